What follows belongs to an exercise in optimizing a design on an open flow for a short achievable clock period and few clock cycles; a production flow would make more cautious choices.
At most, simulation tests tie the RTL to the original design; equivalence was not proved.
Order is by start time. A run may have started before the one above it ended, and the first run may already hold edits.
Some runs may be left out. An edit can pass the tests and still lose a function that they never use.
The RTL of runs 2 to 5 and 9 was laid out without a check of its function.

`flow/config.mk`:
```
export PLATFORM = sky130hd
export DESIGN_NAME = cpu_top
export DESIGN_NICKNAME = cpu_top
export VERILOG_FILES = /design/flow/design.v
export SDC_FILE = /design/flow/constraint.sdc
export NUM_CORES = 4
export LEC_CHECK = 0
export CAP_MARGIN = 20
export CORE_MARGIN = 2
export CORE_UTILIZATION = 40
export SLEW_MARGIN = 20
```
`flow/constraint.sdc`:
```
create_clock -name core_clock -period 10.0 [get_ports {clk}]
set_input_delay 2.0000 -clock core_clock [delete_from_list [all_inputs] [get_ports {clk}]]
set_output_delay 2.0000 -clock core_clock [all_outputs]
set_load 0.01 [all_outputs]
```
`flow/design.v`:
```
`timescale 1ns/1ps
`default_nettype none
package cpu_pkg;
    typedef enum logic [3:0] {
        OP_ADD  = 4'b0000,
        OP_SUB  = 4'b0001,
        OP_AND  = 4'b0010,
        OP_OR   = 4'b0011,
        OP_XOR  = 4'b0100,
        OP_NOT  = 4'b0101,
        OP_SLA  = 4'b0110,
        OP_SRA  = 4'b0111,
        OP_LI   = 4'b1000,
        OP_LW   = 4'b1001,
        OP_SW   = 4'b1010,
        OP_BIZ  = 4'b1011,
        OP_BNZ  = 4'b1100,
        OP_HALT = 4'b1101,   
        OP_JMP  = 4'b1110,
        OP_RSVD = 4'b1111    
    } opcode_t;
    typedef logic [$clog2(16)-1:0] reg_idx_t;
    typedef union packed {
        struct packed {
            opcode_t  opcode;
            reg_idx_t dest;
            reg_idx_t src1;
            reg_idx_t src2;
        } regs;
        struct packed {
            opcode_t    opcode;
            reg_idx_t   dest;
            logic [7:0] imm8;    
        } imm;
    } instr_t;
    typedef enum logic [1:0] {
        B1_REG = 2'd0,   
        B1_PC  = 2'd1,   
        B1_IMM = 2'd2    
    } bus1_sel_t;
    typedef enum logic [1:0] {
        B2_ALU  = 2'd0,
        B2_BUS1 = 2'd1,
        B2_MEM  = 2'd2   
    } bus2_sel_t;
    typedef enum logic {
        ADDR_PC  = 1'b0,
        ADDR_IMM = 1'b1
    } addr_sel_t;
    typedef struct packed {
        bus1_sel_t bus1_sel;
        bus2_sel_t bus2_sel;
        addr_sel_t addr_sel;
        logic      sext;             
        reg_idx_t  rf_rd_addr;
        logic      rf_we;
        reg_idx_t  rf_wr_addr;
        logic      y_ld;             
        opcode_t   alu_op;
        logic      ir_ld;
        logic      pc_inc;
        logic      pc_ld;
        logic      pc_offset_sel;    
        logic      mem_write;
    } ctrl_t;
    typedef struct packed {
        logic [8-1:0] addr;
        logic [16-1:0] wdata;
        logic                   write;
    } mem_req_t;
endpackage
`default_nettype wire
`timescale 1ns/1ps
`default_nettype none
module cpu_control (
    input  logic   clk,
    input  logic   rst,
    input  cpu_pkg::instr_t instr,            
    input  logic   rd_zero,          
    input  logic   mem_req_ready,
    output cpu_pkg::ctrl_t  ctrl,
    output logic   mem_req_valid,
    output logic   halted
);
    typedef enum logic [2:0] {
        S_IDLE   = 3'd0,
        S_FETCH  = 3'd1,
        S_DECODE = 3'd2,
        S_EX     = 3'd3,     
        S_RD     = 3'd4,
        S_WR     = 3'd5,
        S_HALT   = 3'd6
    } state_t;
    state_t  state;
    state_t  next_state;
    cpu_pkg::opcode_t opcode;
    assign opcode = instr.regs.opcode;
    assign halted = (state == S_HALT);
    always_ff @(posedge clk or negedge rst) begin
        if (!rst) begin
            state <= S_IDLE;
        end else begin
            state <= next_state;
        end
    end
    always_comb begin
        ctrl            = '0;
        ctrl.bus1_sel   = cpu_pkg::B1_REG;
        ctrl.bus2_sel   = cpu_pkg::B2_ALU;
        ctrl.addr_sel   = cpu_pkg::ADDR_PC;
        ctrl.alu_op     = opcode;
        ctrl.rf_rd_addr = instr.regs.src1;
        ctrl.rf_wr_addr = instr.regs.dest;
        mem_req_valid   = 1'b0;
        next_state      = state;
        case (state)
            S_IDLE: begin
                next_state = S_FETCH;    
            end
            S_FETCH: begin
                mem_req_valid = 1'b1;
                ctrl.addr_sel = cpu_pkg::ADDR_PC;
                if (mem_req_ready) begin
                    ctrl.ir_ld  = 1'b1;    
                    ctrl.pc_inc = 1'b1;
                    next_state  = S_DECODE;
                end
            end
            S_DECODE: begin
                next_state = S_FETCH;    
                case (opcode)
                    cpu_pkg::OP_ADD, cpu_pkg::OP_SUB, cpu_pkg::OP_AND, cpu_pkg::OP_OR, cpu_pkg::OP_XOR: begin
                        ctrl.y_ld  = 1'b1;   
                        next_state = S_EX;
                    end
                    cpu_pkg::OP_NOT, cpu_pkg::OP_SLA, cpu_pkg::OP_SRA: begin
                        ctrl.bus2_sel = cpu_pkg::B2_ALU;
                        ctrl.rf_we    = 1'b1;
                    end
                    cpu_pkg::OP_LI: begin
                        ctrl.sext     = 1'b1;
                        ctrl.bus1_sel = cpu_pkg::B1_IMM;
                        ctrl.bus2_sel = cpu_pkg::B2_BUS1;
                        ctrl.rf_we    = 1'b1;
                    end
                    cpu_pkg::OP_LW: next_state = S_RD;
                    cpu_pkg::OP_SW: next_state = S_WR;
                    cpu_pkg::OP_BIZ: begin
                        ctrl.rf_rd_addr    = instr.regs.dest;    
                        ctrl.pc_offset_sel = 1'b1;
                        ctrl.pc_ld         = rd_zero;
                    end
                    cpu_pkg::OP_BNZ: begin
                        ctrl.rf_rd_addr    = instr.regs.dest;
                        ctrl.pc_offset_sel = 1'b1;
                        ctrl.pc_ld         = !rd_zero;
                    end
                    cpu_pkg::OP_JMP: begin
                        ctrl.pc_offset_sel = 1'b1;   
                        ctrl.pc_ld         = 1'b1;
                    end
                    cpu_pkg::OP_HALT: next_state = S_HALT;
                    default: next_state = S_FETCH;   
                endcase
            end
            S_EX: begin
                ctrl.rf_rd_addr = instr.regs.src2;   
                ctrl.bus2_sel   = cpu_pkg::B2_ALU;
                ctrl.rf_we      = 1'b1;
                next_state      = S_FETCH;
            end
            S_RD: begin
                mem_req_valid = 1'b1;
                ctrl.addr_sel = cpu_pkg::ADDR_IMM;
                ctrl.bus2_sel = cpu_pkg::B2_MEM;
                if (mem_req_ready) begin
                    ctrl.rf_we = 1'b1;   
                    next_state = S_FETCH;
                end
            end
            S_WR: begin
                mem_req_valid   = 1'b1;
                ctrl.addr_sel   = cpu_pkg::ADDR_IMM;
                ctrl.mem_write  = 1'b1;
                ctrl.rf_rd_addr = instr.regs.dest;   
                if (mem_req_ready) begin
                    next_state = S_FETCH;
                end
            end
            S_HALT: begin
                next_state = S_HALT;     
            end
            default: begin
                next_state = S_IDLE;
            end
        endcase
    end
endmodule
`default_nettype wire
`timescale 1ns/1ps
`default_nettype none
module cpu_fetch_unit (
    input  logic                   clk,
    input  logic                   rst,
    input  cpu_pkg::ctrl_t                  ctrl,
    input  logic [16-1:0] rf_rdata,
    input  logic [16-1:0] mem_rdata,
    output cpu_pkg::instr_t                 instr,
    output logic [16-1:0] bus1,
    output cpu_pkg::mem_req_t               mem_req
);
    logic [8-1:0] pc;
    cpu_pkg::instr_t                 ir;
    logic [16-1:0] imm_sext;
    logic [16-1:0] imm_zext;
    assign instr    = ir;
    assign imm_sext = {{(16-8){ir.imm.imm8[7]}}, ir.imm.imm8};
    assign imm_zext = {{(16-8){1'b0}}, ir.imm.imm8};
    always_ff @(posedge clk or negedge rst) begin
        if (!rst) begin
            pc <= '0;
            ir <= '0;
        end else begin
            if (ctrl.pc_ld) begin
                pc <= ctrl.pc_offset_sel ? pc + imm_sext[8-1:0]
                                         : bus1[8-1:0];
            end else if (ctrl.pc_inc) begin
                pc <= pc + 1'b1;
            end
            if (ctrl.ir_ld) begin
                ir <= cpu_pkg::instr_t'(mem_rdata);
            end
        end
    end
    always_comb begin
        case (ctrl.bus1_sel)
            cpu_pkg::B1_PC:   bus1 = {{(16-8){1'b0}}, pc};
            cpu_pkg::B1_IMM:  bus1 = ctrl.sext ? imm_sext : imm_zext;
            default: bus1 = rf_rdata;
        endcase
    end
    assign mem_req.addr  = (ctrl.addr_sel == cpu_pkg::ADDR_IMM) ? imm_zext[8-1:0] : pc;
    assign mem_req.wdata = bus1;
    assign mem_req.write = ctrl.mem_write;
endmodule
`default_nettype wire
`timescale 1ns/1ps
`default_nettype none
module cpu_regfile (
    input  logic                   clk,
    input  logic                   rst,
    input  cpu_pkg::ctrl_t                  ctrl,
    input  logic [16-1:0] wdata,     
    output logic [16-1:0] rdata,
    output logic                   rd_zero    
);
    logic [16-1:0] regs [16];
    always_ff @(posedge clk or negedge rst) begin
        if (!rst) begin
            for (int i = 0; i < 16; i++) begin
                regs[i] <= '0;
            end
        end else if (ctrl.rf_we) begin
            regs[ctrl.rf_wr_addr] <= wdata;
        end
    end
    assign rdata   = regs[ctrl.rf_rd_addr];
    assign rd_zero = (rdata == '0);
endmodule
`default_nettype wire
`timescale 1ns/1ps
`default_nettype none
module cpu_execute (
    input  logic                   clk,
    input  logic                   rst,
    input  cpu_pkg::ctrl_t                  ctrl,
    input  logic [16-1:0] bus1,
    input  logic [16-1:0] mem_rdata,
    output logic [16-1:0] bus2
);
    logic [16-1:0] y_reg;       
    logic [16-1:0] alu_res;
    always_ff @(posedge clk or negedge rst) begin
        if (!rst) begin
            y_reg <= '0;
        end else if (ctrl.y_ld) begin
            y_reg <= bus1;
        end
    end
    always_comb begin
        case (ctrl.alu_op)
            cpu_pkg::OP_ADD:  alu_res = y_reg + bus1;
            cpu_pkg::OP_SUB:  alu_res = y_reg - bus1;
            cpu_pkg::OP_AND:  alu_res = y_reg & bus1;
            cpu_pkg::OP_OR:   alu_res = y_reg | bus1;
            cpu_pkg::OP_XOR:  alu_res = y_reg ^ bus1;
            cpu_pkg::OP_NOT:  alu_res = ~bus1;
            cpu_pkg::OP_SLA:  alu_res = {bus1[16-2:0], 1'b0};
            cpu_pkg::OP_SRA:  alu_res = {bus1[16-1], bus1[16-1:1]};   
            default: alu_res = bus1;     
        endcase
    end
    always_comb begin
        case (ctrl.bus2_sel)
            cpu_pkg::B2_BUS1: bus2 = bus1;
            cpu_pkg::B2_MEM:  bus2 = mem_rdata;
            default: bus2 = alu_res;
        endcase
    end
endmodule
`default_nettype wire
`timescale 1ns/1ps
`default_nettype none
module cpu_top (
    input  logic                   clk,
    input  logic                   rst,
    output logic [8-1:0] mem_addr,
    output logic [16-1:0] mem_wdata,
    output logic                   mem_we,
    output logic                   mem_req_valid,
    input  logic                   mem_req_ready,
    input  logic [16-1:0] mem_rdata,      
    output logic                   halted
);
    cpu_pkg::ctrl_t                  ctrl;
    cpu_pkg::instr_t                 instr;
    logic                   rd_zero;
    logic [16-1:0] rf_rdata;
    logic [16-1:0] bus1;
    logic [16-1:0] bus2;
    cpu_pkg::mem_req_t      mem_req;
    assign mem_addr  = mem_req.addr;
    assign mem_wdata = mem_req.wdata;
    assign mem_we    = mem_req.write;
    cpu_control control_inst (
        .clk           (clk),
        .rst           (rst),
        .instr         (instr),
        .rd_zero       (rd_zero),
        .mem_req_ready (mem_req_ready),
        .ctrl          (ctrl),
        .mem_req_valid (mem_req_valid),
        .halted        (halted)
    );
    cpu_fetch_unit fetch_inst (
        .clk       (clk),
        .rst       (rst),
        .ctrl      (ctrl),
        .rf_rdata  (rf_rdata),
        .mem_rdata (mem_rdata),
        .instr     (instr),
        .bus1      (bus1),
        .mem_req   (mem_req)
    );
    cpu_regfile regfile_inst (
        .clk     (clk),
        .rst     (rst),
        .ctrl    (ctrl),
        .wdata   (bus2),
        .rdata   (rf_rdata),
        .rd_zero (rd_zero)
    );
    cpu_execute execute_inst (
        .clk       (clk),
        .rst       (rst),
        .ctrl      (ctrl),
        .bus1      (bus1),
        .mem_rdata (mem_rdata),
        .bus2      (bus2)
    );
endmodule
`default_nettype wire
```
`flow/run.sh`:
```
#!/bin/bash
# synth_recipe.tcl (not shown) runs the flow's synth.tcl, then flattens the netlist and writes it again
# the make line also repeats each setting of config.mk as NAME=value (left out here)
make -C /OpenROAD-flow-scripts/flow DESIGN_CONFIG=/design/flow/config.mk WORK_HOME=/design/flow/orfs CLKGATE_MAP_FILE= SYNTH_SCRIPT=/design/flow/synth_recipe.tcl finish
```
==> flow_summary.ini, run 1 <==
[outcome]
status = timing/DRC/antenna clean

[hold_path]
hold_start = fetch_inst.pc[7]$_DFFE_PN0P_
whs_path_depth = 1
hold_end = fetch_inst.pc[7]$_DFFE_PN0P_
hold_path_class = reg2reg

[timing]
rsz0062_at_grt = false
finClkSkew_ns = 0.0298
slew_headroom_pct = 19.5
finalSetupViolCount = 0
tns_ns = 0
worst_slew_pin_slew_ns = 1.21
fmax_ghz = 0.117
fin_ws_ns = 1.49
fin_crit_sh_pct = 85.1
hold_viol_final = 0
drv_slew = 0
period_needed_ns = 8.51

[logic_synthesis]
netlist_area_um2 = 17300
ys.flop_type = dfrtp_1
syn-num-nets = 1886
async_reset_ff_share_pct = 100
synth.ff_latch_count = 299
ys_warn_count = 5
synth_edf_count = 0
synth_cell_types = 86
syn_avg_cell_area_um2 = 9.59
ys_seq_area_share_pct = 43.2
synthCells = 1806

[global_routing]
grt_pass1_vias = 14300
grt_max_degree = 108
antenna_found_initial = 1
grtUsageTotal_pct = 26.4
grt_pass1_wl_mm = 89.7
overflow = 0

[placed_design]
io_buffers = 45
place_ws_ns = 1.46
dpl.cell_count = 2355
gp_congestion = 0.925
dp_hpwl_mm = 39.2

[floorplanning]
dieWidth_um = 212
die_height_um = 212
io_pins = 46
die-area_um2 = 45000
rows = 76
core_area_um2 = 42900
initial_core_util_pct = 40.4

[cells_and_area]
postLayoutCoreUtil_pct = 45.9
layout_common_cells = 299 x dfrtp_1, 251 x nand2_1, 167 x o21ai_0
largest_register_ffs = 256
layout_commonest_cell = dfrtp_1
fillers = 4068
drive_gt1_share_pct = 16.9
stdcell_count = 2420
nets = 1888
syn_to_final_growth_pct = 13.6

[critical_path]
reg2reg_to = regfile_inst.regs[6][15]$_DFFE_PN0P_
rr_startpoint = fetch_inst.ir[14]$_DFFE_PN0P_
rr_worst_depth = 26
cp_max_fo = 17
reg2reg_slack_ns = 1.49
cp.arrival_ns = 8.92
crit_type = reg2reg
cp.required_ns = 10.41
cp-end-kind = register
cp-start-kind = register

[routing]
drt_iter0_markers = 1578
first_pass_iters = 6
drt-wirelength-per-cell_um = 24.3
post-route-drc-count = 0
antenna_left = 0
wirelength_mm = 58.7
vias = 14700
via_per_inst = 6.08

[clocking]
cts_resized = 0
htreeDepth = 2
cts-root-buf = clkbuf_16
cts_buffer_depth = 3
cts.sinks = 299
holdBufCountCts = 0
clkSlewWorstSetupHoldPaths_ns = 0.06
clock_latency_ns = 0.58
cts_tree = done
post_cts_buffers = 0
numCtsBuffers = 36

[run]
cap_violations = 0
-- logic make-up after synthesis --
group	count (synthesis)	share of synthesized area, %
buffers and inverters	187	4.57
XOR/XNOR	36	1.82
multiplexers	196	12.7
AO/OA/AOI/OAI	511	19.7
flip-flops	299	43.2
adder cells (fa/ha/maj)	61	4.49
AND/OR/NAND/NOR	516	13.5
-- per-stage QoR --
stage	cell area (um^2)	hold slack (ns)
2_1_floorplan	17300	0.436
3_3_place_gp	18400	0.457
3_5_place_dp	18400	0.463
4_1_cts	19700	0.474
5_1_grt	19700	0.492
6_report	19700	0.466
-- per-layer routing --
metal	vias to the layer above	global-route usage (%)	part of all wire, %
met3	130	4.00	8.1
met5	-	0	0
met2	684	40.9	45
met1	7305	36.9	43
met4	0	11.1	3.9
li1	6591	-	-
-- cells in the mapped netlist (5+ instances only) --
library cell	number	area share, %
o22ai_1	20	0.72
nand4_1	14	0.51
inv_1	48	1.0
nand3_1	35	1.0
nand2b_1	8	0.29
o211ai_1	17	0.74
a31oi_1	9	0.33
buf_2	23	0.66
a221o_1	11	0.64
a22oi_1	39	1.7
a21o_1	9	0.39
clkbuf_1	92	2.0
nand3b_1	5	0.22
a22o_1	13	0.66
a221oi_1	37	1.9
nand2_1	251	5.4
and3_1	7	0.25
mux2i_1	35	2.0
dfrtp_1	299	43
o21ai_0	167	4.8
buf_6	6	0.39
o221ai_1	12	0.61
a21oi_1	89	2.6
xnor2_1	33	1.7
nor3_1	25	0.72
a311oi_1	8	0.40
buf_1	13	0.28
a31o_2	5	0.25
a211oi_1	10	0.43
or3_1	18	0.65
mux2_2	157	10
nor2b_1	12	0.43
o211a_1	6	0.35
nor2_1	103	2.2
ha_1	59	4.3
and2_1	10	0.36
-- layout make-up --
class / instances / area, um^2 / area share [%]
Antenna cell: 1 / 2.50 / 0.0127
Clock buffer: 48 / 1050 / 5.32
Clock inverter: 16 / 194 / 0.986
Inverter: 49 / 184 / 0.935
Multi-Input combinational cell: 1320 / 9130 / 46.4
Sequential cell: 299 / 7480 / 38.0
Tap cell: 585 / 732 / 3.72
Timing Repair Buffer: 102 / 903 / 4.59
-- worst max path at each step --
stage                                                  endpoint                           from  slack [ns]  cells after the start
final                      regfile_inst.regs[6][15]$_DFFE_PN0P_  fetch_inst.ir[14]$_DFFE_PN0P_        1.49                     26
after global routing      regfile_inst.regs[14][15]$_DFFE_PN0P_  fetch_inst.ir[14]$_DFFE_PN0P_        0.91                     26
after CTS                  regfile_inst.regs[6][15]$_DFFE_PN0P_  fetch_inst.ir[14]$_DFFE_PN0P_        1.43                     26
after detailed placement   regfile_inst.regs[6][15]$_DFFE_PN0P_  fetch_inst.ir[14]$_DFFE_PN0P_        1.46                     25
after global placement     regfile_inst.regs[1][14]$_DFFE_PN0P_  fetch_inst.ir[14]$_DFFE_PN0P_        1.57                     27
after floorplan           regfile_inst.regs[10][14]$_DFFE_PN0P_  fetch_inst.ir[14]$_DFFE_PN0P_        3.45                     31
-- critical path, cell delays in order (launching register included) --
cell and delay [ns]:
dfrtp_1 0.63, nor4bb_2 0.77, or4b_1 0.27, o311a_1 0.79, buf_4 0.30, nor2_1 0.12, a22o_1 0.27, a222oi_1 0.40
o211a_1 0.32, o31a_1 0.38, inv_1 0.19, nor3_1 0.72, nor2_1 0.11, xnor2_1 0.16, ha_1 0.32, o211ai_1 0.14
nand3b_1 0.15, a31o_2 0.28, nand4_1 0.12, a31oi_1 0.13, a21o_1 0.20, a21oi_1 0.20, o21ai_0 0.14, xnor2_1 0.23
a211oi_1 0.14, nor2_1 0.64, o21ai_0 0.21
Testbench counts, summed over its fixed seeds: cycles 86,495.
Power of run 1 is not shown: default switching activity piles up to over one toggle a cycle in this logic, so the estimate is an artifact.
==> run 2, diff against run 1 <==
==> flow/design.v (replaced) <==
`timescale 1ns/1ps
`default_nettype none
package cpu_pkg;
    typedef enum logic [3:0] {
        OP_ADD  = 4'b0000,
        OP_SUB  = 4'b0001,
        OP_AND  = 4'b0010,
        OP_OR   = 4'b0011,
        OP_XOR  = 4'b0100,
        OP_NOT  = 4'b0101,
        OP_SLA  = 4'b0110,
        OP_SRA  = 4'b0111,
        OP_LI   = 4'b1000,
        OP_LW   = 4'b1001,
        OP_SW   = 4'b1010,
        OP_BIZ  = 4'b1011,
        OP_BNZ  = 4'b1100,
        OP_HALT = 4'b1101,   
        OP_JMP  = 4'b1110,
        OP_RSVD = 4'b1111    
    } opcode_t;
endpackage
`default_nettype wire
`timescale 1ns/1ps
`default_nettype none
module cpu_control (
    input  logic                   clk,
    input  logic                   rst,
    input  logic                   mem_req_ready,
    input  logic [16-1:0] mem_rdata,
    output logic [8-1:0] mem_addr,
    output logic [16-1:0] mem_wdata,
    output logic                   mem_we,
    output logic                   mem_req_valid,
    output logic                   halted,
    output logic                   rf_we,
    output logic [3:0]             rf_waddr,
    output logic [16-1:0] rf_wdata,
    output logic                   rf_wzero,
    output logic [3:0]             rf_ra1,
    output logic [3:0]             rf_ra2,
    output logic [3:0]             rf_ra3,
    input  logic [16-1:0] rf_rd3,
    input  logic [16-1:0] rf_zflags,
    output logic [3:0]             alu_op,
    output logic [7:0]             alu_imm,
    input  logic [16-1:0] alu_res,
    input  logic                   alu_zero,
    output logic [8-1:0] fu_pc,
    output logic                   fu_d_zero,
    input  logic [8-1:0] fu_next_pc
);
    logic                   req_valid;
    logic [8-1:0] req_addr;
    logic                   req_we;
    logic                   req_ld;
    logic [16-1:0] req_wdata;
    logic [16-1:0] ir;
    logic                   ex_valid;
    logic [8-1:0] npc;
    logic                   halt_r;
    logic                   fetch_acc;
    logic [3:0]             f_op;
    logic [3:0]             f_d;
    logic                   haz;
    assign mem_req_valid = req_valid;
    assign mem_addr      = req_addr;
    assign mem_we        = req_we;
    assign mem_wdata     = req_wdata;
    assign halted        = halt_r;
    assign fetch_acc = req_valid & mem_req_ready & !req_we & !req_ld;
    assign f_op      = mem_rdata[15:12];
    assign f_d       = mem_rdata[11:8];
    assign alu_op   = ir[15:12];
    assign alu_imm  = ir[7:0];
    assign rf_ra1   = ir[7:4];
    assign rf_ra2   = ir[3:0];
    assign rf_waddr = ir[11:8];
    assign rf_we    = ex_valid | (req_ld & mem_req_ready);
    assign rf_wdata = req_ld ? mem_rdata : alu_res;
    assign rf_wzero = req_ld ? (mem_rdata == '0) : alu_zero;
    assign haz       = ex_valid & (ir[11:8] == f_d);
    assign rf_ra3    = f_d;
    assign fu_d_zero = haz ? alu_zero : rf_zflags[f_d];
    assign fu_pc     = req_addr;
    always_ff @(posedge clk or negedge rst) begin
        if (!rst) begin
            req_valid <= 1'b1;
            req_addr  <= '0;
            req_we    <= 1'b0;
            req_ld    <= 1'b0;
            ex_valid  <= 1'b0;
            halt_r    <= 1'b0;
        end else begin
            ex_valid <= fetch_acc & (!f_op[3] | (f_op == cpu_pkg::OP_LI));
            if (req_valid & mem_req_ready) begin
                if (req_we | req_ld) begin
                    req_addr <= npc;
                    req_we   <= 1'b0;
                    req_ld   <= 1'b0;
                end else begin
                    case (f_op)
                        cpu_pkg::OP_LW: begin
                            req_addr <= mem_rdata[7:0];
                            req_ld   <= 1'b1;
                        end
                        cpu_pkg::OP_SW: begin
                            req_addr <= mem_rdata[7:0];
                            req_we   <= 1'b1;
                        end
                        cpu_pkg::OP_HALT: begin
                            req_valid <= 1'b0;
                            halt_r    <= 1'b1;
                        end
                        default: req_addr <= fu_next_pc;
                    endcase
                end
            end
        end
    end
    always_ff @(posedge clk) begin
        if (fetch_acc) begin
            ir        <= mem_rdata;
            npc       <= req_addr + 1'b1;
            req_wdata <= haz ? alu_res : rf_rd3;
        end
    end
endmodule
`default_nettype wire
`timescale 1ns/1ps
`default_nettype none
module cpu_fetch_unit (
    input  logic [8-1:0] pc,        
    input  logic [16-1:0] instr,
    input  logic                   d_zero,    
    output logic [8-1:0] next_pc
);
    logic [3:0]             op;
    logic [8-1:0] seq;
    logic [8-1:0] target;
    logic                   taken;
    assign op     = instr[15:12];
    assign seq    = pc + 1'b1;
    assign target = pc + instr[7:0] + 1'b1;
    always_comb begin
        case (op)
            cpu_pkg::OP_BIZ: taken = d_zero;
            cpu_pkg::OP_BNZ: taken = !d_zero;
            cpu_pkg::OP_JMP: taken = 1'b1;
            default:         taken = 1'b0;
        endcase
    end
    assign next_pc = taken ? target : seq;
endmodule
`default_nettype wire
`timescale 1ns/1ps
`default_nettype none
module cpu_regfile (
    input  logic                   clk,
    input  logic                   rst,
    input  logic                   we,
    input  logic [3:0]             waddr,
    input  logic [16-1:0] wdata,
    input  logic                   wzero,     
    input  logic [3:0]             ra1,
    input  logic [3:0]             ra2,
    input  logic [3:0]             ra3,
    output logic [16-1:0] rd1,
    output logic [16-1:0] rd2,
    output logic [16-1:0] rd3,
    output logic [16-1:0] zflags
);
    logic [16-1:0] regs [16];
    always_ff @(posedge clk or negedge rst) begin
        if (!rst) begin
            for (int i = 0; i < 16; i++) begin
                regs[i]   <= '0;
                zflags[i] <= 1'b1;
            end
        end else if (we) begin
            regs[waddr]   <= wdata;
            zflags[waddr] <= wzero;
        end
    end
    assign rd1 = regs[ra1];
    assign rd2 = regs[ra2];
    assign rd3 = regs[ra3];
endmodule
`default_nettype wire
`timescale 1ns/1ps
`default_nettype none
module cpu_execute (
    input  logic [3:0]             op,
    input  logic [7:0]             imm,
    input  logic [16-1:0] a,
    input  logic [16-1:0] b,
    output logic [16-1:0] res,
    output logic                   zero
);
    logic [16-1:0] add_carry;
    assign add_carry = {a[16-2:0] | b[16-2:0], 1'b0};
    always_comb begin
        case (op)
            cpu_pkg::OP_ADD: begin res = a + b;  zero = ((a ^ b) == add_carry); end
            cpu_pkg::OP_SUB: begin res = a - b;  zero = (a == b); end
            cpu_pkg::OP_AND: begin res = a & b;  zero = ((a & b) == '0); end
            cpu_pkg::OP_OR:  begin res = a | b;  zero = ((a | b) == '0); end
            cpu_pkg::OP_XOR: begin res = a ^ b;  zero = (a == b); end
            cpu_pkg::OP_NOT: begin res = ~a;     zero = (a == '1); end
            cpu_pkg::OP_SLA: begin
                res  = {a[16-2:0], 1'b0};
                zero = (a[16-2:0] == '0);
            end
            cpu_pkg::OP_SRA: begin
                res  = {a[16-1], a[16-1:1]};
                zero = (a[16-1:1] == '0);
            end
            default: begin   
                res  = {{(16-8){imm[7]}}, imm};
                zero = (imm == '0);
            end
        endcase
    end
endmodule
`default_nettype wire
`timescale 1ns/1ps
`default_nettype none
module cpu_top (
    input  logic                   clk,
    input  logic                   rst,
    output logic [8-1:0] mem_addr,
    output logic [16-1:0] mem_wdata,
    output logic                   mem_we,
    output logic                   mem_req_valid,
    input  logic                   mem_req_ready,
    input  logic [16-1:0] mem_rdata,      
    output logic                   halted
);
    logic                     rf_we;
    logic [3:0]               rf_waddr;
    logic [16-1:0]   rf_wdata;
    logic                     rf_wzero;
    logic [3:0]               rf_ra1;
    logic [3:0]               rf_ra2;
    logic [3:0]               rf_ra3;
    logic [16-1:0]   rf_rd1;
    logic [16-1:0]   rf_rd2;
    logic [16-1:0]   rf_rd3;
    logic [16-1:0] rf_zflags;
    logic [3:0]               alu_op;
    logic [7:0]               alu_imm;
    logic [16-1:0]   alu_res;
    logic                     alu_zero;
    logic [8-1:0]   fu_pc;
    logic                     fu_d_zero;
    logic [8-1:0]   fu_next_pc;
    cpu_control control_inst (
        .clk           (clk),
        .rst           (rst),
        .mem_req_ready (mem_req_ready),
        .mem_rdata     (mem_rdata),
        .mem_addr      (mem_addr),
        .mem_wdata     (mem_wdata),
        .mem_we        (mem_we),
        .mem_req_valid (mem_req_valid),
        .halted        (halted),
        .rf_we         (rf_we),
        .rf_waddr      (rf_waddr),
        .rf_wdata      (rf_wdata),
        .rf_wzero      (rf_wzero),
        .rf_ra1        (rf_ra1),
        .rf_ra2        (rf_ra2),
        .rf_ra3        (rf_ra3),
        .rf_rd3        (rf_rd3),
        .rf_zflags     (rf_zflags),
        .alu_op        (alu_op),
        .alu_imm       (alu_imm),
        .alu_res       (alu_res),
        .alu_zero      (alu_zero),
        .fu_pc         (fu_pc),
        .fu_d_zero     (fu_d_zero),
        .fu_next_pc    (fu_next_pc)
    );
    cpu_regfile regfile_inst (
        .clk    (clk),
        .rst    (rst),
        .we     (rf_we),
        .waddr  (rf_waddr),
        .wdata  (rf_wdata),
        .wzero  (rf_wzero),
        .ra1    (rf_ra1),
        .ra2    (rf_ra2),
        .ra3    (rf_ra3),
        .rd1    (rf_rd1),
        .rd2    (rf_rd2),
        .rd3    (rf_rd3),
        .zflags (rf_zflags)
    );
    cpu_execute execute_inst (
        .op   (alu_op),
        .imm  (alu_imm),
        .a    (rf_rd1),
        .b    (rf_rd2),
        .res  (alu_res),
        .zero (alu_zero)
    );
    cpu_fetch_unit fetch_inst (
        .pc      (fu_pc),
        .instr   (mem_rdata),
        .d_zero  (fu_d_zero),
        .next_pc (fu_next_pc)
    );
endmodule
`default_nettype wire
==> flow_summary.ini, run 2 <==
[routing]
via_per_inst = 7.00
drt_iter0_markers = 3325
first_pass_iters = 9
antenna_left = 0
drt-wirelength-per-cell_um = 32.4
wirelength_mm = 103
vias = 22200
post-route-drc-count = 0

[critical_path]
rr_startpoint = control_inst.ir[0]$_DFFE_PP_
cp_max_fo = 25
cp-end-kind = register
cp.required_ns = 10.39
worstSetupEndpoint = regfile_inst.regs[15][15]$_DFFE_PN0P_
reg2reg_slack_ns = 3.31
cp-start-kind = register
critPathLaunch = control_inst.ir[0]$_DFFE_PP_
reg2reg_to = regfile_inst.regs[15][15]$_DFFE_PN0P_
cp.arrival_ns = 7.08
rr_worst_depth = 18
crit_type = reg2reg

[logic_synthesis]
synth_edf_count = 40
synthCells = 2445
ys_warn_count = 5
ys.flop_type = dfrtp_1
synth_most_common_cell = nand2_1
synth_cell_types = 105
synth_common_cells = 312 x nand2_1, 268 x dfrtp_1, 234 x o21ai_0
synth_top_area_share_pct = 30.4
netlist.top_cell.by_area = dfrtp_1
netlist_area_um2 = 22000
ys_seq_area_share_pct = 37.9
syn-num-nets = 2527
syn_avg_cell_area_um2 = 9.02
synth_area_leaders = dfrtp_1 30%, edfxtp_1 5.4%, nand2_1 5.3%, o21ai_0 5.3%, a22oi_1 5.0%
synth.ff_latch_count = 325
async_reset_ff_share_pct = 87.7

[floorplanning]
core_area_um2 = 54800
die_height_um = 239
die-area_um2 = 57000
dieWidth_um = 239
rows = 86
io_pins = 46
initial_core_util_pct = 40.3

[timing]
holdWs_ns = 0.484
tns_ns = 0
slew_headroom_pct = 9.15
hold_viol_final = 0
drv_slew = 0
finalSetupViolCount = 0
finClkSkew_ns = 0.0370
period_needed_ns = 6.69
fmax_ghz = 0.149
fin_crit_sh_pct = 66.9
rsz0062_at_grt = false
worst_slew_pin_slew_ns = 1.36

[hold_path]
hold_start = regfile_inst.zflags[13]$_DFFE_PN1N_
whs_path_depth = 2
hold_path_class = reg2reg

[cells_and_area]
syn_to_final_growth_pct = 11.6
largest_register = regfile_inst.regs
fillers = 5339
layout_common_cells = 308 x nand2_1, 268 x dfrtp_1, 234 x o21ai_0
layout_commonest_cell = nand2_1
largest_register_ffs = 256
nets = 2513
drive_gt1_share_pct = 14.0

[global_routing]
overflow = 0
grt_pass1_vias = 21000
grtUsageTotal_pct = 35.7
grt_max_degree = 174
antenna_found_initial = 5
grt_pass1_wl_mm = 149

[placed_design]
gp_congestion = 1.04
dp_hpwl_mm = 70.0
io_buffers = 45

[clocking]
clkSlewWorstSetupHoldPaths_ns = 0.07
cts-root-buf = clkbuf_16
cts.sinks = 325
holdBufCountCts = 0
cts_tree = done
htreeDepth = 2
numCtsBuffers = 40
clock_latency_ns = 0.59
cts_buffer_depth = 3
cts_resized = 0
post_cts_buffers = 0

[outcome]
status = timing/DRC/antenna clean

[run]
cap_violations = 0
## run 2: cell types whose count changed after synthesis, moves of 28 or more
cell | before | now
inv_1 | 48 | 82
dfrtp_1 | 299 | 268
clkbuf_1 | 92 | 132
nand3_1 | 35 | 63
mux2_2 | 157 | 91
nand4_1 | 14 | 43
a22o_1 | 13 | 58
o21ai_0 | 167 | 234
a221oi_1 | 37 | 69
nand2_1 | 251 | 312
a22oi_1 | 39 | 147
edfxtp_1 | 0 | 40
## run 2: worst min path at each step
stage / to / slack (ns)
6_report: regfile_inst.zflags[13]$_DFFE_PN1N_ / 0.48
5_1_grt: control_inst.req_valid$_DFFE_PN1P_ / 0.51
4_1_cts: regfile_inst.zflags[13]$_DFFE_PN1N_ / 0.48
3_5_place_dp: regfile_inst.zflags[13]$_DFFE_PN1N_ / 0.48
3_3_place_gp: regfile_inst.zflags[5]$_DFFE_PN1N_ / 0.47
2_1_floorplan: regfile_inst.zflags[13]$_DFFE_PN1N_ / 0.46
## run 2: critical path, cell delays in order, from the launching register on
cell      delay (ns)
edfxtp_1        0.95
nand2b_1        0.38
nor2_1          0.78
buf_4           0.34
a22oi_1         0.09
nand3_1         0.16
o22a_1          0.34
ha_1            0.36
a21o_1          0.21
a21oi_1         0.30
o21ba_2         0.22
o41ai_1         0.13
o41ai_1         0.78
o21bai_1        0.14
a21oi_1         0.22
xnor2_1         0.09
a211oi_1        0.32
a31o_2          0.48
o21ai_0         0.18
## run 2: final cells by class
cell class	instances	area, um^2	share of cell area, %
antenna	2	5.00	0.0203
clock buffer	52	1110	4.50
inverter	86	323	1.31
multi-input combinational	1844	12600	51.2
sequential	325	8350	34.0
clock inverter	20	196	0.798
timing repair buffer	134	1130	4.61
tap	704	881	3.58
## run 2: per-stage QoR
stage | instances | worst slack (ns) | area (um^2) | utilization (%)
floorplan | 2445 | 4.94 | 22000 | -
detailed placement | 3093 | 3.74 | 23300 | 42.5
finish | 3167 | 3.31 | 24600 | 44.9
global route | 3165 | 3.15 | 24600 | 44.9
CTS | 3165 | 3.69 | 24600 | 44.9
global placement | 3092 | 3.85 | 23300 | 42.5
## run 2: metal layers
layer	global-route usage, %	routed length, um	share of wire [%]	vias up
met3	10.8	12700	12	426
met2	52.1	43100	42	1677
met4	18.3	6300	6.1	4
met5	0	23	0.022	-
met1	47.6	40500	39	10900
li1	-	-	-	9205
## run 2: cell families (layout without fill, tap and decap cells)
| group | Yosys count | count (layout) | synth area share [%] |
|---|---|---|---|
| AO/OA/AOI/OAI | 872 | 872 | 27.5 |
| AND/OR/NAND/NOR | 710 | 710 | 15.4 |
| flip-flops | 325 | 325 | 37.9 |
| buffers and inverters | 276 | 292 | 5.53 |
| multiplexers | 154 | 154 | 8.11 |
| adder cells (fa/ha/maj) | 63 | 63 | 3.68 |
| XOR/XNOR | 45 | 45 | 1.89 |
| other | 0 | 2 | 0 |
Power of run 2 is not shown: the default activity estimate is doubtful for this run.
==> run 3, diff against run 2 <==
--- a/flow/config.mk
+++ b/flow/config.mk
@@ -6,6 +6,8 @@
 export NUM_CORES = 4
 export LEC_CHECK = 0
+export ABC_CLOCK_PERIOD_IN_PS = 2500
 export CAP_MARGIN = 20
 export CORE_MARGIN = 2
 export CORE_UTILIZATION = 40
+export SETUP_SLACK_MARGIN = 5
 export SLEW_MARGIN = 20
==> flow_summary.ini, run 3 <==
[cells_and_area]
stdcell_area_um2 = 26600
layout_commonest_cell = nand2_1
largest_register_ffs = 256
largest_register = regfile_inst.regs
syn_to_final_growth_pct = 20.7
layout_common_cells = 305 x nand2_1, 268 x dfrtp_1, 227 x o21ai_0
postLayoutCoreUtil_pct = 48.6
antenna_cells = 0
drive_gt1_share_pct = 21.6
fillers = 5136
nets = 2607

[routing]
drt-wirelength-per-cell_um = 33.3
dr_wl_met2_mm = 44.8
vias = 22800
antenna_left = 0
wl_met1_mm = 42.0
wirelength_mm = 109
post-route-drc-count = 0
via_per_inst = 7.01
drt_iter0_markers = 3594
first_pass_iters = 8
dr_wl_met3_mm = 13.8
dr.max_layer_used = met5

[global_routing]
grt_pass1_wl_mm = 152
grt_max_degree = 166
grt_pass1_vias = 21100
grtUsageTotal_pct = 36.8
antenna_found_initial = 1
overflow = 0

[timing]
rsz0062_at_grt = true
finClkSkew_ns = 0.0309
worst_slew_pin_slew_ns = 1.06
fin_crit_sh_pct = 50.5
slew_headroom_pct = 27.8
fin_ws_ns = 4.95
drv_slew = 0
hold_viol_final = 0
finalSetupViolCount = 0
period_needed_ns = 5.05
tns_ns = 0
fmax_ghz = 0.198

[logic_synthesis]
syn-num-nets = 2527
synth_edf_count = 40
ys_warn_count = 5
synth_area_leaders = dfrtp_1 30%, edfxtp_1 5.4%, nand2_1 5.3%, o21ai_0 5.3%, a22oi_1 5.0%
netlist.top_cell.by_area = dfrtp_1
synth.ff_latch_count = 325
synth_cell_types = 105
ys.flop_type = dfrtp_1
syn_avg_cell_area_um2 = 9.02
synth_most_common_cell = nand2_1
netlist_area_um2 = 22000
synth_top_area_share_pct = 30.4
synthCells = 2445
synth_common_cells = 312 x nand2_1, 268 x dfrtp_1, 234 x o21ai_0
async_reset_ff_share_pct = 87.7
ys_seq_area_share_pct = 37.9

[placed_design]
placed_cell_area_um2 = 23300
gp_congestion = 1.03
io_buffers = 45
place_ws_ns = 3.33
dp_hpwl_mm = 71.6

[critical_path]
cp_max_fo = 16
worst_path_max_delay_cell = clkdlybuf4s50_1
cp-end-kind = register
crit_type = in2reg
crit_family = simple AND/OR/NAND/NOR gates
critPathMaxStageDelay_ns = 0.86
critPathBufInv = 1
crit_chain = clkdlybuf4s50_1 -> nor2_1 -> nand2_1 -> o22ai_1 -> o21ai_0
cp.arrival_ns = 5.27
cp.required_ns = 10.23
cp-start-kind = input port

[outcome]
status = timing/DRC/antenna clean

[clocking]
cts-root-buf = clkbuf_16
clock_latency_ns = 0.59
clkSlewWorstSetupHoldPaths_ns = 0.06
cts_buffer_depth = 3
cts.sinks = 325
numCtsBuffers = 40
cts_tree = done
htreeDepth = 2

[floorplanning]
rows = 86
initial_core_util_pct = 40.3
io_pins = 46
die_height_um = 239
dieWidth_um = 239
die-area_um2 = 57000
core_area_um2 = 54800

[hold_path]
hold_path_class = reg2reg

[run]
cap_violations = 0
==> run 3: cell counts after synthesis <==
No cell type changed its count.
==> run 3: area by class of cell <==
class | instances | area [um^2] | area share (%)
Clock buffer | 56 | 1170 | 4.41
Clock inverter | 16 | 211 | 0.794
Inverter | 86 | 337 | 1.26
Multi-Input combinational cell | 1847 | 13500 | 50.6
Sequential cell | 325 | 8350 | 31.4
Tap cell | 704 | 881 | 3.31
Timing Repair Buffer | 225 | 2180 | 8.20
==> run 3: worst paths after layout <==
| check | from | end | slack (ns) | cells after the start |
|---|---|---|---|---|
| max | mem_rdata[9] | control_inst.req_wdata[4]$_DFFE_PP_ | 4.95 | 5 |
| max in group asynchronous | rst | regfile_inst.regs[10][14]$_DFFE_PN0P_ | 7.04 | 2 |
| min reg2reg | regfile_inst.zflags[1]$_DFFE_PN1N_ | regfile_inst.zflags[1]$_DFFE_PN1N_ | 0.48 | 2 |
| max reg2reg | control_inst.ir[7]$_DFFE_PP_ | regfile_inst.regs[4][14]$_DFFE_PN0P_ | 5.06 | 20 |
| min in group asynchronous | rst | regfile_inst.regs[11][3]$_DFFE_PN0P_ | 1.45 | 1 |
| min | regfile_inst.zflags[1]$_DFFE_PN1N_ | regfile_inst.zflags[1]$_DFFE_PN1N_ | 0.48 | 2 |
==> run 3: kinds of logic (layout without fill, tap and decap cells) <==
family,Yosys count,after routing,share of synthesized area [%]
compound gates,872,874,27.5
fa+ha+maj,63,63,3.68
buf+inv,276,383,5.53
mux,154,155,8.11
flops,325,325,37.9
simple gates,710,710,15.4
xor+xnor,45,45,1.89
==> run 3: metrics by stage <==
stage                     hold slack, ns  instances
after floorplan                    0.455       2445
after global placement             0.470       3090
after detailed placement           0.475       3091
after CTS                          0.483       3194
after global routing               0.510       3259
final                              0.483       3259
==> run 3: repair_timing <==
item	CTS	global route
setup buffers	27	57
pin swaps	17	42
endpoints found under the setup margin	245	203
gates resized for setup	130	93
cloned	4	8
hold buffers	0	0
==> run 3: worst min-delay path, cell delays in order, from the launching register on <==
cell	delay [ns]
dfstp_2	0.37
nand2_1	0.04
o21ai_0	0.07
==> run 3: layer usage <==
metal  vias to the layer above  track usage [%]
met4                         2             21.3
met3                       504             12.0
li1                       9413                -
met2                      1813             53.0
met5                         -                0
met1                     11100             48.1
Power of run 3 is not shown: the default activity estimate is doubtful for this run.
==> run 4, diff against run 3 <==
==> flow/flow/run.sh (new file) <==
#!/bin/bash
# Standard layout, with timing repair aiming well below the design's period
set -euo pipefail
bash standard.sh finish SETUP_SLACK_MARGIN=${MARGIN:-7.5} > standard.log 2>&1
==> flow/standard.sh (new file) <==
#!/bin/bash
# synth_recipe.tcl (not shown) runs the flow's synth.tcl, then flattens the netlist and writes it again
# the make line also repeats each setting of config.mk as NAME=value (left out here)
make -C /OpenROAD-flow-scripts/flow DESIGN_CONFIG=/design/flow/config.mk WORK_HOME=/design/flow/orfs CLKGATE_MAP_FILE= SYNTH_SCRIPT=/design/flow/synth_recipe.tcl "${@:-finish}"
removed: flow/run.sh
==> flow_summary.ini, run 4 <==
[outcome]
status = timing/DRC/antenna clean

[logic_synthesis]
synth_edf_count = 40
synth_top_area_share_pct = 30.4
ys_seq_area_share_pct = 37.9
synth_cell_types = 105
netlist.top_cell.by_area = dfrtp_1
synth.ff_latch_count = 325
ys.flop_type = dfrtp_1
syn-num-nets = 2527
synthCells = 2445
ys_warn_count = 5
netlist_area_um2 = 22000
async_reset_ff_share_pct = 87.7
synth_area_leaders = dfrtp_1 30%, edfxtp_1 5.4%, nand2_1 5.3%, o21ai_0 5.3%, a22oi_1 5.0%
synth_common_cells = 312 x nand2_1, 268 x dfrtp_1, 234 x o21ai_0
syn_avg_cell_area_um2 = 9.02
synth_most_common_cell = nand2_1

[routing]
via_per_inst = 7.12
post-route-drc-count = 0
vias = 24500
antenna_left = 0
first_pass_iters = 8
drt_iter0_markers = 4086
drt-wirelength-per-cell_um = 34.4
wirelength_mm = 118

[global_routing]
overflow = 0
antenna_found_initial = 3
grt_max_degree = 83
grt_pass1_wl_mm = 167
grt_pass1_vias = 23200
grtUsageTotal_pct = 40.4

[cells_and_area]
layout_common_cells = 288 x nand2_1, 259 x dfrtp_1, 209 x buf_4
nets = 2789
syn_to_final_growth_pct = 39.8
drive_gt1_share_pct = 37.5
multiInputGateArea_um2 = 15200
largest_register = regfile_inst.regs
register_area_um2 = 8370
fillers = 4689
layout_commonest_cell = nand2_1
largest_register_ffs = 256
postLayoutCoreUtil_pct = 56.3

[timing]
slew_headroom_pct = 18.9
fin_crit_sh_pct = 49.4
tns_ns = 0
finalSetupViolCount = 0
drv_slew = 0
hold_viol_final = 0
fmax_ghz = 0.202
worst_slew_pin_slew_ns = 1.22
period_needed_ns = 4.94
rsz0062_at_grt = true
finClkSkew_ns = 0.0578

[hold_path]
hold_path_class = reg2reg

[critical_path]
critPathBufInv = 7
crit_type = reg2reg
cp.required_ns = 10.43
cp-end-kind = register
cp-start-kind = register
cp_max_fo = 11
crit_chain = buf_12 -> nand2b_4 -> buf_4 -> nor3_4 -> buf_4 -> nand2_1 -> nand4_1 -> o22a_4 -> inv_2 -> fa_2 -> a21o_1 -> a21oi_2 -> o21bai_1 -> a21o_1 -> a2111oi_4 -> nor3_2 -> a221oi_2 -> buf_4 -> xnor2_1 -> o221ai_2 -> mux2i_4 -> buf_12 -> buf_12 -> o21ai_1
crit_family = compound AO/OA/AOI/OAI gates
worst_path_max_delay_cell = edfxtp_1
cp.arrival_ns = 5.38
critPathMaxStageDelay_ns = 0.44
reg2reg_slack_ns = 5.06

[floorplanning]
die-area_um2 = 57000
die_height_um = 239
io_pins = 46
initial_core_util_pct = 40.3
rows = 86
core_area_um2 = 54800
dieWidth_um = 239

[placed_design]
gp_congestion = 0.993
io_buffers = 45
dp_hpwl_mm = 70.6

[clocking]
cts-root-buf = clkbuf_16
clock_latency_ns = 0.62
cts_buffer_depth = 3
htreeDepth = 2
numCtsBuffers = 40
cts_tree = done
cts.sinks = 325
clkSlewWorstSetupHoldPaths_ns = 0.06

[run]
cap_violations = 0
run 4: cell counts after synthesis:
No cell type changed its count.
run 4: cell families after synthesis:
family                     count (synthesis)  share of synthesized area, %
adders and majority gates                 63                          3.68
buffers and inverters                    276                          5.53
and+or+nand+nor                          710                          15.4
muxes                                    154                          8.11
xor gates and xnor gates                  45                          1.89
DFF                                      325                          37.9
AOI/OAI and AO/OA                        872                          27.5
run 4: final timing paths:
check | start | depth (start not counted) | end
min in group asynchronous | rst | 1 | regfile_inst.regs[13][10]$_DFFE_PN0P_
hold reg to reg | regfile_inst.zflags[9]$_DFFE_PN1N_ | 2 | regfile_inst.zflags[9]$_DFFE_PN1N_
max in group asynchronous | rst | 2 | control_inst.req_addr[1]$_DFFE_PN0P_
hold / removal | regfile_inst.zflags[9]$_DFFE_PN1N_ | 2 | regfile_inst.zflags[9]$_DFFE_PN1N_
setup / recovery | control_inst.ir[2]$_DFFE_PP_ | 24 | regfile_inst.regs[9][12]$_DFFE_PN0P_
setup reg to reg | control_inst.ir[2]$_DFFE_PP_ | 24 | regfile_inst.regs[9][12]$_DFFE_PN0P_
run 4: per-layer routing:
metal | up-vias | GRT usage, % | part of all wire, %
li1 | 9830 | - | -
met1 | 12000 | 49.7 | 36
met2 | 2011 | 58.1 | 42
met3 | 657 | 16.3 | 14
met4 | 6 | 26.6 | 8.4
met5 | - | 0.433 | 0.088
run 4: what timing repair did:
action / 4_1_cts / 5_1_grt
resized for setup: 611 / 259
hold buffers: 0 / 0
pin swaps: 107 / 122
setup buffers: 197 / 56
setup endpoints to repair: 515 / 399
gates cloned: 27 / 6
run 4: through the flow:
step / cell area [um^2] / hold WS, ns / setup WS [ns] / instances
6_report: 30800 / 0.474 / 5.06 / 3443
5_1_grt: 30800 / 0.492 / 4.96 / 3440
4_1_cts: 29400 / 0.463 / 5.21 / 3378
3_5_place_dp: 23700 / 0.458 / 3.42 / 3083
3_3_place_gp: 23700 / 0.453 / 3.60 / 3083
2_1_floorplan: 22900 / 0.442 / 5.25 / 2445
run 4: worst reg2reg max path: cells and delay by family, from the launching register on:
family / cells / cell delay (ns)
DFF: 1 / 0.44
xor gates and xnor gates: 1 / 0.13
buffers and inverters: 7 / 1.25
AOI/OAI and AO/OA: 9 / 1.69
muxes: 1 / 0.22
adders and majority gates: 1 / 0.39
and+or+nand+nor: 5 / 0.70
run 4: cell type report:
class,instances,share of cell area [%]
multi-input combinational,1850,49.4
sequential,325,27.1
timing repair buffer,404,14.9
clock buffer,57,3.78
tap,704,2.86
inverter,86,1.16
clock inverter,14,0.710
antenna,3,0.0244
Power of run 4 is not shown: the default activity estimate is doubtful for this run.
==> run 5, diff against run 4 <==
--- a/flow/design.v
+++ b/flow/design.v
@@ -41,8 +41,12 @@
     output logic [3:0]             rf_ra2,
     output logic [3:0]             rf_ra3,
+    input  logic [16-1:0] rf_rd1,
+    input  logic [16-1:0] rf_rd2,
     input  logic [16-1:0] rf_rd3,
     input  logic [16-1:0] rf_zflags,
     output logic [3:0]             alu_op,
     output logic [7:0]             alu_imm,
+    output logic [16-1:0] alu_a,
+    output logic [16-1:0] alu_b,
     input  logic [16-1:0] alu_res,
     input  logic                   alu_zero,
@@ -55,7 +59,10 @@
     logic                   req_we;
     logic                   req_ld;
-    logic [16-1:0] req_wdata;
-    logic [16-1:0] ir;
+    logic [3:0]             ex_op;
+    logic [3:0]             ex_d;
+    logic [7:0]             ex_imm;
     logic                   ex_valid;
+    logic [16-1:0] opa;
+    logic [16-1:0] opb;     
     logic [8-1:0] npc;
     logic                   halt_r;
@@ -63,24 +70,28 @@
     logic [3:0]             f_op;
     logic [3:0]             f_d;
-    logic                   haz;
+    logic [3:0]             f_s1;
+    logic [3:0]             f_s2;
     assign mem_req_valid = req_valid;
     assign mem_addr      = req_addr;
     assign mem_we        = req_we;
-    assign mem_wdata     = req_wdata;
+    assign mem_wdata     = opb;
     assign halted        = halt_r;
     assign fetch_acc = req_valid & mem_req_ready & !req_we & !req_ld;
     assign f_op      = mem_rdata[15:12];
     assign f_d       = mem_rdata[11:8];
-    assign alu_op   = ir[15:12];
-    assign alu_imm  = ir[7:0];
-    assign rf_ra1   = ir[7:4];
-    assign rf_ra2   = ir[3:0];
-    assign rf_waddr = ir[11:8];
+    assign f_s1      = mem_rdata[7:4];
+    assign f_s2      = mem_rdata[3:0];
+    assign alu_op   = ex_op;
+    assign alu_imm  = ex_imm;
+    assign alu_a    = opa;
+    assign alu_b    = opb;
+    assign rf_waddr = ex_d;
     assign rf_we    = ex_valid | (req_ld & mem_req_ready);
     assign rf_wdata = req_ld ? mem_rdata : alu_res;
     assign rf_wzero = req_ld ? (mem_rdata == '0) : alu_zero;
-    assign haz       = ex_valid & (ir[11:8] == f_d);
+    assign rf_ra1    = f_s1;
+    assign rf_ra2    = f_s2;
     assign rf_ra3    = f_d;
-    assign fu_d_zero = haz ? alu_zero : rf_zflags[f_d];
+    assign fu_d_zero = (ex_valid & (ex_d == f_d)) ? alu_zero : rf_zflags[f_d];
     assign fu_pc     = req_addr;
     always_ff @(posedge clk or negedge rst) begin
@@ -121,7 +132,13 @@
     always_ff @(posedge clk) begin
         if (fetch_acc) begin
-            ir        <= mem_rdata;
-            npc       <= req_addr + 1'b1;
-            req_wdata <= haz ? alu_res : rf_rd3;
+            ex_op  <= f_op;
+            ex_d   <= f_d;
+            ex_imm <= mem_rdata[7:0];
+            npc    <= req_addr + 1'b1;
+            opa    <= (ex_valid & (ex_d == f_s1)) ? alu_res : rf_rd1;
+            if (f_op == cpu_pkg::OP_SW)
+                opb <= (ex_valid & (ex_d == f_d)) ? alu_res : rf_rd3;
+            else
+                opb <= (ex_valid & (ex_d == f_s2)) ? alu_res : rf_rd2;
         end
     end
@@ -250,4 +267,6 @@
     logic [3:0]               alu_op;
     logic [7:0]               alu_imm;
+    logic [16-1:0]   alu_a;
+    logic [16-1:0]   alu_b;
     logic [16-1:0]   alu_res;
     logic                     alu_zero;
@@ -272,8 +291,12 @@
         .rf_ra2        (rf_ra2),
         .rf_ra3        (rf_ra3),
+        .rf_rd1        (rf_rd1),
+        .rf_rd2        (rf_rd2),
         .rf_rd3        (rf_rd3),
         .rf_zflags     (rf_zflags),
         .alu_op        (alu_op),
         .alu_imm       (alu_imm),
+        .alu_a         (alu_a),
+        .alu_b         (alu_b),
         .alu_res       (alu_res),
         .alu_zero      (alu_zero),
@@ -300,6 +323,6 @@
         .op   (alu_op),
         .imm  (alu_imm),
-        .a    (rf_rd1),
-        .b    (rf_rd2),
+        .a    (alu_a),
+        .b    (alu_b),
         .res  (alu_res),
         .zero (alu_zero)
==> flow_summary.ini, run 5 <==
[logic_synthesis]
ys_warn_count = 5
syn-num-nets = 2531
syn_avg_cell_area_um2 = 8.98
synth.ff_latch_count = 341
synth_common_cells = 272 x nand2_1, 268 x dfrtp_1, 232 x a22oi_1
ys_seq_area_share_pct = 40.2
synth_most_common_cell = nand2_1
ys.flop_type = dfrtp_1
synth_top_area_share_pct = 30.5
netlist_area_um2 = 22000
synthCells = 2449
synth_cell_types = 90
async_reset_ff_share_pct = 83.6
netlist.top_cell.by_area = dfrtp_1
synth_edf_count = 56
synth_area_leaders = dfrtp_1 30%, a22oi_1 7.9%, edfxtp_1 7.6%, o21ai_0 5.0%, nand2_1 4.6%

[cells_and_area]
largest_register = regfile_inst.regs
layout_common_cells = 261 x dfrtp_1, 247 x buf_4, 222 x nand2_1
layout_commonest_cell = dfrtp_1
stdcell_area_um2 = 35100
postLayoutCoreUtil_pct = 64.8
drive_gt1_share_pct = 45.9
syn_to_final_growth_pct = 59.4
nets = 2962
largest_register_ffs = 256

[routing]
wirelength_mm = 141
via_per_inst = 7.72
first_pass_iters = 19
drt-wirelength-per-cell_um = 39.1
antenna_left = 0
post-route-drc-count = 0
drt_iter0_markers = 6200
vias = 27900

[clocking]
cts.sinks = 341
cts-root-buf = clkbuf_16
numCtsBuffers = 41
clock_latency_ns = 0.66
htreeDepth = 2
clkSlewWorstSetupHoldPaths_ns = 0.06
cts_buffer_depth = 3
cts_tree = done

[placed_design]
placed_cell_area_um2 = 24100
io_buffers = 45
dp_hpwl_mm = 67.8
gp_congestion = 0.981

[critical_path]
cp.arrival_ns = 4.18
crit_chain = buf_8 -> buf_12 -> mux4_2 -> mux2i_4 -> mux2i_4 -> a21oi_2 -> and3_4 -> nor3_4 -> buf_12 -> mux2_4 -> o31ai_2
worst_path_max_delay_cell = mux4_2
cp-end-kind = register
crit_type = in2reg
cp_max_fo = 7
cp-start-kind = input port
critPathMaxStageDelay_ns = 0.53
cp.required_ns = 10.53

[floorplanning]
die-area_um2 = 56900
io_pins = 46
core_area_um2 = 54100
initial_core_util_pct = 40.6
dieWidth_um = 239
rows = 85
die_height_um = 239

[timing]
fmax_ghz = 0.274
slew_headroom_pct = 22.8
worst_slew_pin_slew_ns = 1.16
drv_slew = 0
period_needed_ns = 3.65
hold_viol_final = 0
holdWs_ns = 0.499
tns_ns = 0
finClkSkew_ns = 0.0385
finalSetupViolCount = 0
rsz0062_at_grt = true
fin_crit_sh_pct = 36.5

[global_routing]
grt_max_degree = 82
grt_pass1_wl_mm = 181
antenna_found_initial = 5
overflow = 0
grt_pass1_vias = 25000
grtUsageTotal_pct = 44.1

[hold_path]
hold_path_class = reg2reg

[run]
cap_violations = 0

[outcome]
status = timing/DRC/antenna clean
run 5: changes by cell type in the layout (fill, tap and decap cells not counted), moves of 26 or more:
cell and delta:
o21ai_1 +26, a221oi_1 -30, mux2_2 -51, nand2_8 +36, nand2_1 -66, a22oi_1 +48
mux2_4 +26, buf_4 +38, a22oi_2 +36, nand4_1 +28, o21ai_0 -54, buf_6 +40
buf_12 +59
run 5: area by class of cell:
type | count | area, um^2
Fill cell | 3993 | 19100
Sequential cell | 341 | 8840
Antenna cell | 8 | 20.0
Multi-Input combinational cell | 1872 | 17000
Clock buffer | 52 | 1150
Timing Repair Buffer | 554 | 6690
Inverter | 70 | 292
Clock inverter | 22 | 181
Tap cell | 696 | 871
run 5: routing by layer:
metal	global-route usage, %	up-vias	part of all wire, %
met5	2.42	-	0.56
met4	30.3	22	11
met3	21.7	1170	17
met2	62.7	2866	39
met1	51.9	13500	33
li1	-	10300	-
run 5: per-stage QoR:
stage,cells,setup slack [ns]
2_1_floorplan,2449,6.06
3_3_place_gp,3075,4.47
3_5_place_dp,3077,4.43
4_1_cts,3480,6.35
5_1_grt,3608,6.31
6_report,3615,6.35
run 5: path summary, 6_finish.rpt:
check                                                         from                              endpoint  slack (ns)  cells after the start
worst max-delay path                                  mem_rdata[8]  control_inst.req_addr[5]$_DFFE_PN0P_        6.35                     11
worst min-delay path            regfile_inst.zflags[1]$_DFFE_PN1N_    regfile_inst.zflags[1]$_DFFE_PN1N_        0.50                      2
min in group asynchronous                                      rst   regfile_inst.regs[7][2]$_DFFE_PN0P_        1.29                      1
worst min register to register  regfile_inst.zflags[1]$_DFFE_PN1N_    regfile_inst.zflags[1]$_DFFE_PN1N_        0.50                      2
max in group asynchronous                                      rst  regfile_inst.regs[1][13]$_DFFE_PN0P_        7.68                      2
worst max register to register      control_inst.opa[12]$_DFFE_PP_   regfile_inst.zflags[10]$_DFFE_PN1N_        6.40                     10
run 5: cells by family after synthesis:
logic type,count (synthesis),share of synthesized area (%)
AOI/OAI and AO/OA,915,28.4
and+or+nand+nor,719,16.0
DFF,341,40.2
buffers and inverters,263,4.63
muxes,105,5.46
adders and majority gates,63,3.68
xor gates and xnor gates,43,1.71
run 5: timing repair:
action                                  4_1_cts  5_1_grt
setup buffers                               291      103
gates cloned                                 38       24
hold buffers                                  0        0
resized for setup                           880      386
endpoints found under the setup margin      633      529
pin swaps                                   206      226
run 5: worst max-delay path: cells and delay by family:
kind                   cells  cell delay, ns
AOI/OAI and AO/OA          2            0.39
buffers and inverters      3            0.36
muxes                      4            1.16
and+or+nand+nor            2            0.26
Power of run 5 is not shown: the default activity estimate is doubtful for this run.
==> run 6, diff against run 5 <==
--- a/flow/design.v
+++ b/flow/design.v
@@ -52,6 +52,6 @@
     input  logic                   alu_zero,
     output logic [8-1:0] fu_pc,
-    output logic                   fu_d_zero,
-    input  logic [8-1:0] fu_next_pc
+    input  logic [8-1:0] fu_next_z1,
+    input  logic [8-1:0] fu_next_z0
 );
     logic                   req_valid;
@@ -64,5 +64,6 @@
     logic                   ex_valid;
     logic [16-1:0] opa;
-    logic [16-1:0] opb;     
+    logic [16-1:0] opb;
+    logic [16-1:0] sdata;   
     logic [8-1:0] npc;
     logic                   halt_r;
@@ -72,8 +73,12 @@
     logic [3:0]             f_s1;
     logic [3:0]             f_s2;
+    logic [16-1:0] zf;      
+    logic                   d_zero;
+    logic [8-1:0] addr_z1;
+    logic [8-1:0] addr_z0;
     assign mem_req_valid = req_valid;
     assign mem_addr      = req_addr;
     assign mem_we        = req_we;
-    assign mem_wdata     = opb;
+    assign mem_wdata     = sdata;
     assign halted        = halt_r;
     assign fetch_acc = req_valid & mem_req_ready & !req_we & !req_ld;
@@ -93,6 +98,25 @@
     assign rf_ra2    = f_s2;
     assign rf_ra3    = f_d;
-    assign fu_d_zero = (ex_valid & (ex_d == f_d)) ? alu_zero : rf_zflags[f_d];
-    assign fu_pc     = req_addr;
+    always_comb begin
+        zf = rf_zflags;
+        if (ex_valid) zf[ex_d] = alu_zero;
+    end
+    assign d_zero = zf[f_d];
+    assign fu_pc  = req_addr;
+    always_comb begin
+        if (!(req_valid & mem_req_ready)) begin
+            addr_z1 = req_addr;
+            addr_z0 = req_addr;
+        end else if (req_we | req_ld) begin
+            addr_z1 = npc;
+            addr_z0 = npc;
+        end else if (f_op == cpu_pkg::OP_LW || f_op == cpu_pkg::OP_SW) begin
+            addr_z1 = mem_rdata[7:0];
+            addr_z0 = mem_rdata[7:0];
+        end else begin
+            addr_z1 = fu_next_z1;
+            addr_z0 = fu_next_z0;
+        end
+    end
     always_ff @(posedge clk or negedge rst) begin
         if (!rst) begin
@@ -105,24 +129,18 @@
         end else begin
             ex_valid <= fetch_acc & (!f_op[3] | (f_op == cpu_pkg::OP_LI));
+            req_addr <= d_zero ? addr_z1 : addr_z0;
             if (req_valid & mem_req_ready) begin
                 if (req_we | req_ld) begin
-                    req_addr <= npc;
                     req_we   <= 1'b0;
                     req_ld   <= 1'b0;
                 end else begin
                     case (f_op)
-                        cpu_pkg::OP_LW: begin
-                            req_addr <= mem_rdata[7:0];
-                            req_ld   <= 1'b1;
-                        end
-                        cpu_pkg::OP_SW: begin
-                            req_addr <= mem_rdata[7:0];
-                            req_we   <= 1'b1;
-                        end
+                        cpu_pkg::OP_LW: req_ld <= 1'b1;
+                        cpu_pkg::OP_SW: req_we <= 1'b1;
                         cpu_pkg::OP_HALT: begin
                             req_valid <= 1'b0;
                             halt_r    <= 1'b1;
                         end
-                        default: req_addr <= fu_next_pc;
+                        default: ;
                     endcase
                 end
@@ -131,14 +149,14 @@
     end
     always_ff @(posedge clk) begin
+        ex_op  <= f_op;
+        ex_imm <= mem_rdata[7:0];
+        opa    <= (ex_valid & (ex_d == f_s1)) ? alu_res : rf_rd1;
+        opb    <= (ex_valid & (ex_d == f_s2)) ? alu_res : rf_rd2;
+    end
+    always_ff @(posedge clk) begin
         if (fetch_acc) begin
-            ex_op  <= f_op;
-            ex_d   <= f_d;
-            ex_imm <= mem_rdata[7:0];
-            npc    <= req_addr + 1'b1;
-            opa    <= (ex_valid & (ex_d == f_s1)) ? alu_res : rf_rd1;
-            if (f_op == cpu_pkg::OP_SW)
-                opb <= (ex_valid & (ex_d == f_d)) ? alu_res : rf_rd3;
-            else
-                opb <= (ex_valid & (ex_d == f_s2)) ? alu_res : rf_rd2;
+            ex_d  <= f_d;
+            npc   <= req_addr + 1'b1;
+            sdata <= (ex_valid & (ex_d == f_d)) ? alu_res : rf_rd3;
         end
     end
@@ -148,25 +166,17 @@
 `default_nettype none
 module cpu_fetch_unit (
-    input  logic [8-1:0] pc,        
+    input  logic [8-1:0] pc,         
     input  logic [16-1:0] instr,
-    input  logic                   d_zero,    
-    output logic [8-1:0] next_pc
+    output logic [8-1:0] next_z1,    
+    output logic [8-1:0] next_z0     
 );
     logic [3:0]             op;
     logic [8-1:0] seq;
     logic [8-1:0] target;
-    logic                   taken;
     assign op     = instr[15:12];
     assign seq    = pc + 1'b1;
     assign target = pc + instr[7:0] + 1'b1;
-    always_comb begin
-        case (op)
-            cpu_pkg::OP_BIZ: taken = d_zero;
-            cpu_pkg::OP_BNZ: taken = !d_zero;
-            cpu_pkg::OP_JMP: taken = 1'b1;
-            default:         taken = 1'b0;
-        endcase
-    end
-    assign next_pc = taken ? target : seq;
+    assign next_z1 = (op == cpu_pkg::OP_BIZ || op == cpu_pkg::OP_JMP) ? target : seq;
+    assign next_z0 = (op == cpu_pkg::OP_BNZ || op == cpu_pkg::OP_JMP) ? target : seq;
 endmodule
 `default_nettype wire
@@ -272,6 +282,6 @@
     logic                     alu_zero;
     logic [8-1:0]   fu_pc;
-    logic                     fu_d_zero;
-    logic [8-1:0]   fu_next_pc;
+    logic [8-1:0]   fu_next_z1;
+    logic [8-1:0]   fu_next_z0;
     cpu_control control_inst (
         .clk           (clk),
@@ -302,6 +312,6 @@
         .alu_zero      (alu_zero),
         .fu_pc         (fu_pc),
-        .fu_d_zero     (fu_d_zero),
-        .fu_next_pc    (fu_next_pc)
+        .fu_next_z1    (fu_next_z1),
+        .fu_next_z0    (fu_next_z0)
     );
     cpu_regfile regfile_inst (
@@ -331,6 +341,6 @@
         .pc      (fu_pc),
         .instr   (mem_rdata),
-        .d_zero  (fu_d_zero),
-        .next_pc (fu_next_pc)
+        .next_z1 (fu_next_z1),
+        .next_z0 (fu_next_z0)
     );
 endmodule
==> flow_summary.ini, run 6 <==
[global_routing]
overflow = 0
grt_pass1_wl_mm = 183
antenna_found_initial = 9
grt_max_degree = 78
grtUsageTotal_pct = 44.5
grt_pass1_vias = 25900

[timing]
hold_viol_final = 0
drv_slew = 0
finClkSkew_ns = 0.0304
period_needed_ns = 3.88
rsz0062_at_grt = true
tns_ns = 0
finalSetupViolCount = 0
fmax_ghz = 0.258
worst_slew_pin_slew_ns = 1.17
slew_headroom_pct = 21.8
fin_crit_sh_pct = 38.8

[placed_design]
gp_congestion = 0.989
dp_hpwl_mm = 62.2
io_buffers = 45

[hold_path]
whs_path_depth = 1
hold_end = control_inst.halt_r$_DFFE_PN0P_
hold_start = control_inst.halt_r$_DFFE_PN0P_
hold_path_class = reg2reg

[logic_synthesis]
synth_area_leaders = dfrtp_1 30%, a22oi_1 8.7%, o21ai_0 5.8%, nand2_1 5.3%, dfxtp_1 4.0%
netlist.top_cell.by_area = dfrtp_1
async_reset_ff_share_pct = 79.8
syn_avg_cell_area_um2 = 8.70
synth_most_common_cell = nand2_1
synth_common_cells = 312 x nand2_1, 268 x dfrtp_1, 256 x a22oi_1
synth_top_area_share_pct = 30.4
netlist_area_um2 = 22100
ys.flop_type = dfrtp_1
synthCells = 2535
synth_cell_types = 86
ys_seq_area_share_pct = 40.2
syn-num-nets = 2617
ys_warn_count = 4
synth_edf_count = 28
synth.ff_latch_count = 357

[run]
cap_violations = 0

[clocking]
numCtsBuffers = 40
cts.sinks = 357
htreeDepth = 2
cts-root-buf = clkbuf_16
clkSlewWorstSetupHoldPaths_ns = 0.06
holdBufCountCts = 0
clock_latency_ns = 0.63
cts_buffer_depth = 3
cts_tree = done

[floorplanning]
core_area_um2 = 54800
die-area_um2 = 57000
die_height_um = 239
rows = 86
io_pins = 46
dieWidth_um = 239
initial_core_util_pct = 40.3

[critical_path]
crit_chain = inv_1 -> ha_4 -> nand2b_1 -> nor2_2 -> nor3_1 -> and3_1 -> o221ai_1 -> a211o_1 -> a31o_4 -> or3b_4 -> a21bo_1 -> a31o_1
rr_startpoint = control_inst.ex_d[0]$_DFFE_PP_
rr_worst_depth = 12
cp-end-kind = register
reg2reg_slack_ns = 6.12
cp.arrival_ns = 4.38
cp-start-kind = register
critPathMaxStageDelay_ns = 0.64
crit_family = simple AND/OR/NAND/NOR gates
cp.required_ns = 10.50
reg2reg_to = control_inst.req_addr[0]$_DFFE_PN0P_
cp_max_fo = 9
critPathBufInv = 1
worst_path_max_delay_cell = nor3_1
crit_type = reg2reg

[routing]
drt-wirelength-per-cell_um = 38.0
via_per_inst = 7.69
antenna_left = 0
wirelength_mm = 141
first_pass_iters = 22
drt_iter0_markers = 6897
vias = 28500
post-route-drc-count = 0

[cells_and_area]
syn_to_final_growth_pct = 60.8
nets = 3050
layout_commonest_cell = nand2_1
largest_register = regfile_inst.regs
layout_common_cells = 259 x nand2_1, 258 x dfrtp_1, 228 x buf_4
largest_register_ffs = 256
drive_gt1_share_pct = 46.5

[outcome]
status = timing/DRC/antenna clean
[run 6: worst max path at each step]
stage / startpoint / to / slack, ns / cells past startpoint
final: control_inst.ex_d[0]$_DFFE_PP_ / control_inst.req_addr[0]$_DFFE_PN0P_ / 6.12 / 12
after global routing: control_inst.ex_d[0]$_DFFE_PP_ / control_inst.req_addr[3]$_DFFE_PN0P_ / 6.16 / 13
after CTS: mem_rdata[11] / control_inst.req_addr[0]$_DFFE_PN0P_ / 6.35 / 12
after detailed placement: mem_rdata[8] / control_inst.req_addr[0]$_DFFE_PN0P_ / 3.94 / 11
after global placement: mem_rdata[8] / control_inst.req_addr[0]$_DFFE_PN0P_ / 4.02 / 11
after floorplan: mem_rdata[9] / control_inst.req_addr[0]$_DFFE_PN0P_ / 5.81 / 12
[run 6: worst register-to-register path: stages, from the launching register on]
cell      delay [ns]
edfxtp_1        0.39
inv_1           0.20
ha_4            0.30
nand2b_1        0.33
nor2_2          0.16
nor3_1          0.64
and3_1          0.27
o221ai_1        0.14
a211o_1         0.28
a31o_4          0.24
or3b_4          0.43
a21bo_1         0.21
a31o_1          0.20
[run 6: layout make-up]
cell class                 instances  area (um^2)
multi-input combinational       1948        17100
antenna                            9         22.5
timing repair buffer             559         6950
clock buffer                      60         1190
inverter                          62          258
clock inverter                    11          166
sequential                       357         8930
fill                            4004        19300
tap                              704          881
[run 6: routing by layer]
metal,part of all wire (%),track usage (%),wire [um],vias up
met1,33,51.4,45900,13600
met5,0.57,3.29,809,-
met2,38,60.7,53900,3030
li1,-,-,-,10600
met4,11,31.9,15800,22
met3,17,25.6,24400,1322
[run 6: cells by family (layout without fill, tap and decap cells)]
logic type	count (synthesis)	in the layout	share of synthesized area, %
muxes	95	96	4.70
and+or+nand+nor	759	782	16.1
adders and majority gates	63	63	3.68
buffers and inverters	256	692	4.54
other	0	9	0
AOI/OAI and AO/OA	961	963	28.9
DFF	357	357	40.2
xor gates and xnor gates	44	44	1.78
[run 6: timing repair]
item                                    in CTS  in global routing
endpoints found under the setup margin     599                498
pin swaps                                  284                286
setup buffers                              326                 96
gates cloned                                37                 12
gates resized for setup                    850                383
[run 6: per-stage QoR]
stage | instance area [um^2] | setup slack [ns] | hold slack, ns | util (%) | instances
after CTS | 32600 | 6.35 | 0.464 | 59.4 | 3593
after detailed placement | 24300 | 3.94 | 0.454 | 44.4 | 3159
final | 35500 | 6.12 | 0.467 | 64.7 | 3710
after global routing | 35400 | 6.16 | 0.476 | 64.7 | 3704
after global placement | 24300 | 4.02 | 0.455 | 44.4 | 3159
after floorplan | 24200 | 5.81 | 0.458 | - | 2535
Testbench counts for the RTL of run 6, summed over its fixed seeds: cycles 48,854.
Power of run 6 is not shown: the default activity estimate is doubtful for this run.
==> run 7, diff against run 6 <==
--- a/flow/config.mk
+++ b/flow/config.mk
@@ -9,5 +9,5 @@
 export CAP_MARGIN = 20
 export CORE_MARGIN = 2
-export CORE_UTILIZATION = 40
+export CORE_UTILIZATION = 30
 export SETUP_SLACK_MARGIN = 5
 export SLEW_MARGIN = 20
==> flow_summary.ini, run 7 <==
[timing]
finClkSkew_ns = 0.0225
tns_ns = 0
slew_headroom_pct = 25.0
fin_crit_sh_pct = 37.3
fmax_ghz = 0.268
rsz0062_at_grt = true
period_needed_ns = 3.73
hold_viol_final = 0
finalSetupViolCount = 0
drv_slew = 0
worst_slew_pin_slew_ns = 1.12
holdWs_ns = 0.483

[logic_synthesis]
synth_top_area_share_pct = 30.4
synth_most_common_cell = nand2_1
netlist_area_um2 = 22100
syn_avg_cell_area_um2 = 8.70
syn-num-nets = 2617
synth_area_leaders = dfrtp_1 30%, a22oi_1 8.7%, o21ai_0 5.8%, nand2_1 5.3%, dfxtp_1 4.0%
ys_warn_count = 4
synth.ff_latch_count = 357
synthCells = 2535
synth_edf_count = 28
netlist.top_cell.by_area = dfrtp_1
async_reset_ff_share_pct = 79.8
synth_cell_types = 86
ys.flop_type = dfrtp_1
ys_seq_area_share_pct = 40.2
synth_common_cells = 312 x nand2_1, 268 x dfrtp_1, 256 x a22oi_1

[routing]
drt_iter0_markers = 4756
antenna_left = 0
vias = 26300
via_per_inst = 6.83
drt-wirelength-per-cell_um = 33.6
first_pass_iters = 10
wirelength_mm = 129
post-route-drc-count = 0

[critical_path]
crit_chain = buf_12 -> or2_4 -> buf_4 -> nor2_1 -> a221oi_2 -> o2111ai_1 -> a21o_1 -> a31o_4 -> or3b_4 -> a21bo_1 -> a31o_1
cp-start-kind = input port
crit_family = compound AO/OA/AOI/OAI gates
worst_path_max_delay_cell = or3b_4
cp-end-kind = register
cp.arrival_ns = 4.22
critPathMaxStageDelay_ns = 0.47
critPathBufInv = 2
cp.required_ns = 10.49
crit_type = in2reg
cp_max_fo = 8

[clocking]
cts_buffer_depth = 3
clock_latency_ns = 0.60
cts_tree = done
htreeDepth = 2
numCtsBuffers = 39
holdBufCountCts = 0
cts-root-buf = clkbuf_16
clkSlewWorstSetupHoldPaths_ns = 0.06
cts.sinks = 357

[global_routing]
overflow = 0
grt_max_degree = 76
grt_pass1_wl_mm = 174
antenna_found_initial = 2
grtUsageTotal_pct = 31.5
grt_pass1_vias = 24400

[cells_and_area]
largest_register = regfile_inst.regs
drive_gt1_share_pct = 39.6
layout_commonest_cell = nand2_1
stdcell_area_um2 = 33500
largest_register_ffs = 256
nets = 2941
syn_to_final_growth_pct = 51.9
postLayoutCoreUtil_pct = 46.0
layout_common_cells = 267 x nand2_1, 257 x dfrtp_1, 228 x a22oi_1

[outcome]
status = timing/DRC/antenna clean

[floorplanning]
core_area_um2 = 72800
initial_core_util_pct = 30.3
rows = 99
dieWidth_um = 275
io_pins = 46
die_height_um = 275
die-area_um2 = 75700

[placed_design]
io_buffers = 45
gp_congestion = 0.986
placed_cell_area_um2 = 24700
dp_hpwl_mm = 65.5

[hold_path]
hold_path_class = reg2reg

[run]
cap_violations = 0
run 7: tightest hold or removal path, cell delays in order, from the launching register on:
cell and delay, ns:
dfstp_2 0.38, nand2_1 0.05, o21ai_1 0.05
run 7: kinds of logic after synthesis:
logic type                 count (synthesis)  synth area share, %
adders and majority gates                 63                 3.68
muxes                                     95                 4.70
DFF                                      357                 40.2
xor gates and xnor gates                  44                 1.78
and+or+nand+nor                          759                 16.1
buffers and inverters                    256                 4.54
AOI/OAI and AO/OA                        961                 28.9
run 7: timing repair:
item,4_1_cts,5_1_grt
setup endpoints to repair,607,497
gates resized for setup,735,246
pin swaps,162,152
setup buffers,238,83
gates cloned,26,16
run 7: cell type report:
class	instances	area, um^2
diodes	4	10.0
clock buffers	64	1340
clock inverters	8	113
fillers	6474	39300
inverters	62	244
multi-input cells	1941	16000
flip-flops and latches	357	8930
well taps	959	1200
repair buffers	458	5670
run 7: metal layers:
layer | vias to the layer above | part of all wire (%) | global-route usage (%) | routed length, um
met5 | - | 0.049 | 0.188 | 64
met4 | 2 | 10 | 20.7 | 13200
met3 | 942 | 14 | 12.3 | 18400
met2 | 2434 | 41 | 45.6 | 52500
met1 | 12600 | 35 | 38.6 | 45400
li1 | 10300 | - | - | -
run 7: worst paths after layout:
kind | startpoint | end | slack, ns | cells past startpoint
setup / recovery | mem_rdata[8] | control_inst.req_addr[0]$_DFFE_PN0P_ | 6.27 | 11
hold / removal | regfile_inst.zflags[1]$_DFFE_PN1N_ | regfile_inst.zflags[1]$_DFFE_PN1N_ | 0.48 | 2
setup reg to reg | control_inst.ex_d[0]$_DFFE_PP_ | control_inst.req_addr[0]$_DFFE_PN0P_ | 6.30 | 12
hold reg to reg | regfile_inst.zflags[1]$_DFFE_PN1N_ | regfile_inst.zflags[1]$_DFFE_PN1N_ | 0.48 | 2
max in group asynchronous | rst | regfile_inst.regs[13][14]$_DFFE_PN0P_ | 7.60 | 3
min in group asynchronous | rst | regfile_inst.regs[9][3]$_DFFE_PN0P_ | 1.33 | 1
run 7: metrics by stage:
| stage | setup slack [ns] | cells |
|---|---|---|
| finish | 6.27 | 3853 |
| global route | 6.14 | 3850 |
| CTS | 6.35 | 3750 |
| detailed placement | 3.92 | 3414 |
| global placement | 3.92 | 3414 |
| floorplan | 5.81 | 2535 |
Power of run 7 is not shown: the default activity estimate is doubtful for this run.
==> run 8, diff against run 7 <==
==> flow/design.v (replaced) <==
`timescale 1ns/1ps
`default_nettype none
package cpu_pkg;
    typedef enum logic [3:0] {
        OP_ADD  = 4'b0000,
        OP_SUB  = 4'b0001,
        OP_AND  = 4'b0010,
        OP_OR   = 4'b0011,
        OP_XOR  = 4'b0100,
        OP_NOT  = 4'b0101,
        OP_SLA  = 4'b0110,
        OP_SRA  = 4'b0111,
        OP_LI   = 4'b1000,
        OP_LW   = 4'b1001,
        OP_SW   = 4'b1010,
        OP_BIZ  = 4'b1011,
        OP_BNZ  = 4'b1100,
        OP_HALT = 4'b1101,   
        OP_JMP  = 4'b1110,
        OP_RSVD = 4'b1111    
    } opcode_t;
endpackage
`default_nettype wire
`timescale 1ns/1ps
`default_nettype none
module cpu_control #(
    parameter int PF_AHEAD = 24      
) (
    input  logic                   clk,
    input  logic                   rst,
    input  logic                   mem_req_ready,
    input  logic [16-1:0] mem_rdata,
    output logic [8-1:0] mem_addr,
    output logic [16-1:0] mem_wdata,
    output logic                   mem_we,
    output logic                   mem_req_valid,
    output logic                   halted,
    output logic                   rf_we,
    output logic [3:0]             rf_waddr,
    output logic [16-1:0] rf_wdata,
    output logic                   rf_wzero,
    output logic [3:0]             rf_ra1,
    output logic [3:0]             rf_ra2,
    output logic [3:0]             rf_ra3,
    input  logic [16-1:0] rf_rd1,
    input  logic [16-1:0] rf_rd2,
    input  logic [16-1:0] rf_rd3,
    input  logic [16-1:0] rf_zflags,
    output logic [3:0]             alu_op,
    output logic [7:0]             alu_imm,
    output logic [16-1:0] alu_a,
    output logic [16-1:0] alu_b,
    input  logic [16-1:0] alu_res,
    input  logic                   alu_zero,
    output logic                   ic_fill,
    output logic [8-1:0] ic_fill_addr,
    output logic                   ic_swap,
    output logic [8-1:0] ic_swap_addr,
    output logic [8-1:0] ic_swap_nxt,
    output logic [8-1:0] ic_swap_alt,
    output logic                   ic_swap_pred,
    output logic [8-1:0] ic_a_addr,
    input  logic                   ic_a_hit,
    input  logic [16-1:0] ic_a_word,
    input  logic [8-1:0] ic_a_nxt,
    input  logic [8-1:0] ic_a_alt,
    input  logic                   ic_a_pred,
    output logic [8-1:0] ic_b_addr,
    input  logic                   ic_b_hit,
    input  logic [16-1:0] ic_b_word,
    input  logic [8-1:0] ic_b_nxt,
    input  logic [8-1:0] ic_b_alt,
    input  logic                   ic_b_pred,
    output logic [8-1:0] ic_d_addr,
    input  logic                   ic_d_hit,
    input  logic [16-1:0] ic_d_word,
    input  logic [8-1:0] ic_d_nxt,
    input  logic [8-1:0] ic_d_alt,
    input  logic                   ic_d_pred,
    output logic [8-1:0] ic_c_addr,
    input  logic                   ic_c_hit,
    output logic                   dc_wr_en,
    output logic [8-1:0] dc_wr_addr,
    output logic [16-1:0] dc_wr_data,
    output logic [8-1:0] dc_rd_addr,
    input  logic                   dc_hit,
    input  logic [16-1:0] dc_rd_data
);
    logic                   req_valid;
    logic [8-1:0] req_addr;
    logic                   req_we;
    logic                   req_ld;
    logic [16-1:0] sdata;       
    logic [8-1:0] pc;          
    logic [8-1:0] pc1;         
    logic                   ir_valid;    
    logic [16-1:0] ir_word;
    logic [8-1:0] ir_nxt;      
    logic [8-1:0] ir_alt;      
    logic                   ir_pred;     
    logic                   ir_mem;      
    logic                   ld_wait;     
    logic                   halt_r;
    logic [8-1:0] fpc;         
    logic [3:0]             ex_op;
    logic [3:0]             ex_d;        
    logic [7:0]             ex_imm;
    logic                   ex_valid;
    logic [16-1:0] opa;
    logic [16-1:0] opb;
    logic                   port_free;   
    logic                   req_fetch;
    logic                   fill;
    logic                   load_done;
    logic [8-1:0] m_tgt;
    logic [8-1:0] m_tgt1;
    logic                   m_pred;
    logic                   e_pred;
    logic [8-1:0] e_nxt;
    logic [8-1:0] e_alt;
    logic [8-1:0] e_nxt1;
    logic [8-1:0] e_alt1;
    logic [3:0]             w_op;
    logic [3:0]             w_d;
    logic                   avail;
    logic                   needs_port;
    logic                   issue;
    logic                   issue_a;
    logic                   issue_b;
    logic                   wb_valid;
    logic [16-1:0] wb_data;
    logic                   wb_zero;
    logic [8-1:0] wb_addr;
    logic                   fw;
    logic [16-1:0] fw_data;
    logic                   fw_zero;
    logic [1:0]             mq_cnt;
    logic                   mq0_ld;
    logic [8-1:0] mq0_addr;
    logic [16-1:0] mq0_data;
    logic                   mq1_ld;
    logic [8-1:0] mq1_addr;
    logic [16-1:0] mq1_data;
    logic                   enq;         
    logic                   mo_avail;    
    logic                   mo_ld;
    logic [8-1:0] mo_addr;
    logic [16-1:0] mo_data;
    logic                   byp_nxt;
    logic                   byp_alt;
    logic                   is_sw;
    logic                   is_ld;
    logic                   is_halt;
    logic                   is_cond;
    logic                   d_zero;
    logic [8-1:0] pc2;
    logic [8-1:0] nxt1;
    logic [8-1:0] alt1;
    logic                   byp_a;       
    logic                   byp_b;       
    logic                   byp_d;       
    logic [16-1:0] st_data;
    logic                   ld_miss;
    logic [8-1:0] pf_dist;
    logic                   pf_in;       
    logic                   pf_out;      
    logic [1:0]             taken;
    logic [1:0]             pred_ok;
    logic [8-1:0] n_pc   [2];
    logic [8-1:0] n_pc1  [2];
    logic [1:0]             n_hit;
    logic [1:0]             n_byp;
    logic [1:0]             f_valid;     
    logic [8-1:0] f_addr [2];
    logic [1:0]             f_we;
    logic [1:0]             f_ld;
    logic [8-1:0] f_fpc  [2];
    logic [8-1:0] b_fpc;       
    assign mem_req_valid = req_valid;
    assign mem_addr      = req_addr;
    assign mem_we        = req_we;
    assign mem_wdata     = sdata;
    assign halted        = halt_r;
    assign port_free = !req_valid | mem_req_ready;
    assign req_fetch = req_valid & !req_we & !req_ld;
    assign fill      = req_fetch & mem_req_ready;
    assign load_done = req_valid & req_ld & mem_req_ready;
    assign ic_fill      = fill;
    assign ic_fill_addr = req_addr;
    assign w_op    = ir_word[15:12];
    assign w_d     = ir_word[11:8];
    assign is_sw   = (w_op == cpu_pkg::OP_SW);
    assign is_ld   = (w_op == cpu_pkg::OP_LW);
    assign is_halt = (w_op == cpu_pkg::OP_HALT);
    assign is_cond = (w_op == cpu_pkg::OP_BIZ) || (w_op == cpu_pkg::OP_BNZ);
    assign avail      = ir_valid & !ld_wait & !halt_r;
    assign needs_port = (is_ld & !dc_hit) | is_sw | is_halt;
    assign issue_a    = avail & !(is_sw | is_ld | is_halt);
    assign issue_b    = avail & (is_sw | is_ld) & (mq_cnt != 2'd2) & !(is_sw & wb_valid);
    assign issue      = issue_a | issue_b |
                        (avail & is_halt & (mq_cnt == 2'd0) & !req_valid);
    assign ld_miss    = is_ld & !dc_hit;
    assign d_zero = (fw && ex_d == w_d) ? fw_zero : rf_zflags[w_d];
    assign taken[1]   = (w_op == cpu_pkg::OP_BIZ) || (w_op == cpu_pkg::OP_JMP);
    assign taken[0]   = (w_op == cpu_pkg::OP_BNZ) || (w_op == cpu_pkg::OP_JMP);
    assign pc2        = pc1 + 1'b1;
    assign nxt1       = ir_nxt + 1'b1;
    assign alt1       = ir_alt + 1'b1;
    assign m_tgt  = pc1 + ir_word[7:0];
    assign m_tgt1 = pc2 + ir_word[7:0];
    assign m_pred = (w_op == cpu_pkg::OP_JMP) || (w_op == cpu_pkg::OP_BNZ) ||
                    (w_op == cpu_pkg::OP_BIZ && ir_word[7]);
    assign e_pred = ir_mem ? m_pred : ir_pred;
    assign e_nxt  = !ir_mem ? ir_nxt : m_pred ? m_tgt  : pc1;
    assign e_alt  = !ir_mem ? ir_alt : m_pred ? pc1    : m_tgt;
    assign e_nxt1 = !ir_mem ? nxt1   : m_pred ? m_tgt1 : pc2;
    assign e_alt1 = !ir_mem ? alt1   : m_pred ? pc2    : m_tgt1;
    assign pred_ok[1] = (taken[1] == e_pred);
    assign pred_ok[0] = (taken[0] == e_pred);
    assign ic_a_addr = ir_nxt;
    assign ic_b_addr = ir_alt;
    assign ic_d_addr = pc;
    assign ic_c_addr = fpc;
    assign byp_d     = req_fetch && req_addr == pc;
    assign byp_nxt = !ir_mem ? (req_addr == ir_nxt) : (!m_pred && req_addr == pc1);
    assign byp_alt = !ir_mem ? (req_addr == ir_alt) : ( m_pred && req_addr == pc1);
    always_comb begin
        for (int z = 0; z < 2; z++) begin
            n_pc[z]  = pred_ok[z] ? e_nxt  : e_alt;
            n_pc1[z] = pred_ok[z] ? e_nxt1 : e_alt1;
            n_hit[z] = !ir_mem && (pred_ok[z] ? ic_a_hit : ic_b_hit);
            n_byp[z] = req_fetch && (pred_ok[z] ? byp_nxt : byp_alt);
        end
    end
    assign ic_swap      = issue & is_cond & ic_d_hit & !(d_zero ? pred_ok[1] : pred_ok[0]);
    assign ic_swap_addr = pc;
    assign ic_swap_nxt  = e_alt;
    assign ic_swap_alt  = e_nxt;
    assign ic_swap_pred = !e_pred;
    assign alu_op   = ex_op;
    assign alu_imm  = ex_imm;
    assign alu_a    = opa;
    assign alu_b    = opb;
    assign rf_waddr = ex_d;
    assign rf_we    = ex_valid | wb_valid;
    assign rf_wdata = ex_valid ? alu_res : wb_data;
    assign rf_wzero = ex_valid ? alu_zero : wb_zero;
    assign fw       = ex_valid | wb_valid;
    assign fw_data  = ex_valid ? alu_res : wb_data;
    assign fw_zero  = ex_valid ? alu_zero : wb_zero;
    always_ff @(posedge clk or negedge rst) begin
        if (!rst) begin
            wb_valid <= 1'b0;
        end else begin
            wb_valid <= load_done;
        end
    end
    always_ff @(posedge clk) begin
        if (load_done) begin
            wb_data <= mem_rdata;
            wb_zero <= (mem_rdata == '0);
            wb_addr <= req_addr;
        end
    end
    assign rf_ra1  = ir_word[7:4];
    assign rf_ra2  = ir_word[3:0];
    assign rf_ra3  = w_d;
    assign st_data = (fw && ex_d == w_d) ? fw_data : rf_rd3;
    assign dc_rd_addr = ir_word[7:0];
    assign dc_wr_en   = wb_valid | (issue & is_sw);
    assign dc_wr_addr = wb_valid ? wb_addr : ir_word[7:0];
    assign dc_wr_data = wb_valid ? wb_data : st_data;
    assign pf_dist = fpc - pc;
    assign pf_in   = (pf_dist != '0) && (pf_dist <= PF_AHEAD);
    assign pf_out  = (pf_dist == '0) || pf_dist[8-1];
    always_comb begin
        for (int z = 0; z < 2; z++) begin
            f_valid[z] = 1'b0;
            f_addr[z]  = req_addr;
            f_we[z]    = 1'b0;
            f_ld[z]    = 1'b0;
            f_fpc[z]   = fpc;
            if (halt_r) begin
                f_valid[z] = 1'b0;
            end else if (avail && is_halt) begin
                f_valid[z] = 1'b0;
            end else if (issue && !n_hit[z] && !n_byp[z] &&
                         !(ir_mem && taken[z] && ir_word[7])) begin
                f_valid[z] = 1'b1;
                f_addr[z]  = n_pc[z];
                f_fpc[z]   = n_pc1[z];
            end else if (!ir_valid && !byp_d) begin
                f_valid[z] = !ic_d_hit;
                f_addr[z]  = pc;
                f_fpc[z]   = ic_d_hit ? fpc : pc1;
            end else if (pf_in && !ic_c_hit) begin
                f_valid[z] = 1'b1;
                f_addr[z]  = fpc;
                f_fpc[z]   = fpc + 1'b1;
            end else if (pf_in) begin
                f_fpc[z]   = fpc + 1'b1;
            end else if (pf_out) begin
                f_fpc[z]   = pc1;
            end
        end
    end
    assign enq      = issue & (is_sw | ld_miss);
    assign mo_avail = (mq_cnt != 2'd0) | enq;
    assign mo_ld    = (mq_cnt != 2'd0) ? mq0_ld   : ld_miss;
    assign mo_addr  = (mq_cnt != 2'd0) ? mq0_addr : ir_word[7:0];
    assign mo_data  = (mq_cnt != 2'd0) ? mq0_data : st_data;
    always_ff @(posedge clk or negedge rst) begin
        if (!rst) begin
            mq_cnt <= 2'd0;
        end else begin
            case (mq_cnt)
                2'd0:    if (enq && !port_free) mq_cnt <= 2'd1;
                2'd1:    if (port_free) mq_cnt <= enq ? 2'd1 : 2'd0;
                         else if (enq)  mq_cnt <= 2'd2;
                default: if (port_free) mq_cnt <= 2'd1;
            endcase
        end
    end
    always_ff @(posedge clk) begin
        if (port_free && mq_cnt != 2'd0) begin
            if (mq_cnt == 2'd2) begin
                mq0_ld   <= mq1_ld;
                mq0_addr <= mq1_addr;
                mq0_data <= mq1_data;
            end else begin
                mq0_ld   <= ld_miss;
                mq0_addr <= ir_word[7:0];
                mq0_data <= st_data;
            end
        end else if (!port_free && mq_cnt == 2'd0) begin
            mq0_ld   <= ld_miss;
            mq0_addr <= ir_word[7:0];
            mq0_data <= st_data;
        end
        if (!port_free && mq_cnt == 2'd1) begin
            mq1_ld   <= ld_miss;
            mq1_addr <= ir_word[7:0];
            mq1_data <= st_data;
        end
    end
    always_comb begin
        if (pf_in && ic_c_hit)
            b_fpc = fpc + 1'b1;
        else if (pf_out)
            b_fpc = pc1;
        else
            b_fpc = fpc;
    end
    always_ff @(posedge clk or negedge rst) begin
        if (!rst) begin
            req_valid <= 1'b1;
            req_addr  <= '0;
            req_we    <= 1'b0;
            req_ld    <= 1'b0;
            pc        <= '0;
            pc1       <= 8'd1;
            fpc       <= 8'd1;
            ir_valid  <= 1'b0;
            ld_wait   <= 1'b0;
            ex_valid  <= 1'b0;
            halt_r    <= 1'b0;
        end else begin
            if (port_free && mo_avail && !halt_r) begin
                req_valid <= 1'b1;
                req_addr  <= mo_addr;
                req_we    <= !mo_ld;
                req_ld    <= mo_ld;
                fpc       <= b_fpc;
            end else if (port_free) begin
                req_valid <= d_zero ? f_valid[1] : f_valid[0];
                req_addr  <= d_zero ? f_addr[1]  : f_addr[0];
                req_we    <= d_zero ? f_we[1]    : f_we[0];
                req_ld    <= d_zero ? f_ld[1]    : f_ld[0];
                fpc       <= d_zero ? f_fpc[1]   : f_fpc[0];
            end else begin
                fpc       <= b_fpc;
            end
            if (issue) begin
                pc       <= d_zero ? n_pc[1]  : n_pc[0];
                pc1      <= d_zero ? n_pc1[1] : n_pc1[0];
                ir_valid <= d_zero ? (n_hit[1] | (fill & n_byp[1]))
                                   : (n_hit[0] | (fill & n_byp[0]));
            end else if (!ir_valid) begin
                ir_valid <= ic_d_hit | (fill & byp_d);
            end
            ld_wait  <= (issue & ld_miss) | (ld_wait & !load_done);
            ex_valid <= issue & (!w_op[3] | (w_op == cpu_pkg::OP_LI) | (is_ld & dc_hit));
            halt_r   <= halt_r | (issue & is_halt);
        end
    end
    logic [1:0] take_a;      
    logic [1:0] take_b;
    logic       sel_a;
    logic       sel_b;
    assign take_a[1] = !ir_mem & pred_ok[1] & ic_a_hit;
    assign take_a[0] = !ir_mem & pred_ok[0] & ic_a_hit;
    assign take_b[1] = !ir_mem & !pred_ok[1] & ic_b_hit;
    assign take_b[0] = !ir_mem & !pred_ok[0] & ic_b_hit;
    assign sel_a     = d_zero ? take_a[1] : take_a[0];
    assign sel_b     = d_zero ? take_b[1] : take_b[0];
    always_ff @(posedge clk) begin
        if (issue) begin
            ir_word <= (sel_a | sel_b) ? (sel_a ? ic_a_word : ic_b_word) : mem_rdata;
            ir_nxt  <= sel_a ? ic_a_nxt  : ic_b_nxt;
            ir_alt  <= sel_a ? ic_a_alt  : ic_b_alt;
            ir_pred <= sel_a ? ic_a_pred : ic_b_pred;
            ir_mem  <= !(sel_a | sel_b);
        end else if (!ir_valid) begin
            ir_word <= ic_d_hit ? ic_d_word : mem_rdata;
            ir_nxt  <= ic_d_nxt;
            ir_alt  <= ic_d_alt;
            ir_pred <= ic_d_pred;
            ir_mem  <= !ic_d_hit;
        end
    end
    always_ff @(posedge clk) begin
        ex_op  <= w_op;
        ex_imm <= ir_word[7:0];
        opa    <= (fw && ex_d == ir_word[7:4]) ? fw_data : rf_rd1;
        if (is_ld)
            opb <= dc_rd_data;
        else
            opb <= (fw && ex_d == ir_word[3:0]) ? fw_data : rf_rd2;
    end
    always_ff @(posedge clk) begin
        if (issue) ex_d <= w_d;
        if (port_free) sdata <= mo_data;
    end
endmodule
`default_nettype wire
`timescale 1ns/1ps
`default_nettype none
module cpu_fetch_unit #(
    parameter int IDX_W = 5
) (
    input  logic                   clk,
    input  logic                   rst,
    input  logic                   fill,
    input  logic [8-1:0] fill_addr,
    input  logic [16-1:0] fill_data,
    input  logic                   swap,
    input  logic [8-1:0] swap_addr,
    input  logic [8-1:0] swap_nxt,
    input  logic [8-1:0] swap_alt,
    input  logic                   swap_pred,
    input  logic [8-1:0] a_addr,
    output logic                   a_hit,
    output logic [16-1:0] a_word,
    output logic [8-1:0] a_nxt,
    output logic [8-1:0] a_alt,
    output logic                   a_pred,
    input  logic [8-1:0] b_addr,
    output logic                   b_hit,
    output logic [16-1:0] b_word,
    output logic [8-1:0] b_nxt,
    output logic [8-1:0] b_alt,
    output logic                   b_pred,
    input  logic [8-1:0] d_addr,
    output logic                   d_hit,
    output logic [16-1:0] d_word,
    output logic [8-1:0] d_nxt,
    output logic [8-1:0] d_alt,
    output logic                   d_pred,
    input  logic [8-1:0] c_addr,
    output logic                   c_hit
);
    localparam int N     = 1 << IDX_W;
    localparam int TAG_W = 8 - IDX_W;
    logic [16-1:0] words [N];
    logic [TAG_W-1:0]       tags  [N];
    logic [8-1:0] nxts  [N];
    logic [8-1:0] alts  [N];
    logic [N-1:0]           preds;
    logic [N-1:0]           valid;
    logic                   fr_valid;
    logic [8-1:0] fr_addr;
    logic [16-1:0] fr_word;
    logic [3:0]             fr_op;
    logic [8-1:0] fr_seq;
    logic [8-1:0] fr_target;
    logic                   fr_pred;
    logic [8-1:0] fr_nxt;
    logic [8-1:0] fr_alt;
    logic                   sw_valid;
    logic [8-1:0] sw_addr;
    logic [8-1:0] sw_nxt;
    logic [8-1:0] sw_alt;
    logic                   sw_pred;
    logic [IDX_W-1:0]       fi;
    logic [IDX_W-1:0]       si;
    logic [IDX_W-1:0]       ai;
    logic [IDX_W-1:0]       bi;
    logic [IDX_W-1:0]       di;
    logic [IDX_W-1:0]       ci;
    always_ff @(posedge clk or negedge rst) begin
        if (!rst) begin
            fr_valid <= 1'b0;
            sw_valid <= 1'b0;
        end else begin
            fr_valid <= fill;
            sw_valid <= swap && !(fr_valid && fr_addr[IDX_W-1:0] == swap_addr[IDX_W-1:0]);
        end
    end
    always_ff @(posedge clk) begin
        if (swap) begin
            sw_addr <= swap_addr;
            sw_nxt  <= swap_nxt;
            sw_alt  <= swap_alt;
            sw_pred <= swap_pred;
        end
    end
    always_ff @(posedge clk) begin
        if (fill) begin
            fr_addr <= fill_addr;
            fr_word <= fill_data;
        end
    end
    assign fr_op     = fr_word[15:12];
    assign fr_seq    = fr_addr + 1'b1;
    assign fr_target = fr_seq + fr_word[7:0];
    assign fr_pred   = (fr_op == cpu_pkg::OP_JMP) || (fr_op == cpu_pkg::OP_BNZ) ||
                       (fr_op == cpu_pkg::OP_BIZ && fr_word[7]);
    assign fr_nxt    = fr_pred ? fr_target : fr_seq;
    assign fr_alt    = fr_pred ? fr_seq : fr_target;
    assign fi = fr_addr[IDX_W-1:0];
    assign si = sw_addr[IDX_W-1:0];
    assign ai = a_addr[IDX_W-1:0];
    assign bi = b_addr[IDX_W-1:0];
    assign di = d_addr[IDX_W-1:0];
    assign ci = c_addr[IDX_W-1:0];
    always_ff @(posedge clk or negedge rst) begin
        if (!rst) begin
            valid <= '0;
        end else if (fr_valid) begin
            valid[fi] <= 1'b1;
        end
    end
    always_ff @(posedge clk) begin
        if (fr_valid) begin
            words[fi] <= fr_word;
            tags[fi]  <= fr_addr[8-1:IDX_W];
        end
        if (fr_valid) begin
            nxts[fi]  <= fr_nxt;
            alts[fi]  <= fr_alt;
            preds[fi] <= fr_pred;
        end
        if (sw_valid && !(fr_valid && fi == si)) begin
            nxts[si]  <= sw_nxt;
            alts[si]  <= sw_alt;
            preds[si] <= sw_pred;
        end
    end
    logic a_fr, b_fr, d_fr, c_fr;
    assign a_fr = fr_valid && fr_addr == a_addr;
    assign b_fr = fr_valid && fr_addr == b_addr;
    assign d_fr = fr_valid && fr_addr == d_addr;
    assign c_fr = fr_valid && fr_addr == c_addr;
    assign a_hit  = a_fr || (valid[ai] && tags[ai] == a_addr[8-1:IDX_W]);
    assign a_word = a_fr ? fr_word : words[ai];
    assign a_nxt  = a_fr ? fr_nxt  : nxts[ai];
    assign a_alt  = a_fr ? fr_alt  : alts[ai];
    assign a_pred = a_fr ? fr_pred : preds[ai];
    assign b_hit  = b_fr || (valid[bi] && tags[bi] == b_addr[8-1:IDX_W]);
    assign b_word = b_fr ? fr_word : words[bi];
    assign b_nxt  = b_fr ? fr_nxt  : nxts[bi];
    assign b_alt  = b_fr ? fr_alt  : alts[bi];
    assign b_pred = b_fr ? fr_pred : preds[bi];
    assign d_hit  = d_fr || (valid[di] && tags[di] == d_addr[8-1:IDX_W]);
    assign d_word = d_fr ? fr_word : words[di];
    assign d_nxt  = d_fr ? fr_nxt  : nxts[di];
    assign d_alt  = d_fr ? fr_alt  : alts[di];
    assign d_pred = d_fr ? fr_pred : preds[di];
    assign c_hit  = c_fr || (valid[ci] && tags[ci] == c_addr[8-1:IDX_W]);
endmodule
`default_nettype wire
`timescale 1ns/1ps
`default_nettype none
module cpu_regfile (
    input  logic                   clk,
    input  logic                   rst,
    input  logic                   we,
    input  logic [3:0]             waddr,
    input  logic [16-1:0] wdata,
    input  logic                   wzero,     
    input  logic [3:0]             ra1,
    input  logic [3:0]             ra2,
    input  logic [3:0]             ra3,
    output logic [16-1:0] rd1,
    output logic [16-1:0] rd2,
    output logic [16-1:0] rd3,
    output logic [16-1:0] zflags
);
    logic [16-1:0] regs [16];
    always_ff @(posedge clk or negedge rst) begin
        if (!rst) begin
            for (int i = 0; i < 16; i++) begin
                regs[i]   <= '0;
                zflags[i] <= 1'b1;
            end
        end else if (we) begin
            regs[waddr]   <= wdata;
            zflags[waddr] <= wzero;
        end
    end
    assign rd1 = regs[ra1];
    assign rd2 = regs[ra2];
    assign rd3 = regs[ra3];
endmodule
`default_nettype wire
`timescale 1ns/1ps
`default_nettype none
module cpu_execute (
    input  logic [3:0]             op,
    input  logic [7:0]             imm,
    input  logic [16-1:0] a,
    input  logic [16-1:0] b,
    output logic [16-1:0] res,
    output logic                   zero
);
    logic z_add, z_eq, z_and, z_or, z_not, z_sla, z_sra, z_li, z_b;
    assign z_add = ((a ^ b) == {a[16-2:0] | b[16-2:0], 1'b0});
    assign z_eq  = (a == b);             
    assign z_and = ((a & b) == '0);
    assign z_or  = (a == '0) && (b == '0);
    assign z_not = (a == '1);
    assign z_sla = (a[16-2:0] == '0);
    assign z_sra = (a[16-1:1] == '0);
    assign z_li  = (imm == '0);
    assign z_b   = (b == '0);            
    always_comb begin
        case (op)
            cpu_pkg::OP_ADD: res = a + b;
            cpu_pkg::OP_SUB: res = a - b;
            cpu_pkg::OP_AND: res = a & b;
            cpu_pkg::OP_OR:  res = a | b;
            cpu_pkg::OP_XOR: res = a ^ b;
            cpu_pkg::OP_NOT: res = ~a;
            cpu_pkg::OP_SLA: res = {a[16-2:0], 1'b0};
            cpu_pkg::OP_SRA: res = {a[16-1], a[16-1:1]};
            cpu_pkg::OP_LW:  res = b;
            default:         res = {{(16-8){imm[7]}}, imm};    
        endcase
    end
    assign zero = (op == cpu_pkg::OP_ADD                          && z_add) ||
                  ((op == cpu_pkg::OP_SUB || op == cpu_pkg::OP_XOR) && z_eq)  ||
                  (op == cpu_pkg::OP_AND                          && z_and) ||
                  (op == cpu_pkg::OP_OR                           && z_or)  ||
                  (op == cpu_pkg::OP_NOT                          && z_not) ||
                  (op == cpu_pkg::OP_SLA                          && z_sla) ||
                  (op == cpu_pkg::OP_SRA                          && z_sra) ||
                  (op == cpu_pkg::OP_LW                           && z_b)   ||
                  (op[3] && op != cpu_pkg::OP_LW                  && z_li);
endmodule
`default_nettype wire
`timescale 1ns/1ps
`default_nettype none
module cpu_dcache #(
    parameter int IDX_W = 4
) (
    input  logic                   clk,
    input  logic                   rst,
    input  logic                   wr_en,
    input  logic [8-1:0] wr_addr,
    input  logic [16-1:0] wr_data,
    input  logic [8-1:0] rd_addr,
    output logic                   hit,
    output logic [16-1:0] rd_data
);
    localparam int N     = 1 << IDX_W;
    localparam int TAG_W = 8 - IDX_W;
    logic [16-1:0] words [N];
    logic [TAG_W-1:0]       tags  [N];
    logic [N-1:0]           valid;
    logic                   dw_valid;
    logic [8-1:0] dw_addr;
    logic [16-1:0] dw_data;
    logic                   dw_hit;
    always_ff @(posedge clk or negedge rst) begin
        if (!rst) begin
            dw_valid <= 1'b0;
            valid    <= '0;
        end else begin
            dw_valid <= wr_en;
            if (dw_valid) valid[dw_addr[IDX_W-1:0]] <= 1'b1;
        end
    end
    always_ff @(posedge clk) begin
        if (wr_en) begin
            dw_addr <= wr_addr;
            dw_data <= wr_data;
        end
        if (dw_valid) begin
            words[dw_addr[IDX_W-1:0]] <= dw_data;
            tags[dw_addr[IDX_W-1:0]]  <= dw_addr[8-1:IDX_W];
        end
    end
    assign dw_hit  = dw_valid && dw_addr == rd_addr;
    assign hit     = dw_hit ||
                     (valid[rd_addr[IDX_W-1:0]] && tags[rd_addr[IDX_W-1:0]] == rd_addr[8-1:IDX_W]);
    assign rd_data = dw_hit ? dw_data : words[rd_addr[IDX_W-1:0]];
endmodule
`default_nettype wire
`timescale 1ns/1ps
`default_nettype none
module cpu_top (
    input  logic                   clk,
    input  logic                   rst,
    output logic [8-1:0] mem_addr,
    output logic [16-1:0] mem_wdata,
    output logic                   mem_we,
    output logic                   mem_req_valid,
    input  logic                   mem_req_ready,
    input  logic [16-1:0] mem_rdata,      
    output logic                   halted
);
    logic                     rf_we;
    logic [3:0]               rf_waddr;
    logic [16-1:0]   rf_wdata;
    logic                     rf_wzero;
    logic [3:0]               rf_ra1;
    logic [3:0]               rf_ra2;
    logic [3:0]               rf_ra3;
    logic [16-1:0]   rf_rd1;
    logic [16-1:0]   rf_rd2;
    logic [16-1:0]   rf_rd3;
    logic [16-1:0] rf_zflags;
    logic [3:0]               alu_op;
    logic [7:0]               alu_imm;
    logic [16-1:0]   alu_a;
    logic [16-1:0]   alu_b;
    logic [16-1:0]   alu_res;
    logic                     alu_zero;
    logic                     ic_fill;
    logic [8-1:0]   ic_fill_addr;
    logic                     ic_swap;
    logic [8-1:0]   ic_swap_addr;
    logic [8-1:0]   ic_swap_nxt;
    logic [8-1:0]   ic_swap_alt;
    logic                     ic_swap_pred;
    logic [8-1:0]   ic_a_addr;
    logic                     ic_a_hit;
    logic [16-1:0]   ic_a_word;
    logic [8-1:0]   ic_a_nxt;
    logic [8-1:0]   ic_a_alt;
    logic                     ic_a_pred;
    logic [8-1:0]   ic_b_addr;
    logic                     ic_b_hit;
    logic [16-1:0]   ic_b_word;
    logic [8-1:0]   ic_b_nxt;
    logic [8-1:0]   ic_b_alt;
    logic                     ic_b_pred;
    logic [8-1:0]   ic_d_addr;
    logic                     ic_d_hit;
    logic [16-1:0]   ic_d_word;
    logic [8-1:0]   ic_d_nxt;
    logic [8-1:0]   ic_d_alt;
    logic                     ic_d_pred;
    logic [8-1:0]   ic_c_addr;
    logic                     ic_c_hit;
    logic                     dc_wr_en;
    logic [8-1:0]   dc_wr_addr;
    logic [16-1:0]   dc_wr_data;
    logic [8-1:0]   dc_rd_addr;
    logic                     dc_hit;
    logic [16-1:0]   dc_rd_data;
    cpu_control control_inst (
        .clk           (clk),
        .rst           (rst),
        .mem_req_ready (mem_req_ready),
        .mem_rdata     (mem_rdata),
        .mem_addr      (mem_addr),
        .mem_wdata     (mem_wdata),
        .mem_we        (mem_we),
        .mem_req_valid (mem_req_valid),
        .halted        (halted),
        .rf_we         (rf_we),
        .rf_waddr      (rf_waddr),
        .rf_wdata      (rf_wdata),
        .rf_wzero      (rf_wzero),
        .rf_ra1        (rf_ra1),
        .rf_ra2        (rf_ra2),
        .rf_ra3        (rf_ra3),
        .rf_rd1        (rf_rd1),
        .rf_rd2        (rf_rd2),
        .rf_rd3        (rf_rd3),
        .rf_zflags     (rf_zflags),
        .alu_op        (alu_op),
        .alu_imm       (alu_imm),
        .alu_a         (alu_a),
        .alu_b         (alu_b),
        .alu_res       (alu_res),
        .alu_zero      (alu_zero),
        .ic_fill       (ic_fill),
        .ic_fill_addr  (ic_fill_addr),
        .ic_swap       (ic_swap),
        .ic_swap_addr  (ic_swap_addr),
        .ic_swap_nxt   (ic_swap_nxt),
        .ic_swap_alt   (ic_swap_alt),
        .ic_swap_pred  (ic_swap_pred),
        .ic_a_addr     (ic_a_addr),
        .ic_a_hit      (ic_a_hit),
        .ic_a_word     (ic_a_word),
        .ic_a_nxt      (ic_a_nxt),
        .ic_a_alt      (ic_a_alt),
        .ic_a_pred     (ic_a_pred),
        .ic_b_addr     (ic_b_addr),
        .ic_b_hit      (ic_b_hit),
        .ic_b_word     (ic_b_word),
        .ic_b_nxt      (ic_b_nxt),
        .ic_b_alt      (ic_b_alt),
        .ic_b_pred     (ic_b_pred),
        .ic_d_addr     (ic_d_addr),
        .ic_d_hit      (ic_d_hit),
        .ic_d_word     (ic_d_word),
        .ic_d_nxt      (ic_d_nxt),
        .ic_d_alt      (ic_d_alt),
        .ic_d_pred     (ic_d_pred),
        .ic_c_addr     (ic_c_addr),
        .ic_c_hit      (ic_c_hit),
        .dc_wr_en      (dc_wr_en),
        .dc_wr_addr    (dc_wr_addr),
        .dc_wr_data    (dc_wr_data),
        .dc_rd_addr    (dc_rd_addr),
        .dc_hit        (dc_hit),
        .dc_rd_data    (dc_rd_data)
    );
    cpu_dcache dcache_inst (
        .clk     (clk),
        .rst     (rst),
        .wr_en   (dc_wr_en),
        .wr_addr (dc_wr_addr),
        .wr_data (dc_wr_data),
        .rd_addr (dc_rd_addr),
        .hit     (dc_hit),
        .rd_data (dc_rd_data)
    );
    cpu_regfile regfile_inst (
        .clk    (clk),
        .rst    (rst),
        .we     (rf_we),
        .waddr  (rf_waddr),
        .wdata  (rf_wdata),
        .wzero  (rf_wzero),
        .ra1    (rf_ra1),
        .ra2    (rf_ra2),
        .ra3    (rf_ra3),
        .rd1    (rf_rd1),
        .rd2    (rf_rd2),
        .rd3    (rf_rd3),
        .zflags (rf_zflags)
    );
    cpu_execute execute_inst (
        .op   (alu_op),
        .imm  (alu_imm),
        .a    (alu_a),
        .b    (alu_b),
        .res  (alu_res),
        .zero (alu_zero)
    );
    cpu_fetch_unit fetch_inst (
        .clk         (clk),
        .rst         (rst),
        .fill        (ic_fill),
        .fill_addr   (ic_fill_addr),
        .fill_data   (mem_rdata),
        .swap        (ic_swap),
        .swap_addr   (ic_swap_addr),
        .swap_nxt    (ic_swap_nxt),
        .swap_alt    (ic_swap_alt),
        .swap_pred   (ic_swap_pred),
        .a_addr      (ic_a_addr),
        .a_hit       (ic_a_hit),
        .a_word      (ic_a_word),
        .a_nxt       (ic_a_nxt),
        .a_alt       (ic_a_alt),
        .a_pred      (ic_a_pred),
        .b_addr      (ic_b_addr),
        .b_hit       (ic_b_hit),
        .b_word      (ic_b_word),
        .b_nxt       (ic_b_nxt),
        .b_alt       (ic_b_alt),
        .b_pred      (ic_b_pred),
        .d_addr      (ic_d_addr),
        .d_hit       (ic_d_hit),
        .d_word      (ic_d_word),
        .d_nxt       (ic_d_nxt),
        .d_alt       (ic_d_alt),
        .d_pred      (ic_d_pred),
        .c_addr      (ic_c_addr),
        .c_hit       (ic_c_hit)
    );
endmodule
`default_nettype wire
==> flow/flow/run.sh (replaced) <==
#!/bin/bash
# Standard layout, with timing repair aiming well below the design's period,
# sizing free to change a cell's footprint, and port buffers that can drive
set -euo pipefail
bash standard.sh finish SETUP_SLACK_MARGIN=${MARGIN:-7.5} MATCH_CELL_FOOTPRINT=0 \
    "BUFFER_PORTS_ARGS=-buffer_cell sky130_fd_sc_hd__buf_4" > standard.log 2>&1
--- a/flow/config.mk
+++ b/flow/config.mk
@@ -9,5 +9,6 @@
 export CAP_MARGIN = 20
 export CORE_MARGIN = 2
-export CORE_UTILIZATION = 30
+export CORE_UTILIZATION = 45
 export SETUP_SLACK_MARGIN = 5
 export SLEW_MARGIN = 20
+export TNS_END_PERCENT = 20
==> flow_summary.ini, run 8 <==
[outcome]
status = timing/DRC/antenna clean

[logic_synthesis]
ys_seq_area_share_pct = 50.2
synth_common_cells = 1639 x edfxtp_1, 1180 x mux4_2, 846 x nand2_1
ys.flop_type = edfxtp_1
ys_warn_count = 10
synth_area_leaders = edfxtp_1 41%, mux4_2 22%, dfrtp_1 7.2%, nand2_1 2.7%, a21oi_1 2.5%
synth_most_common_cell = edfxtp_1
synth_cell_types = 98
netlist_area_um2 = 120000
syn-num-nets = 9277
synth_top_area_share_pct = 41.1
synthCells = 9153
netlist.top_cell.by_area = edfxtp_1
synth_edf_count = 1639
synth.ff_latch_count = 2094
syn_avg_cell_area_um2 = 13.1
async_reset_ff_share_pct = 17.4

[cells_and_area]
fillers = 21200
multiInputGateArea_um2 = 61100
layout_commonest_cell = edfxtp_1
register_area_um2 = 60400
largest_register_ffs = 512
stdcell_area_um2 = 146000
syn_to_final_growth_pct = 21.7
largest_register = fetch_inst.words
layout_common_cells = 1639 x edfxtp_1, 1180 x mux4_2, 805 x nand2_1
drive_gt1_share_pct = 36.0
nets = 9674
postLayoutCoreUtil_pct = 55.0

[global_routing]
grt_pass1_wl_mm = 689
grt_pass1_vias = 89900
met3_usage_pct = 11.5
antenna_found_initial = 22
grt_max_degree = 131
grt-busiest-layer = met2
grtUsageTotal_pct = 35.8
overflow = 0
grt_use_met1_pct = 47.2
met2_usage_pct = 52.4

[clocking]
numCtsBuffers = 236
clock_latency_ns = 0.97
cts_tree = done
cts-root-buf = clkbuf_16
clkSlewWorstSetupHoldPaths_ns = 0.06
cts.sinks = 2094
htreeDepth = 4
cts_buffer_depth = 4

[timing]
finalSetupViolCount = 0
rsz0062_at_grt = true
tns_ns = 0
finClkSkew_ns = 0.0904
worst_slew_pin_slew_ns = 1.33
fin_crit_sh_pct = 39.8
slew_headroom_pct = 10.6
period_needed_ns = 3.98
hold_viol_final = 0
fmax_ghz = 0.251
drv_slew = 0

[placed_design]
gp_congestion = 0.989
io_buffers = 45
placed_cell_area_um2 = 126000
dp_hpwl_mm = 284

[hold_path]
hold_end = dcache_inst.valid[11]$_DFFE_PN0P_
hold_path_class = reg2reg
whs_path_depth = 1
hold_start = dcache_inst.valid[11]$_DFFE_PN0P_

[floorplanning]
die_height_um = 520
dieWidth_um = 520
initial_core_util_pct = 45.2
core_area_um2 = 265000
die-area_um2 = 270000
rows = 189
io_pins = 46

[critical_path]
cp.required_ns = 10.67
reg2reg_slack_ns = 6.02
cp-start-kind = register
rr_worst_depth = 11
cp-end-kind = register
crit_type = reg2reg
rr_startpoint = control_inst.ir_alt[5]$_DFFE_PN_
reg2reg_to = control_inst.ir_word[12]$_DFFE_PN_
cp_max_fo = 40
cp.arrival_ns = 4.65

[routing]
wirelength_mm = 504
vias = 94400
drt_iter0_markers = 14800
first_pass_iters = 10
post-route-drc-count = 0
via_per_inst = 7.10
antenna_left = 0
drt-wirelength-per-cell_um = 37.9

[run]
cap_violations = 0
==> run 8: cell types whose count changed after synthesis, sizes merged, moves of 55 or more <==
cell    before   now
a21oi      126   597
buf         21   201
clkbuf     173   640
dfrtp      268   346
edfxtp      28  1639
inv         61   124
mux2i       26   259
mux4         0  1180
nand2      312   847
nand3       75   130
nor2       132   749
o21ai      265   608
xnor2       32   116
xor2        12    73
==> run 8: metrics by stage <==
step	hold WS, ns	setup WS (ns)	cells
floorplan	0.343	6.22	9153
global placement	0.434	4.17	12200
detailed placement	0.439	4.13	12200
CTS	0.453	6.06	13100
global route	0.465	5.99	13300
finish	0.453	6.02	13300
==> run 8: cell type report <==
type / count / share of cell area (%)
inverters: 126 / 0.386
clock inverters: 132 / 1.07
clock buffers: 304 / 4.35
flip-flops and latches: 2094 / 41.4
repair buffers: 987 / 7.81
well taps: 3533 / 3.03
diodes: 14 / 0.0240
multi-input cells: 6103 / 41.9
repair inverters: 2 / 0.0112
==> run 8: how the worst max path moves through the flow <==
stage | startpoint | to | slack [ns] | cells after the start
5_1_grt | control_inst.ir_word[12]$_DFFE_PN_ | control_inst.ir_word[14]$_DFFE_PN_ | 5.99 | 13
2_1_floorplan | control_inst.pc[1]$_DFFE_PN0N_ | control_inst.fpc[4]$_DFFE_PN0P_ | 6.22 | 19
4_1_cts | control_inst.opa[2]$_DFF_P_ | control_inst.ir_word[5]$_DFFE_PN_ | 6.06 | 14
3_3_place_gp | control_inst.pc[1]$_DFFE_PN0N_ | fetch_inst.sw_alt[2]$_DFFE_PP_ | 4.17 | 9
3_5_place_dp | register | control_inst.fpc[3]$_DFFE_PN0P_ | 4.13 | 12
6_report | control_inst.ir_alt[5]$_DFFE_PN_ | control_inst.ir_word[12]$_DFFE_PN_ | 6.02 | 11
==> run 8: critical path, cell delays in order, from the launching register on <==
cell and delay (ns):
edfxtp_1 0.99, xnor2_1 0.19, nand4_1 0.16, nor3_2 0.31, buf_4 0.69, nor2_1 0.18, nor3_4 0.26, buf_12 0.18
buf_4 0.12, mux2_4 0.28, o211ai_1 0.19, o21ai_1 0.13
==> run 8: timing repair <==
action,4_1_cts,5_1_grt
hold buffers,0,0
cloned,62,26
gates resized for setup,785,443
setup buffers,338,189
setup endpoints to repair,2440,2313
pin swaps,105,109
==> run 8: logic make-up after synthesis <==
kind of cell,after synthesis,synth area share [%]
compound gates,2048,10.6
xor+xnor,189,1.38
fa+ha+maj,105,1.13
buf+inv,967,3.15
flops,2094,50.2
mux,1559,25.5
simple gates,2191,8.00
==> run 8: per-layer routing <==
| layer | vias to the layer above | routed length (um) |
|---|---|---|
| met5 | - | 324 |
| met4 | 26 | 37500 |
| met3 | 1935 | 71900 |
| met2 | 7777 | 216000 |
| met1 | 47600 | 179000 |
| li1 | 37100 | - |
Testbench counts for the RTL of run 8, summed over its fixed seeds: cycles 34,772.
Power of run 8 is not shown: the default activity estimate is doubtful for this run.
==> run 9, diff against run 8 <==
--- a/flow/design.v
+++ b/flow/design.v
@@ -135,4 +135,9 @@
     logic [16-1:0] fw_data;
     logic                   fw_zero;
+    logic                   zp;          
+    logic                   zp_ok;       
+    logic                   ex_zp;
+    logic                   ex_zp_ok;
+    logic                   z_late;      
     logic [1:0]             mq_cnt;
     logic                   mq0_ld;
@@ -196,5 +201,5 @@
     assign avail      = ir_valid & !ld_wait & !halt_r;
     assign needs_port = (is_ld & !dc_hit) | is_sw | is_halt;
-    assign issue_a    = avail & !(is_sw | is_ld | is_halt);
+    assign issue_a    = avail & !(is_sw | is_ld | is_halt) & !z_late;
     assign issue_b    = avail & (is_sw | is_ld) & (mq_cnt != 2'd2) & !(is_sw & wb_valid);
     assign issue      = issue_a | issue_b |
@@ -202,4 +207,14 @@
     assign ld_miss    = is_ld & !dc_hit;
     assign d_zero = (fw && ex_d == w_d) ? fw_zero : rf_zflags[w_d];
+    assign zp_ok  = (w_op == cpu_pkg::OP_LI) || is_ld ||
+                    !(fw && (ex_d == ir_word[7:4] || ex_d == ir_word[3:0]));
+    assign z_late = is_cond && ex_valid && !ex_zp_ok && ex_d == w_d;
+    cpu_zero zero_pre (
+        .op   (w_op),
+        .imm  (ir_word[7:0]),
+        .a    (rf_rd1),
+        .b    (is_ld ? dc_rd_data : rf_rd2),
+        .zero (zp)
+    );
     assign taken[1]   = (w_op == cpu_pkg::OP_BIZ) || (w_op == cpu_pkg::OP_JMP);
     assign taken[0]   = (w_op == cpu_pkg::OP_BNZ) || (w_op == cpu_pkg::OP_JMP);
@@ -245,8 +260,8 @@
     assign rf_we    = ex_valid | wb_valid;
     assign rf_wdata = ex_valid ? alu_res : wb_data;
-    assign rf_wzero = ex_valid ? alu_zero : wb_zero;
+    assign rf_wzero = ex_valid ? (ex_zp_ok ? ex_zp : alu_zero) : wb_zero;
     assign fw       = ex_valid | wb_valid;
     assign fw_data  = ex_valid ? alu_res : wb_data;
-    assign fw_zero  = ex_valid ? alu_zero : wb_zero;
+    assign fw_zero  = ex_valid ? ex_zp : wb_zero;
     always_ff @(posedge clk or negedge rst) begin
         if (!rst) begin
@@ -420,6 +435,8 @@
     end
     always_ff @(posedge clk) begin
-        ex_op  <= w_op;
-        ex_imm <= ir_word[7:0];
+        ex_op    <= w_op;
+        ex_imm   <= ir_word[7:0];
+        ex_zp    <= zp;
+        ex_zp_ok <= zp_ok;
         opa    <= (fw && ex_d == ir_word[7:4]) ? fw_data : rf_rd1;
         if (is_ld)
@@ -624,14 +641,11 @@
     output logic                   zero
 );
-    logic z_add, z_eq, z_and, z_or, z_not, z_sla, z_sra, z_li, z_b;
-    assign z_add = ((a ^ b) == {a[16-2:0] | b[16-2:0], 1'b0});
-    assign z_eq  = (a == b);             
-    assign z_and = ((a & b) == '0);
-    assign z_or  = (a == '0) && (b == '0);
-    assign z_not = (a == '1);
-    assign z_sla = (a[16-2:0] == '0);
-    assign z_sra = (a[16-1:1] == '0);
-    assign z_li  = (imm == '0);
-    assign z_b   = (b == '0);            
+    cpu_zero zero_inst (
+        .op   (op),
+        .imm  (imm),
+        .a    (a),
+        .b    (b),
+        .zero (zero)
+    );
     always_comb begin
         case (op)
@@ -648,13 +662,4 @@
         endcase
     end
-    assign zero = (op == cpu_pkg::OP_ADD                          && z_add) ||
-                  ((op == cpu_pkg::OP_SUB || op == cpu_pkg::OP_XOR) && z_eq)  ||
-                  (op == cpu_pkg::OP_AND                          && z_and) ||
-                  (op == cpu_pkg::OP_OR                           && z_or)  ||
-                  (op == cpu_pkg::OP_NOT                          && z_not) ||
-                  (op == cpu_pkg::OP_SLA                          && z_sla) ||
-                  (op == cpu_pkg::OP_SRA                          && z_sra) ||
-                  (op == cpu_pkg::OP_LW                           && z_b)   ||
-                  (op[3] && op != cpu_pkg::OP_LW                  && z_li);
 endmodule
 `default_nettype wire
@@ -707,4 +712,34 @@
 endmodule
 `default_nettype wire
+`timescale 1ns/1ps
+`default_nettype none
+module cpu_zero (
+    input  logic [3:0]             op,
+    input  logic [7:0]             imm,
+    input  logic [16-1:0] a,
+    input  logic [16-1:0] b,
+    output logic                   zero
+);
+    logic z_add, z_eq, z_and, z_or, z_not, z_sla, z_sra, z_li, z_b;
+    assign z_add = ((a ^ b) == {a[16-2:0] | b[16-2:0], 1'b0});
+    assign z_eq  = (a == b);             
+    assign z_and = ((a & b) == '0);
+    assign z_or  = (a == '0) && (b == '0);
+    assign z_not = (a == '1);
+    assign z_sla = (a[16-2:0] == '0);
+    assign z_sra = (a[16-1:1] == '0);
+    assign z_li  = (imm == '0);
+    assign z_b   = (b == '0);            
+    assign zero = (op == cpu_pkg::OP_ADD                          && z_add) ||
+                  ((op == cpu_pkg::OP_SUB || op == cpu_pkg::OP_XOR) && z_eq)  ||
+                  (op == cpu_pkg::OP_AND                          && z_and) ||
+                  (op == cpu_pkg::OP_OR                           && z_or)  ||
+                  (op == cpu_pkg::OP_NOT                          && z_not) ||
+                  (op == cpu_pkg::OP_SLA                          && z_sla) ||
+                  (op == cpu_pkg::OP_SRA                          && z_sra) ||
+                  (op == cpu_pkg::OP_LW                           && z_b)   ||
+                  (op[3] && op != cpu_pkg::OP_LW                  && z_li);
+endmodule
+`default_nettype wire
 `timescale 1ns/1ps
 `default_nettype none
==> flow_summary.ini, run 9 <==
[timing]
hold_viol_final = 0
drv_slew = 0
rsz0062_at_grt = true
holdWs_ns = 0.459
slew_headroom_pct = 16.3
worst_slew_pin_slew_ns = 1.25
finalSetupViolCount = 0
tns_ns = 0
fmax_ghz = 0.249
fin_crit_sh_pct = 40.2
finClkSkew_ns = 0.105
period_needed_ns = 4.02

[logic_synthesis]
synth_edf_count = 1639
synth.ff_latch_count = 2096
netlist_area_um2 = 122000
ys_seq_area_share_pct = 49.4
synth_top_area_share_pct = 40.4
synthCells = 9408
synth_area_leaders = edfxtp_1 40%, mux4_2 22%, dfrtp_1 7.1%, a21oi_1 2.6%, o21ai_0 2.5%
syn-num-nets = 9563
netlist.top_cell.by_area = edfxtp_1
synth_common_cells = 1639 x edfxtp_1, 1176 x mux4_2, 793 x nor2_1
syn_avg_cell_area_um2 = 13.0
synth_most_common_cell = edfxtp_1
async_reset_ff_share_pct = 17.4
ys_warn_count = 10
ys.flop_type = edfxtp_1
synth_cell_types = 104

[cells_and_area]
syn_to_final_growth_pct = 24.6
nets = 10100
largest_register = fetch_inst.words
drive_gt1_share_pct = 39.6
layout_commonest_cell = edfxtp_1
largest_register_ffs = 512
layout_common_cells = 1639 x edfxtp_1, 1176 x mux4_2, 708 x nand2_1

[placed_design]
io_buffers = 45
gp_congestion = 0.990
dp_hpwl_mm = 294

[global_routing]
grtUsageTotal_pct = 37.0
antenna_found_initial = 20
grt_pass1_vias = 92700
grt_max_degree = 139
overflow = 0
grt_pass1_wl_mm = 718

[clocking]
cts_tree = done
cts_buffer_depth = 4
numCtsBuffers = 234
htreeDepth = 4
holdBufCountCts = 0
clkSlewWorstSetupHoldPaths_ns = 0.07
cts-root-buf = clkbuf_16
cts.sinks = 2096
clock_latency_ns = 0.96

[critical_path]
cp-start-kind = register
critPathMaxStageDelay_ns = 0.53
cp.arrival_ns = 4.78
cp-end-kind = register
worst_path_max_delay_cell = mux4_2
crit_chain = buf_4 -> mux4_2 -> mux4_2 -> mux2i_4 -> nor4_4 -> buf_4 -> o21ai_4 -> buf_12 -> a22oi_2 -> buf_12 -> a21oi_4 -> a222oi_1 -> mux2_4
cp_max_fo = 22
cp.required_ns = 10.76
crit_type = reg2reg

[routing]
first_pass_iters = 19
post-route-drc-count = 0
vias = 99300
drt_iter0_markers = 17700
drt-wirelength-per-cell_um = 38.6
antenna_left = 0
wirelength_mm = 530
via_per_inst = 7.23

[floorplanning]
dieWidth_um = 524
initial_core_util_pct = 45.1
rows = 191
core_area_um2 = 270000
die_height_um = 524
io_pins = 46
die-area_um2 = 275000

[outcome]
status = timing/DRC/antenna clean

[run]
cap_violations = 0

[hold_path]
hold_path_class = reg2reg
-- run 9: layout make-up --
class / count / area, um^2
antenna: 10 / 25.0
clock buffer: 280 / 6160
clock inverter: 147 / 1480
fill: 21100 / 118000
inverter: 162 / 694
multi-input combinational: 6300 / 64500
sequential: 2096 / 60400
tap: 3570 / 4470
timing repair buffer: 1166 / 14100
timing repair inverter: 3 / 18.8
-- run 9: routing by layer --
| metal | routed length, um | global-route usage (%) | part of all wire [%] |
|---|---|---|---|
| met1 | 186000 | 49.1 | 35 |
| met5 | 236 | 0.502 | 0.045 |
| met3 | 79100 | 12.0 | 15 |
| met4 | 42800 | 22.3 | 8.1 |
| met2 | 222000 | 52.7 | 42 |
-- run 9: kinds of logic (layout without fill, tap and decap cells) --
logic type | Yosys count | in the layout | synth area share, %
and+or+nand+nor | 2212 | 2226 | 8.01
AOI/OAI and AO/OA | 2140 | 2141 | 11.0
DFF | 2096 | 2096 | 49.4
muxes | 1589 | 1590 | 25.2
buffers and inverters | 1028 | 1758 | 3.41
xor gates and xnor gates | 207 | 207 | 1.49
adders and majority gates | 136 | 136 | 1.43
other | 0 | 10 | 0
-- run 9: path summary, 6_finish.rpt --
kind | from | slack (ns) | endpoint | cells after the start
worst max register to register | control_inst.ir_nxt[1]$_DFFE_PN_ | 5.98 | register | 13
max in group asynchronous | rst | 6.98 | regfile_inst.regs[8][0]$_DFFE_PN0P_ | 3
worst min register to register | dcache_inst.valid[12]$_DFFE_PN0P_ | 0.46 | dcache_inst.valid[12]$_DFFE_PN0P_ | 1
worst min-delay path | dcache_inst.valid[12]$_DFFE_PN0P_ | 0.46 | dcache_inst.valid[12]$_DFFE_PN0P_ | 1
min in group asynchronous | rst | 1.07 | regfile_inst.regs[11][11]$_DFFE_PN0P_ | 1
worst max-delay path | control_inst.ir_nxt[1]$_DFFE_PN_ | 5.98 | register | 13
-- run 9: timing repair --
action / 4_1_cts / 5_1_grt
gates resized for setup: 1050 / 851
gates cloned: 117 / 43
endpoints found under the setup margin: 2516 / 2462
setup buffers: 356 / 276
pin swaps: 108 / 290
-- run 9: per-stage QoR --
step,cells,utilization [%],area (um^2),worst slack (ns)
after floorplan,9408,-,124000,5.82
after global placement,12500,47.2,128000,4.08
after detailed placement,12500,47.3,128000,4.06
after CTS,13400,53.8,145000,6.13
after global routing,13700,56.2,152000,6.02
final,13700,56.2,152000,5.98
-- run 9: critical path, delay by kind of cell (launching register included) --
family / cells / cell delay [ns]
muxes: 4 / 1.58
buffers and inverters: 4 / 0.95
AOI/OAI and AO/OA: 4 / 0.78
DFF: 1 / 0.37
and+or+nand+nor: 1 / 0.09
Power of run 9 is not shown: the default activity estimate is doubtful for this run.
==> run 10, diff against run 9 <==
==> flow/design.v: back to that of run 8 <==
--- a/flow/config.mk
+++ b/flow/config.mk
@@ -9,5 +9,5 @@
 export CAP_MARGIN = 20
 export CORE_MARGIN = 2
-export CORE_UTILIZATION = 45
+export CORE_UTILIZATION = 55
 export SETUP_SLACK_MARGIN = 5
 export SLEW_MARGIN = 20
==> flow_summary.ini, run 10 <==
[clocking]
holdBufCountCts = 0
htreeDepth = 4
numCtsBuffers = 226
cts_tree = done
clkSlewWorstSetupHoldPaths_ns = 0.06
clock_latency_ns = 0.96
cts_buffer_depth = 3
cts-root-buf = clkbuf_16
cts.sinks = 2094

[routing]
drt_iter0_markers = 16100
drt-wirelength-per-cell_um = 39.2
wirelength_mm = 491
vias = 94000
post-route-drc-count = 0
first_pass_iters = 13
via_per_inst = 7.50
wl_met1_mm = 175
dr_wl_met2_mm = 209
dr_wl_met3_mm = 75.7
dr.max_layer_used = met5
antenna_left = 0

[cells_and_area]
register_area_um2 = 60400
syn_to_final_growth_pct = 20.4
stdcell_area_um2 = 144000
largest_register_ffs = 512
drive_gt1_share_pct = 36.1
layout_common_cells = 1639 x edfxtp_1, 1180 x mux4_2, 823 x nand2_1
multiInputGateArea_um2 = 61500
largest_register = fetch_inst.words
nets = 9609
fillers = 15300
layout_commonest_cell = edfxtp_1

[global_routing]
grt_max_degree = 145
grtUsageTotal_pct = 43.3
overflow = 0
grt_pass1_wl_mm = 679
antenna_found_initial = 29
grt_pass1_vias = 89700

[timing]
fin_crit_sh_pct = 40.2
worst_slew_pin_slew_ns = 1.21
hold_viol_final = 0
slew_headroom_pct = 16.8
finClkSkew_ns = 0.0976
fmax_ghz = 0.249
finalSetupViolCount = 0
tns_ns = 0
period_needed_ns = 4.02
rsz0062_at_grt = true
drv_slew = 0

[floorplanning]
die-area_um2 = 222000
io_pins = 46
rows = 171
initial_core_util_pct = 55.3
die_height_um = 471
dieWidth_um = 471
core_area_um2 = 217000

[critical_path]
cp.required_ns = 10.61
cp_max_fo = 8
critPathLaunch = control_inst.opb[10]$_DFF_P_
critPathMaxStageDelay_ns = 0.52
rr_startpoint = control_inst.opb[10]$_DFF_P_
cp-end-kind = register
cp.arrival_ns = 4.63
crit_chain = inv_4 -> ha_4 -> nor4_4 -> nand4_1 -> or4_4 -> o221a_4 -> a31oi_4 -> a21oi_4 -> mux2i_4 -> nor3_4 -> buf_4 -> buf_12 -> buf_16 -> buf_12 -> buf_4 -> a31oi_2 -> o21ai_1
worst_path_max_delay_cell = or4_4
crit_type = reg2reg
cp-start-kind = register

[logic_synthesis]
ys_warn_count = 10
synth_area_leaders = edfxtp_1 41%, mux4_2 22%, dfrtp_1 7.2%, nand2_1 2.7%, a21oi_1 2.5%
syn-num-nets = 9277
ys.flop_type = edfxtp_1
syn_avg_cell_area_um2 = 13.1
netlist_area_um2 = 120000
synth_top_area_share_pct = 41.1
synth_cell_types = 98
synthCells = 9153
synth_edf_count = 1639
ys_seq_area_share_pct = 50.2
async_reset_ff_share_pct = 17.4
synth.ff_latch_count = 2094
synth_common_cells = 1639 x edfxtp_1, 1180 x mux4_2, 846 x nand2_1
synth_most_common_cell = edfxtp_1
netlist.top_cell.by_area = edfxtp_1

[placed_design]
gp_congestion = 1.01
io_buffers = 45
placed_cell_area_um2 = 125000
dp_hpwl_mm = 284

[hold_path]
hold_path_class = reg2reg
hold_start = dcache_inst.valid[10]$_DFFE_PN0P_

[outcome]
status = timing/DRC/antenna clean

[run]
cap_violations = 0
==> run 10: final cells by class <==
type	instances	area share, %
Sequential cell	2094	41.9
Tap cell	2854	2.48
Clock buffer	287	4.16
Timing Repair Buffer	928	7.40
Multi-Input combinational cell	6106	42.6
Timing Repair inverter	3	0.0173
Antenna cell	10	0.0173
Inverter	126	0.391
Clock inverter	133	1.05
==> run 10: repair_timing <==
item,in CTS,in global routing
endpoints found under the hold margin,0,0
setup buffers,353,128
setup endpoints to repair,2422,2360
gates cloned,64,21
resized for setup,849,485
pin swaps,161,148
==> run 10: per-layer routing <==
| layer | global-route usage (%) | up-vias |
|---|---|---|
| li1 | - | 37000 |
| met3 | 15.5 | 1895 |
| met4 | 21.4 | 30 |
| met2 | 62.1 | 7750 |
| met5 | 0.0649 | - |
| met1 | 58.8 | 47400 |
==> run 10: cell families (layout without fill, tap and decap cells) <==
kind of cell             Yosys count  count (layout)  share of synthesized area, %
AO/OA/AOI/OAI                   2048            2051                          10.6
XOR/XNOR                         189             189                          1.38
adder cells (fa/ha/maj)          105             105                          1.13
buffers and inverters            967            1477                          3.15
flip-flops                      2094            2094                          50.2
multiplexers                    1559            1560                          25.5
other                              0              10                             0
AND/OR/NAND/NOR                 2191            2201                          8.00
==> run 10: worst max-delay path, delay by kind of cell (launching register included) <==
family	cells	cell delay (ns)
AOI/OAI and AO/OA	5	0.95
adders and majority gates	1	0.25
buffers and inverters	6	0.82
DFF	1	0.39
muxes	1	0.26
and+or+nand+nor	4	1.03
==> run 10: path summary, 6_finish.rpt <==
check	to	slack [ns]	depth (start not counted)
max in group asynchronous	regfile_inst.regs[14][15]$_DFFE_PN0P_	7.42	2
max	control_inst.ir_alt[6]$_DFFE_PN_	5.98	17
max reg2reg	control_inst.ir_alt[6]$_DFFE_PN_	5.98	17
min in group asynchronous	control_inst.halt_r$_DFF_PN0_	1.12	1
min	dcache_inst.valid[10]$_DFFE_PN0P_	0.46	1
min reg2reg	dcache_inst.valid[10]$_DFFE_PN0P_	0.46	1
==> run 10: through the flow <==
stage | worst slack, ns | utilization, % | hold slack [ns] | std cells
2_1_floorplan | 6.22 | - | 0.343 | 9153
3_3_place_gp | 4.22 | 57.8 | 0.434 | 11500
3_5_place_dp | 4.22 | 57.8 | 0.443 | 11500
4_1_cts | 6.08 | 64.9 | 0.457 | 12400
5_1_grt | 5.96 | 66.6 | 0.478 | 12500
6_report | 5.98 | 66.6 | 0.459 | 12500
Testbench counts for the RTL of run 10, summed over its fixed seeds: cycles 34,772.
Power of run 10 is not shown: the default activity estimate is doubtful for this run.
==> run 11, diff against run 10 <==
--- a/flow/design.v
+++ b/flow/design.v
@@ -100,4 +100,5 @@
     logic                   ir_pred;     
     logic                   ir_mem;      
+    logic [3:0]             ir_d_st;     
     logic                   ld_wait;     
     logic                   halt_r;
@@ -265,6 +266,6 @@
     assign rf_ra1  = ir_word[7:4];
     assign rf_ra2  = ir_word[3:0];
-    assign rf_ra3  = w_d;
-    assign st_data = (fw && ex_d == w_d) ? fw_data : rf_rd3;
+    assign rf_ra3  = ir_d_st;
+    assign st_data = (fw && ex_d == ir_d_st) ? fw_data : rf_rd3;
     assign dc_rd_addr = ir_word[7:0];
     assign dc_wr_en   = wb_valid | (issue & is_sw);
@@ -404,6 +405,12 @@
     assign sel_a     = d_zero ? take_a[1] : take_a[0];
     assign sel_b     = d_zero ? take_b[1] : take_b[0];
-    always_ff @(posedge clk) begin
-        if (issue) begin
+    always_ff @(posedge clk or negedge rst) begin
+        if (!rst) begin
+            ir_word <= '0;
+            ir_nxt  <= '0;
+            ir_alt  <= '0;
+            ir_pred <= 1'b0;
+            ir_mem  <= 1'b0;
+        end else if (issue) begin
             ir_word <= (sel_a | sel_b) ? (sel_a ? ic_a_word : ic_b_word) : mem_rdata;
             ir_nxt  <= sel_a ? ic_a_nxt  : ic_b_nxt;
@@ -420,4 +427,10 @@
     end
     always_ff @(posedge clk) begin
+        if (issue)
+            ir_d_st <= (sel_a | sel_b) ? (sel_a ? ic_a_word[11:8] : ic_b_word[11:8]) : mem_rdata[11:8];
+        else if (!ir_valid)
+            ir_d_st <= ic_d_hit ? ic_d_word[11:8] : mem_rdata[11:8];
+    end
+    always_ff @(posedge clk) begin
         ex_op  <= w_op;
         ex_imm <= ir_word[7:0];
@@ -428,7 +441,12 @@
             opb <= (fw && ex_d == ir_word[3:0]) ? fw_data : rf_rd2;
     end
-    always_ff @(posedge clk) begin
-        if (issue) ex_d <= w_d;
-        if (port_free) sdata <= mo_data;
+    always_ff @(posedge clk or negedge rst) begin
+        if (!rst) begin
+            ex_d  <= '0;
+            sdata <= '0;
+        end else begin
+            if (issue) ex_d <= w_d;
+            if (port_free) sdata <= mo_data;
+        end
     end
 endmodule
--- a/flow/config.mk
+++ b/flow/config.mk
@@ -9,5 +9,5 @@
 export CAP_MARGIN = 20
 export CORE_MARGIN = 2
-export CORE_UTILIZATION = 55
+export CORE_UTILIZATION = 45
 export SETUP_SLACK_MARGIN = 5
 export SLEW_MARGIN = 20
==> flow_summary.ini, run 11 <==
[outcome]
status = timing/DRC/antenna clean

[logic_synthesis]
synth_edf_count = 1589
syn-num-nets = 9331
synth_compound_area_share_pct = 11.3
synthAdderAreaFrac_pct = 1.13
netlist.top_cell.by_area = edfxtp_1
synth_common_cells = 1589 x edfxtp_1, 1198 x mux4_2, 814 x nand2_1
synth_comb_area_leader = multiplexers
synthCells = 9207
synth_top_area_share_pct = 39.7
synthXorXnorAreaFrac_pct = 1.37
yosys.area_share.simple_pct = 7.90
async_reset_ff_share_pct = 20.1
synth.ff_latch_count = 2084
synth_most_common_cell = edfxtp_1
syn_avg_cell_area_um2 = 13.0
synth_cell_types = 103
ys.flop_type = edfxtp_1
ys_seq_area_share_pct = 49.8
ys_warn_count = 10
netlist_area_um2 = 120000
muxShareOfSynthArea_pct = 25.3
synth_area_leaders = edfxtp_1 40%, mux4_2 22%, dfrtp_1 8.3%, a21oi_1 2.6%, nand2_1 2.5%

[critical_path]
worst_path_max_delay_cell = dfstp_2
cp.required_ns = 10.82
reg2reg_slack_ns = 6.01
crit_chain = buf_12 -> clkbuf_16 -> buf_12 -> buf_4 -> mux4_2 -> mux4_2 -> o21ai_1 -> or4_4 -> nand3b_1 -> buf_4 -> buf_6 -> mux2i_1 -> nand2_1 -> o211ai_1 -> a221oi_1
reg2reg_to = control_inst.req_addr[4]$_DFFE_PN0P_
rr_worst_depth = 15
cp-start-kind = register
cp_max_fo = 6
cp-end-kind = register
critPathMaxStageDelay_ns = 0.60
rr_startpoint = control_inst.fpc[0]$_DFFE_PN1P_
crit_type = reg2reg
cp.arrival_ns = 4.81

[global_routing]
grt_pass1_vias = 90100
antenna_found_initial = 16
overflow = 0
grt_max_degree = 165
grt_pass1_wl_mm = 680
grtUsageTotal_pct = 35.1

[routing]
post-route-drc-count = 0
vias = 94700
drt_iter0_markers = 14900
antenna_left = 0
via_per_inst = 7.10
first_pass_iters = 12
drt-wirelength-per-cell_um = 37.7
wirelength_mm = 504

[clocking]
cts_buffer_depth = 4
htreeDepth = 4
clock_latency_ns = 0.99
holdBufCountCts = 0
cts_tree = done
numCtsBuffers = 232
cts.sinks = 2084
cts-root-buf = clkbuf_16
clkSlewWorstSetupHoldPaths_ns = 0.07

[cells_and_area]
drive_gt1_share_pct = 36.6
layout_common_cells = 1589 x edfxtp_1, 1198 x mux4_2, 777 x nand2_1
nets = 9726
layout_commonest_cell = edfxtp_1
largest_register = fetch_inst.words
postLayoutCoreUtil_pct = 55.3
syn_to_final_growth_pct = 22.2
largest_register_ffs = 512

[timing]
drv_slew = 0
fin_crit_sh_pct = 39.9
tns_ns = 0
period_needed_ns = 3.99
finalSetupViolCount = 0
finClkSkew_ns = 0.0945
slew_headroom_pct = 21.7
worst_slew_pin_slew_ns = 1.17
fmax_ghz = 0.250
hold_viol_final = 0
rsz0062_at_grt = true

[placed_design]
dp_hpwl_mm = 286
gp_congestion = 0.958
io_buffers = 45

[floorplanning]
rows = 189
die-area_um2 = 271000
die_height_um = 521
dieWidth_um = 521
io_pins = 46
initial_core_util_pct = 45.3
core_area_um2 = 265000

[run]
cap_violations = 0

[hold_path]
hold_start = dcache_inst.valid[2]$_DFFE_PN0P_
hold_end = dcache_inst.valid[2]$_DFFE_PN0P_
whs_path_depth = 1
hold_path_class = reg2reg
==> run 11: timing repair <==
| item | in CTS | in global routing |
|---|---|---|
| resized for setup | 799 | 547 |
| setup buffers | 319 | 200 |
| pin swaps | 168 | 86 |
| endpoints found under the setup margin | 2274 | 2328 |
| cloned | 59 | 52 |
==> run 11: logic make-up after synthesis <==
kind of cell,Yosys count
buf+inv,988
flops,2084
mux,1526
fa+ha+maj,105
simple gates,2163
compound gates,2154
xor+xnor,187
==> run 11: layout make-up <==
cell class                 count  area [um^2]
tap                         3533         4420
timing repair buffer        1000        12100
antenna                       12         30.0
clock inverter               138         1440
multi-input combinational   6146        62000
inverter                     137          633
sequential                  2084        59900
clock buffer                 292         6220
fill                       21300       119000
timing repair inverter         1         7.51
==> run 11: worst max path at each step <==
| stage | startpoint | to | slack, ns |
|---|---|---|---|
| floorplan | control_inst.fpc[0]$_DFFE_PN1P_ | control_inst.fpc[6]$_DFFE_PN0P_ | 6.22 |
| global placement | control_inst.ir_alt[1]$_DFFE_PN0P_ | control_inst.ir_d_st[0]$_DFFE_PP_ | 3.99 |
| detailed placement | control_inst.ir_alt[1]$_DFFE_PN0P_ | control_inst.ir_d_st[0]$_DFFE_PP_ | 4.07 |
| CTS | control_inst.fpc[0]$_DFFE_PN1P_ | control_inst.fpc[6]$_DFFE_PN0P_ | 6.10 |
| global route | control_inst.fpc[0]$_DFFE_PN1P_ | control_inst.req_addr[4]$_DFFE_PN0P_ | 5.90 |
| finish | control_inst.fpc[0]$_DFFE_PN1P_ | control_inst.req_addr[4]$_DFFE_PN0P_ | 6.01 |
==> run 11: worst max-delay path, delay by kind of cell (launching register included) <==
family | cells | cell delay (ns)
DFF | 1 | 0.60
buffers and inverters | 6 | 0.83
and+or+nand+nor | 3 | 0.47
muxes | 3 | 1.14
AOI/OAI and AO/OA | 3 | 0.78
==> run 11: per-layer routing <==
metal	global-route usage [%]	up-vias	share of wire (%)	routed length, um
met1	45.8	47800	35	176000
li1	-	37400	-	-
met5	0	-	0.0085	43
met3	9.24	2034	13	65400
met2	52.9	7495	44	221000
met4	20.7	8	8.2	41500
==> run 11: per-stage QoR <==
stage	std cells	setup slack [ns]	hold slack, ns	cell area [um^2]
after detailed placement	12300	4.07	0.421	126000
after global placement	12300	3.99	0.434	126000
final	13300	6.01	0.458	147000
after global routing	13300	5.90	0.472	147000
after CTS	13100	6.10	0.458	142000
after floorplan	9207	6.22	0.366	123000
Testbench counts for the RTL of run 11, summed over its fixed seeds: cycles 34,772.
Power of run 11 is not shown: the default activity estimate is doubtful for this run.
==> run 12, diff against run 11 <==
--- a/flow/design.v
+++ b/flow/design.v
@@ -199,6 +199,5 @@
     assign issue_a    = avail & !(is_sw | is_ld | is_halt);
     assign issue_b    = avail & (is_sw | is_ld) & (mq_cnt != 2'd2) & !(is_sw & wb_valid);
-    assign issue      = issue_a | issue_b |
-                        (avail & is_halt & (mq_cnt == 2'd0) & !req_valid);
+    assign issue      = issue_a | issue_b;
     assign ld_miss    = is_ld & !dc_hit;
     assign d_zero = (fw && ex_d == w_d) ? fw_zero : rf_zflags[w_d];
@@ -392,5 +391,5 @@
             ld_wait  <= (issue & ld_miss) | (ld_wait & !load_done);
             ex_valid <= issue & (!w_op[3] | (w_op == cpu_pkg::OP_LI) | (is_ld & dc_hit));
-            halt_r   <= halt_r | (issue & is_halt);
+            halt_r   <= halt_r | (avail & is_halt & (mq_cnt == 2'd0) & port_free);
         end
     end
==> flow_summary.ini, run 12 <==
[outcome]
status = timing/DRC/antenna clean

[global_routing]
antenna_found_initial = 21
grt_max_degree = 106
grt_pass1_vias = 91900
grtUsageTotal_pct = 35.9
grt_pass1_wl_mm = 693
overflow = 0

[critical_path]
cp.arrival_ns = 4.98
rr_startpoint = control_inst.ir_nxt[1]$_DFFE_PN0P_
worstSetupEndpoint = control_inst.ir_word[8]$_DFFE_PN0P_
cp.required_ns = 10.83
cp-end-kind = register
critPathLaunch = control_inst.ir_nxt[1]$_DFFE_PN0P_
cp_max_fo = 56
reg2reg_to = control_inst.ir_word[8]$_DFFE_PN0P_
reg2reg_slack_ns = 5.85
cp-start-kind = register
rr_worst_depth = 11
crit_type = reg2reg

[timing]
finClkSkew_ns = 0.114
rsz0062_at_grt = true
fin_crit_sh_pct = 41.5
finalSetupViolCount = 0
fin_ws_ns = 5.85
slew_headroom_pct = 21.9
tns_ns = 0
fmax_ghz = 0.241
hold_viol_final = 0
drv_slew = 0
worst_slew_pin_slew_ns = 1.17
period_needed_ns = 4.15

[clocking]
cts-root-buf = clkbuf_16
cts.sinks = 2084
clock_latency_ns = 1.00
holdBufCountCts = 0
cts_buffer_depth = 4
clkSlewWorstSetupHoldPaths_ns = 0.06
cts_tree = done
htreeDepth = 4
numCtsBuffers = 232

[routing]
drt_iter0_markers = 17100
wirelength_mm = 513
antenna_left = 0
via_per_inst = 7.26
post-route-drc-count = 0
vias = 97300
drt-wirelength-per-cell_um = 38.3
first_pass_iters = 10

[floorplanning]
die-area_um2 = 270000
dieWidth_um = 519
rows = 189
core_area_um2 = 265000
io_pins = 46
initial_core_util_pct = 45.1
die_height_um = 519

[placed_design]
place_ws_ns = 4.35
io_buffers = 45
dp_hpwl_mm = 277
gp_congestion = 0.975
placed_cell_area_um2 = 125000

[logic_synthesis]
ys.flop_type = edfxtp_1
async_reset_ff_share_pct = 20.1
syn_avg_cell_area_um2 = 13.2
ys_warn_count = 10
synthCells = 9027
synth_cell_types = 113
synth.ff_latch_count = 2084
synth_area_leaders = edfxtp_1 40%, mux4_2 23%, dfrtp_1 8.4%, a21oi_1 2.6%, o21ai_0 2.5%
netlist_area_um2 = 119000
synth_common_cells = 1589 x edfxtp_1, 1225 x mux4_2, 733 x nor2_1
ys_seq_area_share_pct = 50.0
synth_most_common_cell = edfxtp_1
netlist.top_cell.by_area = edfxtp_1
synth_edf_count = 1589
syn-num-nets = 9151
synth_top_area_share_pct = 39.9

[cells_and_area]
syn_to_final_growth_pct = 25.7
largest_register = fetch_inst.words
nets = 9763
largest_register_ffs = 512
layout_commonest_cell = edfxtp_1
drive_gt1_share_pct = 40.5
stdcell_area_um2 = 150000
postLayoutCoreUtil_pct = 56.7
layout_common_cells = 1589 x edfxtp_1, 1226 x mux4_2, 658 x nand2_1

[hold_path]
hold_path_class = reg2reg

[run]
cap_violations = 0
## run 12: area by class of cell
| class | count | area [um^2] |
|---|---|---|
| clock buffers | 287 | 6230 |
| repair buffers | 1214 | 15000 |
| repair inverters | 2 | 16.3 |
| clock inverters | 145 | 1730 |
| inverters | 148 | 657 |
| fillers | 20500 | 114000 |
| well taps | 3533 | 4420 |
| multi-input cells | 5957 | 62100 |
| diodes | 23 | 57.6 |
| flip-flops and latches | 2084 | 60000 |
## run 12: metal layers
layer | part of all wire (%) | global-route usage (%) | up-vias
met5 | 0.081 | 0.142 | -
met4 | 8.3 | 22.5 | 20
met3 | 15 | 11.1 | 2476
met2 | 43 | 52.7 | 8781
met1 | 34 | 46.5 | 48700
li1 | - | - | 37300
## run 12: worst max-delay path, stage by stage, from the launching register on
cell	delay (ns)
dfrtp_4	0.61
buf_12	0.15
buf_12	0.27
buf_12	0.33
buf_16	0.33
mux4_2	0.37
mux4_2	0.49
mux2i_2	0.31
nor3_1	0.14
a221oi_4	0.35
o21ai_1	0.12
mux2_2	0.28
## run 12: timing repair
item,4_1_cts,5_1_grt
endpoints found under the setup margin,2491,2557
gates cloned,92,44
pin swaps,217,182
setup buffers,414,282
resized for setup,1077,686
hold endpoints to repair,0,0
## run 12: worst min path at each step
stage                                                     from                                end  slack (ns)  cells after the start
after floorplan           control_inst.ir_word[13]$_DFFE_PN0P_      control_inst.ex_op[1]$_DFF_P_        0.35                      0
after global placement       dcache_inst.valid[11]$_DFFE_PN0P_  dcache_inst.valid[11]$_DFFE_PN0P_        0.44                      1
after detailed placement     dcache_inst.valid[10]$_DFFE_PN0P_  dcache_inst.valid[10]$_DFFE_PN0P_        0.44                      1
after CTS                    dcache_inst.valid[10]$_DFFE_PN0P_  dcache_inst.valid[10]$_DFFE_PN0P_        0.46                      1
after global routing          dcache_inst.valid[5]$_DFFE_PN0P_   dcache_inst.valid[5]$_DFFE_PN0P_        0.47                      1
final                        dcache_inst.valid[10]$_DFFE_PN0P_  dcache_inst.valid[10]$_DFFE_PN0P_        0.45                      1
## run 12: logic make-up (layout without fill, tap and decap cells)
logic type,count (synthesis),in the layout,synth area share [%]
and+or+nand+nor,2032,2039,7.56
buffers and inverters,997,1796,3.34
other,0,23,0
xor gates and xnor gates,188,188,1.38
DFF,2084,2084,50.0
adders and majority gates,105,105,1.14
AOI/OAI and AO/OA,2137,2139,11.2
muxes,1484,1486,25.4
## run 12: per-stage QoR
stage | hold slack [ns] | std cells
after detailed placement | 0.441 | 12100
after global routing | 0.470 | 13400
final | 0.455 | 13400
after floorplan | 0.345 | 9027
after global placement | 0.436 | 12100
after CTS | 0.456 | 13000
Testbench counts for the RTL of run 12, summed over its fixed seeds: cycles 34,617.
Power of run 12 is not shown: the default activity estimate is doubtful for this run.
==> run 13, diff against run 12 <==
--- a/flow/design.v
+++ b/flow/design.v
@@ -100,5 +100,4 @@
     logic                   ir_pred;     
     logic                   ir_mem;      
-    logic [3:0]             ir_d_st;     
     logic                   ld_wait;     
     logic                   halt_r;
@@ -265,6 +264,6 @@
     assign rf_ra1  = ir_word[7:4];
     assign rf_ra2  = ir_word[3:0];
-    assign rf_ra3  = ir_d_st;
-    assign st_data = (fw && ex_d == ir_d_st) ? fw_data : rf_rd3;
+    assign rf_ra3  = w_d;
+    assign st_data = (fw && ex_d == w_d) ? fw_data : rf_rd3;
     assign dc_rd_addr = ir_word[7:0];
     assign dc_wr_en   = wb_valid | (issue & is_sw);
@@ -404,12 +403,6 @@
     assign sel_a     = d_zero ? take_a[1] : take_a[0];
     assign sel_b     = d_zero ? take_b[1] : take_b[0];
-    always_ff @(posedge clk or negedge rst) begin
-        if (!rst) begin
-            ir_word <= '0;
-            ir_nxt  <= '0;
-            ir_alt  <= '0;
-            ir_pred <= 1'b0;
-            ir_mem  <= 1'b0;
-        end else if (issue) begin
+    always_ff @(posedge clk) begin
+        if (issue) begin
             ir_word <= (sel_a | sel_b) ? (sel_a ? ic_a_word : ic_b_word) : mem_rdata;
             ir_nxt  <= sel_a ? ic_a_nxt  : ic_b_nxt;
@@ -426,10 +419,4 @@
     end
     always_ff @(posedge clk) begin
-        if (issue)
-            ir_d_st <= (sel_a | sel_b) ? (sel_a ? ic_a_word[11:8] : ic_b_word[11:8]) : mem_rdata[11:8];
-        else if (!ir_valid)
-            ir_d_st <= ic_d_hit ? ic_d_word[11:8] : mem_rdata[11:8];
-    end
-    always_ff @(posedge clk) begin
         ex_op  <= w_op;
         ex_imm <= ir_word[7:0];
@@ -440,12 +427,7 @@
             opb <= (fw && ex_d == ir_word[3:0]) ? fw_data : rf_rd2;
     end
-    always_ff @(posedge clk or negedge rst) begin
-        if (!rst) begin
-            ex_d  <= '0;
-            sdata <= '0;
-        end else begin
-            if (issue) ex_d <= w_d;
-            if (port_free) sdata <= mo_data;
-        end
+    always_ff @(posedge clk) begin
+        if (issue) ex_d <= w_d;
+        if (port_free) sdata <= mo_data;
     end
 endmodule
==> flow_summary.ini, run 13 <==
[critical_path]
crit_chain = nor4_1 -> nand4_1 -> o41ai_1 -> a21oi_1 -> o211ai_1 -> buf_4 -> a31oi_4 -> mux2i_4 -> nor3_4 -> buf_6 -> buf_12 -> mux2i_4 -> buf_6 -> a221o_1 -> o21ai_1
rr_worst_depth = 15
critPathBufInv = 4
cp.required_ns = 10.66
crit_type = reg2reg
crit_family = compound AO/OA/AOI/OAI gates
critPathMaxStageDelay_ns = 0.53
reg2reg_slack_ns = 6.01
reg2reg_to = control_inst.ir_alt[4]$_DFFE_PN_
cp-end-kind = register
cp_max_fo = 5
cp-start-kind = register
cp.arrival_ns = 4.64
worst_path_max_delay_cell = nor4_1
rr_startpoint = control_inst.opb[11]$_DFF_P_

[global_routing]
grt_pass1_wl_mm = 682
antenna_found_initial = 21
grt_max_degree = 154
grt_pass1_vias = 91000
overflow = 0
grtUsageTotal_pct = 35.1

[logic_synthesis]
synth_cell_types = 93
synth_common_cells = 1639 x edfxtp_1, 1171 x mux4_2, 948 x nand2_1
ys_seq_area_share_pct = 50.1
synth_top_area_share_pct = 41.0
syn_avg_cell_area_um2 = 12.9
synth_edf_count = 1639
ys_warn_count = 10
synth_area_leaders = edfxtp_1 41%, mux4_2 22%, dfrtp_1 7.2%, nand2_1 3.0%, o21ai_0 2.7%
synthCells = 9315
async_reset_ff_share_pct = 17.4
netlist_area_um2 = 120000
syn-num-nets = 9439
ys.flop_type = edfxtp_1
netlist.top_cell.by_area = edfxtp_1
synth.ff_latch_count = 2094
synth_most_common_cell = edfxtp_1

[timing]
worst_slew_pin_slew_ns = 1.27
tns_ns = 0
hold_viol_final = 0
rsz0062_at_grt = true
fin_crit_sh_pct = 39.9
slew_headroom_pct = 14.9
period_needed_ns = 3.99
fmax_ghz = 0.251
finClkSkew_ns = 0.0878
drv_slew = 0
finalSetupViolCount = 0

[routing]
first_pass_iters = 14
via_per_inst = 7.19
wirelength_mm = 503
antenna_left = 0
drt-wirelength-per-cell_um = 37.4
drt_iter0_markers = 16700
post-route-drc-count = 0
vias = 96600

[cells_and_area]
fillers = 20900
syn_to_final_growth_pct = 22.3
layout_commonest_cell = edfxtp_1
largest_register = fetch_inst.words
largest_register_ffs = 512
drive_gt1_share_pct = 36.0
stdcell_count = 13400
layout_common_cells = 1639 x edfxtp_1, 1171 x mux4_2, 874 x nand2_1
nets = 9827

[floorplanning]
initial_core_util_pct = 45.3
rows = 189
io_pins = 46
core_area_um2 = 265000
die_height_um = 521
die-area_um2 = 271000
dieWidth_um = 521

[hold_path]
whs_path_depth = 1
hold_start = dcache_inst.valid[4]$_DFFE_PN0P_
hold_path_class = reg2reg
hold_end = dcache_inst.valid[4]$_DFFE_PN0P_

[clocking]
clkSlewWorstSetupHoldPaths_ns = 0.06
clock_latency_ns = 0.97
cts.sinks = 2094
numCtsBuffers = 229
htreeDepth = 4
holdBufCountCts = 0
cts-root-buf = clkbuf_16
cts_buffer_depth = 4
cts_tree = done

[placed_design]
gp_congestion = 0.966
io_buffers = 45
dpl.cell_count = 12400
dp_hpwl_mm = 278

[run]
cap_violations = 0

[outcome]
status = timing/DRC/antenna clean
[run 13: cell types whose count changed in the layout (fill, tap and decap cells not counted), sizes merged, moves of 55 or more]
cell and delta:
nand2 +269, a211oi -55, mux2i +123, buf -207
mux4 -55, o21ai +63
[run 13: logic make-up after synthesis]
kind of cell | after synthesis | synth area share [%]
AOI/OAI and AO/OA | 2109 | 10.8
muxes | 1532 | 25.0
buffers and inverters | 981 | 3.19
DFF | 2094 | 50.1
xor gates and xnor gates | 196 | 1.43
adders and majority gates | 105 | 1.13
and+or+nand+nor | 2298 | 8.31
[run 13: cell type report]
class                      instances  area (um^2)  share of cell area (%)
multi-input combinational       6264        62100                    42.2
sequential                      2094        60400                    41.1
timing repair buffer             979        11600                    7.92
clock buffer                     282         6070                    4.13
tap                             3533         4420                    3.01
clock inverter                   139         1710                    1.16
inverter                         132          586                   0.399
antenna                            8         20.0                  0.0136
timing repair inverter             3         18.8                  0.0128
[run 13: stage by stage]
stage	area, um^2	hold WS (ns)	utilization [%]	worst slack (ns)
after floorplan	122000	0.346	-	6.23
after global placement	126000	0.435	47.5	4.13
after detailed placement	126000	0.445	47.5	4.12
after CTS	141000	0.456	53.3	6.23
after global routing	147000	0.469	55.4	6.03
final	147000	0.456	55.4	6.01
[run 13: layer usage]
metal	up-vias	track usage [%]	routed length, um
li1	37600	-	-
met1	48000	46.4	173000
met2	8717	51.4	214000
met3	2283	11.3	75700
met4	12	19.1	40000
met5	-	0.333	245
[run 13: repair_timing]
item	in CTS	in global routing
gates cloned	64	53
endpoints found under the setup margin	2408	2465
resized for setup	830	645
setup buffers	327	179
pin swaps	172	148
[run 13: worst max-delay path by stage]
stage | slack [ns] | start | cells after the start | end
after global routing | 6.03 | register | 15 | register
after floorplan | 6.23 | mem_req_ready | 4 | control_inst.mq1_addr[0]$_DFFE_PP_
after global placement | 4.13 | control_inst.pc[2]$_DFFE_PN0N_ | 14 | control_inst.fpc[6]$_DFFE_PN0P_
after CTS | 6.23 | control_inst.opb[4]$_DFF_P_ | 16 | control_inst.ir_word[12]$_DFFE_PN_
final | 6.01 | control_inst.opb[11]$_DFF_P_ | 15 | control_inst.ir_alt[4]$_DFFE_PN_
after detailed placement | 4.12 | control_inst.pc[2]$_DFFE_PN0N_ | 14 | control_inst.fpc[6]$_DFFE_PN0P_
Testbench counts for the RTL of run 13, summed over its fixed seeds: cycles 34,617.
Power of run 13 is not shown: the default activity estimate is doubtful for this run.
==> run 14, diff against run 13 <==
--- a/flow/design.v
+++ b/flow/design.v
@@ -100,4 +100,5 @@
     logic                   ir_pred;     
     logic                   ir_mem;      
+    logic [3:0]             ir_d_st;     
     logic                   ld_wait;     
     logic                   halt_r;
@@ -264,6 +265,6 @@
     assign rf_ra1  = ir_word[7:4];
     assign rf_ra2  = ir_word[3:0];
-    assign rf_ra3  = w_d;
-    assign st_data = (fw && ex_d == w_d) ? fw_data : rf_rd3;
+    assign rf_ra3  = ir_d_st;
+    assign st_data = (fw && ex_d == ir_d_st) ? fw_data : rf_rd3;
     assign dc_rd_addr = ir_word[7:0];
     assign dc_wr_en   = wb_valid | (issue & is_sw);
@@ -271,6 +272,13 @@
     assign dc_wr_data = wb_valid ? wb_data : st_data;
     assign pf_dist = fpc - pc;
-    assign pf_in   = (pf_dist != '0) && (pf_dist <= PF_AHEAD);
-    assign pf_out  = (pf_dist == '0) || pf_dist[8-1];
+    always_ff @(posedge clk or negedge rst) begin
+        if (!rst) begin
+            pf_in  <= 1'b0;
+            pf_out <= 1'b0;
+        end else begin
+            pf_in  <= (pf_dist != '0) && (pf_dist <= PF_AHEAD);
+            pf_out <= (pf_dist == '0) || pf_dist[8-1];
+        end
+    end
     always_comb begin
         for (int z = 0; z < 2; z++) begin
@@ -403,6 +411,12 @@
     assign sel_a     = d_zero ? take_a[1] : take_a[0];
     assign sel_b     = d_zero ? take_b[1] : take_b[0];
-    always_ff @(posedge clk) begin
-        if (issue) begin
+    always_ff @(posedge clk or negedge rst) begin
+        if (!rst) begin
+            ir_word <= '0;
+            ir_nxt  <= '0;
+            ir_alt  <= '0;
+            ir_pred <= 1'b0;
+            ir_mem  <= 1'b0;
+        end else if (issue) begin
             ir_word <= (sel_a | sel_b) ? (sel_a ? ic_a_word : ic_b_word) : mem_rdata;
             ir_nxt  <= sel_a ? ic_a_nxt  : ic_b_nxt;
@@ -419,4 +433,10 @@
     end
     always_ff @(posedge clk) begin
+        if (issue)
+            ir_d_st <= (sel_a | sel_b) ? (sel_a ? ic_a_word[11:8] : ic_b_word[11:8]) : mem_rdata[11:8];
+        else if (!ir_valid)
+            ir_d_st <= ic_d_hit ? ic_d_word[11:8] : mem_rdata[11:8];
+    end
+    always_ff @(posedge clk) begin
         ex_op  <= w_op;
         ex_imm <= ir_word[7:0];
@@ -427,7 +447,12 @@
             opb <= (fw && ex_d == ir_word[3:0]) ? fw_data : rf_rd2;
     end
-    always_ff @(posedge clk) begin
-        if (issue) ex_d <= w_d;
-        if (port_free) sdata <= mo_data;
+    always_ff @(posedge clk or negedge rst) begin
+        if (!rst) begin
+            ex_d  <= '0;
+            sdata <= '0;
+        end else begin
+            if (issue) ex_d <= w_d;
+            if (port_free) sdata <= mo_data;
+        end
     end
 endmodule
==> flow_summary.ini, run 14 <==
[outcome]
status = timing/DRC/antenna clean

[clocking]
htreeDepth = 4
cts.sinks = 2086
clock_latency_ns = 0.96
clkSlewWorstSetupHoldPaths_ns = 0.07
holdBufCountCts = 0
cts_tree = done
cts-root-buf = clkbuf_16
numCtsBuffers = 232
cts_buffer_depth = 4

[critical_path]
cp_max_fo = 10
cp-end-kind = register
crit_type = reg2reg
cp.arrival_ns = 4.63
cp.required_ns = 10.69
cp-start-kind = register

[routing]
antenna_left = 0
first_pass_iters = 11
drt_iter0_markers = 15700
wirelength_mm = 507
drt-wirelength-per-cell_um = 38.1
vias = 94500
via_per_inst = 7.12
post-route-drc-count = 0

[floorplanning]
initial_core_util_pct = 45.1
dieWidth_um = 519
io_pins = 46
core_area_um2 = 265000
die_height_um = 519
die-area_um2 = 269000
rows = 189

[cells_and_area]
layout_common_cells = 1589 x edfxtp_1, 1224 x mux4_2, 738 x nand2_1
drive_gt1_share_pct = 39.5
largest_register = fetch_inst.words
layout_commonest_cell = edfxtp_1
nets = 9674
largest_register_ffs = 512
stdcell_area_um2 = 148000
fillers = 20600
syn_to_final_growth_pct = 24.4

[logic_synthesis]
synth_edf_count = 1589
synth.ff_latch_count = 2086
synth_cell_types = 108
synthCells = 9055
ys_seq_area_share_pct = 50.1
syn-num-nets = 9178
synth_most_common_cell = edfxtp_1
netlist_area_um2 = 119000
synth_common_cells = 1589 x edfxtp_1, 1224 x mux4_2, 789 x nand2_1
ys.flop_type = edfxtp_1
ys_warn_count = 10
synth_top_area_share_pct = 40.0
synth_area_leaders = edfxtp_1 40%, mux4_2 23%, dfrtp_1 8.4%, a21oi_1 2.7%, o21ai_0 2.5%
netlist.top_cell.by_area = edfxtp_1
async_reset_ff_share_pct = 20.2
syn_avg_cell_area_um2 = 13.2

[placed_design]
gp_congestion = 0.940
dp_hpwl_mm = 271
placed_cell_area_um2 = 125000
place_ws_ns = 4.50
io_buffers = 45

[timing]
hold_viol_final = 0
drv_slew = 0
worst_slew_pin_slew_ns = 1.21
fin_crit_sh_pct = 39.4
slew_headroom_pct = 18.8
tns_ns = 0
finClkSkew_ns = 0.121
finalSetupViolCount = 0
fin_ws_ns = 6.06
rsz0062_at_grt = true
period_needed_ns = 3.94
fmax_ghz = 0.254

[global_routing]
grt_pass1_vias = 90400
grt_pass1_wl_mm = 695
grt_max_degree = 121
grtUsageTotal_pct = 36.3
antenna_found_initial = 15
overflow = 0

[hold_path]
hold_path_class = reg2reg

[run]
cap_violations = 0
## run 14: cell types whose count changed after synthesis, sizes merged, moves of 53 or more
| cell | previous run | this run |
|---|---|---|
| a211oi | 18 | 84 |
| a22oi | 276 | 159 |
| dfrtp | 346 | 402 |
| mux2i | 276 | 195 |
| mux4 | 1171 | 1224 |
| nand2 | 948 | 790 |
| o21ai | 671 | 611 |
## run 14: routing by layer
layer,track usage [%],vias to the layer above,share of wire (%)
li1,-,37000,-
met1,47.4,47600,35
met4,20.2,16,7.2
met5,0.373,-,0.030
met3,11.5,1952,14
met2,53.6,7927,43
## run 14: logic make-up (layout without fill, tap and decap cells)
group | Yosys count | after routing | share of synthesized area, %
other | 0 | 11 | 0
buffers and inverters | 982 | 1644 | 3.28
AOI/OAI and AO/OA | 2095 | 2100 | 11.0
and+or+nand+nor | 2105 | 2117 | 7.76
xor gates and xnor gates | 204 | 206 | 1.50
adders and majority gates | 104 | 104 | 1.12
DFF | 2086 | 2086 | 50.1
muxes | 1479 | 1479 | 25.3
## run 14: cell type report
type                       instances  area [um^2]  share of cell area, %
antenna                           11         27.5                 0.0185
clock inverter                   123         1480                  0.996
sequential                      2086        60000                   40.4
inverter                         129          607                  0.409
timing repair buffer            1095        13500                   9.11
timing repair inverter             1         11.3                0.00758
multi-input combinational       6006        62100                   41.8
clock buffer                     296         6320                   4.26
tap                             3533         4420                   2.98
## run 14: through the flow
step	instances	hold slack, ns	utilization [%]
after floorplan	9055	0.342	-
after global placement	12100	0.435	47.4
after detailed placement	12100	0.440	47.4
after CTS	13100	0.454	54.5
after global routing	13300	0.464	56.1
final	13300	0.449	56.1
## run 14: what timing repair did
item                       in CTS  in global routing
resized for setup            1096                574
gates cloned                  104                 32
setup buffers                 473                141
setup endpoints to repair    2497               2479
pin swaps                     220                183
## run 14: critical path, stage by stage (launching register included)
cell,delay (ns)
dfrtp_4,0.49
buf_12,0.17
buf_12,0.11
clkbuf_16,0.18
mux4_2,0.53
a211oi_2,0.25
a21o_1,0.18
xnor2_2,0.10
o31ai_4,0.34
nand2b_1,0.11
a21o_4,0.21
buf_12,0.13
mux2_4,0.33
buf_4,0.15
buf_6,0.12
a211oi_4,0.25
nor3_2,0.05
## run 14: path summary, 6_finish.rpt
check	from	end	slack (ns)	cells after the start
worst min register to register	dcache_inst.valid[2]$_DFFE_PN0P_	dcache_inst.valid[2]$_DFFE_PN0P_	0.45	1
worst max register to register	control_inst.ir_nxt[0]$_DFFE_PN0P_	control_inst.ir_d_st[2]$_DFFE_PP_	6.06	16
worst max-delay path	control_inst.ir_nxt[0]$_DFFE_PN0P_	control_inst.ir_d_st[2]$_DFFE_PP_	6.06	16
min in group asynchronous	rst	regfile_inst.regs[12][15]$_DFFE_PN0P_	1.05	1
max in group asynchronous	rst	regfile_inst.regs[10][0]$_DFFE_PN0P_	7.45	2
worst min-delay path	dcache_inst.valid[2]$_DFFE_PN0P_	dcache_inst.valid[2]$_DFFE_PN0P_	0.45	1
Testbench counts for the RTL of run 14, summed over its fixed seeds: cycles 35,073.
Power of run 14 is not shown: the default activity estimate is doubtful for this run.

separate check: timing with driven ports:
The flow's constraints put no driver on any port. The routed layouts listed below were extracted and timed again, unchanged, in two steps.
Step 1 assumes that a clkbuf_16 drives the clock port and a buf_2 every other input.
Step 2 times the ports against the registers' clock, not the clock port: input delays grow and output delays shrink by t, the midpoint of the rising clock arrivals with the driver on.
a / b / c = ideal / step 1 / step 2; a / b = the first two.
run | t, ns | slack for setup (ns) | slew at the worst register clock pin (ns)
run 1 | 0.620 | 1.488 / 1.488 / 1.488 | 0.06 / 0.06
run 2 | 0.629 | 3.309 / 3.309 / 3.309 | 0.07 / 0.07
run 3 | 0.631 | 4.952 / 4.982 / 4.350 | 0.07 / 0.07
run 4 | 0.643 | 5.056 / 5.056 / 5.056 | 0.07 / 0.07
run 5 | 0.703 | 6.348 / 6.361 / 5.658 | 0.07 / 0.07
run 6 | 0.674 | 6.122 / 6.122 / 5.517 | 0.08 / 0.08
run 7 | 0.657 | 6.270 / 6.262 / 5.604 | 0.07 / 0.07
run 8 | 1.034 | 6.018 / 6.018 / 5.721 | 0.07 / 0.07
run 9 | 1.008 | 5.980 / 5.980 / 5.980 | 0.07 / 0.07
run 10 | 1.010 | 5.981 / 5.981 / 5.870 | 0.07 / 0.07
run 11 | 1.028 | 6.007 / 6.007 / 5.522 | 0.07 / 0.07
run 12 | 1.062 | 5.848 / 5.848 / 5.848 | 0.07 / 0.07
run 13 | 1.029 | 6.012 / 6.012 / 5.793 | 0.07 / 0.07
run 14 | 1.004 | 6.059 / 6.059 / 6.059 | 0.07 / 0.07
After both steps setup and hold are still met in every run listed. The setup slack of run 5, which loses most, moves by +0.013 ns with the drivers and by -0.690 ns with both steps.
